Source: an optimization exercise on an open RTL-to-GDS flow (aim: small area, a short achievable clock period and few clock cycles). Production flows keep margins and buffers that such runs may drop. The RTL was checked by simulation tests, not by an equivalence proof against the original design. Order is by start time. A run may have started before the one above it ended, and the first run may already hold edits. Not every run is shown, and edits may drop behaviour that the tests do not exercise. Power and IR drop assume default switching activity.

==> flow/design.v <==
package mdu_pkg;
  typedef enum logic [2:0] {
    OP_MUL    = 3'b000,
    OP_MULH   = 3'b001,
    OP_MULHSU = 3'b010,
    OP_MULHU  = 3'b011,
    OP_DIV    = 3'b100,
    OP_DIVU   = 3'b101,
    OP_REM    = 3'b110,
    OP_REMU   = 3'b111
  } funct3_e;
  typedef enum logic [2:0] {
    IDLE  = 3'd0,   
    DNORM = 3'd1,   
    DSTEP = 3'd2,   
    FIX1  = 3'd3,   
    FIX2  = 3'd4,   
    MSTEP = 3'd5,   
    MADD  = 3'd6    
  } state_e;
endpackage
module mdu_divider (
  input  logic [31:0] value,
  output logic [5:0]  lz
);
  always_comb begin
    lz = 6'd32;
    for (int i = 0; i < 32; i++) begin
      if (value[i]) lz = 6'(31 - i);
    end
  end
endmodule
module mul_div_unit (
  input  logic        clk,
  input  logic        rst,
  input  logic        start,
  input  logic [2:0]  funct3,
  input  logic [31:0] operand_a,
  input  logic [31:0] operand_b,
  input  logic [4:0]  rd_in,
  input  logic        flush,
  output logic        busy,
  output logic        done,
  output logic [31:0] result,
  output logic [4:0]  rd_out
);
  mdu_pkg::state_e state, state_n;
  logic            done_n;
  logic [2:0]  op_q;
  logic [4:0]  rd_q;
  logic [32:0] r_q, r_n;      
  logic [31:0] q_q, q_n;      
  logic [32:0] x_q, x_n;      
  logic        pb_q, pb_n;    
  logic [4:0]  cnt_q, cnt_n;
  logic        sa_q, sa_n;    
  logic        negq_q, negq_n;
  logic accept;
  assign busy   = (state != mdu_pkg::IDLE);
  assign accept = start & ~flush & ~busy;
  logic sgn_a_in, sgn_b_in;
  assign sgn_a_in = funct3[2] ? ~funct3[0] : ~(funct3[1] & funct3[0]);
  assign sgn_b_in = funct3[2] ? ~funct3[0] : ~funct3[1];
  logic [34:0] add_a, add_b, add_t;
  logic        add_neg;
  logic        b_zero, b_two;
  logic bq1, bq0;
  assign bq1 = q_q[1];
  assign bq0 = q_q[0];
  always_comb begin
    add_a   = {{2{r_q[32]}}, r_q};
    b_zero  = 1'b0;
    b_two   = 1'b0;
    add_neg = 1'b0;
    case (state)
      mdu_pkg::MSTEP: begin
        b_zero  = (bq1 == bq0) & (bq0 == pb_q);
        b_two   = (bq1 & ~bq0 & ~pb_q) | (~bq1 & bq0 & pb_q);
        add_neg = bq1 & ~(bq0 & pb_q);
      end
      mdu_pkg::DSTEP: add_neg = (sa_q == x_q[32]);
      mdu_pkg::FIX2:  add_neg = 1'b1;
      default: ;
    endcase
    add_b = b_zero ? 35'd0 : (b_two ? {x_q[32], x_q, 1'b0} : {{2{x_q[32]}}, x_q});
    add_t = add_a + (add_b ^ {35{add_neg}}) + {34'd0, add_neg};
  end
  logic [5:0] lza, lzb;
  logic       dn_sa, dn_sb, dn_bz;
  logic [6:0] dn_d;
  assign dn_sa = r_q[32];
  assign dn_sb = x_q[32];
  mdu_divider u_lza (.value(q_q ^ {32{dn_sa}}),        .lz(lza));
  mdu_divider u_lzb (.value(x_q[31:0] ^ {32{dn_sb}}), .lz(lzb));
  assign dn_bz = (x_q[31:0] == 32'd0);
  assign dn_d  = {1'b0, (lzb[5] ? 6'd31 : lzb)} - {1'b0, lza} + {6'd0, dn_sa};
  logic dstep_acc;
  assign dstep_acc = sa_q ? (add_t[34] | (add_t[33:0] == 34'd0)) : ~add_t[34];
  logic skip8;
  assign skip8 = (cnt_q[4] | (cnt_q[3:2] != 2'b00)) &
                 ((&{q_q[7:0], pb_q}) | ~(|{q_q[7:0], pb_q}));
  always_comb begin
    state_n = state;
    done_n  = 1'b0;
    r_n     = r_q;
    q_n     = q_q;
    x_n     = x_q;
    pb_n    = pb_q;
    cnt_n   = cnt_q;
    sa_n    = sa_q;
    negq_n  = negq_q;
    case (state)
      mdu_pkg::IDLE: begin
        if (accept) begin
          q_n   = operand_a;
          x_n   = {sgn_b_in & operand_b[31], operand_b};
          r_n   = funct3[2] ? {sgn_a_in & operand_a[31], operand_a} : 33'd0;
          pb_n  = 1'b0;
          cnt_n = 5'd16;
          state_n = funct3[2] ? mdu_pkg::DNORM : mdu_pkg::MSTEP;
        end
      end
      mdu_pkg::DNORM: begin
        sa_n   = dn_sa;
        negq_n = (op_q == mdu_pkg::OP_DIV) & (dn_sa ^ dn_sb);
        if (dn_bz) begin
          q_n     = 32'hFFFF_FFFF;
          negq_n  = 1'b0;
          state_n = mdu_pkg::IDLE;
          done_n  = 1'b1;
        end else if (dn_d[6]) begin
          q_n     = 32'd0;
          negq_n  = 1'b0;
          state_n = mdu_pkg::IDLE;
          done_n  = 1'b1;
        end else begin
          q_n     = 32'd0;
          x_n     = x_q << dn_d[4:0];
          cnt_n   = dn_d[4:0];
          state_n = mdu_pkg::DSTEP;
        end
      end
      mdu_pkg::DSTEP: begin
        if (dstep_acc) r_n = add_t[32:0];
        q_n   = {q_q[30:0], dstep_acc};
        x_n   = {x_q[32], x_q[32:1]};
        cnt_n = cnt_q - 5'd1;
        if (cnt_q == 5'd0) begin
          if (negq_q) begin
            state_n = mdu_pkg::FIX1;
          end else begin
            state_n = mdu_pkg::IDLE;
            done_n  = 1'b1;
          end
        end
      end
      mdu_pkg::FIX1: begin
        x_n     = {1'b0, q_q};
        r_n     = 33'd0;
        state_n = mdu_pkg::FIX2;
      end
      mdu_pkg::FIX2: begin
        r_n     = add_t[32:0];
        state_n = mdu_pkg::IDLE;
        done_n  = 1'b1;
      end
      mdu_pkg::MSTEP: begin
        if (skip8) begin
          r_n   = {{8{r_q[32]}}, r_q[32:8]};
          q_n   = {r_q[7:0], q_q[31:8]};
          pb_n  = q_q[7];
          cnt_n = cnt_q - 5'd4;
        end else begin
          r_n   = add_t[34:2];
          q_n   = {add_t[1:0], q_q[31:2]};
          pb_n  = q_q[1];
          cnt_n = cnt_q - 5'd1;
        end
        if (cnt_n == 5'd0) begin
          if ((op_q == mdu_pkg::OP_MULHU) & pb_n) begin
            state_n = mdu_pkg::MADD;
          end else begin
            state_n = mdu_pkg::IDLE;
            done_n  = 1'b1;
          end
        end
      end
      mdu_pkg::MADD: begin
        r_n     = add_t[32:0];
        state_n = mdu_pkg::IDLE;
        done_n  = 1'b1;
      end
      default: state_n = mdu_pkg::IDLE;
    endcase
  end
  always_ff @(posedge clk or posedge rst) begin
    if (rst) begin
      state <= mdu_pkg::IDLE;
      done  <= 1'b0;
    end else if (flush) begin
      state <= mdu_pkg::IDLE;
      done  <= 1'b0;
    end else begin
      state <= state_n;
      done  <= done_n;
    end
  end
  always_ff @(posedge clk) begin
    if (accept) begin
      op_q <= funct3;
      rd_q <= rd_in;
    end
    r_q    <= r_n;
    q_q    <= q_n;
    x_q    <= x_n;
    pb_q   <= pb_n;
    cnt_q  <= cnt_n;
    sa_q   <= sa_n;
    negq_q <= negq_n;
  end
  logic selr;
  assign selr   = op_q[2] ? (op_q[1] | negq_q) : (op_q[1] | op_q[0]);
  assign result = selr ? r_q[31:0] : q_q;
  assign rd_out = rd_q;
endmodule
==> flow/run.sh <==
#!/bin/bash
# synth_recipe.tcl (not shown) runs the flow's synth.tcl, then flattens the netlist and writes it again
# the make line also repeats each setting of config.mk as NAME=value (left out here)
make -C /OpenROAD-flow-scripts/flow DESIGN_CONFIG=/design/flow/config.mk WORK_HOME=/design/flow/orfs CLKGATE_MAP_FILE= SYNTH_SCRIPT=/design/flow/synth_recipe.tcl finish
==> flow/config.mk <==
export PLATFORM = sky130hd
export DESIGN_NAME = mul_div_unit
export DESIGN_NICKNAME = mul_div_unit
export VERILOG_FILES = /design/flow/design.v
export SDC_FILE = /design/flow/constraint.sdc
export NUM_CORES = 4
export LEC_CHECK = 0
export CAP_MARGIN = 20
export CORE_MARGIN = 2
export CORE_UTILIZATION = 40
export SLEW_MARGIN = 20
==> flow/constraint.sdc <==
create_clock -name core_clock -period 10.0 [get_ports {clk}]
set_input_delay 2.0000 -clock core_clock [delete_from_list [all_inputs] [get_ports {clk}]]
set_output_delay 2.0000 -clock core_clock [all_outputs]
set_load 0.01 [all_outputs]
==> results.json, run 1 <==
{
  "numCtsBuffers": 17,
  "dieArea_mm2": 0.0367,
  "fin_nets": 1967,
  "max_cap_violations": 0,
  "die_x_um": 192,
  "viasPerCell": 6.44,
  "grt.overflow.total": 0,
  "clk_pin_slew_ns": 0.07,
  "crit_top_cell": "buf_4",
  "finalCriticalPeriod_ns": 7.07,
  "grt_first_pass_wirelength_um": 87400,
  "grt_max_degree": 62,
  "dp_hpwl_um": 43400,
  "ctsHoldBuffers": 0,
  "cpPeakStageDelay_ns": 0.65,
  "crit_path_start_kind": "register",
  "slew_headroom": 0.347,
  "max_freq_ghz": 0.142,
  "netlist_instances": 1849,
  "path_buf_inv": 3,
  "rows": 68,
  "cts.sinks": 118,
  "first_pass_iters": 6,
  "path_delay_family": "compound AO/OA/AOI/OAI gates",
  "hold_violations": 0,
  "finalSetupViolations": 0,
  "layout_commonest_cell": "nand2_1",
  "synthArstFlopShare": 0.0339,
  "grt_antenna_before_repair": 2,
  "drc": 0,
  "ys_seq_elements": 118,
  "synthAdderAreaFrac": 0.0482,
  "die_h_um": 192,
  "synth-edff-count": 114,
  "synth-compound-area-share": 0.248,
  "start_util": 0.406,
  "syn-num-nets": 1978,
  "drt_iter0_drc": 1818,
  "synth-simple-area-share": 0.236,
  "finalWirelength_um": 59600,
  "crit_path_max_fanout": 61,
  "area_growth_pct": 14.2,
  "port_buffers": 114,
  "route.vias.total": 14900,
  "pin_count": 115,
  "finalCritPeriodShare": 0.707,
  "synth_xor_area_frac": 0.0467,
  "required_ns": 10.10,
  "fillers": 3421,
  "grt_util_all_layers": 0.321,
  "holdPathStages": 1,
  "root_buffer": "clkbuf_16",
  "ant_nets": 0,
  "core_mm2": 0.0346,
  "synth_comb_area_leader": "compound AO/OA/AOI/OAI gates",
  "status": "complete, no violations",
  "crit_chain": "buf_4 -> nand3b_1 -> buf_4 -> nor2_4 -> nand2_1 -> a21oi_1 -> xnor2_1 -> ha_1 -> a2111oi_0 -> o21ai_1 -> a31oi_1 -> o21ai_0 -> xnor2_1 -> o211ai_1 -> or4_1 -> nor4_1 -> a31oi_1 -> a211oi_4 -> buf_4",
  "ys.flop_type": "edfxtp_1",
  "cp_slowest_cell": "nor2_4",
  "wire_per_inst_um": 25.8,
  "clk_path_buf_depth": 2,
  "avgSynthCellArea_um2": 7.61,
  "htree_levels": 4,
  "skew_ns": 0.0153,
  "post_cts.repair.setup_buffers": 0,
  "finalSetupTns_ns": 0,
  "crit_arrival_ns": 7.17,
  "crit_path_end_kind": "register",
  "synth_cell_types": 87,
  "worst-slew-pin-transition_ns": 0.976,
  "finalMaxSlewViolations": 0,
  "reg2regPathDepth": 19,
  "synth_mux_area_frac": 0.112,
  "routabilityCongestion": 0.955,
  "first_global_vias": 13800,
  "timing.hold.worst.class": "reg -> reg",
  "cts_resized": 0,
  "path_class": "reg -> reg",
  "drive_above_1_share": 0.0859,
  "clkLatencyLatePin_ns": 0.47,
  "synth_seq_area_share": 0.250,
  "layout_common_cells": "nand2_1 (272), nor2_1 (176), a21oi_1 (151)",
  "rsz0062_at_grt": "no",
  "yosys_warnings": 2,
  "cp.depth": 19,
  "syn-cell-area_mm2": 0.0141,
  "cts_tree": "done"
}
==> per-layer routing <==
layer / vias up / track usage / wire [um]
met4: 2 / 0.183 / 3680
met5: - / 0 / 13
met1: 7004 / 0.418 / 23600
met3: 174 / 0.0561 / 5740
met2: 933 / 0.502 / 26600
li1: 6751 / - / -
==> sequential cells by signal, indices dropped and copies added, names as in the netlist <==
| signal | cells |
|---|---|
| done | 1 |
| r_q | 33 |
| pb_q | 1 |
| cnt_q | 5 |
| sa_q | 1 |
| rd_q | 5 |
| x_q | 33 |
| negq_q | 1 |
| op_q | 3 |
| q_q | 32 |
| state | 3 |
==> synth_stat cells (all sizes together), types with 6 or more instances <==
library cell,count,share of area
a22oi,25,0.013
or3,24,0.011
a222oi,6,0.0043
o211ai,13,0.0069
xnor2,58,0.036
o221ai,15,0.0093
o22ai,9,0.0040
buf,20,0.0056
o22a,6,0.0037
nor3,50,0.019
clkbuf,153,0.041
and2,14,0.0062
a21oi,152,0.054
a21o,24,0.013
nor3b,6,0.0032
xor2,17,0.011
nor2,182,0.049
o21a,9,0.0048
a211oi,24,0.013
o31ai,11,0.0059
o32a,16,0.011
nand2b,22,0.0098
nor2b,26,0.012
edfxtp,114,0.24
mux2,38,0.030
o21ai,152,0.054
o21bai,8,0.0043
a2111oi,7,0.0070
nand2,272,0.073
inv,44,0.012
nand4,13,0.0058
a31oi,14,0.0062
ha,51,0.045
and3,23,0.010
nand3b,6,0.0032
nand3,47,0.017
mux2i,70,0.050
mux4,20,0.032
nor4,9,0.0040
==> logic make-up after synthesis <==
| kind of cell | Yosys count |
|---|---|
| compound gates | 540 |
| xor+xnor | 75 |
| fa+ha+maj | 53 |
| buf+inv | 218 |
| flops | 118 |
| mux | 128 |
| simple gates | 717 |
==> area by class of cell <==
cell class              instances  area, um2  area share
multi-input cells            1513       9840       0.612
flip-flops and latches        118       3530       0.219
repair buffers                143       1370      0.0853
well taps                     455        569      0.0354
clock buffers                  17        425      0.0265
clock inverters                15        170      0.0106
inverters                      45        169      0.0105
diodes                          3       7.51    0.000467
==> stage by stage <==
| step | instances | area [um2] | setup WS (ns) | util | hold WS (ns) |
|---|---|---|---|---|---|
| floorplan | 1849 | 14100 | 2.33 | - | 0.551 |
| global placement | 2273 | 15400 | 3.29 | 0.446 | 0.591 |
| detailed placement | 2273 | 15500 | 3.04 | 0.446 | 0.608 |
| CTS | 2305 | 16000 | 2.98 | 0.463 | 0.626 |
| global route | 2306 | 16100 | 2.51 | 0.464 | 0.662 |
| finish | 2309 | 16100 | 2.93 | 0.464 | 0.622 |
==> final timing paths <==
| path | start | to | slack (ns) |
|---|---|---|---|
| hold / removal | cnt_q[1] | cnt_q[1] | 0.62 |
| hold reg to reg | cnt_q[1] | cnt_q[1] | 0.62 |
| setup reg to reg | state[0] | r_q[17] | 2.93 |
| max in group asynchronous | rst | state[2] | 8.02 |
| setup / recovery | state[0] | r_q[17] | 2.93 |
| min in group asynchronous | rst | done | 1.76 |
==> worst reg2reg max path: stages (launching register included) <==
cell	delay (ns)
dfrtp_2	0.35
buf_4	0.53
nand3b_1	0.29
buf_4	0.39
nor2_4	0.66
nand2_1	0.14
a21oi_1	0.18
xnor2_1	0.14
ha_1	0.37
a2111oi_0	0.62
o21ai_1	0.26
a31oi_1	0.29
o21ai_0	0.16
xnor2_1	0.36
o211ai_1	0.14
or4_1	0.54
nor4_1	0.25
a31oi_1	0.28
a211oi_4	0.31
buf_4	0.43
Testbench counts, summed over its fixed seeds: cycles 79,914.
Power of run 1 is left out: the tool's default activity adds up to more than one toggle a clock period on the data nets, which glitch-free logic cannot reach.
==> run 2, diff against run 1 <==
--- a/flow/config.mk
+++ b/flow/config.mk
@@ -5,7 +5,9 @@
 export SDC_FILE = /design/flow/constraint.sdc
 export NUM_CORES = 4
 export LEC_CHECK = 0
+export ABC_CLOCK_PERIOD_IN_PS = 3000
 export CAP_MARGIN = 20
 export CORE_MARGIN = 2
 export CORE_UTILIZATION = 40
+export SETUP_SLACK_MARGIN = 5
 export SLEW_MARGIN = 20
==> results.json, run 2 <==
{
  "crit_path_max_fanout": 16,
  "syn-num-nets": 1978,
  "clkLatencyLatePin_ns": 0.46,
  "core_mm2": 0.0346,
  "finalCriticalPeriod_ns": 5.47,
  "synth_seq_area_share": 0.250,
  "crit_path_end_kind": "register",
  "port_buffers": 114,
  "hold_violations": 0,
  "rows": 68,
  "dieArea_mm2": 0.0367,
  "synth_area_leaders": "edfxtp_1 (24%), nand2_1 (7.3%), a21oi_1 (5.4%)",
  "cts_tree": "done",
  "required_ns": 10.18,
  "area_growth_pct": 39.6,
  "grt_max_degree": 53,
  "grt_antenna_before_repair": 0,
  "grt_first_pass_wirelength_um": 96900,
  "finalSetupViolations": 0,
  "fin_nets": 2182,
  "path_class": "reg -> reg",
  "max_freq_ghz": 0.183,
  "synth_most_common_cell": "nand2_1",
  "htree_levels": 4,
  "finalWirelength_um": 67000,
  "clk_pin_slew_ns": 0.07,
  "skew_ns": 0.0163,
  "status": "complete, no violations",
  "first_global_vias": 15100,
  "seqCellArea_mm2": 0.00353,
  "slew_headroom": 0.426,
  "pin_count": 115,
  "rsz0062_at_grt": "yes",
  "ys.flop_type": "edfxtp_1",
  "wire_per_inst_um": 26.6,
  "layout_commonest_cell": "nand2_1",
  "yosys.area.top_type_share": 0.243,
  "worst-slew-pin-transition_ns": 0.858,
  "clk_path_buf_depth": 2,
  "finalCritPeriodShare": 0.547,
  "crit_path_start_kind": "register",
  "ant_nets": 0,
  "route.vias.total": 16600,
  "dp_hpwl_um": 42800,
  "drive_above_1_share": 0.275,
  "timing.hold.worst.class": "reg -> reg",
  "yosys_warnings": 2,
  "start_util": 0.406,
  "first_pass_iters": 7,
  "crit_arrival_ns": 5.64,
  "layout_common_cells": "nand2_1 (252), buf_4 (188), nor2_1 (165)",
  "syn-cell-area_mm2": 0.0141,
  "drt_iter0_drc": 2282,
  "timing.hold.ws_ns": 0.592,
  "die_x_um": 192,
  "cts.sinks": 118,
  "grt.overflow.total": 0,
  "netlist_top_cells_count": "nand2_1 (272), nor2_1 (181), a21oi_1 (151), clkbuf_1 (151), o21ai_0 (147)",
  "ys_seq_elements": 118,
  "synth_area_leader_cell": "edfxtp_1",
  "viasPerCell": 6.57,
  "die_h_um": 192,
  "max_cap_violations": 0,
  "root_buffer": "clkbuf_16",
  "multi_input_area_mm2": 0.0112,
  "finalSetupTns_ns": 0,
  "largestRegisters": "r_q: 33 flops, x_q: 33 flops, q_q: 32 flops",
  "grt_util_all_layers": 0.355,
  "netlist_instances": 1849,
  "synth_cell_types": 87,
  "avgSynthCellArea_um2": 7.61,
  "synthArstFlopShare": 0.0339,
  "finalMaxSlewViolations": 0,
  "ctsHoldBuffers": 0,
  "drc": 0,
  "routabilityCongestion": 1.04,
  "fillers": 2998,
  "synth-edff-count": 114,
  "numCtsBuffers": 17
}
run 2: changes by cell type in the layout (fill, tap and decap cells not counted), sizes merged:
cell	change
buf	+204
bufbuf	+7
clkbuf	+3
inv	-3
clkinvlp	+2
diode	-2
bufinv	+1
clkinv	-1
nand2b	+1
nor2	+1
run 2: final cells by class:
| type | instances | area share |
|---|---|---|
| multi-input combinational | 1515 | 0.568 |
| tap | 455 | 0.0290 |
| inverter | 45 | 0.00910 |
| antenna | 1 | 0.000127 |
| sequential | 118 | 0.179 |
| clock buffer | 18 | 0.0218 |
| clock inverter | 14 | 0.00879 |
| timing repair buffer | 356 | 0.184 |
run 2: path summary, 6_finish.rpt:
path	startpoint	to	slack [ns]	cells after the start
setup / recovery	q_q[1]	r_q[7]	4.53	23
hold / removal	cnt_q[1]	cnt_q[1]	0.59	1
setup reg to reg	q_q[1]	r_q[7]	4.53	23
hold reg to reg	cnt_q[1]	cnt_q[1]	0.59	1
max in group asynchronous	rst	state[2]	8.10	2
min in group asynchronous	rst	done	1.73	2
run 2: what timing repair did:
item                                    4_1_cts  5_1_grt
endpoints found under the setup margin      126      100
hold endpoints to repair                      0        0
cloned                                       19        1
resized for setup                           218      108
setup buffers                               135       56
pin swaps                                    87       73
run 2: cells by family after synthesis:
logic type      Yosys count  share of synthesized area
simple gates            717                      0.236
flops                   118                      0.250
mux                     128                      0.112
xor+xnor                 75                     0.0467
buf+inv                 218                     0.0586
fa+ha+maj                53                     0.0482
compound gates          540                      0.248
run 2: per-stage QoR:
stage | setup WS (ns) | instances | area [um2] | utilization
5_1_grt | 4.38 | 2521 | 19700 | 0.567
2_1_floorplan | 4.50 | 1849 | 14200 | -
6_report | 4.53 | 2522 | 19700 | 0.568
3_5_place_dp | 3.07 | 2278 | 15500 | 0.449
3_3_place_gp | 3.30 | 2278 | 15500 | 0.449
4_1_cts | 4.70 | 2464 | 18700 | 0.540
run 2: worst max-delay path, cell delays in order, from the launching register on:
cell,delay (ns)
edfxtp_1,0.42
buf_4,0.16
inv_4,0.06
buf_4,0.13
ha_4,0.22
nor3_4,0.23
buf_4,0.18
buf_16,0.16
a21oi_2,0.06
xnor2_2,0.15
ha_2,0.34
and2_4,0.15
nand4_1,0.12
or4_4,0.52
nor3_4,0.30
nor3_4,0.11
xnor2_2,0.16
or4_4,0.55
nor4_4,0.31
a31oi_4,0.17
a211oi_4,0.27
buf_12,0.18
buf_12,0.11
buf_16,0.13
run 2: per-layer routing:
metal | vias up | GRT usage | wire, um
met1 | 7880 | 0.460 | 25500
li1 | 7181 | - | -
met5 | - | 0 | 0
met4 | 0 | 0.218 | 4850
met3 | 273 | 0.0634 | 7270
met2 | 1238 | 0.552 | 29400
Power of run 2 is left out for the same reason.
==> run 3, diff against run 2 <==
--- a/flow/config.mk
+++ b/flow/config.mk
@@ -5,7 +5,6 @@
 export SDC_FILE = /design/flow/constraint.sdc
 export NUM_CORES = 4
 export LEC_CHECK = 0
-export ABC_CLOCK_PERIOD_IN_PS = 3000
 export CAP_MARGIN = 20
 export CORE_MARGIN = 2
 export CORE_UTILIZATION = 40
==> results.json, run 3 <==
{
  "status": "complete, no violations",
  "synth-edff-count": 114,
  "crit_path_start_kind": "register",
  "crit_arrival_ns": 5.64,
  "crit_path_end_kind": "register",
  "max_cap_violations": 0,
  "first_global_vias": 15100,
  "avgSynthCellArea_um2": 7.61,
  "rrSetupSlack_ns": 4.53,
  "finalCritPeriodShare": 0.547,
  "slew_headroom": 0.426,
  "numCtsBuffers": 17,
  "timing.hold.worst.class": "reg -> reg",
  "finalWirelength_um": 67000,
  "cts.sinks": 118,
  "grt_first_pass_wirelength_um": 96900,
  "first_pass_iters": 7,
  "yosys_warnings": 2,
  "synth_cell_types": 87,
  "start_util": 0.406,
  "grt_antenna_before_repair": 0,
  "pre_cts_ws_ns": 3.07,
  "drt_iter0_drc": 2282,
  "layout_commonest_cell": "nand2_1",
  "route.vias.total": 16600,
  "synth_area_leaders": "edfxtp_1 (24%), nand2_1 (7.3%), a21oi_1 (5.4%)",
  "dieArea_mm2": 0.0367,
  "netlist_instances": 1849,
  "crit_path_max_fanout": 16,
  "viasPerCell": 6.57,
  "clkLatencyLatePin_ns": 0.46,
  "hold_violations": 0,
  "ys.flop_type": "edfxtp_1",
  "dp_hpwl_um": 42800,
  "grt_max_degree": 53,
  "required_ns": 10.18,
  "path_class": "reg -> reg",
  "fin_nets": 2182,
  "syn-num-nets": 1978,
  "synth_most_common_cell": "nand2_1",
  "ant_nets": 0,
  "grt.overflow.total": 0,
  "synth_area_leader_cell": "edfxtp_1",
  "finalMaxSlewViolations": 0,
  "core_mm2": 0.0346,
  "clk_path_buf_depth": 2,
  "port_buffers": 114,
  "netlist_top_cells_count": "nand2_1 (272), nor2_1 (181), a21oi_1 (151), clkbuf_1 (151), o21ai_0 (147)",
  "max_freq_ghz": 0.183,
  "worst_slack_ns": 4.53,
  "ctsHoldBuffers": 0,
  "routabilityCongestion": 1.04,
  "yosys.area.top_type_share": 0.243,
  "root_buffer": "clkbuf_16",
  "synthArstFlopShare": 0.0339,
  "drc": 0,
  "rows": 68,
  "finalSetupViolations": 0,
  "finalSetupTns_ns": 0,
  "worst-slew-pin-transition_ns": 0.858,
  "fillers": 2998,
  "clk_pin_slew_ns": 0.07,
  "drive_above_1_share": 0.275,
  "die_h_um": 192,
  "layout_common_cells": "nand2_1 (252), buf_4 (188), nor2_1 (165)",
  "rsz0062_at_grt": "yes",
  "die_x_um": 192,
  "grt_util_all_layers": 0.355,
  "synth_seq_area_share": 0.250,
  "wire_per_inst_um": 26.6,
  "cts_tree": "done",
  "area_growth_pct": 39.6,
  "syn-cell-area_mm2": 0.0141,
  "largestRegisters": "r_q: 33 flops, x_q: 33 flops, q_q: 32 flops",
  "skew_ns": 0.0163,
  "htree_levels": 4,
  "ys_seq_elements": 118,
  "finalCriticalPeriod_ns": 5.47,
  "pin_count": 115
}
run 3: cell counts in the layout (fill, tap and decap cells not counted):
No cell type changed its count.
run 3: area by class of cell:
class | instances | area (um2) | area share
antenna | 1 | 2.50 | 0.000127
sequential | 118 | 3530 | 0.179
inverter | 45 | 179 | 0.00910
tap | 455 | 569 | 0.0290
multi-input combinational | 1515 | 11200 | 0.568
clock inverter | 14 | 173 | 0.00879
timing repair buffer | 356 | 3610 | 0.184
clock buffer | 18 | 429 | 0.0218
run 3: logic make-up after synthesis:
family                     count (synthesis)  synth area share
and+or+nand+nor                          717             0.236
muxes                                    128             0.112
AOI/OAI and AO/OA                        540             0.248
adders and majority gates                 53            0.0482
buffers and inverters                    218            0.0586
xor gates and xnor gates                  75            0.0467
DFF                                      118             0.250
run 3: worst paths after layout:
kind,startpoint,endpoint,cells past startpoint
hold reg to reg,cnt_q[1],cnt_q[1],1
setup / recovery,q_q[1],r_q[7],23
hold / removal,cnt_q[1],cnt_q[1],1
setup reg to reg,q_q[1],r_q[7],23
min in group asynchronous,rst,done,2
max in group asynchronous,rst,state[2],2
run 3: worst max-delay path, cell delays in order, from the launching register on:
cell and delay (ns):
edfxtp_1 0.42, buf_4 0.16, inv_4 0.06, buf_4 0.13, ha_4 0.22, nor3_4 0.23
buf_4 0.18, buf_16 0.16, a21oi_2 0.06, xnor2_2 0.15, ha_2 0.34, and2_4 0.15
nand4_1 0.12, or4_4 0.52, nor3_4 0.30, nor3_4 0.11, xnor2_2 0.16, or4_4 0.55
nor4_4 0.31, a31oi_4 0.17, a211oi_4 0.27, buf_12 0.18, buf_12 0.11, buf_16 0.13
run 3: what timing repair did:
action,CTS,global route
gates resized for setup,218,108
setup endpoints to repair,126,100
pin swaps,87,73
setup buffers,135,56
hold endpoints to repair,0,0
gates cloned,19,1
run 3: through the flow:
stage                     hold slack (ns)   util  instances  cell area, um2
after global routing                0.613  0.567       2521           19700
after CTS                           0.595  0.540       2464           18700
after floorplan                     0.552      -       1849           14200
after global placement              0.595  0.449       2278           15500
final                               0.592  0.568       2522           19700
after detailed placement            0.580  0.449       2278           15500
run 3: layer usage:
| metal | track usage | part of all wire |
|---|---|---|
| met4 | 0.218 | 0.072 |
| met3 | 0.0634 | 0.11 |
| met5 | 0 | 0 |
| met1 | 0.460 | 0.38 |
| met2 | 0.552 | 0.44 |
Power of run 3 is left out for the same reason.
==> run 4, diff against run 3 <==
==> flow/design.v (replaced) <==
package mdu_pkg;
  typedef enum logic [2:0] {
    OP_MUL    = 3'b000,
    OP_MULH   = 3'b001,
    OP_MULHSU = 3'b010,
    OP_MULHU  = 3'b011,
    OP_DIV    = 3'b100,
    OP_DIVU   = 3'b101,
    OP_REM    = 3'b110,
    OP_REMU   = 3'b111
  } funct3_e;
endpackage
module mdu_divider (
  input  logic [31:0] value,
  output logic [5:0]  lz
);
  logic [15:0] z1;  logic [15:0][0:0] c1;
  logic [7:0]  z2;  logic [7:0][1:0]  c2;
  logic [3:0]  z3;  logic [3:0][2:0]  c3;
  logic [1:0]  z4;  logic [1:0][3:0]  c4;
  logic        z5;  logic [4:0]       c5;
  always_comb begin
    for (int i = 0; i < 16; i++) begin
      z1[i] = ~(value[2*i+1] | value[2*i]);
      c1[i] = ~value[2*i+1];
    end
    for (int i = 0; i < 8; i++) begin
      z2[i] = z1[2*i+1] & z1[2*i];
      c2[i] = z1[2*i+1] ? {1'b1, c1[2*i]} : {1'b0, c1[2*i+1]};
    end
    for (int i = 0; i < 4; i++) begin
      z3[i] = z2[2*i+1] & z2[2*i];
      c3[i] = z2[2*i+1] ? {1'b1, c2[2*i]} : {1'b0, c2[2*i+1]};
    end
    for (int i = 0; i < 2; i++) begin
      z4[i] = z3[2*i+1] & z3[2*i];
      c4[i] = z3[2*i+1] ? {1'b1, c3[2*i]} : {1'b0, c3[2*i+1]};
    end
    z5 = z4[1] & z4[0];
    c5 = z4[1] ? {1'b1, c4[0]} : {1'b0, c4[1]};
    lz = z5 ? 6'd32 : {1'b0, c5};
  end
endmodule
module mul_div_unit (
  input  logic        clk,
  input  logic        rst,
  input  logic        start,
  input  logic [2:0]  funct3,
  input  logic [31:0] operand_a,
  input  logic [31:0] operand_b,
  input  logic [4:0]  rd_in,
  input  logic        flush,
  output logic        busy,
  output logic        done,
  output logic [31:0] result,
  output logic [4:0]  rd_out
);
  logic s_dn, s_ds, s_ms, s_ma;           
  logic s_dn_n, s_ds_n, s_ms_n, s_ma_n;
  logic done_n;
  logic [2:0]  op_q;
  logic [4:0]  rd_q;
  logic [32:0] r_q, r_n;      
  logic [31:0] q_q, q_n;      
  logic [32:0] x_q, x_n;      
  logic        pb_q, pb_n;    
  logic [4:0]  cnt_q, cnt_n;
  logic        sa_q, sa_n;    
  logic        ds_q, ds_n;    
  logic [4:0]  la_q, la_n;    
  logic        nq_q, nq_n;    
  logic idle, accept;
  assign busy   = s_dn | s_ds | s_ms | s_ma;
  assign idle   = ~busy;
  assign accept = start & ~flush & idle;
  logic sgn_a_in, sgn_b_in;
  assign sgn_a_in = funct3[2] ? ~funct3[0] : ~(funct3[1] & funct3[0]);
  assign sgn_b_in = funct3[2] ? ~funct3[0] : ~funct3[1];
  logic [36:0] add_a, add_b, add_c, cs_s, cs_c, add_t;
  logic        neg0, neg1, add_zero;
  logic        z0, two0, z1, two1;
  logic [35:0] cs_maj;
  always_comb begin
    z0   = s_ms & (q_q[1] == q_q[0]) & (q_q[0] == pb_q);
    two0 = s_ms & ((q_q[1] & ~q_q[0] & ~pb_q) | (~q_q[1] & q_q[0] & pb_q));
    neg0 = s_ms ? (q_q[1] & ~(q_q[0] & pb_q)) : (~s_ma & ds_q);
    z1   = ~s_ms | ((q_q[3] == q_q[2]) & (q_q[2] == q_q[1]));
    two1 = (q_q[3] & ~q_q[2] & ~q_q[1]) | (~q_q[3] & q_q[2] & q_q[1]);
    neg1 = s_ms & q_q[3] & ~(q_q[2] & q_q[1]);
    add_a = {{4{r_q[32]}}, r_q};
    add_b = (z0 ? 37'd0 : (two0 ? {{3{x_q[32]}}, x_q, 1'b0} : {{4{x_q[32]}}, x_q}))
            ^ {37{neg0}};
    add_c = {(z1 ? 35'd0 : (two1 ? {x_q[32], x_q, 1'b0} : {{2{x_q[32]}}, x_q})) ^ {35{neg1}},
             neg1, neg1};
    cs_s   = add_a ^ add_b ^ add_c;
    cs_maj = (add_a[35:0] & add_b[35:0]) | (add_a[35:0] & add_c[35:0]) |
             (add_b[35:0] & add_c[35:0]);
    cs_c   = {cs_maj, neg0};
    add_t  = cs_s + cs_c + {36'd0, neg1};
    add_zero = &(~((cs_s ^ cs_c) ^ {(cs_s[35:0] | cs_c[35:0]), 1'b0}));
  end
  logic dacc;
  assign dacc = sa_q ? (add_t[36] | add_zero) : ~add_t[36];
  logic [5:0] lza, lzb;
  logic       in_sa, in_sb;
  logic       dn_bz;
  logic [4:0] dn_d;
  assign in_sa = sgn_a_in & operand_a[31];
  assign in_sb = sgn_b_in & operand_b[31];
  mdu_divider u_lza (.value(operand_a ^ {32{in_sa}}), .lz(lza));
  mdu_divider u_lzb (.value(operand_b ^ {32{in_sb}}), .lz(lzb));
  assign dn_bz = (x_q[31:0] == 32'd0);
  assign dn_d  = cnt_q - la_q + {4'd0, sa_q};
  logic skip8;
  assign skip8 = (cnt_q[3:1] != 3'b000) &
                 ((&{q_q[7:0], pb_q}) | ~(|{q_q[7:0], pb_q}));
  always_comb begin
    s_dn_n = 1'b0;
    s_ds_n = 1'b0;
    s_ms_n = 1'b0;
    s_ma_n = 1'b0;
    done_n = 1'b0;
    r_n    = r_q;
    q_n    = q_q;
    x_n    = x_q;
    pb_n   = pb_q;
    cnt_n  = cnt_q;
    sa_n   = sa_q;
    ds_n   = ds_q;
    la_n   = la_q;
    nq_n   = nq_q;
    if (idle) begin
      q_n    = operand_a;
      x_n    = {sgn_b_in & operand_b[31], operand_b};
      r_n    = funct3[2] ? {sgn_a_in & operand_a[31], operand_a} : 33'd0;
      pb_n   = 1'b0;
      cnt_n  = funct3[2] ? (lzb[5] ? 5'd31 : lzb[4:0]) : 5'd8;
      la_n   = lza[5] ? 5'd31 : lza[4:0];
      sa_n   = in_sa;
      ds_n   = in_sa == in_sb;
      s_dn_n = accept & funct3[2];
      s_ms_n = accept & ~funct3[2];
    end
    if (s_dn) begin
      nq_n = ~ds_q;
      if (dn_bz) begin
        q_n    = 32'hFFFF_FFFF;
        done_n = 1'b1;
      end else if (!dacc) begin
        q_n    = 32'd0;
        done_n = 1'b1;
      end else begin
        if (~ds_q) r_n = add_t[32:0];
        q_n    = {32{~ds_q}};
        x_n    = x_q << dn_d;
        cnt_n  = dn_d;
        s_ds_n = 1'b1;
      end
    end
    if (s_ds) begin
      if (dacc) r_n = add_t[32:0];
      q_n   = {q_q[30:0], dacc ^ nq_q};
      x_n   = {x_q[32], x_q[32:1]};
      cnt_n = cnt_q - 5'd1;
      if (cnt_q == 5'd0) done_n = 1'b1;
      else               s_ds_n = 1'b1;
    end
    if (s_ms) begin
      if (skip8) begin
        r_n   = {{8{r_q[32]}}, r_q[32:8]};
        q_n   = {r_q[7:0], q_q[31:8]};
        pb_n  = q_q[7];
        cnt_n = cnt_q - 5'd2;
      end else begin
        r_n   = add_t[36:4];
        q_n   = {add_t[3:0], q_q[31:4]};
        pb_n  = q_q[3];
        cnt_n = cnt_q - 5'd1;
      end
      if (cnt_n != 5'd0)                           s_ms_n = 1'b1;
      else if ((op_q == mdu_pkg::OP_MULHU) & pb_n) s_ma_n = 1'b1;
      else                                         done_n = 1'b1;
    end
    if (s_ma) begin
      r_n    = add_t[32:0];
      done_n = 1'b1;
    end
  end
  always_ff @(posedge clk or posedge rst) begin
    if (rst) begin
      s_dn <= 1'b0;
      s_ds <= 1'b0;
      s_ms <= 1'b0;
      s_ma <= 1'b0;
      done <= 1'b0;
    end else begin
      s_dn <= s_dn_n & ~flush;
      s_ds <= s_ds_n & ~flush;
      s_ms <= s_ms_n & ~flush;
      s_ma <= s_ma_n & ~flush;
      done <= done_n & ~flush;
    end
  end
  always_ff @(posedge clk) begin
    if (idle) begin
      op_q <= funct3;
      rd_q <= rd_in;
    end
    r_q   <= r_n;
    q_q   <= q_n;
    x_q   <= x_n;
    pb_q  <= pb_n;
    cnt_q <= cnt_n;
    sa_q  <= sa_n;
    ds_q  <= ds_n;
    la_q  <= la_n;
    nq_q  <= nq_n;
  end
  logic selr;
  assign selr   = op_q[2] ? op_q[1] : (op_q[1] | op_q[0]);
  assign result = selr ? r_q[31:0] : q_q;
  assign rd_out = rd_q;
endmodule
==> results.json, run 4 <==
{
  "layout_commonest_cell": "nand2_1",
  "largestRegisters": "r_q: 33 flops, x_q: 33 flops, q_q: 32 flops",
  "netlist_instances": 2324,
  "root_buffer": "clkbuf_16",
  "synth_seq_area_share": 0.180,
  "dp_hpwl_um": 52900,
  "start_util": 0.405,
  "finalCriticalPeriod_ns": 5.38,
  "die_h_um": 210,
  "clkLatencyLatePin_ns": 0.47,
  "first_pass_iters": 7,
  "synth_cell_types": 87,
  "required_ns": 10.27,
  "grt_max_degree": 62,
  "synth_most_common_cell": "nand2_1",
  "path_class": "reg -> reg",
  "ys_seq_elements": 125,
  "post-place-cells": 2811,
  "rsz0062_at_grt": "yes",
  "fillers": 3798,
  "max_cap_violations": 0,
  "wire_per_inst_um": 26.0,
  "yosys.area.top_type_share": 0.0920,
  "crit_chain": "buf_6 -> ha_4 -> mux2_4 -> and2_4 -> buf_4 -> nand2_2 -> a21oi_2 -> xnor2_2 -> fa_1 -> inv_2 -> ha_4 -> xnor2_2 -> nor4_2 -> nand4_1 -> o41ai_4 -> buf_6 -> buf_6 -> nand3_2 -> a21oi_2 -> o31a_1 -> nor2_4 -> buf_6 -> buf_4 -> a221oi_1",
  "syn-cell-area_mm2": 0.0170,
  "area_growth_pct": 34.4,
  "diodes": 0,
  "slew_headroom": 0.111,
  "finalCritPeriodShare": 0.538,
  "synth_area_leader_cell": "edfxtp_1",
  "drc": 0,
  "route.vias.total": 19500,
  "clk_pin_slew_ns": 0.07,
  "crit_arrival_ns": 5.65,
  "grt.overflow.total": 0,
  "synth_area_leaders": "edfxtp_1 (9.2%), nand2_1 (8.0%), dfxtp_1 (8.0%)",
  "yosys_warnings": 2,
  "placed_area_mm2": 0.0184,
  "cts.sinks": 125,
  "status": "complete, no violations",
  "synthArstFlopShare": 0.0400,
  "numCtsBuffers": 17,
  "max_freq_ghz": 0.186,
  "cts_tree": "done",
  "finalNonFillerCells": 3034,
  "ys.flop_type": "dfxtp_1",
  "core_mm2": 0.0419,
  "ant_nets": 0,
  "hold_violations": 0,
  "grt_first_pass_wirelength_um": 111000,
  "ctsHoldBuffers": 0,
  "grt_antenna_before_repair": 0,
  "hold_start": "r_q[28]",
  "grt_util_all_layers": 0.331,
  "htree_levels": 4,
  "finalMaxSlewViolations": 0,
  "crit_path_start": "q_q[0]",
  "drive_above_1_share": 0.233,
  "skew_ns": 0.0138,
  "routabilityCongestion": 0.967,
  "fin_nets": 2690,
  "crit_path_start_kind": "register",
  "dieArea_mm2": 0.0441,
  "layout_common_cells": "nand2_1 (354), a21oi_1 (139), nor2_1 (132)",
  "finalSetupTns_ns": 0,
  "port_buffers": 114,
  "drt_iter0_drc": 2591,
  "first_global_vias": 17900,
  "finalWirelength_um": 78700,
  "clk_path_buf_depth": 2,
  "cpPeakStageDelay_ns": 0.60,
  "design_area_mm2": 0.0228,
  "crit_path_end_kind": "register",
  "worst-slew-pin-transition_ns": 1.32,
  "viasPerCell": 6.42,
  "timing.hold.worst.class": "reg -> reg",
  "crit_top_cell": "buf_6",
  "avgSynthCellArea_um2": 7.31,
  "rows": 75,
  "netlist_top_cells_count": "nand2_1 (363), a21oi_1 (191), clkbuf_1 (160), inv_1 (146), o21ai_0 (145)",
  "cp_slowest_cell": "fa_1",
  "synth-edff-count": 52,
  "timing.rr.start": "q_q[0]",
  "crit_path_max_fanout": 7,
  "syn-num-nets": 2532,
  "die_x_um": 210,
  "finalSetupViolations": 0,
  "pin_count": 115
}
[run 4: final timing paths]
kind / endpoint / slack [ns] / depth (start not counted)
setup / recovery: q_q[9] / 4.62 / 24
hold / removal: r_q[20] / 0.62 / 3
setup reg to reg: q_q[9] / 4.62 / 24
hold reg to reg: r_q[20] / 0.62 / 3
max in group asynchronous: s_ms / 8.01 / 2
min in group asynchronous: done / 1.76 / 2
[run 4: cells by family (layout without fill, tap and decap cells)]
logic type,after synthesis,after routing,share of synthesized area
mux,163,165,0.102
fa+ha+maj,132,132,0.114
flops,125,125,0.180
simple gates,780,788,0.208
xor+xnor,147,147,0.0758
compound gates,632,632,0.243
buf+inv,345,506,0.0785
[run 4: timing repair]
item / in CTS / in global routing
cloned: 12 / 11
pin swaps: 52 / 146
endpoints found under the setup margin: 111 / 109
setup buffers: 102 / 65
resized for setup: 206 / 252
hold endpoints to repair: 0 / 0
[run 4: area by class of cell]
class	count	area, um2	share of cell area
Sequential cell	125	3050	0.134
Clock buffer	18	439	0.0192
Timing Repair inverter	2	13.8	0.000603
Timing Repair Buffer	322	3340	0.146
Tap cell	539	674	0.0296
Clock inverter	14	156	0.00685
Multi-Input combinational cell	1864	14600	0.638
Inverter	150	594	0.0260
[run 4: through the flow]
step           setup WS (ns)  hold slack, ns   util
2_1_floorplan           4.89           0.464      -
6_report                4.62           0.619  0.544
4_1_cts                 4.86           0.613  0.501
3_3_place_gp            3.09           0.601  0.438
3_5_place_dp            3.02           0.602  0.438
5_1_grt                 4.57           0.658  0.544
[run 4: metal layers]
metal | part of all wire | up-vias | GRT usage
li1 | - | 8561 | -
met1 | 0.40 | 9345 | 0.438
met2 | 0.45 | 1286 | 0.526
met3 | 0.10 | 272 | 0.0647
met4 | 0.053 | 0 | 0.145
met5 | 0 | - | 0
[run 4: critical path: cells and delay by family, from the launching register on]
kind / cells / cell delay [ns]
flops: 1 / 0.48
compound gates: 5 / 1.16
mux: 1 / 0.33
fa+ha+maj: 3 / 1.01
buf+inv: 7 / 0.93
xor+xnor: 2 / 0.31
simple gates: 6 / 0.94
Testbench counts for the RTL of run 4, summed over its fixed seeds: cycles 59,604.
Power of run 4 is left out for the same reason.
==> run 5, diff against run 4 <==
--- a/flow/design.v
+++ b/flow/design.v
@@ -68,7 +68,7 @@
   logic        sa_q, sa_n;    
   logic        ds_q, ds_n;    
   logic [4:0]  la_q, la_n;    
-  logic        nq_q, nq_n;    
+  logic        z0_q, t0_q, n0_q, z1_q, t1_q, n1_q;
   logic idle, accept;
   assign busy   = s_dn | s_ds | s_ms | s_ma;
   assign idle   = ~busy;
@@ -81,12 +81,12 @@
   logic        z0, two0, z1, two1;
   logic [35:0] cs_maj;
   always_comb begin
-    z0   = s_ms & (q_q[1] == q_q[0]) & (q_q[0] == pb_q);
-    two0 = s_ms & ((q_q[1] & ~q_q[0] & ~pb_q) | (~q_q[1] & q_q[0] & pb_q));
-    neg0 = s_ms ? (q_q[1] & ~(q_q[0] & pb_q)) : (~s_ma & ds_q);
-    z1   = ~s_ms | ((q_q[3] == q_q[2]) & (q_q[2] == q_q[1]));
-    two1 = (q_q[3] & ~q_q[2] & ~q_q[1]) | (~q_q[3] & q_q[2] & q_q[1]);
-    neg1 = s_ms & q_q[3] & ~(q_q[2] & q_q[1]);
+    z0   = z0_q;
+    two0 = t0_q;
+    neg0 = n0_q;
+    z1   = z1_q;
+    two1 = t1_q;
+    neg1 = n1_q;
     add_a = {{4{r_q[32]}}, r_q};
     add_b = (z0 ? 37'd0 : (two0 ? {{3{x_q[32]}}, x_q, 1'b0} : {{4{x_q[32]}}, x_q}))
             ^ {37{neg0}};
@@ -114,77 +114,78 @@
   logic skip8;
   assign skip8 = (cnt_q[3:1] != 3'b000) &
                  ((&{q_q[7:0], pb_q}) | ~(|{q_q[7:0], pb_q}));
+  logic last_ms;
+  logic [4:0] cnt_ms;
+  assign cnt_ms  = cnt_q - (skip8 ? 5'd2 : 5'd1);
+  assign last_ms = (cnt_ms == 5'd0);
   always_comb begin
     s_dn_n = 1'b0;
     s_ds_n = 1'b0;
     s_ms_n = 1'b0;
     s_ma_n = 1'b0;
     done_n = 1'b0;
-    r_n    = r_q;
-    q_n    = q_q;
-    x_n    = x_q;
-    pb_n   = pb_q;
-    cnt_n  = cnt_q;
     sa_n   = sa_q;
     ds_n   = ds_q;
-    la_n   = la_q;
-    nq_n   = nq_q;
+    la_n   = lza[5] ? 5'd31 : lza[4:0];
+    pb_n   = skip8 ? q_q[7] : q_q[3];
+    if (idle)      x_n = {sgn_b_in & operand_b[31], operand_b};
+    else if (s_ds) x_n = {x_q[32], x_q[32:1]};
+    else           x_n = x_q << (s_dn ? dn_d : 5'd0);
+    if (idle)      r_n = funct3[2] ? {sgn_a_in & operand_a[31], operand_a} : 33'd0;
+    else if (s_ms) r_n = skip8 ? {{8{r_q[32]}}, r_q[32:8]} : add_t[36:4];
+    else if (s_ma | (dacc & (s_ds | ~ds_q))) r_n = add_t[32:0];
+    else           r_n = r_q;
+    if (idle)      q_n = operand_a;
+    else if (s_dn) q_n = {32{dn_bz | (dacc & ~ds_q)}};
+    else if (s_ds) q_n = {q_q[30:0], dacc ^ ~ds_q};
+    else           q_n = skip8 ? {r_q[7:0], q_q[31:8]} : {add_t[3:0], q_q[31:4]};
+    if (idle)      cnt_n = funct3[2] ? (lzb[5] ? 5'd31 : lzb[4:0]) : 5'd8;
+    else if (s_dn) cnt_n = dn_d;
+    else if (s_ds) cnt_n = cnt_q - 5'd1;
+    else           cnt_n = cnt_ms;
     if (idle) begin
-      q_n    = operand_a;
-      x_n    = {sgn_b_in & operand_b[31], operand_b};
-      r_n    = funct3[2] ? {sgn_a_in & operand_a[31], operand_a} : 33'd0;
       pb_n   = 1'b0;
-      cnt_n  = funct3[2] ? (lzb[5] ? 5'd31 : lzb[4:0]) : 5'd8;
-      la_n   = lza[5] ? 5'd31 : lza[4:0];
       sa_n   = in_sa;
       ds_n   = in_sa == in_sb;
       s_dn_n = accept & funct3[2];
       s_ms_n = accept & ~funct3[2];
     end
     if (s_dn) begin
-      nq_n = ~ds_q;
-      if (dn_bz) begin
-        q_n    = 32'hFFFF_FFFF;
-        done_n = 1'b1;
-      end else if (!dacc) begin
-        q_n    = 32'd0;
-        done_n = 1'b1;
-      end else begin
-        if (~ds_q) r_n = add_t[32:0];
-        q_n    = {32{~ds_q}};
-        x_n    = x_q << dn_d;
-        cnt_n  = dn_d;
-        s_ds_n = 1'b1;
-      end
+      if (dn_bz | ~dacc) done_n = 1'b1;
+      else               s_ds_n = 1'b1;
     end
     if (s_ds) begin
-      if (dacc) r_n = add_t[32:0];
-      q_n   = {q_q[30:0], dacc ^ nq_q};
-      x_n   = {x_q[32], x_q[32:1]};
-      cnt_n = cnt_q - 5'd1;
       if (cnt_q == 5'd0) done_n = 1'b1;
       else               s_ds_n = 1'b1;
     end
     if (s_ms) begin
-      if (skip8) begin
-        r_n   = {{8{r_q[32]}}, r_q[32:8]};
-        q_n   = {r_q[7:0], q_q[31:8]};
-        pb_n  = q_q[7];
-        cnt_n = cnt_q - 5'd2;
-      end else begin
-        r_n   = add_t[36:4];
-        q_n   = {add_t[3:0], q_q[31:4]};
-        pb_n  = q_q[3];
-        cnt_n = cnt_q - 5'd1;
-      end
-      if (cnt_n != 5'd0)                           s_ms_n = 1'b1;
+      if (!last_ms)                                s_ms_n = 1'b1;
       else if ((op_q == mdu_pkg::OP_MULHU) & pb_n) s_ma_n = 1'b1;
       else                                         done_n = 1'b1;
     end
-    if (s_ma) begin
-      r_n    = add_t[32:0];
-      done_n = 1'b1;
-    end
+    if (s_ma) done_n = 1'b1;
+  end
+  logic [3:0] nl;
+  logic       npb, ms_next;
+  logic       z0_n, t0_n, n0_n, z1_n, t1_n, n1_n;
+  assign ms_next = s_ms_n & ~flush;
+  always_comb begin
+    if (idle) begin
+      nl  = operand_a[3:0];
+      npb = 1'b0;
+    end else if (skip8) begin
+      nl  = q_q[11:8];
+      npb = q_q[7];
+    end else begin
+      nl  = q_q[7:4];
+      npb = q_q[3];
+    end
+    z0_n = ms_next & (nl[1] == nl[0]) & (nl[0] == npb);
+    t0_n = ms_next & ((nl[1] & ~nl[0] & ~npb) | (~nl[1] & nl[0] & npb));
+    n0_n = ms_next ? (nl[1] & ~(nl[0] & npb)) : (~s_ms & ds_n);
+    z1_n = ~ms_next | ((nl[3] == nl[2]) & (nl[2] == nl[1]));
+    t1_n = (nl[3] & ~nl[2] & ~nl[1]) | (~nl[3] & nl[2] & nl[1]);
+    n1_n = ms_next & nl[3] & ~(nl[2] & nl[1]);
   end
   always_ff @(posedge clk or posedge rst) begin
     if (rst) begin
@@ -214,7 +215,12 @@
     sa_q  <= sa_n;
     ds_q  <= ds_n;
     la_q  <= la_n;
-    nq_q  <= nq_n;
+    z0_q  <= z0_n;
+    t0_q  <= t0_n;
+    n0_q  <= n0_n;
+    z1_q  <= z1_n;
+    t1_q  <= t1_n;
+    n1_q  <= n1_n;
   end
   logic selr;
   assign selr   = op_q[2] ? op_q[1] : (op_q[1] | op_q[0]);
==> results.json, run 5 <==
{
  "status": "complete, no violations",
  "diodes": 0,
  "reg2regPathDepth": 21,
  "pre_cts_ws_ns": 3.65,
  "final_util": 0.469,
  "grt_first_pass_wirelength_um": 90800,
  "clkLatencyLatePin_ns": 0.45,
  "max_cap_violations": 0,
  "synth_seq_area_share": 0.198,
  "finalSetupViolations": 0,
  "avgSynthCellArea_um2": 7.86,
  "fin_nets": 2193,
  "ant_nets": 0,
  "syn-num-nets": 2176,
  "fillers": 3820,
  "die_x_um": 201,
  "grt_antenna_before_repair": 0,
  "max_freq_ghz": 0.204,
  "crit_path_start": "funct3[2]",
  "holdPathStages": 2,
  "clk_path_buf_depth": 2,
  "ctsHoldBuffers": 0,
  "worst_slack_ns": 5.10,
  "crit_path_start_kind": "primary input",
  "finalCritPeriodShare": 0.490,
  "synth_area_leader_cell": "dfxtp_1",
  "clk_pin_slew_ns": 0.07,
  "regToRegEndpoint": "q_q[11]",
  "finalMaxSlewViolations": 0,
  "timing.hold.worst.class": "reg -> reg",
  "skew_ns": 0.00976,
  "finalCriticalPeriod_ns": 4.90,
  "timing.rr.start": "t0_q",
  "grt.overflow.total": 0,
  "ys_seq_elements": 130,
  "hold_violations": 0,
  "crit_arrival_ns": 5.20,
  "yosys.area.top_type_share": 0.105,
  "netlist_top_cells_count": "nor2_1 (198), nand2_1 (195), inv_1 (149), a21oi_1 (143), xnor2_1 (131)",
  "htree_levels": 4,
  "crit_top_cell": "o21ai_0",
  "grt_max_degree": 69,
  "synth-edff-count": 44,
  "crit_chain": "clkdlybuf4s50_1 -> o21ai_2 -> nand2_2 -> inv_2 -> a41oi_1 -> inv_1 -> nand2b_1 -> nor3_2 -> o21ai_0 -> o21ai_0",
  "yosys_warnings": 2,
  "layout_common_cells": "nor2_1 (197), nand2_1 (192), inv_1 (148)",
  "layout_commonest_cell": "nor2_1",
  "die_h_um": 201,
  "viasPerCell": 6.13,
  "synth_most_common_cell": "nor2_1",
  "start_util": 0.403,
  "hold_start": "ds_q",
  "synth_cell_types": 89,
  "cp_slowest_cell": "clkdlybuf4s50_1",
  "synthArstFlopShare": 0.0385,
  "cts_tree": "done",
  "finalSetupTns_ns": 0,
  "dieArea_mm2": 0.0403,
  "wire_per_inst_um": 24.0,
  "port_buffers": 114,
  "required_ns": 10.30,
  "largestRegisters": "r_q: 33 flops, x_q: 33 flops, q_q: 32 flops",
  "design_area_mm2": 0.0180,
  "min_to": "ds_q",
  "crit_path_end_kind": "register",
  "ys.flop_type": "dfxtp_1",
  "path_delay_family": "buffers and inverters",
  "cpPeakStageDelay_ns": 0.58,
  "worst-slew-pin-transition_ns": 0.902,
  "first_global_vias": 14600,
  "pin_count": 115,
  "netlist_instances": 1970,
  "drive_above_1_share": 0.103,
  "crit_path_max_fanout": 20,
  "rrSetupSlack_ns": 5.11,
  "drt_iter0_drc": 2113,
  "area_growth_pct": 16.4,
  "route.vias.total": 15400,
  "rows": 72,
  "core_mm2": 0.0385,
  "path_class": "in -> reg",
  "syn-cell-area_mm2": 0.0155,
  "placed_area_mm2": 0.0168,
  "root_buffer": "clkbuf_16",
  "cts.sinks": 130,
  "routabilityCongestion": 0.957,
  "first_pass_iters": 9,
  "path_buf_inv": 3,
  "rsz0062_at_grt": "no",
  "drc": 0,
  "dp_hpwl_um": 45200,
  "slew_headroom": 0.399,
  "numCtsBuffers": 17,
  "grt_util_all_layers": 0.292,
  "synth_area_leaders": "dfxtp_1 (10%), edfxtp_1 (8.5%), xnor2_1 (7.4%)",
  "finalWirelength_um": 60500
}
## run 5: what timing repair did
| item | CTS | global route |
|---|---|---|
| pin swaps | 3 | 21 |
| setup buffers | 14 | 14 |
| resized for setup | 42 | 38 |
| setup endpoints to repair | 76 | 50 |
| gates cloned | 3 | 1 |
## run 5: worst register-to-register path: stages (launching register included)
cell and delay [ns]:
dfxtp_4 0.43, buf_12 0.15, buf_4 0.11, mux2i_1 0.17, nor2_1 0.06, xnor2_1 0.17
fa_1 0.46, ha_1 0.43, a21oi_4 0.26, o211ai_1 0.15, a21o_1 0.23, a311o_1 0.37
o21ai_2 0.17, xnor2_2 0.12, buf_4 0.16, mux2i_4 0.31, inv_1 0.09, ha_2 0.19
o21ai_4 0.19, buf_6 0.18, nand2_4 0.11, o22a_1 0.25
## run 5: per-layer routing
metal | GRT usage | wire length [um] | vias to the layer above
met2 | 0.440 | 26200 | 827
met1 | 0.415 | 26500 | 7432
met4 | 0.100 | 2270 | 0
met5 | 0 | 0 | -
li1 | - | - | 7050
met3 | 0.0596 | 5490 | 125
## run 5: how the worst max path moves through the flow
stage          depth (start not counted)  slack [ns]       to
6_report                              10        5.10  la_q[1]
5_1_grt                               21        4.96  q_q[14]
4_1_cts                               19        4.96  q_q[13]
3_5_place_dp                          18        3.65  q_q[28]
3_3_place_gp                          18        3.43  q_q[23]
2_1_floorplan                         22        4.89  q_q[13]
## run 5: layout make-up
class | instances | area, um2 | share of cell area
multi-input cells | 1522 | 11400 | 0.635
flip-flops and latches | 130 | 3100 | 0.172
repair buffers | 162 | 1660 | 0.0918
well taps | 518 | 648 | 0.0360
inverters | 154 | 588 | 0.0326
clock buffers | 24 | 534 | 0.0296
clock inverters | 8 | 62.6 | 0.00347
## run 5: metrics by stage
| step | hold WS, ns | std cells |
|---|---|---|
| 4_1_cts | 0.512 | 2503 |
| 3_3_place_gp | 0.478 | 2454 |
| 5_1_grt | 0.573 | 2518 |
| 3_5_place_dp | 0.495 | 2454 |
| 2_1_floorplan | 0.458 | 1970 |
| 6_report | 0.513 | 2518 |
## run 5: kinds of logic (layout without fill, tap and decap cells)
family,after synthesis,in the layout,synth area share
DFF,130,130,0.198
adders and majority gates,130,130,0.124
and+or+nand+nor,582,584,0.169
muxes,155,155,0.124
AOI/OAI and AO/OA,505,506,0.221
buffers and inverters,321,348,0.0811
xor gates and xnor gates,147,147,0.0832
Testbench counts for the RTL of run 5, summed over its fixed seeds: cycles 59,604.
Power of run 5 is left out for the same reason.
==> run 6, diff against run 5 <==
==> flow/design.v (replaced) <==
package mdu_pkg;
  typedef enum logic [2:0] {
    OP_MUL    = 3'b000,
    OP_MULH   = 3'b001,
    OP_MULHSU = 3'b010,
    OP_MULHU  = 3'b011,
    OP_DIV    = 3'b100,
    OP_DIVU   = 3'b101,
    OP_REM    = 3'b110,
    OP_REMU   = 3'b111
  } funct3_e;
endpackage
module mdu_divider (
  input  logic [31:0] value,
  output logic [5:0]  lz
);
  logic [15:0] z1;  logic [15:0][0:0] c1;
  logic [7:0]  z2;  logic [7:0][1:0]  c2;
  logic [3:0]  z3;  logic [3:0][2:0]  c3;
  logic [1:0]  z4;  logic [1:0][3:0]  c4;
  logic        z5;  logic [4:0]       c5;
  always_comb begin
    for (int i = 0; i < 16; i++) begin
      z1[i] = ~(value[2*i+1] | value[2*i]);
      c1[i] = ~value[2*i+1];
    end
    for (int i = 0; i < 8; i++) begin
      z2[i] = z1[2*i+1] & z1[2*i];
      c2[i] = z1[2*i+1] ? {1'b1, c1[2*i]} : {1'b0, c1[2*i+1]};
    end
    for (int i = 0; i < 4; i++) begin
      z3[i] = z2[2*i+1] & z2[2*i];
      c3[i] = z2[2*i+1] ? {1'b1, c2[2*i]} : {1'b0, c2[2*i+1]};
    end
    for (int i = 0; i < 2; i++) begin
      z4[i] = z3[2*i+1] & z3[2*i];
      c4[i] = z3[2*i+1] ? {1'b1, c3[2*i]} : {1'b0, c3[2*i+1]};
    end
    z5 = z4[1] & z4[0];
    c5 = z4[1] ? {1'b1, c4[0]} : {1'b0, c4[1]};
    lz = z5 ? 6'd32 : {1'b0, c5};
  end
endmodule
module mul_div_unit (
  input  logic        clk,
  input  logic        rst,
  input  logic        start,
  input  logic [2:0]  funct3,
  input  logic [31:0] operand_a,
  input  logic [31:0] operand_b,
  input  logic [4:0]  rd_in,
  input  logic        flush,
  output logic        busy,
  output logic        done,
  output logic [31:0] result,
  output logic [4:0]  rd_out
);
  logic s_dn, s_ds, s_fx, s_ms, s_ma;     
  logic s_dn_n, s_ds_n, s_fx_n, s_ms_n, s_ma_n;
  logic done_n;
  logic [2:0]  op_q;
  logic [4:0]  rd_q;
  logic [32:0] r_q, r_n;      
  logic [31:0] q_q, q_n;      
  logic [32:0] x_q, x_n;      
  logic        pb_q, pb_n;    
  logic [4:0]  cnt_q, cnt_n;
  logic        sa_q, sa_n;    
  logic        ds_q, ds_n;    
  logic        qz_q, qz_n;    
  logic        bz_q, bz_n;    
  logic        d1_q, d1_n;    
  logic        c0_q, c0_n;    
  logic        z0_q, t0_q, n0_q, z1_q, t1_q, n1_q, ci_q;
  logic        z0_n, t0_n, n0_n, z1_n, t1_n, n1_n, ci_n;
  logic idle, accept;
  assign busy   = s_dn | s_ds | s_fx | s_ms | s_ma;
  assign idle   = ~busy;
  assign accept = start & ~flush & idle;
  logic sgn_a_in, sgn_b_in;
  assign sgn_a_in = funct3[2] ? ~funct3[0] : ~(funct3[1] & funct3[0]);
  assign sgn_b_in = funct3[2] ? ~funct3[0] : ~funct3[1];
  logic [36:0] add_a, add_b, add_c, cs_s, cs_c, add_t;
  logic [35:0] cs_maj;
  always_comb begin
    add_a = {{4{r_q[32]}}, r_q};
    add_b = (z0_q ? 37'd0 : (t0_q ? {{3{x_q[32]}}, x_q, 1'b0} : {{4{x_q[32]}}, x_q}))
            ^ {37{n0_q}};
    add_c = {(z1_q ? 35'd0 : (t1_q ? {x_q[32], x_q, 1'b0} : {{2{x_q[32]}}, x_q})) ^ {35{n1_q}},
             n1_q, n1_q};
    cs_s   = add_a ^ add_b ^ add_c;
    cs_maj = (add_a[35:0] & add_b[35:0]) | (add_a[35:0] & add_c[35:0]) |
             (add_b[35:0] & add_c[35:0]);
    cs_c   = {cs_maj, n0_q};
    add_t  = cs_s + cs_c + {36'd0, ci_q};
  end
  logic dacc;
  assign dacc = add_t[36] ^ ~sa_q;
  logic [5:0] lza, lzb;
  logic [4:0] lza_c, lzb_c;
  logic       in_sa, in_sb, in_bz, in_quick;
  logic [5:0] in_d;
  logic [4:0] dn_d;
  assign in_sa = sgn_a_in & operand_a[31];
  assign in_sb = sgn_b_in & operand_b[31];
  mdu_divider u_lza (.value(operand_a ^ {32{in_sa}}), .lz(lza));
  mdu_divider u_lzb (.value(operand_b ^ {32{in_sb}}), .lz(lzb));
  assign lza_c    = lza[5] ? 5'd31 : lza[4:0];
  assign lzb_c    = lzb[5] ? 5'd31 : lzb[4:0];
  assign in_bz    = (operand_b == 32'd0);
  assign in_d     = {1'b0, lzb_c} - {1'b0, lza_c} + {5'd0, in_sa};
  assign in_quick = in_bz | in_d[5];
  assign dn_d     = cnt_q;
  logic skip8;
  assign skip8 = (cnt_q[3:1] != 3'b000) &
                 ((&{q_q[7:0], pb_q}) | ~(|{q_q[7:0], pb_q}));
  logic last_ms, ds_last, rem_fix;
  logic [4:0] cnt_ms;
  assign cnt_ms  = cnt_q - (skip8 ? 5'd2 : 5'd1);
  assign last_ms = (cnt_ms == 5'd0);
  assign ds_last = (cnt_q == 5'd0);
  assign rem_fix = op_q[1] & (~dacc | sa_q);
  always_comb begin
    s_dn_n = 1'b0;
    s_ds_n = 1'b0;
    s_fx_n = 1'b0;
    s_ms_n = 1'b0;
    s_ma_n = 1'b0;
    done_n = 1'b0;
    sa_n   = sa_q;
    ds_n   = ds_q;
    bz_n   = in_bz;
    qz_n   = 1'b0;
    d1_n   = s_dn;
    c0_n   = dacc;
    pb_n   = skip8 ? q_q[7] : q_q[3];
    if (idle)                 x_n = {sgn_b_in & operand_b[31], operand_b};
    else if (s_ds & ~ds_last) x_n = {x_q[32], x_q[32:1]};
    else                      x_n = x_q << (s_dn ? dn_d : 5'd0);
    if (idle)      r_n = funct3[2] ? {sgn_a_in & operand_a[31], operand_a} : 33'd0;
    else if (s_ms) r_n = skip8 ? {{8{r_q[32]}}, r_q[32:8]} : add_t[36:4];
    else           r_n = add_t[32:0];
    if (idle)      q_n = operand_a;
    else if (s_ds) q_n = {(d1_q ? {31{~ds_q & c0_q}} : q_q[30:0]), dacc ^ ~ds_q};
    else           q_n = skip8 ? {r_q[7:0], q_q[31:8]} : {add_t[3:0], q_q[31:4]};
    if (idle)      cnt_n = funct3[2] ? in_d[4:0] : 5'd8;
    else if (s_ds) cnt_n = cnt_q - 5'd1;
    else if (s_dn) cnt_n = cnt_q;
    else           cnt_n = cnt_ms;
    if (idle) begin
      pb_n   = 1'b0;
      sa_n   = in_sa;
      ds_n   = in_sa == in_sb;
      qz_n   = funct3[2] & in_quick;
      s_dn_n = accept & funct3[2] & ~in_quick;
      s_ms_n = accept & ~funct3[2];
      done_n = accept & funct3[2] & in_quick;
    end
    if (s_dn) s_ds_n = 1'b1;
    if (s_ds) begin
      if (!ds_last)     s_ds_n = 1'b1;
      else if (rem_fix) s_fx_n = 1'b1;
      else              done_n = 1'b1;
    end
    if (s_fx) done_n = 1'b1;
    if (s_ms) begin
      if (!last_ms)                                s_ms_n = 1'b1;
      else if ((op_q == mdu_pkg::OP_MULHU) & pb_n) s_ma_n = 1'b1;
      else                                         done_n = 1'b1;
    end
    if (s_ma) done_n = 1'b1;
  end
  logic [3:0] nl;
  logic       npb, ms_next;
  assign ms_next = s_ms_n & ~flush;
  always_comb begin
    if (idle) begin
      nl  = operand_a[3:0];
      npb = 1'b0;
    end else if (skip8) begin
      nl  = q_q[11:8];
      npb = q_q[7];
    end else begin
      nl  = q_q[7:4];
      npb = q_q[3];
    end
    if (ms_next) begin
      z0_n = (nl[1] == nl[0]) & (nl[0] == npb);
      t0_n = (nl[1] & ~nl[0] & ~npb) | (~nl[1] & nl[0] & npb);
      n0_n = nl[1] & ~(nl[0] & npb);
      z1_n = (nl[3] == nl[2]) & (nl[2] == nl[1]);
      t1_n = (nl[3] & ~nl[2] & ~nl[1]) | (~nl[3] & nl[2] & nl[1]);
      n1_n = nl[3] & ~(nl[2] & nl[1]);
      ci_n = nl[3] & ~(nl[2] & nl[1]);
    end else if (idle) begin
      z0_n = in_sa == in_sb;
      t0_n = 1'b0;
      n0_n = 1'b0;
      z1_n = 1'b1;
      t1_n = 1'b0;
      n1_n = in_sa;
      ci_n = 1'b0;
    end else if (s_dn) begin
      z0_n = 1'b0;
      t0_n = 1'b0;
      n0_n = dacc ? ds_q : ~ds_q;
      z1_n = 1'b1;
      t1_n = 1'b0;
      n1_n = 1'b0;
      ci_n = 1'b0;
    end else if (s_ds & ds_last) begin
      z0_n = dacc;
      t0_n = 1'b0;
      n0_n = ~ds_q;
      z1_n = 1'b1;
      t1_n = 1'b0;
      n1_n = 1'b0;
      ci_n = sa_q;
    end else begin
      z0_n = 1'b0;
      t0_n = 1'b0;
      n0_n = s_ds & (dacc ? ds_q : ~ds_q);
      z1_n = 1'b1;
      t1_n = 1'b0;
      n1_n = 1'b0;
      ci_n = 1'b0;
    end
  end
  always_ff @(posedge clk or posedge rst) begin
    if (rst) begin
      s_dn <= 1'b0;
      s_ds <= 1'b0;
      s_fx <= 1'b0;
      s_ms <= 1'b0;
      s_ma <= 1'b0;
      done <= 1'b0;
    end else begin
      s_dn <= s_dn_n & ~flush;
      s_ds <= s_ds_n & ~flush;
      s_fx <= s_fx_n & ~flush;
      s_ms <= s_ms_n & ~flush;
      s_ma <= s_ma_n & ~flush;
      done <= done_n & ~flush;
    end
  end
  always_ff @(posedge clk) begin
    if (idle) begin
      op_q <= funct3;
      rd_q <= rd_in;
    end
    r_q   <= r_n;
    q_q   <= q_n;
    x_q   <= x_n;
    pb_q  <= pb_n;
    cnt_q <= cnt_n;
    sa_q  <= sa_n;
    ds_q  <= ds_n;
    qz_q  <= qz_n;
    bz_q  <= bz_n;
    d1_q  <= d1_n;
    c0_q  <= c0_n;
    z0_q  <= z0_n;
    t0_q  <= t0_n;
    n0_q  <= n0_n;
    z1_q  <= z1_n;
    t1_q  <= t1_n;
    n1_q  <= n1_n;
    ci_q  <= ci_n;
  end
  logic selr;
  assign selr   = op_q[2] ? op_q[1] : (op_q[1] | op_q[0]);
  assign result = selr ? r_q[31:0] : (qz_q ? {32{bz_q}} : q_q);
  assign rd_out = rd_q;
endmodule
==> results.json, run 6 <==
{
  "status": "complete, no violations",
  "yosys_warnings": 2,
  "crit_path_end_kind": "register",
  "slew_headroom": 0.481,
  "rrSetupSlack_ns": 5.07,
  "dieArea_mm2": 0.0375,
  "htree_levels": 4,
  "max_cap_violations": 0,
  "finalSetupTns_ns": 0,
  "layout_common_cells": "nor2_1 (285), mux2i_1 (141), inv_1 (138), nand2_1 (138), a21oi_1 (126)",
  "syn-cell-area_mm2": 0.0144,
  "finalCritPeriodShare": 0.493,
  "clk_path_buf_depth": 2,
  "finalMaxSlewViolations": 0,
  "start_util": 0.406,
  "worst_slack_ns": 5.07,
  "skew_ns": 0.0268,
  "pin_count": 115,
  "grt_first_pass_wirelength_um": 86400,
  "crit_chain": "buf_12 -> nor2_1 -> nand2_1 -> xor2_1 -> fa_1 -> inv_1 -> fa_2 -> fa_2 -> a21oi_4 -> o211ai_1 -> o211ai_1 -> o21ai_2 -> o31ai_4 -> o31a_1 -> o21ai_2 -> a21oi_2 -> xnor2_4 -> ha_4 -> and3_1 -> a311o_1 -> a311oi_1 -> nor2_1",
  "route.vias.total": 15000,
  "max_freq_ghz": 0.203,
  "power_switching_mw": 3.28,
  "finalNonFillerCells": 2484,
  "rows": 69,
  "netlist_instances": 1964,
  "area_growth_pct": 18.6,
  "ys.flop_type": "dfxtp_1",
  "drc": 0,
  "p_clk_frac": 0.115,
  "synth_area_leaders": "dfxtp_1 (15%), mux2i_1 (9.9%), nor2_1 (7.5%)",
  "synth_seq_area_share": 0.197,
  "required_ns": 10.34,
  "placed_area_mm2": 0.0158,
  "cp_slowest_cell": "fa_1",
  "viasPerCell": 6.04,
  "drive_above_1_share": 0.0860,
  "yosys.area.top_type_share": 0.149,
  "path_delay_family": "compound AO/OA/AOI/OAI gates",
  "clkLatencyLatePin_ns": 0.47,
  "cts.sinks": 131,
  "ys_seq_elements": 131,
  "cts_tree": "done",
  "port_buffers": 114,
  "post-place-cells": 2421,
  "worst-slew-pin-transition_ns": 0.779,
  "first_global_vias": 14400,
  "path_buf_inv": 2,
  "crit_path_start_kind": "register",
  "combinationalPowerShare": 0.722,
  "pre_cts_ws_ns": 3.36,
  "hold_violations": 0,
  "wire_per_inst_um": 22.9,
  "synthArstFlopShare": 0.0458,
  "fin_nets": 2181,
  "netlist_top_cells_count": "nor2_1 (286), mux2i_1 (142), nand2_1 (141), inv_1 (139), a21oi_1 (135)",
  "synth_area_leader_cell": "dfxtp_1",
  "finalCriticalPeriod_ns": 4.93,
  "design_area_mm2": 0.0171,
  "crit_path_max_fanout": 17,
  "largestRegisters": "r_q: 33 flops, x_q: 33 flops, q_q: 32 flops",
  "grt.overflow.total": 0,
  "grt_max_degree": 65,
  "first_pass_iters": 13,
  "diodes": 0,
  "grt_antenna_before_repair": 2,
  "ctsHoldBuffers": 0,
  "p_int_mw": 2.87,
  "syn-num-nets": 2135,
  "die_x_um": 194,
  "p_leak_nw": 7.39,
  "drt_iter0_drc": 1519,
  "ant_nets": 0,
  "finalWirelength_um": 56800,
  "p_seq_frac": 0.163,
  "numCtsBuffers": 17,
  "root_buffer": "clkbuf_16",
  "synth-edff-count": 18,
  "layout_commonest_cell": "nor2_1",
  "grt_util_all_layers": 0.295,
  "dp_hpwl_um": 41900,
  "timing.hold.ws_ns": 0.605,
  "synth_most_common_cell": "nor2_1",
  "path_class": "reg -> reg",
  "finalPower_mw": 6.15,
  "synth_cell_types": 83,
  "rsz0062_at_grt": "yes",
  "clk_pin_slew_ns": 0.07,
  "power.density_mw_per_mm2": 361,
  "switching_share": 0.533,
  "avgSynthCellArea_um2": 7.33,
  "vdd_drop_max_mv": 0.295,
  "crit_arrival_ns": 5.27,
  "finalSetupViolations": 0,
  "die_h_um": 194,
  "final_util": 0.481,
  "core_mm2": 0.0355,
  "cpPeakStageDelay_ns": 0.50,
  "routabilityCongestion": 0.966,
  "timing.hold.worst.class": "reg -> reg"
}
-- run 6: cell count changes in the layout (fill, tap and decap cells not counted), sizes merged, moves of 27 or more --
cell           previous run  this run
nor2b                    12        40
mux2i                   114       142
nor2                    198       286
xnor2                   131        86
nand2b                   12        45
a31oi                    19        46
clkdlybuf4s50           114        74
ha                       91        55
o22ai                     5        40
nand2                   199       142
-- run 6: cell families (layout without fill, tap and decap cells) --
group,after synthesis,count (layout),share of synthesized area
and+or+nand+nor,655,656,0.206
DFF,131,131,0.197
adders and majority gates,95,95,0.103
xor gates and xnor gates,111,111,0.0675
muxes,155,155,0.111
AOI/OAI and AO/OA,535,535,0.238
buffers and inverters,282,340,0.0764
-- run 6: cell type report --
class	count	area, um2
clock buffer	21	503
clock inverter	11	131
fill	3642	18400
inverter	142	543
multi-input combinational	1552	10800
sequential	131	2850
tap	461	577
timing repair buffer	165	1680
timing repair inverter	1	6.26
-- run 6: routing by layer --
layer	routed length, um	global-route usage
met1	24800	0.405
met2	25400	0.463
met3	4710	0.0543
met4	1920	0.108
met5	13	0
-- run 6: repair_timing --
item                                    CTS  global route
endpoints found under the setup margin   13             8
cloned                                    3             1
endpoints found under the hold margin     0             0
setup buffers                            22             5
gates resized for setup                  89            51
pin swaps                                18            20
-- run 6: tightest hold or removal path: cells and delay by family, from the launching register on --
family                 cells  cell delay (ns)
buffers and inverters      1             0.08
and+or+nand+nor            1             0.10
DFF                        1             0.36
-- run 6: power groups by stage --
stage / combinational, mW / clock (mW) / sequential (mW)
finish: 4.45 / 0.705 / 1.00
global route: 4.88 / 0.726 / 1.01
CTS: 4.30 / 0.708 / 0.988
detailed placement: 4.19 / 0 / 1.00
global placement: 4.18 / 0 / 1.01
floorplan: 3.12 / 0 / 0.815
-- run 6: worst paths after layout --
check                            start   end  cells after the start
max in group asynchronous          rst  s_ds                      2
worst min-delay path            q_q[3]  pb_q                      2
worst max-delay path              z0_q  done                     22
worst max register to register    z0_q  done                     22
min in group asynchronous          rst  done                      2
worst min register to register  q_q[3]  pb_q                      2
Testbench counts for the RTL of run 6, summed over its fixed seeds: cycles 58,549.
==> run 7, diff against run 6 <==
--- a/flow/design.v
+++ b/flow/design.v
@@ -119,7 +119,7 @@
   assign cnt_ms  = cnt_q - (skip8 ? 5'd2 : 5'd1);
   assign last_ms = (cnt_ms == 5'd0);
   assign ds_last = (cnt_q == 5'd0);
-  assign rem_fix = op_q[1] & (~dacc | sa_q);
+  assign rem_fix = op_q[1];
   always_comb begin
     s_dn_n = 1'b0;
     s_ds_n = 1'b0;
==> results.json, run 7 <==
{
  "status": "complete, no violations",
  "drt_iter0_drc": 1711,
  "min_to": "s_ma",
  "area_growth_pct": 16.9,
  "routabilityCongestion": 0.942,
  "slew_headroom": 0.264,
  "crit_chain": "buf_8 -> or2_4 -> or3_4 -> o31a_1 -> a31oi_1 -> o22ai_1 -> a22oi_1 -> o221ai_1 -> a21oi_1 -> ha_1 -> ha_1 -> a21o_1 -> a21oi_2 -> o21bai_1 -> a21oi_1 -> xnor2_1 -> o21ai_1 -> nand3_1 -> a21oi_2",
  "synth_area_leaders": "dfxtp_1 (15%), mux2i_1 (11%), nor2_1 (6.9%)",
  "port_buffers": 114,
  "synth_most_common_cell": "nor2_1",
  "grt_antenna_before_repair": 1,
  "dp_hpwl_um": 41600,
  "fin_nets": 2107,
  "dieArea_mm2": 0.0369,
  "first_global_vias": 13700,
  "yosys_warnings": 2,
  "synth-edff-count": 18,
  "cpPeakStageDelay_ns": 0.33,
  "power.density_mw_per_mm2": 355,
  "grt_max_degree": 77,
  "rows": 68,
  "cts_tree": "done",
  "crit_path_start_kind": "primary input",
  "finalWirelength_um": 55900,
  "layout_commonest_cell": "nor2_1",
  "design_area_mm2": 0.0165,
  "placed_area_mm2": 0.0155,
  "ys.flop_type": "dfxtp_1",
  "die_h_um": 192,
  "drive_above_1_share": 0.0790,
  "hold_violations": 0,
  "holdPathStages": 3,
  "die_x_um": 192,
  "finalSetupViolations": 0,
  "grt_util_all_layers": 0.299,
  "finalCriticalPeriod_ns": 4.97,
  "cp_slowest_cell": "or3_4",
  "syn-num-nets": 2065,
  "wire_per_inst_um": 23.2,
  "start_util": 0.407,
  "pin_count": 115,
  "fillers": 3552,
  "timing.rr.start": "z0_q",
  "max_freq_ghz": 0.201,
  "yosys.area.top_type_share": 0.152,
  "synth_area_leader_cell": "dfxtp_1",
  "rsz0062_at_grt": "yes",
  "crit_path_end_kind": "register",
  "synth_cell_types": 82,
  "timing.hold.ws_ns": 0.539,
  "first_pass_iters": 8,
  "finalSetupTns_ns": 0,
  "finalCritPeriodShare": 0.497,
  "ant_nets": 0,
  "required_ns": 10.33,
  "synth_seq_area_share": 0.200,
  "cp.depth": 19,
  "htree_levels": 4,
  "regToRegEndpoint": "r_q[32]",
  "p_leak_nw": 7.15,
  "grt.overflow.total": 0,
  "avgSynthCellArea_um2": 7.46,
  "clk_path_buf_depth": 2,
  "p_clk_frac": 0.115,
  "finalMaxSlewViolations": 0,
  "drc": 0,
  "largestRegisters": "r_q: 33 flops, x_q: 33 flops, q_q: 32 flops",
  "viasPerCell": 6.20,
  "clk_pin_slew_ns": 0.06,
  "netlist_top_cells_count": "nor2_1 (260), nand2_1 (162), mux2i_1 (150), a21oi_1 (129), clkbuf_1 (113)",
  "vdd_drop_max_mv": 0.258,
  "path_buf_inv": 1,
  "route.vias.total": 14900,
  "core_mm2": 0.0347,
  "ys_seq_elements": 131,
  "p_seq_frac": 0.173,
  "numCtsBuffers": 17,
  "syn-cell-area_mm2": 0.0141,
  "hold_start": "op_q[2]",
  "rrSetupSlack_ns": 5.26,
  "switching_share": 0.522,
  "synthArstFlopShare": 0.0458,
  "netlist_instances": 1895,
  "p_int_mw": 2.81,
  "clkLatencyLatePin_ns": 0.46,
  "crit_path_max_fanout": 6,
  "root_buffer": "clkbuf_16",
  "path_class": "in -> reg",
  "combinationalPowerShare": 0.712,
  "reg2regPathDepth": 17,
  "finalPower_mw": 5.87,
  "power_switching_mw": 3.07,
  "max_cap_violations": 0,
  "worst-slew-pin-transition_ns": 1.10,
  "path_delay_family": "compound AO/OA/AOI/OAI gates",
  "timing.hold.worst.class": "reg -> reg",
  "cts.sinks": 131,
  "crit_arrival_ns": 5.30,
  "grt_first_pass_wirelength_um": 83300,
  "layout_common_cells": "nor2_1 (259), nand2_1 (159), mux2i_1 (149)",
  "skew_ns": 0.0182
}
## run 7: changes by cell type in the layout (fill, tap and decap cells not counted), sizes merged, moves of 17 or more
cell and delta:
xor2 +21, xnor2 -22, nor2 -26, nand2 +20, nand3 +17, inv -92
## run 7: area by class of cell
| class | count | area (um2) | share of cell area |
|---|---|---|---|
| multi-input cells | 1562 | 10700 | 0.649 |
| flip-flops and latches | 131 | 2840 | 0.172 |
| repair buffers | 165 | 1550 | 0.0936 |
| well taps | 455 | 569 | 0.0344 |
| clock buffers | 23 | 479 | 0.0290 |
| inverters | 59 | 225 | 0.0136 |
| clock inverters | 9 | 126 | 0.00764 |
| repair inverters | 1 | 7.51 | 0.000454 |
| diodes | 1 | 2.50 | 0.000151 |
## run 7: routing by layer
layer	wire length [um]	vias up	GRT usage
li1	-	6888	-
met4	1610	0	0.104
met2	25500	797	0.474
met5	0	-	0
met3	5050	99	0.0466
met1	23700	7123	0.412
## run 7: power by group through the flow
stage	sequential (mW)	combinational [mW]	clock (mW)
2_1_floorplan	0.840	3.06	0
3_3_place_gp	1.02	4.05	0
3_5_place_dp	1.02	4.09	0
4_1_cts	1.01	4.12	0.681
5_1_grt	1.03	4.59	0.701
6_report	1.02	4.18	0.675
## run 7: cells by family after synthesis
| logic type | Yosys count | share of synthesized area |
|---|---|---|
| flops | 131 | 0.200 |
| simple gates | 693 | 0.228 |
| fa+ha+maj | 94 | 0.104 |
| buf+inv | 203 | 0.0552 |
| compound gates | 507 | 0.231 |
| xor+xnor | 110 | 0.0681 |
| mux | 157 | 0.113 |
## run 7: worst reg2reg max path, stage by stage, from the launching register on
cell and delay (ns):
dfxtp_1 0.30, buf_4 0.25, nor2_1 0.15, nand2_1 0.10, xor2_1 0.18, fa_1 0.50, inv_1 0.05, fa_1 0.42
fa_1 0.50, a211oi_1 0.26, o21ai_1 0.19, o21ai_1 0.27, a31oi_1 0.18, o21ai_1 0.27, a211o_1 0.31, nand2_1 0.10
xor2_1 0.19, a221o_1 0.30
## run 7: repair_timing
item | CTS | global route
pin swaps | 14 | 27
hold buffers | 0 | 0
endpoints found under the setup margin | 16 | 16
setup buffers | 16 | 9
cloned | 3 | 1
resized for setup | 84 | 55
## run 7: per-stage QoR
| stage | util | setup slack [ns] | std cells |
|---|---|---|---|
| finish | 0.476 | 5.03 | 2406 |
| global route | 0.476 | 4.86 | 2405 |
| CTS | 0.471 | 4.95 | 2395 |
| detailed placement | 0.447 | 3.09 | 2344 |
| global placement | 0.447 | 3.13 | 2344 |
| floorplan | - | 4.99 | 1895 |
## run 7: worst max-delay path by stage
stage               slack, ns  endpoint          start
floorplan                4.99  cnt_q[4]      funct3[2]
global placement         3.13      qz_q      funct3[2]
detailed placement       3.09      done      funct3[2]
CTS                      4.95      done  operand_a[11]
global route             4.86      done      funct3[2]
finish                   5.03      done  operand_a[11]
Testbench counts for the RTL of run 7, summed over its fixed seeds: cycles 58,927.
==> run 8, diff against run 7 <==
--- a/flow/design.v
+++ b/flow/design.v
@@ -63,7 +63,7 @@
   logic [32:0] r_q, r_n;      
   logic [31:0] q_q, q_n;      
   logic [32:0] x_q, x_n;      
-  logic        pb_q, pb_n;    
+  logic [1:0]  m_q, m_n;      
   logic [4:0]  cnt_q, cnt_n;
   logic        sa_q, sa_n;    
   logic        ds_q, ds_n;    
@@ -111,12 +111,10 @@
   assign in_d     = {1'b0, lzb_c} - {1'b0, lza_c} + {5'd0, in_sa};
   assign in_quick = in_bz | in_d[5];
   assign dn_d     = cnt_q;
-  logic skip8;
-  assign skip8 = (cnt_q[3:1] != 3'b000) &
-                 ((&{q_q[7:0], pb_q}) | ~(|{q_q[7:0], pb_q}));
+  localparam int MAXZ = 1;
   logic last_ms, ds_last, rem_fix;
   logic [4:0] cnt_ms;
-  assign cnt_ms  = cnt_q - (skip8 ? 5'd2 : 5'd1);
+  assign cnt_ms  = cnt_q - {3'd0, m_q} - 5'd1;
   assign last_ms = (cnt_ms == 5'd0);
   assign ds_last = (cnt_q == 5'd0);
   assign rem_fix = op_q[1];
@@ -133,22 +131,34 @@
     qz_n   = 1'b0;
     d1_n   = s_dn;
     c0_n   = dacc;
-    pb_n   = skip8 ? q_q[7] : q_q[3];
     if (idle)                 x_n = {sgn_b_in & operand_b[31], operand_b};
     else if (s_ds & ~ds_last) x_n = {x_q[32], x_q[32:1]};
     else                      x_n = x_q << (s_dn ? dn_d : 5'd0);
     if (idle)      r_n = funct3[2] ? {sgn_a_in & operand_a[31], operand_a} : 33'd0;
-    else if (s_ms) r_n = skip8 ? {{8{r_q[32]}}, r_q[32:8]} : add_t[36:4];
+    else if (s_ms) begin
+      case (m_q)
+        2'd0:    r_n = add_t[36:4];
+        2'd1:    r_n = {{4{add_t[36]}}, add_t[36:8]};
+        2'd2:    r_n = {{8{add_t[36]}}, add_t[36:12]};
+        default: r_n = {{12{add_t[36]}}, add_t[36:16]};
+      endcase
+    end
     else           r_n = add_t[32:0];
     if (idle)      q_n = operand_a;
     else if (s_ds) q_n = {(d1_q ? {31{~ds_q & c0_q}} : q_q[30:0]), dacc ^ ~ds_q};
-    else           q_n = skip8 ? {r_q[7:0], q_q[31:8]} : {add_t[3:0], q_q[31:4]};
+    else begin
+      case (m_q)
+        2'd0:    q_n = {add_t[3:0],  q_q[31:4]};
+        2'd1:    q_n = {add_t[7:0],  q_q[31:8]};
+        2'd2:    q_n = {add_t[11:0], q_q[31:12]};
+        default: q_n = {add_t[15:0], q_q[31:16]};
+      endcase
+    end
     if (idle)      cnt_n = funct3[2] ? in_d[4:0] : 5'd8;
     else if (s_ds) cnt_n = cnt_q - 5'd1;
     else if (s_dn) cnt_n = cnt_q;
     else           cnt_n = cnt_ms;
     if (idle) begin
-      pb_n   = 1'b0;
       sa_n   = in_sa;
       ds_n   = in_sa == in_sb;
       qz_n   = funct3[2] & in_quick;
@@ -165,25 +175,43 @@
     if (s_fx) done_n = 1'b1;
     if (s_ms) begin
       if (!last_ms)                                s_ms_n = 1'b1;
-      else if ((op_q == mdu_pkg::OP_MULHU) & pb_n) s_ma_n = 1'b1;
+      else if ((op_q == mdu_pkg::OP_MULHU) & ms_top) s_ma_n = 1'b1;
       else                                         done_n = 1'b1;
     end
     if (s_ma) done_n = 1'b1;
   end
-  logic [3:0] nl;
-  logic       npb, ms_next;
+  logic [15:0] w;
+  logic        wpb, ms_next, ms_top;
+  logic [3:0]  nl;
+  logic        npb;
+  logic [4:0]  cnt_nx;
+  logic        f1, f2, f3, e1, e2, e3;
   assign ms_next = s_ms_n & ~flush;
   always_comb begin
     if (idle) begin
-      nl  = operand_a[3:0];
-      npb = 1'b0;
-    end else if (skip8) begin
-      nl  = q_q[11:8];
-      npb = q_q[7];
+      w   = operand_a[15:0];
+      wpb = 1'b0;
     end else begin
-      nl  = q_q[7:4];
-      npb = q_q[3];
-    end
+      case (m_q)
+        2'd0:    begin w = q_q[19:4];  wpb = q_q[3];  end
+        2'd1:    begin w = q_q[23:8];  wpb = q_q[7];  end
+        2'd2:    begin w = q_q[27:12]; wpb = q_q[11]; end
+        default: begin w = q_q[31:16]; wpb = q_q[15]; end
+      endcase
+    end
+    nl     = w[3:0];
+    npb    = wpb;
+    cnt_nx = idle ? 5'd8 : cnt_ms;
+    f1 = (&w[7:3])   | ~(|w[7:3]);
+    f2 = (&w[11:7])  | ~(|w[11:7]);
+    f3 = (&w[15:11]) | ~(|w[15:11]);
+    e1 = (MAXZ >= 1) & f1 & (cnt_nx >= 5'd2);
+    e2 = (MAXZ >= 2) & e1 & f2 & (cnt_nx >= 5'd3);
+    e3 = (MAXZ >= 3) & e2 & f3 & (cnt_nx >= 5'd4);
+    m_n = e3 ? 2'd3 : (e2 ? 2'd2 : (e1 ? 2'd1 : 2'd0));
+  end
+  assign ms_top = wpb;
+  always_comb begin
     if (ms_next) begin
       z0_n = (nl[1] == nl[0]) & (nl[0] == npb);
       t0_n = (nl[1] & ~nl[0] & ~npb) | (~nl[1] & nl[0] & npb);
@@ -251,7 +279,7 @@
     r_q   <= r_n;
     q_q   <= q_n;
     x_q   <= x_n;
-    pb_q  <= pb_n;
+    m_q   <= m_n;
     cnt_q <= cnt_n;
     sa_q  <= sa_n;
     ds_q  <= ds_n;
==> results.json, run 8 <==
{
  "layout_commonest_cell": "nor2_1",
  "crit_top_cell": "a21oi_2",
  "numCtsBuffers": 17,
  "netlist_top_cells_count": "nor2_1 (214), mux2i_1 (157), nand2_1 (129), a21oi_1 (127), dfxtp_1 (108)",
  "diodes": 0,
  "yosys.area.top_type_share": 0.153,
  "max_freq_ghz": 0.202,
  "yosys_warnings": 2,
  "cts.sinks": 131,
  "syn-cell-area_mm2": 0.0141,
  "crit_path_start_kind": "primary input",
  "crit_chain": "buf_2 -> nand2_8 -> inv_12 -> and3_4 -> nor2_4 -> o21ai_1 -> a22oi_1 -> o22ai_1 -> o211ai_1 -> a211o_1 -> ha_4 -> ha_4 -> a21o_1 -> a21oi_2 -> o21bai_1 -> a21oi_2 -> xnor2_1 -> o21ai_1 -> nand3_1 -> a21oi_2",
  "netlist_instances": 1822,
  "root_buffer": "clkbuf_16",
  "viasPerCell": 6.16,
  "ant_nets": 0,
  "synth_area_leader_cell": "dfxtp_1",
  "clk_pin_slew_ns": 0.07,
  "synth_area_leaders": "dfxtp_1 (15%), mux2i_1 (11%), nor2_1 (5.7%)",
  "synthArstFlopShare": 0.0458,
  "design_area_mm2": 0.0166,
  "synth_seq_area_share": 0.200,
  "layout_common_cells": "nor2_1 (211), mux2i_1 (155), nand2_1 (125)",
  "pin_count": 115,
  "drive_above_1_share": 0.103,
  "finalSetupViolations": 0,
  "cp_slowest_cell": "a211o_1",
  "finalCritPeriodShare": 0.494,
  "crit_path_end_kind": "register",
  "wire_per_inst_um": 23.3,
  "dieArea_mm2": 0.0369,
  "ctsHoldBuffers": 0,
  "crit_arrival_ns": 5.30,
  "status": "complete, no violations",
  "start_util": 0.407,
  "rows": 68,
  "ys.flop_type": "dfxtp_1",
  "first_global_vias": 13500,
  "rsz0062_at_grt": "yes",
  "grt_first_pass_wirelength_um": 82000,
  "worst-slew-pin-transition_ns": 0.932,
  "path_class": "in -> reg",
  "routabilityCongestion": 0.940,
  "clk_path_buf_depth": 2,
  "crit_path_max_fanout": 8,
  "route.vias.total": 14400,
  "fillers": 3489,
  "multi_input_area_mm2": 0.0108,
  "synth_most_common_cell": "nor2_1",
  "grt_max_degree": 74,
  "timing.hold.worst.class": "reg -> reg",
  "seqCellArea_mm2": 0.00283,
  "core_mm2": 0.0347,
  "finalCriticalPeriod_ns": 4.94,
  "largestRegisters": "r_q: 33 flops, x_q: 33 flops, q_q: 32 flops",
  "dp_hpwl_um": 40600,
  "max_cap_violations": 0,
  "drc": 0,
  "cts_tree": "done",
  "slew_headroom": 0.375,
  "grt_antenna_before_repair": 0,
  "drt_iter0_drc": 1690,
  "synth_cell_types": 85,
  "synth-edff-count": 17,
  "area_growth_pct": 17.2,
  "ys_seq_elements": 131,
  "first_pass_iters": 8,
  "timing.hold.ws_ns": 0.621,
  "port_buffers": 114,
  "finalMaxSlewViolations": 0,
  "hold_violations": 0,
  "grt_util_all_layers": 0.292,
  "syn-num-nets": 1991,
  "grt.overflow.total": 0,
  "htree_levels": 4,
  "placed_area_mm2": 0.0155,
  "cpPeakStageDelay_ns": 0.37,
  "final_util": 0.477,
  "required_ns": 10.36,
  "clkLatencyLatePin_ns": 0.44,
  "finalSetupTns_ns": 0,
  "die_x_um": 192,
  "fin_nets": 2031,
  "die_h_um": 192,
  "finalWirelength_um": 54200,
  "avgSynthCellArea_um2": 7.76,
  "skew_ns": 0.0147
}
run 8: worst paths after layout:
| kind | from | end | slack, ns | cells after the start |
|---|---|---|---|---|
| worst max register to register | n0_q | n0_q | 5.17 | 15 |
| worst min-delay path | op_q[2] | s_ma | 0.62 | 3 |
| max in group asynchronous | rst | s_dn | 8.04 | 2 |
| worst max-delay path | operand_a[31] | done | 5.06 | 20 |
| min in group asynchronous | rst | s_fx | 1.76 | 2 |
| worst min register to register | op_q[2] | s_ma | 0.62 | 3 |
run 8: cells by family (layout without fill, tap and decap cells):
group,count (synthesis),after routing,synth area share
flip-flops,131,131,0.200
multiplexers,195,195,0.143
XOR/XNOR,107,107,0.0673
AND/OR/NAND/NOR,586,586,0.196
buffers and inverters,210,263,0.0597
AO/OA/AOI/OAI,500,500,0.231
adder cells (fa/ha/maj),93,93,0.103
run 8: routing by layer:
| metal | track usage | wire length, um |
|---|---|---|
| met5 | 0 | 0 |
| met2 | 0.454 | 23800 |
| met1 | 0.403 | 24200 |
| met4 | 0.118 | 2130 |
| met3 | 0.0460 | 4020 |
run 8: worst max-delay path, delay by kind of cell:
kind	cells	cell delay, ns
compound gates	11	1.80
xor+xnor	1	0.08
fa+ha+maj	2	0.47
buf+inv	2	0.43
simple gates	4	0.51
run 8: cell type report:
class | count | area share
Clock buffer | 20 | 0.0276
Timing Repair Buffer | 157 | 0.0919
Multi-Input combinational cell | 1481 | 0.651
Tap cell | 455 | 0.0343
Sequential cell | 131 | 0.171
Inverter | 72 | 0.0172
Timing Repair inverter | 2 | 0.00106
Clock inverter | 12 | 0.00581
run 8: metrics by stage:
step	instances	worst slack, ns
6_report	2330	5.06
5_1_grt	2330	4.87
4_1_cts	2316	4.92
3_5_place_dp	2270	3.29
3_3_place_gp	2270	3.49
2_1_floorplan	1822	5.01
run 8: what timing repair did:
item                                    4_1_cts  5_1_grt
pin swaps                                     3       22
endpoints found under the setup margin       56       26
setup buffers                                13       13
gates resized for setup                      68       71
gates cloned                                  1        1
Testbench counts for the RTL of run 8, summed over its fixed seeds: cycles 56,467.
Power of run 8 is not shown: the default activity estimate is doubtful for this run.
==> run 9, diff against run 8 <==
--- a/flow/design.v
+++ b/flow/design.v
@@ -57,7 +57,9 @@
 );
   logic s_dn, s_ds, s_fx, s_ms, s_ma;     
   logic s_dn_n, s_ds_n, s_fx_n, s_ms_n, s_ma_n;
-  logic done_n;
+  logic done_q, done_n;
+  logic fxn_q, fxn_n;         
+  logic fx_act, fx_done;
   logic [2:0]  op_q;
   logic [4:0]  rd_q;
   logic [32:0] r_q, r_n;      
@@ -74,7 +76,10 @@
   logic        z0_q, t0_q, n0_q, z1_q, t1_q, n1_q, ci_q;
   logic        z0_n, t0_n, n0_n, z1_n, t1_n, n1_n, ci_n;
   logic idle, accept;
-  assign busy   = s_dn | s_ds | s_fx | s_ms | s_ma;
+  assign fx_act  = s_fx & fxn_q;
+  assign fx_done = s_fx & ~fxn_q;
+  assign busy    = s_dn | s_ds | fx_act | s_ms | s_ma;
+  assign done    = done_q | fx_done;
   assign idle   = ~busy;
   assign accept = start & ~flush & idle;
   logic sgn_a_in, sgn_b_in;
@@ -127,6 +132,7 @@
     done_n = 1'b0;
     sa_n   = sa_q;
     ds_n   = ds_q;
+    fxn_n  = ~dacc | sa_q;
     bz_n   = in_bz;
     qz_n   = 1'b0;
     d1_n   = s_dn;
@@ -172,7 +178,7 @@
       else if (rem_fix) s_fx_n = 1'b1;
       else              done_n = 1'b1;
     end
-    if (s_fx) done_n = 1'b1;
+    if (fx_act) done_n = 1'b1;
     if (s_ms) begin
       if (!last_ms)                                s_ms_n = 1'b1;
       else if ((op_q == mdu_pkg::OP_MULHU) & ms_top) s_ma_n = 1'b1;
@@ -261,14 +267,14 @@
       s_fx <= 1'b0;
       s_ms <= 1'b0;
       s_ma <= 1'b0;
-      done <= 1'b0;
+      done_q <= 1'b0;
     end else begin
       s_dn <= s_dn_n & ~flush;
       s_ds <= s_ds_n & ~flush;
       s_fx <= s_fx_n & ~flush;
       s_ms <= s_ms_n & ~flush;
       s_ma <= s_ma_n & ~flush;
-      done <= done_n & ~flush;
+      done_q <= done_n & ~flush;
     end
   end
   always_ff @(posedge clk) begin
@@ -294,6 +300,7 @@
     t1_q  <= t1_n;
     n1_q  <= n1_n;
     ci_q  <= ci_n;
+    fxn_q <= fxn_n;
   end
   logic selr;
   assign selr   = op_q[2] ? op_q[1] : (op_q[1] | op_q[0]);
==> results.json, run 9 <==
{
  "synthAdderAreaFrac": 0.104,
  "hold_start": "op_q[2]",
  "synth-simple-area-share": 0.206,
  "clk_path_buf_depth": 2,
  "numCtsBuffers": 17,
  "fin_nets": 2054,
  "port_buffers": 114,
  "yosys_warnings": 2,
  "ys_seq_elements": 132,
  "layout_commonest_cell": "nor2_1",
  "wire_per_inst_um": 22.9,
  "dp_hpwl_um": 41000,
  "slew_headroom": 0.211,
  "finalSetupTns_ns": 0,
  "grt_first_pass_wirelength_um": 81600,
  "rrSetupSlack_ns": 5.16,
  "area_growth_pct": 17.0,
  "drive_above_1_share": 0.0928,
  "path_buf_inv": 4,
  "pre_cts_ws_ns": 2.95,
  "clkLatencyLatePin_ns": 0.44,
  "pin_count": 115,
  "finalMaxSlewViolations": 0,
  "cts.sinks": 132,
  "grt.overflow.total": 0,
  "synth_comb_area_leader": "compound AO/OA/AOI/OAI gates",
  "synth_most_common_cell": "nor2_1",
  "synth_mux_area_frac": 0.134,
  "max_cap_violations": 0,
  "synth-compound-area-share": 0.230,
  "die_h_um": 192,
  "drt_iter0_drc": 1762,
  "routabilityCongestion": 0.968,
  "htree_levels": 4,
  "finalCriticalPeriod_ns": 5.24,
  "holdPathStages": 3,
  "cts_tree": "done",
  "status": "complete, no violations",
  "synth_seq_area_share": 0.201,
  "worst-slew-pin-transition_ns": 1.18,
  "layout_common_cells": "nor2_1 (215), nand2_1 (160), mux2i_1 (157)",
  "cpPeakStageDelay_ns": 0.42,
  "timing.rr.start": "t0_q",
  "yosys.area.top_type_share": 0.155,
  "synth_xor_area_frac": 0.0676,
  "hold_violations": 0,
  "fillers": 3412,
  "route.vias.total": 14400,
  "grt_max_degree": 69,
  "clk_pin_slew_ns": 0.06,
  "synthArstFlopShare": 0.0455,
  "avgSynthCellArea_um2": 7.65,
  "ctsHoldBuffers": 0,
  "cp.depth": 21,
  "dieArea_mm2": 0.0368,
  "crit_chain": "buf_6 -> buf_12 -> o21a_4 -> or4_4 -> a22oi_2 -> o31ai_2 -> a41oi_2 -> o32ai_2 -> o21ai_2 -> a211oi_2 -> a31oi_4 -> ha_4 -> ha_4 -> a21o_1 -> a21oi_2 -> o21bai_1 -> a21oi_2 -> xor2_1 -> buf_4 -> buf_4 -> nor4_1",
  "reg2regPathDepth": 21,
  "cp_slowest_cell": "or4_4",
  "first_global_vias": 13400,
  "crit_path_start": "funct3[2]",
  "crit_path_max_fanout": 6,
  "viasPerCell": 6.14,
  "netlist_instances": 1846,
  "netlist_top_cells_count": "nor2_1 (218), nand2_1 (162), mux2i_1 (157), a21oi_1 (115), dfxtp_1 (109)",
  "synth_cell_types": 77,
  "rows": 68,
  "root_buffer": "clkbuf_16",
  "synth-edff-count": 17,
  "largestRegisters": "r_q: 33 flops, x_q: 33 flops, q_q: 32 flops",
  "skew_ns": 0.0121,
  "finalCritPeriodShare": 0.524,
  "timing.hold.worst.class": "reg -> reg",
  "path_delay_family": "compound AO/OA/AOI/OAI gates",
  "grt_antenna_before_repair": 0,
  "rsz0062_at_grt": "yes",
  "ant_nets": 0,
  "first_pass_iters": 7,
  "diodes": 0,
  "crit_arrival_ns": 5.58,
  "required_ns": 10.34,
  "drc": 0,
  "path_class": "in -> reg",
  "die_x_um": 192,
  "start_util": 0.408,
  "crit_path_start_kind": "primary input",
  "synth_area_leader_cell": "dfxtp_1",
  "grt_util_all_layers": 0.290,
  "min_to": "s_ma",
  "regToRegEndpoint": "n0_q",
  "core_mm2": 0.0346,
  "ys.flop_type": "dfxtp_1",
  "finalSetupViolations": 0,
  "synth_area_leaders": "dfxtp_1 (15%), mux2i_1 (11%), nor2_1 (5.8%)",
  "crit_path_end_kind": "register",
  "syn-cell-area_mm2": 0.0141,
  "syn-num-nets": 2016,
  "worst_slack_ns": 4.76,
  "max_freq_ghz": 0.191,
  "finalWirelength_um": 53800
}
-- run 9: area by class of cell --
type	instances	area, um2	area share
well taps	455	569	0.0345
clock inverters	11	123	0.00742
flip-flops and latches	132	2850	0.173
repair inverters	1	6.26	0.000379
repair buffers	157	1480	0.0898
inverters	70	279	0.0169
multi-input cells	1505	10700	0.649
clock buffers	21	482	0.0292
-- run 9: metal layers --
| layer | vias to the layer above | global-route usage | share of wire |
|---|---|---|---|
| met4 | 0 | 0.0805 | 0.021 |
| met5 | - | 0 | 0 |
| li1 | 6735 | - | - |
| met1 | 6976 | 0.417 | 0.45 |
| met3 | 67 | 0.0444 | 0.081 |
| met2 | 656 | 0.449 | 0.45 |
-- run 9: cells by family after synthesis --
group                      Yosys count
xor gates and xnor gates           109
and+or+nand+nor                    626
AOI/OAI and AO/OA                  492
adders and majority gates           94
buffers and inverters              210
DFF                                132
muxes                              183
-- run 9: through the flow --
stage / std cells / util / hold WS (ns) / cell area [um2]
2_1_floorplan: 1846 / - / 0.406 / 14200
3_3_place_gp: 2296 / 0.447 / 0.537 / 15500
3_5_place_dp: 2296 / 0.447 / 0.539 / 15500
4_1_cts: 2347 / 0.472 / 0.544 / 16300
5_1_grt: 2352 / 0.477 / 0.593 / 16500
6_report: 2352 / 0.477 / 0.544 / 16500
-- run 9: worst max-delay path by stage --
| stage | end |
|---|---|
| finish | s_dn |
| floorplan | done_q |
| detailed placement | done_q |
| global placement | done_q |
| CTS | done_q |
| global route | done_q |
-- run 9: worst reg2reg max path: stages, from the launching register on --
cell      delay (ns)
dfxtp_2         0.31
clkbuf_8        0.24
nor2_1          0.15
nand2_1         0.07
xor2_1          0.16
fa_1            0.49
inv_1           0.05
fa_1            0.43
fa_2            0.45
a211oi_2        0.27
o211ai_1        0.17
nand3_1         0.14
a21oi_1         0.11
o21ai_0         0.17
o211ai_1        0.16
xnor2_2         0.25
inv_1           0.20
ha_1            0.37
a211oi_1        0.23
a21oi_1         0.05
o21ai_0         0.07
o21ai_0         0.13
-- run 9: timing repair --
item                       in CTS  in global routing
resized for setup              96                 36
setup endpoints to repair       9                 10
setup buffers                  17                  5
pin swaps                      20                 13
cloned                          2                  0
Testbench counts for the RTL of run 9, summed over its fixed seeds: cycles 56,089.
Power of run 9 is not shown: the default activity estimate is doubtful for this run.
==> run 10, diff against run 9 <==
==> flow/flow/run.sh (new file) <==
#!/bin/bash
# Layout flow: the standard flow (standard.sh, all steps unchanged),
# except that the buffer ORFS puts on every input and output port is the
# plain sky130 buffer (buf_1) instead of the delay-cell buffer it picks by
# default.  Every port still gets its own buffer.
set -euo pipefail
export BUFFER_PORTS_ARGS="-buffer_cell sky130_fd_sc_hd__buf_1"
bash standard.sh > standard.log 2>&1
==> flow/standard.sh (new file) <==
#!/bin/bash
# synth_recipe.tcl (not shown) runs the flow's synth.tcl, then flattens the netlist and writes it again
# the make line also repeats each setting of config.mk as NAME=value (left out here)
make -C /OpenROAD-flow-scripts/flow DESIGN_CONFIG=/design/flow/config.mk WORK_HOME=/design/flow/orfs CLKGATE_MAP_FILE= SYNTH_SCRIPT=/design/flow/synth_recipe.tcl "${@:-finish}"
removed: flow/run.sh
==> results.json, run 10 <==
{
  "cts.sinks": 132,
  "finalSetupViolations": 0,
  "finalCriticalPeriod_ns": 5.33,
  "pin_count": 115,
  "synth-simple-area-share": 0.206,
  "path_class": "in -> reg",
  "synth-edff-count": 17,
  "ys.flop_type": "dfxtp_1",
  "viasPerCell": 6.14,
  "core_mm2": 0.0346,
  "synthArstFlopShare": 0.0455,
  "final_util": 0.456,
  "netlist_top_cells_count": "nor2_1 (218), nand2_1 (162), mux2i_1 (157), a21oi_1 (115), dfxtp_1 (109)",
  "synth_xor_area_frac": 0.0676,
  "drc": 0,
  "synth-compound-area-share": 0.230,
  "grt_first_pass_wirelength_um": 81000,
  "crit_path_end_kind": "register",
  "first_pass_iters": 9,
  "grt.overflow.total": 0,
  "synth_cell_types": 77,
  "area_growth_pct": 11.8,
  "crit_top_cell": "nor2_1",
  "clkLatencyLatePin_ns": 0.44,
  "cpPeakStageDelay_ns": 0.42,
  "finalCritPeriodShare": 0.533,
  "post-place-cells": 2298,
  "syn-cell-area_mm2": 0.0141,
  "htree_levels": 4,
  "avgSynthCellArea_um2": 7.65,
  "status": "complete, no violations",
  "synth_comb_area_leader": "compound AO/OA/AOI/OAI gates",
  "synthAdderAreaFrac": 0.104,
  "cp_slowest_cell": "or4_4",
  "grt_antenna_before_repair": 0,
  "netlist_instances": 1846,
  "grt_max_degree": 69,
  "layout_commonest_cell": "nor2_1",
  "cts_tree": "done",
  "crit_path_start_kind": "primary input",
  "ant_nets": 0,
  "finalWirelength_um": 53300,
  "synth_most_common_cell": "nor2_1",
  "finalNonFillerCells": 2352,
  "synth_seq_area_share": 0.201,
  "finalSetupTns_ns": 0,
  "rows": 68,
  "slew_headroom": 0.302,
  "ctsHoldBuffers": 0,
  "grt_util_all_layers": 0.288,
  "dieArea_mm2": 0.0368,
  "required_ns": 10.37,
  "numCtsBuffers": 17,
  "hold_violations": 0,
  "root_buffer": "clkbuf_16",
  "crit_arrival_ns": 5.70,
  "rsz0062_at_grt": "yes",
  "die_x_um": 192,
  "largestRegisters": "r_q: 33 flops, x_q: 33 flops, q_q: 32 flops",
  "clk_pin_slew_ns": 0.06,
  "port_buffers": 114,
  "drive_above_1_share": 0.0880,
  "yosys.area.top_type_share": 0.155,
  "worst-slew-pin-transition_ns": 1.05,
  "wire_per_inst_um": 22.7,
  "routabilityCongestion": 0.942,
  "crit_path_max_fanout": 5,
  "synth_mux_area_frac": 0.134,
  "yosys_warnings": 2,
  "skew_ns": 0.0149,
  "first_global_vias": 13700,
  "diodes": 0,
  "dp_hpwl_um": 40600,
  "synth_area_leader_cell": "dfxtp_1",
  "finalMaxSlewViolations": 0,
  "max_cap_violations": 0,
  "route.vias.total": 14400,
  "fin_nets": 2054,
  "start_util": 0.408,
  "synth_area_leaders": "dfxtp_1 (15%), mux2i_1 (11%), nor2_1 (5.8%)",
  "clk_path_buf_depth": 2,
  "layout_common_cells": "nor2_1 (215), nand2_1 (159), mux2i_1 (157)",
  "max_freq_ghz": 0.188,
  "crit_chain": "buf_6 -> buf_8 -> o21a_4 -> or4_4 -> a22oi_2 -> o31ai_4 -> a41oi_2 -> o32ai_2 -> o21ai_2 -> a211oi_2 -> a31oi_4 -> ha_4 -> ha_4 -> a21o_1 -> a21oi_2 -> o21bai_1 -> a21oi_1 -> xor2_1 -> nor2_1 -> nor2_1 -> nor3_2 -> nor2_1",
  "ys_seq_elements": 132,
  "drt_iter0_drc": 1583,
  "die_h_um": 192,
  "syn-num-nets": 2016,
  "timing.hold.worst.class": "reg -> reg"
}
-- run 10: cell count changes in the layout (fill, tap and decap cells not counted), moves of 5 or more --
cell,before,now
dlygate4sd2_1,12,0
clkinv_2,2,7
buf_1,0,103
clkdlybuf4s50_1,83,0
dlymetal6s2s_1,6,0
-- run 10: metal layers --
layer / up-vias / wire, um / GRT usage
met5: - / 0 / 0
met4: 0 / 1770 / 0.101
met3: 106 / 4740 / 0.0596
met2: 700 / 23500 / 0.444
met1: 6897 / 23300 / 0.399
li1: 6728 / - / -
-- run 10: kinds of logic (layout without fill, tap and decap cells) --
group,count (synthesis),after routing
fa+ha+maj,94,94
simple gates,626,627
compound gates,492,492
buf+inv,210,260
mux,183,183
xor+xnor,109,109
flops,132,132
-- run 10: final cells by class --
type	count	area (um2)
fill	3495	18800
multi-input combinational	1505	10700
sequential	132	2850
timing repair buffer	157	823
tap	455	569
clock buffer	21	450
inverter	70	279
clock inverter	11	108
timing repair inverter	1	8.76
-- run 10: critical path: cells and delay by family --
family                     cells  cell delay, ns
AOI/OAI and AO/OA             12            2.00
and+or+nand+nor                5            0.82
adders and majority gates      2            0.45
buffers and inverters          2            0.21
xor gates and xnor gates       1            0.21
-- run 10: stage by stage --
step / hold slack [ns] / cell area, um2 / setup slack, ns
after floorplan: 0.406 / 14200 / 4.70
after global placement: 0.535 / 14800 / 3.27
after detailed placement: 0.539 / 14800 / 3.19
after CTS: 0.547 / 15700 / 4.75
after global routing: 0.599 / 15800 / 4.46
final: 0.544 / 15800 / 4.67
-- run 10: path summary, 6_finish.rpt --
kind | slack, ns | cells after the start | start | endpoint
worst max-delay path | 4.67 | 22 | funct3[2] | done_q
worst min-delay path | 0.54 | 3 | op_q[2] | s_ma
worst max register to register | 5.27 | 19 | t1_q | n0_q
worst min register to register | 0.54 | 3 | op_q[2] | s_ma
max in group asynchronous | 8.35 | 2 | rst | done_q
min in group asynchronous | 1.44 | 2 | rst | s_ds
-- run 10: what timing repair did --
item	4_1_cts	5_1_grt
setup buffers	18	2
setup endpoints to repair	10	10
endpoints found under the hold margin	0	0
pin swaps	23	15
cloned	2	0
gates resized for setup	41	26
Power of run 10 is not shown: the default activity estimate is doubtful for this run.
==> run 11, diff against run 10 <==
--- a/flow/design.v
+++ b/flow/design.v
@@ -60,6 +60,7 @@
   logic done_q, done_n;
   logic fxn_q, fxn_n;         
   logic fx_act, fx_done;
+  logic dn_act, dn_done;      
   logic [2:0]  op_q;
   logic [4:0]  rd_q;
   logic [32:0] r_q, r_n;      
@@ -69,7 +70,6 @@
   logic [4:0]  cnt_q, cnt_n;
   logic        sa_q, sa_n;    
   logic        ds_q, ds_n;    
-  logic        qz_q, qz_n;    
   logic        bz_q, bz_n;    
   logic        d1_q, d1_n;    
   logic        c0_q, c0_n;    
@@ -78,8 +78,8 @@
   logic idle, accept;
   assign fx_act  = s_fx & fxn_q;
   assign fx_done = s_fx & ~fxn_q;
-  assign busy    = s_dn | s_ds | fx_act | s_ms | s_ma;
-  assign done    = done_q | fx_done;
+  assign busy    = dn_act | s_ds | fx_act | s_ms | s_ma;
+  assign done    = done_q | fx_done | dn_done;
   assign idle   = ~busy;
   assign accept = start & ~flush & idle;
   logic sgn_a_in, sgn_b_in;
@@ -103,19 +103,21 @@
   assign dacc = add_t[36] ^ ~sa_q;
   logic [5:0] lza, lzb;
   logic [4:0] lza_c, lzb_c;
-  logic       in_sa, in_sb, in_bz, in_quick;
-  logic [5:0] in_d;
+  logic       in_sa, in_sb, in_bz;
+  logic [5:0] dn_s;
   logic [4:0] dn_d;
+  logic [4:0] la_q, la_n;    
   assign in_sa = sgn_a_in & operand_a[31];
   assign in_sb = sgn_b_in & operand_b[31];
-  mdu_divider u_lza (.value(operand_a ^ {32{in_sa}}), .lz(lza));
-  mdu_divider u_lzb (.value(operand_b ^ {32{in_sb}}), .lz(lzb));
-  assign lza_c    = lza[5] ? 5'd31 : lza[4:0];
-  assign lzb_c    = lzb[5] ? 5'd31 : lzb[4:0];
+  mdu_divider u_lza (.value(operand_a ^ {32{operand_a[31]}}), .lz(lza));
+  mdu_divider u_lzb (.value(operand_b ^ {32{operand_b[31]}}), .lz(lzb));
+  assign lza_c    = (operand_a[31] & ~sgn_a_in) ? 5'd0 : (lza[5] ? 5'd31 : lza[4:0]);
+  assign lzb_c    = (operand_b[31] & ~sgn_b_in) ? 5'd0 : (lzb[5] ? 5'd31 : lzb[4:0]);
   assign in_bz    = (operand_b == 32'd0);
-  assign in_d     = {1'b0, lzb_c} - {1'b0, lza_c} + {5'd0, in_sa};
-  assign in_quick = in_bz | in_d[5];
-  assign dn_d     = cnt_q;
+  assign dn_s     = {1'b0, cnt_q} - {1'b0, la_q} + {5'd0, sa_q};
+  assign dn_d     = dn_s[4:0];
+  assign dn_done  = s_dn & (bz_q | dn_s[5]);
+  assign dn_act   = s_dn & ~(bz_q | dn_s[5]);
   localparam int MAXZ = 1;
   logic last_ms, ds_last, rem_fix;
   logic [4:0] cnt_ms;
@@ -134,7 +136,7 @@
     ds_n   = ds_q;
     fxn_n  = ~dacc | sa_q;
     bz_n   = in_bz;
-    qz_n   = 1'b0;
+    la_n   = lza_c;
     d1_n   = s_dn;
     c0_n   = dacc;
     if (idle)                 x_n = {sgn_b_in & operand_b[31], operand_b};
@@ -150,7 +152,7 @@
       endcase
     end
     else           r_n = add_t[32:0];
-    if (idle)      q_n = operand_a;
+    if (idle)      q_n = funct3[2] ? {32{in_bz}} : operand_a;
     else if (s_ds) q_n = {(d1_q ? {31{~ds_q & c0_q}} : q_q[30:0]), dacc ^ ~ds_q};
     else begin
       case (m_q)
@@ -160,19 +162,17 @@
         default: q_n = {add_t[15:0], q_q[31:16]};
       endcase
     end
-    if (idle)      cnt_n = funct3[2] ? in_d[4:0] : 5'd8;
+    if (idle)      cnt_n = funct3[2] ? lzb_c : 5'd8;
     else if (s_ds) cnt_n = cnt_q - 5'd1;
-    else if (s_dn) cnt_n = cnt_q;
+    else if (s_dn) cnt_n = dn_d;
     else           cnt_n = cnt_ms;
     if (idle) begin
       sa_n   = in_sa;
       ds_n   = in_sa == in_sb;
-      qz_n   = funct3[2] & in_quick;
-      s_dn_n = accept & funct3[2] & ~in_quick;
+      s_dn_n = accept & funct3[2];
       s_ms_n = accept & ~funct3[2];
-      done_n = accept & funct3[2] & in_quick;
     end
-    if (s_dn) s_ds_n = 1'b1;
+    if (dn_act) s_ds_n = 1'b1;
     if (s_ds) begin
       if (!ds_last)     s_ds_n = 1'b1;
       else if (rem_fix) s_fx_n = 1'b1;
@@ -289,7 +289,7 @@
     cnt_q <= cnt_n;
     sa_q  <= sa_n;
     ds_q  <= ds_n;
-    qz_q  <= qz_n;
+    la_q  <= la_n;
     bz_q  <= bz_n;
     d1_q  <= d1_n;
     c0_q  <= c0_n;
@@ -304,6 +304,6 @@
   end
   logic selr;
   assign selr   = op_q[2] ? op_q[1] : (op_q[1] | op_q[0]);
-  assign result = selr ? r_q[31:0] : (qz_q ? {32{bz_q}} : q_q);
+  assign result = selr ? r_q[31:0] : q_q;
   assign rd_out = rd_q;
 endmodule
==> results.json, run 11 <==
{
  "yosys.area.top_type_share": 0.161,
  "finalCriticalPeriod_ns": 4.91,
  "synth_seq_area_share": 0.196,
  "drt_iter0_drc": 1470,
  "largestRegisters": "r_q: 33 flops, x_q: 33 flops, q_q: 32 flops",
  "synth-edff-count": 12,
  "route.vias.total": 15200,
  "netlist_instances": 2017,
  "ys.flop_type": "dfxtp_1",
  "ctsHoldBuffers": 0,
  "root_buffer": "clkbuf_16",
  "dieArea_mm2": 0.0383,
  "path_buf_inv": 4,
  "cts_tree": "done",
  "crit_arrival_ns": 2.91,
  "rows": 70,
  "die_x_um": 196,
  "syn-num-nets": 2188,
  "synth_area_leaders": "dfxtp_1 (16%), mux2i_1 (12%), o21ai_0 (5.9%)",
  "first_pass_iters": 7,
  "netlist_top_cells_count": "nor2_1 (207), nand2_1 (204), o21ai_0 (173), mux2i_1 (169), a21oi_1 (162)",
  "cts.sinks": 136,
  "clk_pin_slew_ns": 0.07,
  "rsz0062_at_grt": "no",
  "finalWirelength_um": 55800,
  "viasPerCell": 6.00,
  "fillers": 3710,
  "synth_cell_types": 75,
  "core_mm2": 0.0363,
  "cp_slowest_cell": "edfxtp_1",
  "hold_violations": 0,
  "timing.hold.worst.class": "reg -> reg",
  "slew_headroom": 0.322,
  "grt_first_pass_wirelength_um": 83500,
  "routabilityCongestion": 0.955,
  "status": "complete, no violations",
  "first_global_vias": 14200,
  "crit_path_max_fanout": 10,
  "max_cap_violations": 0,
  "required_ns": 8.00,
  "crit_path_start_kind": "register",
  "drive_above_1_share": 0.0615,
  "finalSetupTns_ns": 0,
  "finalCritPeriodShare": 0.491,
  "layout_common_cells": "nor2_1 (204), nand2_1 (204), o21ai_0 (172)",
  "skew_ns": 0.0173,
  "area_growth_pct": 10.4,
  "crit_chain": "inv_1 -> ha_1 -> inv_1 -> ha_1 -> a21o_1 -> a21oi_2 -> o211ai_2 -> xnor2_2 -> o31ai_4 -> buf_12 -> clkbuf_2",
  "avgSynthCellArea_um2": 7.28,
  "grt_util_all_layers": 0.284,
  "wire_per_inst_um": 22.0,
  "port_buffers": 114,
  "diodes": 0,
  "finalMaxSlewViolations": 0,
  "numCtsBuffers": 17,
  "max_freq_ghz": 0.204,
  "clkLatencyLatePin_ns": 0.46,
  "grt_antenna_before_repair": 1,
  "cpPeakStageDelay_ns": 0.40,
  "rrSetupSlack_ns": 5.23,
  "synth_most_common_cell": "nor2_1",
  "finalSetupViolations": 0,
  "path_delay_family": "compound AO/OA/AOI/OAI gates",
  "syn-cell-area_mm2": 0.0147,
  "path_class": "reg -> out",
  "dp_hpwl_um": 41900,
  "yosys_warnings": 2,
  "synth_area_leader_cell": "dfxtp_1",
  "grt_max_degree": 78,
  "ys_seq_elements": 136,
  "die_h_um": 196,
  "drc": 0,
  "start_util": 0.404,
  "pin_count": 115,
  "ant_nets": 0,
  "crit_path_end_kind": "primary output",
  "fin_nets": 2223,
  "grt.overflow.total": 0,
  "htree_levels": 4,
  "clk_path_buf_depth": 2,
  "synthArstFlopShare": 0.0441,
  "worst-slew-pin-transition_ns": 1.02
}
==> run 11: cell count changes after synthesis, moves of 11 or more <==
cell	delta
xor2_1	-22
a31oi_1	-24
o21ai_0	+71
nand2_1	+42
mux2i_1	+12
a21oi_1	+47
o22ai_1	-16
inv_1	+93
buf_2	-11
nand2b_1	-23
a211oi_1	+17
xnor2_1	+23
nor2_1	-11
nor2b_1	-33
==> run 11: kinds of logic after synthesis <==
logic type	count (synthesis)	share of synthesized area
AO/OA/AOI/OAI	569	0.241
XOR/XNOR	110	0.0656
adder cells (fa/ha/maj)	95	0.101
buffers and inverters	301	0.0775
flip-flops	136	0.196
multiplexers	188	0.132
AND/OR/NAND/NOR	618	0.188
==> run 11: area by class of cell <==
class                   instances  area, um2  area share
multi-input cells            1580      10700       0.661
flip-flops and latches        136       2890       0.178
repair buffers                150        830      0.0512
inverters                     167        627      0.0387
well taps                     468        586      0.0361
clock buffers                  18        439      0.0271
clock inverters                14        131     0.00810
==> run 11: per-stage QoR <==
step / area [um2] / hold slack, ns / worst slack, ns / std cells / utilization
after CTS: 16000 / 0.553 / 4.97 / 2518 / 0.440
after detailed placement: 15300 / 0.536 / 4.42 / 2484 / 0.422
after global routing: 16200 / 0.576 / 4.99 / 2533 / 0.446
after floorplan: 14700 / 0.345 / 5.13 / 2017 / -
final: 16200 / 0.563 / 5.09 / 2533 / 0.446
after global placement: 15300 / 0.525 / 4.54 / 2484 / 0.422
==> run 11: worst reg2reg max path: cells and delay by family, from the launching register on <==
kind                     cells  cell delay (ns)
AND/OR/NAND/NOR              4             0.49
buffers and inverters        2             0.16
AO/OA/AOI/OAI                5             1.34
multiplexers                 1             0.21
adder cells (fa/ha/maj)      4             1.73
flip-flops                   1             0.42
XOR/XNOR                     2             0.37
==> run 11: repair_timing <==
| item | in CTS | in global routing |
|---|---|---|
| gates cloned | 0 | 3 |
| setup buffers | 2 | 12 |
| setup endpoints to repair | 7 | 3 |
| resized for setup | 11 | 11 |
| pin swaps | 0 | 4 |
==> run 11: path summary, 6_finish.rpt <==
check | from | cells after the start | endpoint
setup / recovery | sa_q | 11 | busy
hold / removal | sa_q | 2 | ci_q
setup reg to reg | t0_q | 18 | n0_q
hold reg to reg | sa_q | 2 | ci_q
max in group asynchronous | rst | 2 | s_ds
min in group asynchronous | rst | 2 | s_dn
==> run 11: routing by layer <==
| layer | global-route usage | up-vias | wire (um) |
|---|---|---|---|
| met4 | 0.118 | 0 | 2220 |
| met3 | 0.0466 | 108 | 4130 |
| met1 | 0.371 | 7246 | 23600 |
| met2 | 0.464 | 678 | 25900 |
| met5 | 0 | - | 0 |
| li1 | - | 7178 | - |
Testbench counts for the RTL of run 11, summed over its fixed seeds: cycles 56,089.
Power of run 11 is not shown: the default activity estimate is doubtful for this run.
==> run 12, diff against run 11 <==
--- a/flow/config.mk
+++ b/flow/config.mk
@@ -8,5 +8,6 @@
 export CAP_MARGIN = 20
 export CORE_MARGIN = 2
 export CORE_UTILIZATION = 40
+export CTS_BUF_LIST = sky130_fd_sc_hd__clkbuf_4 sky130_fd_sc_hd__clkbuf_8
 export SETUP_SLACK_MARGIN = 5
 export SLEW_MARGIN = 20
==> results.json, run 12 <==
{
  "final_util": 0.441,
  "max_cap_violations": 0,
  "wl_met2_um": 25700,
  "route.vias.total": 15100,
  "synthArstFlopShare": 0.0441,
  "ys.flop_type": "dfxtp_1",
  "path_class": "reg -> out",
  "syn-num-nets": 2188,
  "worst-slew-pin-transition_ns": 1.01,
  "grt_first_pass_wirelength_um": 83500,
  "ctsHoldBuffers": 0,
  "placed_area_mm2": 0.0153,
  "slew_headroom": 0.327,
  "port_buffers": 114,
  "ant_nets": 0,
  "design_area_mm2": 0.0160,
  "drt_iter0_drc": 1457,
  "htree_levels": 4,
  "finalSetupTns_ns": 0,
  "skew_ns": 0.0232,
  "cts_tree": "done",
  "cts.sinks": 136,
  "rows": 70,
  "netlist_instances": 2017,
  "finalCriticalPeriod_ns": 4.86,
  "clkLatencyLatePin_ns": 0.50,
  "routed-wl-met3_um": 4000,
  "rsz0062_at_grt": "no",
  "diodes": 0,
  "crit_path_end_kind": "primary output",
  "synth_area_leaders": "dfxtp_1 (16%), mux2i_1 (12%), o21ai_0 (5.9%)",
  "status": "complete, no violations",
  "grt_util_all_layers": 0.283,
  "start_util": 0.404,
  "routabilityCongestion": 0.955,
  "die_h_um": 196,
  "wl_met1_um": 23800,
  "first_global_vias": 14200,
  "crit_arrival_ns": 2.86,
  "synth_most_common_cell": "nor2_1",
  "die_x_um": 196,
  "pin_count": 115,
  "layout_common_cells": "nor2_1 (204), nand2_1 (204), o21ai_0 (172)",
  "syn-cell-area_mm2": 0.0147,
  "clk_pin_slew_ns": 0.11,
  "required_ns": 8.00,
  "synth_area_leader_cell": "dfxtp_1",
  "multi_input_area_mm2": 0.0107,
  "fin_nets": 2224,
  "drc": 0,
  "finalWirelength_um": 55600,
  "yosys.area.top_type_share": 0.161,
  "dp_hpwl_um": 41900,
  "hold_start": "sa_q",
  "largestRegisters": "r_q: 33 flops, x_q: 33 flops, q_q: 32 flops",
  "timing.rr.start": "t0_q",
  "avgSynthCellArea_um2": 7.28,
  "area_growth_pct": 9.24,
  "timing.hold.worst.class": "reg -> reg",
  "numCtsBuffers": 17,
  "drive_above_1_share": 0.0620,
  "grt_max_degree": 78,
  "viasPerCell": 5.95,
  "hold_violations": 0,
  "dieArea_mm2": 0.0383,
  "max_freq_ghz": 0.206,
  "first_pass_iters": 7,
  "root_buffer": "clkbuf_8",
  "finalMaxSlewViolations": 0,
  "synth_cell_types": 75,
  "finalSetupViolations": 0,
  "clk_path_buf_depth": 2,
  "fillers": 3739,
  "top_layer_used": "met4",
  "crit_path_start_kind": "register",
  "netlist_top_cells_count": "nor2_1 (207), nand2_1 (204), o21ai_0 (173), mux2i_1 (169), a21oi_1 (162)",
  "ys_seq_elements": 136,
  "wire_per_inst_um": 22.0,
  "finalCritPeriodShare": 0.486,
  "grt_antenna_before_repair": 0,
  "crit_path_max_fanout": 6,
  "synth_seq_area_share": 0.196,
  "synth-edff-count": 12,
  "crit_path_start": "sa_q",
  "seqCellArea_mm2": 0.00289,
  "core_mm2": 0.0363,
  "grt.overflow.total": 0,
  "yosys_warnings": 2
}
run 12: path summary, 6_finish.rpt:
kind	depth (start not counted)	slack [ns]	endpoint
setup / recovery	11	5.14	busy
hold / removal	2	0.57	ci_q
setup reg to reg	18	5.20	n0_q
hold reg to reg	2	0.57	ci_q
max in group asynchronous	2	8.40	s_ds
min in group asynchronous	2	1.37	s_dn
run 12: cell type report:
class / count / area share
sequential: 136 / 0.180
multi-input combinational: 1580 / 0.668
clock inverter: 14 / 0.00819
tap: 468 / 0.0365
inverter: 167 / 0.0391
clock buffer: 18 / 0.0154
timing repair buffer: 151 / 0.0527
run 12: per-layer routing:
metal | GRT usage | up-vias
li1 | - | 7193
met2 | 0.459 | 623
met5 | 0 | -
met3 | 0.0494 | 98
met1 | 0.373 | 7164
met4 | 0.115 | 0
run 12: critical path, cell delays in order (launching register included):
cell and delay, ns:
edfxtp_1 0.41, inv_1 0.12, ha_1 0.16, inv_1 0.07
ha_1 0.30, a21o_1 0.20, a21oi_2 0.20, o211ai_2 0.13
xnor2_2 0.18, o31ai_4 0.27, buf_12 0.17, clkbuf_2 0.13
run 12: kinds of logic (layout without fill, tap and decap cells):
logic type                 Yosys count  after routing  synth area share
DFF                                136            136             0.196
AOI/OAI and AO/OA                  569            569             0.241
xor gates and xnor gates           110            110            0.0656
and+or+nand+nor                    618            618             0.188
adders and majority gates           95             95             0.101
buffers and inverters              301            350            0.0775
muxes                              188            188             0.132
run 12: metrics by stage:
step / setup slack, ns / hold slack (ns) / std cells
CTS: 4.97 / 0.560 / 2520
global placement: 4.54 / 0.525 / 2484
detailed placement: 4.42 / 0.536 / 2484
finish: 5.14 / 0.568 / 2534
global route: 4.99 / 0.583 / 2534
floorplan: 5.13 / 0.345 / 2017
run 12: timing repair:
action	in CTS	in global routing
endpoints found under the setup margin	8	4
setup buffers	3	12
resized for setup	11	11
gates cloned	1	2
pin swaps	1	3
Power of run 12 is not shown: the default activity estimate is doubtful for this run.
==> run 13, diff against run 12 <==
--- a/flow/design.v
+++ b/flow/design.v
@@ -104,7 +104,6 @@
   logic [5:0] lza, lzb;
   logic [4:0] lza_c, lzb_c;
   logic       in_sa, in_sb, in_bz;
-  logic [5:0] dn_s;
   logic [4:0] dn_d;
   logic [4:0] la_q, la_n;    
   assign in_sa = sgn_a_in & operand_a[31];
@@ -114,10 +113,9 @@
   assign lza_c    = (operand_a[31] & ~sgn_a_in) ? 5'd0 : (lza[5] ? 5'd31 : lza[4:0]);
   assign lzb_c    = (operand_b[31] & ~sgn_b_in) ? 5'd0 : (lzb[5] ? 5'd31 : lzb[4:0]);
   assign in_bz    = (operand_b == 32'd0);
-  assign dn_s     = {1'b0, cnt_q} - {1'b0, la_q} + {5'd0, sa_q};
-  assign dn_d     = dn_s[4:0];
-  assign dn_done  = s_dn & (bz_q | dn_s[5]);
-  assign dn_act   = s_dn & ~(bz_q | dn_s[5]);
+  assign dn_d     = cnt_q - la_q;
+  assign dn_done  = s_dn & (bz_q | (cnt_q < la_q));
+  assign dn_act   = s_dn & ~(bz_q | (cnt_q < la_q));
   localparam int MAXZ = 1;
   logic last_ms, ds_last, rem_fix;
   logic [4:0] cnt_ms;
@@ -136,7 +134,7 @@
     ds_n   = ds_q;
     fxn_n  = ~dacc | sa_q;
     bz_n   = in_bz;
-    la_n   = lza_c;
+    la_n   = lza_c - {4'd0, in_sa};
     d1_n   = s_dn;
     c0_n   = dacc;
     if (idle)                 x_n = {sgn_b_in & operand_b[31], operand_b};
==> results.json, run 13 <==
{
  "wl_met2_um": 25300,
  "wire_per_inst_um": 21.8,
  "dieArea_mm2": 0.0383,
  "crit_path_max_fanout": 15,
  "required_ns": 10.41,
  "layout_common_cells": "nand2_1 (196), nor2_1 (190), mux2i_1 (168)",
  "pin_count": 115,
  "avgSynthCellArea_um2": 7.39,
  "first_pass_iters": 8,
  "fillers": 3757,
  "rsz0062_at_grt": "no",
  "die_x_um": 196,
  "crit_path_start_kind": "register",
  "netlist_instances": 1988,
  "largestRegisters": "r_q: 33 flops, x_q: 33 flops, q_q: 32 flops",
  "slew_headroom": 0.310,
  "crit_path_end_kind": "register",
  "max_freq_ghz": 0.208,
  "synthAdderAreaFrac": 0.0983,
  "first_global_vias": 13800,
  "synth_area_leaders": "dfxtp_1 (16%), mux2i_1 (11%), o21ai_0 (5.5%)",
  "synth-compound-area-share": 0.243,
  "crit_arrival_ns": 5.21,
  "drive_above_1_share": 0.0688,
  "drt_iter0_drc": 1584,
  "area_growth_pct": 8.53,
  "syn-num-nets": 2156,
  "timing.hold.ws_ns": 0.548,
  "synth_xor_area_frac": 0.0690,
  "cts.sinks": 136,
  "finalSetupTns_ns": 0,
  "worst-slew-pin-transition_ns": 1.03,
  "syn-cell-area_mm2": 0.0147,
  "post-place-cells": 2449,
  "synth_seq_area_share": 0.196,
  "start_util": 0.404,
  "port_buffers": 114,
  "synth_comb_area_leader": "compound AO/OA/AOI/OAI gates",
  "layout_commonest_cell": "nand2_1",
  "synth_most_common_cell": "nand2_1",
  "clk_path_buf_depth": 2,
  "cts_tree": "done",
  "path_class": "reg -> reg",
  "skew_ns": 0.0175,
  "grt_max_degree": 81,
  "timing.hold.worst.class": "reg -> reg",
  "synth-edff-count": 12,
  "numCtsBuffers": 17,
  "finalSetupViolations": 0,
  "ys_seq_elements": 136,
  "die_h_um": 196,
  "crit_chain": "buf_12 -> inv_4 -> fa_1 -> inv_1 -> fa_1 -> fa_2 -> a211oi_2 -> o211ai_1 -> a211oi_2 -> nor2_2 -> a31oi_4 -> a41o_1 -> xnor2_2 -> inv_2 -> ha_1 -> xnor2_2 -> o32ai_1 -> a31o_2",
  "hold_violations": 0,
  "synth-simple-area-share": 0.181,
  "status": "complete, no violations",
  "core_mm2": 0.0363,
  "grt.overflow.total": 0,
  "synth_cell_types": 83,
  "dp_hpwl_um": 41400,
  "top_layer_used": "met4",
  "rows": 70,
  "grt_first_pass_wirelength_um": 82700,
  "placed_area_mm2": 0.0153,
  "ant_nets": 0,
  "ys.flop_type": "dfxtp_1",
  "clkLatencyLatePin_ns": 0.50,
  "path_delay_family": "adder cells",
  "yosys.area.top_type_share": 0.161,
  "synthArstFlopShare": 0.0441,
  "grt_util_all_layers": 0.280,
  "finalWirelength_um": 54300,
  "clk_pin_slew_ns": 0.10,
  "design_area_mm2": 0.0159,
  "viasPerCell": 5.91,
  "drc": 0,
  "finalCritPeriodShare": 0.480,
  "finalMaxSlewViolations": 0,
  "finalNonFillerCells": 2489,
  "synth_mux_area_frac": 0.131,
  "netlist_top_cells_count": "nand2_1 (197), nor2_1 (191), mux2i_1 (168), inv_1 (162), o21ai_0 (160)",
  "grt_antenna_before_repair": 0,
  "route.vias.total": 14700,
  "fin_nets": 2176,
  "path_buf_inv": 4,
  "diodes": 0,
  "finalCriticalPeriod_ns": 4.80,
  "synth_area_leader_cell": "dfxtp_1",
  "max_cap_violations": 0,
  "root_buffer": "clkbuf_8",
  "yosys_warnings": 2,
  "routed-wl-met3_um": 3260,
  "wl_met1_um": 24300,
  "routabilityCongestion": 0.951,
  "cpPeakStageDelay_ns": 0.55,
  "cp_slowest_cell": "fa_1",
  "htree_levels": 4
}
==> run 13: cell types whose count changed in the layout (fill, tap and decap cells not counted), moves of 9 or more <==
cell / before / now
o21ai_0: 172 / 160
and3_1: 14 / 3
a21oi_1: 160 / 149
nor2_1: 204 / 190
a21o_1: 9 / 18
==> run 13: logic make-up after synthesis <==
family,count (synthesis)
AND/OR/NAND/NOR,591
buffers and inverters,309
XOR/XNOR,114
AO/OA/AOI/OAI,556
flip-flops,136
multiplexers,190
adder cells (fa/ha/maj),92
==> run 13: through the flow <==
stage,utilization,setup slack (ns)
floorplan,-,5.14
global placement,0.422,4.60
detailed placement,0.422,4.47
CTS,0.437,5.06
global route,0.439,4.97
finish,0.439,5.20
==> run 13: worst paths after layout <==
path | start | end | slack, ns | cells after the start
min | sa_q | ci_q | 0.55 | 2
min in group asynchronous | rst | s_ms | 1.37 | 2
max reg2reg | n1_q | n0_q | 5.20 | 18
min reg2reg | sa_q | ci_q | 0.55 | 2
max | n1_q | n0_q | 5.20 | 18
max in group asynchronous | rst | s_ds | 8.41 | 2
==> run 13: repair_timing <==
| item | 4_1_cts | 5_1_grt |
|---|---|---|
| setup buffers | 6 | 1 |
| resized for setup | 11 | 3 |
| setup endpoints to repair | 5 | 3 |
| gates cloned | 1 | 0 |
| pin swaps | 2 | 3 |
| hold buffers | 0 | 0 |
==> run 13: layout make-up <==
class	instances	area, um2	share of cell area
Tap cell	468	586	0.0367
Inverter	165	622	0.0390
Timing Repair Buffer	145	774	0.0486
Multi-Input combinational cell	1543	10700	0.669
Sequential cell	136	2890	0.181
Clock inverter	15	174	0.0109
Clock buffer	17	234	0.0147
==> run 13: tightest hold or removal path, delay by kind of cell (launching register included) <==
| family | cells | cell delay [ns] |
|---|---|---|
| and+or+nand+nor | 2 | 0.15 |
| DFF | 1 | 0.37 |
==> run 13: metal layers <==
metal | global-route usage | up-vias
li1 | - | 7036
met1 | 0.386 | 7035
met2 | 0.457 | 568
met3 | 0.0385 | 81
met4 | 0.0811 | 0
met5 | 0 | -
Testbench counts for the RTL of run 13, summed over its fixed seeds: cycles 56,089.
Power of run 13 is not shown: the default activity estimate is doubtful for this run.
==> run 14, diff against run 13 <==
==> flow/flow/run.sh (replaced) <==
#!/bin/bash
set -euo pipefail
export BUFFER_PORTS_ARGS="-buffer_cell sky130_fd_sc_hd__buf_1"
export SETUP_SLACK_MARGIN=5.6
bash standard.sh > standard.log 2>&1
--- a/flow/config.mk
+++ b/flow/config.mk
@@ -9,5 +9,4 @@
 export CORE_MARGIN = 2
 export CORE_UTILIZATION = 40
 export CTS_BUF_LIST = sky130_fd_sc_hd__clkbuf_4 sky130_fd_sc_hd__clkbuf_8
-export SETUP_SLACK_MARGIN = 5
 export SLEW_MARGIN = 20
==> results.json, run 14 <==
{
  "status": "complete, no violations",
  "clkLatencyLatePin_ns": 0.51,
  "first_pass_iters": 6,
  "rsz0062_at_grt": "yes",
  "crit_path_max_fanout": 7,
  "finalCriticalPeriod_ns": 4.34,
  "skew_ns": 0.0255,
  "crit_path_start_kind": "register",
  "rows": 70,
  "dieArea_mm2": 0.0383,
  "drt_iter0_drc": 1424,
  "diodes": 0,
  "timing.hold.ws_ns": 0.583,
  "finalNonFillerCells": 2523,
  "hold_violations": 0,
  "clk_pin_slew_ns": 0.10,
  "layout_common_cells": "nand2_1 (194), nor2_1 (188), mux2i_1 (168)",
  "netlist_top_cells_count": "nand2_1 (197), nor2_1 (191), mux2i_1 (168), inv_1 (162), o21ai_0 (160)",
  "fin_nets": 2210,
  "finalSetupTns_ns": 0,
  "grt.overflow.total": 0,
  "grt_first_pass_wirelength_um": 83700,
  "die_h_um": 196,
  "finalMaxSlewViolations": 0,
  "synthArstFlopShare": 0.0441,
  "routabilityCongestion": 0.931,
  "path_class": "reg -> reg",
  "yosys_warnings": 2,
  "drive_above_1_share": 0.106,
  "synth_seq_area_share": 0.196,
  "required_ns": 10.41,
  "fillers": 3704,
  "viasPerCell": 5.94,
  "root_buffer": "clkbuf_8",
  "port_buffers": 114,
  "synth_most_common_cell": "nand2_1",
  "finalSetupViolations": 0,
  "numCtsBuffers": 17,
  "crit_arrival_ns": 4.75,
  "cts.sinks": 136,
  "max_freq_ghz": 0.230,
  "post-place-cells": 2451,
  "pin_count": 115,
  "grt_util_all_layers": 0.283,
  "die_x_um": 196,
  "ys_seq_elements": 136,
  "ant_nets": 0,
  "slew_headroom": 0.331,
  "syn-cell-area_mm2": 0.0147,
  "first_global_vias": 14000,
  "synth-edff-count": 12,
  "dp_hpwl_um": 41200,
  "grt_antenna_before_repair": 0,
  "netlist_instances": 1988,
  "clk_path_buf_depth": 2,
  "synth_area_leader_cell": "dfxtp_1",
  "grt_max_degree": 82,
  "largestRegisters": "r_q: 33 flops, x_q: 33 flops, q_q: 32 flops",
  "wire_per_inst_um": 21.7,
  "start_util": 0.404,
  "finalWirelength_um": 54800,
  "layout_commonest_cell": "nand2_1",
  "core_mm2": 0.0363,
  "finalCritPeriodShare": 0.434,
  "ctsHoldBuffers": 0,
  "synth_cell_types": 83,
  "drc": 0,
  "route.vias.total": 15000,
  "worst-slew-pin-transition_ns": 1.00,
  "ys.flop_type": "dfxtp_1",
  "final_util": 0.453,
  "yosys.area.top_type_share": 0.161,
  "crit_path_end_kind": "register",
  "max_cap_violations": 0,
  "area_growth_pct": 12.2,
  "synth_area_leaders": "dfxtp_1 (16%), mux2i_1 (11%), o21ai_0 (5.5%)",
  "avgSynthCellArea_um2": 7.39,
  "timing.hold.worst.class": "reg -> reg",
  "syn-num-nets": 2156,
  "cts_tree": "done",
  "htree_levels": 4
}
## run 14: cell types whose count changed in the layout (fill, tap and decap cells not counted), moves of 5 or more
cell	previous run	this run
o21ai_0	160	154
ha_2	0	10
ha_1	53	41
a21oi_1	149	144
buf_4	24	55
dfxtp_1	111	105
a21oi_2	2	7
## run 14: per-layer routing
layer | track usage | routed length (um)
met4 | 0.102 | 1770
met2 | 0.456 | 25100
met5 | 0 | 0
met1 | 0.386 | 24600
met3 | 0.0397 | 3430
## run 14: final timing paths
| check | startpoint | endpoint | slack (ns) | cells past startpoint |
|---|---|---|---|---|
| worst max-delay path | t0_q | n0_q | 5.66 | 19 |
| worst min-delay path | sa_q | ci_q | 0.58 | 2 |
| worst max register to register | t0_q | n0_q | 5.66 | 19 |
| worst min register to register | sa_q | ci_q | 0.58 | 2 |
| max in group asynchronous | rst | s_ds | 8.43 | 2 |
| min in group asynchronous | rst | s_ms | 1.35 | 2 |
## run 14: area by class of cell
| class | instances | area (um2) | area share |
|---|---|---|---|
| well taps | 468 | 586 | 0.0355 |
| clock buffers | 17 | 234 | 0.0142 |
| multi-input cells | 1543 | 10900 | 0.659 |
| repair buffers | 179 | 1070 | 0.0648 |
| clock inverters | 15 | 204 | 0.0124 |
| flip-flops and latches | 136 | 2910 | 0.176 |
| inverters | 165 | 622 | 0.0377 |
## run 14: worst max-delay path, cell delays in order, from the launching register on
cell and delay [ns]:
dfxtp_4 0.41, nor2_4 0.11, nand2_2 0.07, xor2_2 0.15, fa_1 0.48, inv_1 0.05
fa_2 0.35, fa_2 0.37, a211oi_2 0.22, o211ai_1 0.21, a211oi_2 0.28, nor2_2 0.09
a31oi_4 0.15, a41o_1 0.23, xnor2_2 0.15, inv_2 0.11, ha_4 0.30, xnor2_2 0.12
o32ai_1 0.11, a31o_2 0.26
## run 14: what timing repair did
action / in CTS / in global routing
gates resized for setup: 24 / 52
endpoints found under the setup margin: 36 / 26
setup buffers: 20 / 19
pin swaps: 8 / 16
gates cloned: 1 / 0
## run 14: stage by stage
stage	instance area [um2]	setup WS, ns
after floorplan	14700	5.55
after global placement	15400	4.73
after detailed placement	15400	4.68
after CTS	16100	5.59
after global routing	16500	5.45
final	16500	5.66
## run 14: cells by family after synthesis
kind of cell    Yosys count  share of synthesized area
simple gates            591                      0.181
buf+inv                 309                     0.0821
mux                     190                      0.131
xor+xnor                114                     0.0690
compound gates          556                      0.243
fa+ha+maj                92                     0.0983
flops                   136                      0.196
Power of run 14 is not shown: the default activity estimate is doubtful for this run.
==> run 15, diff against run 14 <==
--- a/flow/design.v
+++ b/flow/design.v
@@ -99,8 +99,9 @@
     cs_c   = {cs_maj, n0_q};
     add_t  = cs_s + cs_c + {36'd0, ci_q};
   end
-  logic dacc;
+  logic dacc, dbit;
   assign dacc = add_t[36] ^ ~sa_q;
+  assign dbit = add_t[36] ^ (sa_q ^ ds_q);
   logic [5:0] lza, lzb;
   logic [4:0] lza_c, lzb_c;
   logic       in_sa, in_sb, in_bz;
@@ -151,7 +152,7 @@
     end
     else           r_n = add_t[32:0];
     if (idle)      q_n = funct3[2] ? {32{in_bz}} : operand_a;
-    else if (s_ds) q_n = {(d1_q ? {31{~ds_q & c0_q}} : q_q[30:0]), dacc ^ ~ds_q};
+    else if (s_ds) q_n = {(d1_q ? {31{~ds_q & c0_q}} : q_q[30:0]), dbit};
     else begin
       case (m_q)
         2'd0:    q_n = {add_t[3:0],  q_q[31:4]};
@@ -235,7 +236,7 @@
     end else if (s_dn) begin
       z0_n = 1'b0;
       t0_n = 1'b0;
-      n0_n = dacc ? ds_q : ~ds_q;
+      n0_n = dbit;
       z1_n = 1'b1;
       t1_n = 1'b0;
       n1_n = 1'b0;
@@ -251,7 +252,7 @@
     end else begin
       z0_n = 1'b0;
       t0_n = 1'b0;
-      n0_n = s_ds & (dacc ? ds_q : ~ds_q);
+      n0_n = s_ds & dbit;
       z1_n = 1'b1;
       t1_n = 1'b0;
       n1_n = 1'b0;
==> results.json, run 15 <==
{
  "path_delay_family": "compound AO/OA/AOI/OAI gates",
  "synth_most_common_cell": "nand2_1",
  "finalWirelength_um": 54000,
  "synth_mux_area_frac": 0.135,
  "ys_seq_elements": 136,
  "crit_chain": "buf_4 -> buf_16 -> mux2i_1 -> nor2_1 -> xnor2_1 -> fa_1 -> inv_1 -> ha_1 -> and3_1 -> a31o_2 -> a211oi_2 -> o31ai_1 -> a31o_4 -> xnor2_4 -> inv_2 -> ha_1 -> inv_1 -> a22o_1 -> nand2_1 -> o21ai_0",
  "yosys.area.top_type_share": 0.159,
  "ant_nets": 0,
  "finalSetupViolations": 0,
  "die_x_um": 196,
  "crit_arrival_ns": 4.75,
  "timing.hold.worst.class": "reg -> reg",
  "max_cap_violations": 0,
  "path_buf_inv": 5,
  "crit_path_max_fanout": 16,
  "drt_iter0_drc": 1615,
  "largestRegisters": "r_q: 33 flops, x_q: 33 flops, q_q: 32 flops",
  "worst_slack_ns": 5.60,
  "synth_cell_types": 83,
  "path_class": "reg -> reg",
  "netlist_instances": 1981,
  "pin_count": 115,
  "rsz0062_at_grt": "yes",
  "finalSetupTns_ns": 0,
  "grt_max_degree": 79,
  "numCtsBuffers": 17,
  "avgSynthCellArea_um2": 7.48,
  "status": "complete, no violations",
  "port_buffers": 114,
  "drive_above_1_share": 0.0841,
  "yosys_warnings": 2,
  "clk_path_buf_depth": 2,
  "pre_cts_ws_ns": 4.78,
  "cpPeakStageDelay_ns": 0.50,
  "required_ns": 10.36,
  "clkLatencyLatePin_ns": 0.49,
  "synth_comb_area_leader": "compound AO/OA/AOI/OAI gates",
  "dieArea_mm2": 0.0386,
  "finalCriticalPeriod_ns": 4.40,
  "finalMaxSlewViolations": 0,
  "syn-cell-area_mm2": 0.0148,
  "grt_antenna_before_repair": 3,
  "skew_ns": 0.0204,
  "htree_levels": 4,
  "finalCritPeriodShare": 0.440,
  "fillers": 3712,
  "synthArstFlopShare": 0.0441,
  "synth_seq_area_share": 0.194,
  "route.vias.total": 15100,
  "synth-compound-area-share": 0.231,
  "crit_path_end_kind": "register",
  "final_util": 0.445,
  "timing.rr.start": "t0_q",
  "first_pass_iters": 8,
  "synth_area_leaders": "dfxtp_1 (16%), mux2i_1 (12%), xnor2_1 (5.4%)",
  "rows": 70,
  "diodes": 0,
  "crit_path_start": "t0_q",
  "hold_start": "sa_q",
  "drc": 0,
  "viasPerCell": 6.06,
  "synth-edff-count": 12,
  "worst-slew-pin-transition_ns": 1.12,
  "start_util": 0.406,
  "grt.overflow.total": 0,
  "cts.sinks": 136,
  "first_global_vias": 13600,
  "netlist_top_cells_count": "nand2_1 (202), mux2i_1 (179), nor2_1 (163), inv_1 (161), o21ai_0 (145)",
  "cp_slowest_cell": "fa_1",
  "core_mm2": 0.0365,
  "syn-num-nets": 2149,
  "root_buffer": "clkbuf_8",
  "grt_util_all_layers": 0.270,
  "synth_xor_area_frac": 0.0683,
  "clk_pin_slew_ns": 0.09,
  "crit_path_start_kind": "register",
  "dp_hpwl_um": 40000,
  "synth_area_leader_cell": "dfxtp_1",
  "hold_violations": 0,
  "slew_headroom": 0.253,
  "grt_first_pass_wirelength_um": 80500,
  "synthAdderAreaFrac": 0.0975,
  "die_h_um": 196,
  "routabilityCongestion": 0.954,
  "layout_common_cells": "nand2_1 (202), mux2i_1 (179), nor2_1 (162)",
  "cts_tree": "done",
  "layout_commonest_cell": "nand2_1",
  "ys.flop_type": "dfxtp_1",
  "max_freq_ghz": 0.227,
  "synth-simple-area-share": 0.187,
  "wire_per_inst_um": 21.7,
  "fin_nets": 2176,
  "area_growth_pct": 9.86
}
-- run 15: cell types whose count changed in the layout (fill, tap and decap cells not counted), sizes merged, moves of 5 or more --
cell | before | now
a211oi | 40 | 11
a21oi | 151 | 127
a221o | 9 | 4
a222oi | 9 | 19
a22oi | 34 | 29
a31oi | 23 | 29
and3 | 3 | 18
buf | 178 | 151
mux2i | 168 | 179
nand2 | 197 | 202
nand2b | 24 | 36
nor2 | 193 | 165
nor3 | 38 | 32
o22ai | 4 | 11
-- run 15: kinds of logic (layout without fill, tap and decap cells) --
| family | Yosys count | in the layout |
|---|---|---|
| AND/OR/NAND/NOR | 602 | 602 |
| multiplexers | 197 | 197 |
| AO/OA/AOI/OAI | 529 | 529 |
| flip-flops | 136 | 136 |
| XOR/XNOR | 113 | 113 |
| buffers and inverters | 312 | 352 |
| adder cells (fa/ha/maj) | 92 | 92 |
-- run 15: area by class of cell --
type | instances | area (um2) | share of cell area
well taps | 468 | 586 | 0.0360
multi-input cells | 1533 | 10800 | 0.666
clock inverters | 12 | 164 | 0.0101
repair buffers | 155 | 897 | 0.0551
clock buffers | 20 | 269 | 0.0165
flip-flops and latches | 136 | 2890 | 0.178
inverters | 164 | 619 | 0.0381
repair inverters | 1 | 5.00 | 0.000308
-- run 15: per-stage QoR --
step	instance area, um2	cells	hold WS [ns]
floorplan	14900	1981	0.342
global placement	15300	2433	0.504
detailed placement	15300	2433	0.509
global route	16300	2489	0.530
finish	16300	2489	0.521
CTS	16100	2483	0.514
-- run 15: worst paths after layout --
kind,cells past startpoint,slack [ns],endpoint
setup reg to reg,20,5.60,z0_q
min in group asynchronous,2,1.40,s_ma
hold / removal,1,0.52,ci_q
setup / recovery,20,5.60,z0_q
hold reg to reg,1,0.52,ci_q
max in group asynchronous,2,8.39,s_ds
-- run 15: repair_timing --
item	in CTS	in global routing
cloned	2	1
setup endpoints to repair	43	33
hold buffers	0	0
setup buffers	16	4
pin swaps	2	9
gates resized for setup	27	37
-- run 15: metal layers --
metal  wire [um]  GRT usage  up-vias
li1            -          -     7021
met1       23400      0.372     7249
met2       24300      0.425      716
met3        4500     0.0460       90
met4        1750     0.0979        2
met5           9          0        -
-- run 15: worst reg2reg max path, delay by kind of cell (launching register included) --
kind            cells  cell delay [ns]
compound gates      6             1.15
fa+ha+maj           3             1.06
buf+inv             5             0.54
xor+xnor            2             0.54
flops               1             0.40
simple gates        3             0.38
mux                 1             0.21
Testbench counts for the RTL of run 15, summed over its fixed seeds: cycles 56,089.
Power of run 15 is not shown: default switching activity piles up to over one toggle a cycle in this logic, so the estimate is an artifact.
==> run 16, diff against run 15 <==
--- a/flow/design.v
+++ b/flow/design.v
@@ -76,6 +76,12 @@
   logic        z0_q, t0_q, n0_q, z1_q, t1_q, n1_q, ci_q;
   logic        z0_n, t0_n, n0_n, z1_n, t1_n, n1_n, ci_n;
   logic idle, accept;
+  logic [15:0] w;
+  logic        wpb, ms_next, ms_top;
+  logic [3:0]  nl;
+  logic        npb;
+  logic [4:0]  cnt_nx;
+  logic        f1, f2, f3, e1, e2, e3;
   assign fx_act  = s_fx & fxn_q;
   assign fx_done = s_fx & ~fxn_q;
   assign busy    = dn_act | s_ds | fx_act | s_ms | s_ma;
@@ -185,12 +191,6 @@
     end
     if (s_ma) done_n = 1'b1;
   end
-  logic [15:0] w;
-  logic        wpb, ms_next, ms_top;
-  logic [3:0]  nl;
-  logic        npb;
-  logic [4:0]  cnt_nx;
-  logic        f1, f2, f3, e1, e2, e3;
   assign ms_next = s_ms_n & ~flush;
   always_comb begin
     if (idle) begin
==> results.json, run 16 <==
{
  "die_x_um": 196,
  "reg2regPathDepth": 20,
  "finalCriticalPeriod_ns": 4.40,
  "crit_path_start_kind": "register",
  "status": "complete, no violations",
  "avgSynthCellArea_um2": 7.48,
  "area_growth_pct": 9.86,
  "wire_per_inst_um": 21.7,
  "netlist_top_cells_count": "nand2_1 (202), mux2i_1 (179), nor2_1 (163), inv_1 (161), o21ai_0 (145)",
  "largestRegisters": "r_q: 33 flops, x_q: 33 flops, q_q: 32 flops",
  "start_util": 0.406,
  "timing.hold.worst.class": "reg -> reg",
  "numCtsBuffers": 17,
  "syn-num-nets": 2149,
  "synth_cell_types": 83,
  "routabilityCongestion": 0.954,
  "core_mm2": 0.0365,
  "netlist_instances": 1981,
  "timing.hold.ws_ns": 0.521,
  "slew_headroom": 0.253,
  "finalSetupViolations": 0,
  "drt_iter0_drc": 1615,
  "first_global_vias": 13600,
  "layout_commonest_cell": "nand2_1",
  "dieArea_mm2": 0.0386,
  "worst-slew-pin-transition_ns": 1.12,
  "htree_levels": 4,
  "rsz0062_at_grt": "yes",
  "synth_area_leader_cell": "dfxtp_1",
  "root_buffer": "clkbuf_8",
  "post-place-cells": 2433,
  "grt_util_all_layers": 0.270,
  "seqCellArea_mm2": 0.00289,
  "syn-cell-area_mm2": 0.0148,
  "diodes": 0,
  "drc": 0,
  "viasPerCell": 6.06,
  "layout_common_cells": "nand2_1 (202), mux2i_1 (179), nor2_1 (162)",
  "finalWirelength_um": 54000,
  "path_class": "reg -> reg",
  "ys.flop_type": "dfxtp_1",
  "fin_nets": 2176,
  "skew_ns": 0.0204,
  "clk_path_buf_depth": 2,
  "crit_path_max_fanout": 16,
  "port_buffers": 114,
  "fillers": 3712,
  "grt_first_pass_wirelength_um": 80500,
  "drive_above_1_share": 0.0841,
  "synth_area_leaders": "dfxtp_1 (16%), mux2i_1 (12%), xnor2_1 (5.4%)",
  "finalMaxSlewViolations": 0,
  "grt_antenna_before_repair": 3,
  "rows": 70,
  "pin_count": 115,
  "holdPathStages": 1,
  "max_freq_ghz": 0.227,
  "multi_input_area_mm2": 0.0108,
  "rrSetupSlack_ns": 5.60,
  "finalCritPeriodShare": 0.440,
  "synth-edff-count": 12,
  "first_pass_iters": 8,
  "max_cap_violations": 0,
  "ctsHoldBuffers": 0,
  "finalNonFillerCells": 2489,
  "ant_nets": 0,
  "cts.sinks": 136,
  "synthArstFlopShare": 0.0441,
  "grt.overflow.total": 0,
  "clk_pin_slew_ns": 0.09,
  "synth_seq_area_share": 0.194,
  "die_h_um": 196,
  "yosys_warnings": 2,
  "hold_violations": 0,
  "finalSetupTns_ns": 0,
  "dp_hpwl_um": 40000,
  "ys_seq_elements": 136,
  "required_ns": 10.36,
  "synth_most_common_cell": "nand2_1",
  "yosys.area.top_type_share": 0.159,
  "clkLatencyLatePin_ns": 0.49,
  "worst_slack_ns": 5.60,
  "crit_arrival_ns": 4.75,
  "route.vias.total": 15100,
  "crit_path_end_kind": "register",
  "pre_cts_ws_ns": 4.78,
  "grt_max_degree": 79,
  "cts_tree": "done"
}
## run 16: cell counts in the layout (fill, tap and decap cells not counted)
Identical to the previous run, type by type.
## run 16: worst paths after layout
path / startpoint / to
min in group asynchronous: rst / s_ma
worst max-delay path: t0_q / z0_q
worst min register to register: sa_q / ci_q
worst max register to register: t0_q / z0_q
max in group asynchronous: rst / s_ds
worst min-delay path: sa_q / ci_q
## run 16: kinds of logic after synthesis
kind of cell / share of synthesized area
simple gates: 0.187
compound gates: 0.231
buf+inv: 0.0873
mux: 0.135
flops: 0.194
xor+xnor: 0.0683
fa+ha+maj: 0.0975
## run 16: per-stage QoR
stage	cell area [um2]	utilization
6_report	16300	0.445
3_3_place_gp	15300	0.420
3_5_place_dp	15300	0.420
2_1_floorplan	14900	-
5_1_grt	16300	0.445
4_1_cts	16100	0.440
## run 16: metal layers
metal,GRT usage,up-vias,wire [um]
li1,-,7021,-
met1,0.372,7249,23400
met3,0.0460,90,4500
met2,0.425,716,24300
met5,0,-,9
met4,0.0979,2,1750
## run 16: cell type report
cell class	instances	area share
Multi-Input combinational cell	1533	0.666
Clock buffer	20	0.0165
Sequential cell	136	0.178
Inverter	164	0.0381
Tap cell	468	0.0360
Clock inverter	12	0.0101
Timing Repair Buffer	155	0.0551
Timing Repair inverter	1	0.000308
## run 16: timing repair
| item | 4_1_cts | 5_1_grt |
|---|---|---|
| setup buffers | 16 | 4 |
| hold endpoints to repair | 0 | 0 |
| endpoints found under the setup margin | 43 | 33 |
| pin swaps | 2 | 9 |
| cloned | 2 | 1 |
| gates resized for setup | 27 | 37 |
## run 16: worst max-delay path, stage by stage (launching register included)
cell and delay, ns:
dfxtp_4 0.40, buf_4 0.17, buf_16 0.17, mux2i_1 0.20, nor2_1 0.07, xnor2_1 0.37
fa_1 0.50, inv_1 0.07, ha_1 0.29, and3_1 0.24, a31o_2 0.27, a211oi_2 0.23
o31ai_1 0.11, a31o_4 0.25, xnor2_4 0.17, inv_2 0.08, ha_1 0.27, inv_1 0.05
a22o_1 0.21, nand2_1 0.07, o21ai_0 0.08
Testbench counts for the RTL of run 16, summed over its fixed seeds: cycles 56,089.
Power of run 16 is left out for the same reason.

## static timing again, ports no longer ideal
Ports are ideal in the flow. The routed layouts listed here were re-timed in OpenROAD. Step 1: set_driving_cell puts a clkbuf_16 on clk and a buf_2 on each other input, an assumption about the parent block. Step 2, shift: input delay + t, output delay - t, t = (earliest + latest rising clock arrival at the registers) / 2. This alone moves slack from input paths to output paths. Slacks: ideal / step 1 / step 2; pairs: ideal / step 1.
| run | shift t [ns] | slack for setup (ns) | cell pins on the clock port's net |
|---|---|---|---|
| run 1 | 0.511 | 2.934 / 2.934 / 2.934 | 1 |
| run 2 | 0.508 | 4.531 / 4.531 / 4.531 | 1 |
| run 3 | 0.508 | 4.531 / 4.531 / 4.531 | 1 |
| run 4 | 0.526 | 4.617 / 4.617 / 4.581 | 1 |
| run 5 | 0.496 | 5.099 / 5.108 / 4.624 | 1 |
| run 6 | 0.514 | 5.068 / 5.068 / 4.574 | 1 |
| run 7 | 0.494 | 5.027 / 5.033 / 4.539 | 1 |
| run 8 | 0.483 | 5.060 / 5.058 / 4.578 | 1 |
| run 9 | 0.490 | 4.760 / 4.781 / 4.291 | 1 |
| run 10 | 0.487 | 4.667 / 4.663 / 4.175 | 1 |
| run 11 | 0.504 | 5.090 / 5.037 / 4.973 | 1 |
| run 12 | 0.538 | 5.139 / 5.089 / 4.973 | 1 |
| run 13 | 0.543 | 5.197 / 5.197 / 5.075 | 1 |
| run 14 | 0.546 | 5.659 / 5.659 / 5.248 | 1 |
| run 15 | 0.526 | 5.604 / 5.604 / 5.179 | 1 |
| run 16 | 0.526 | 5.604 / 5.604 / 5.179 | 1 |
After both steps every run listed still meets setup and hold. The setup slack of run 6, which loses most, moves by 0.000 ns with the drivers and by -0.494 ns with both steps.
